What follows belongs to an exercise in optimizing a design on an open flow for small area, a short achievable clock period and few clock cycles; a production flow would make more cautious choices.
Where RTL was checked, it was by simulation tests only, not by an equivalence proof against the original.
The runs stand in the order in which they began. Some may have run side by side, so a run need not build on the results above it, and the first need not be the original design.
The series may have gaps, and a smaller design here may also do less where the tests do not look.
The RTL of runs 1 and 3 to 5 was laid out without a check of its function.

--- flow/run.sh ---
#!/bin/bash
# synth_recipe.tcl (not shown) runs the flow's synth.tcl, then flattens the netlist and writes it again
# the make line also repeats each setting of config.mk as NAME=value (left out here)
make -C /OpenROAD-flow-scripts/flow DESIGN_CONFIG=/design/flow/config.mk WORK_HOME=/design/flow/orfs CLKGATE_MAP_FILE= SYNTH_SCRIPT=/design/flow/synth_recipe.tcl finish
--- flow/config.mk ---
export PLATFORM = sky130hd
export DESIGN_NAME = circle_boundary_link_fraction_unit
export DESIGN_NICKNAME = circle_boundary_link_fraction_unit
export VERILOG_FILES = /design/flow/design.v
export SDC_FILE = /design/flow/constraint.sdc
export NUM_CORES = 4
export LEC_CHECK = 0
export ABC_AREA = 1
export CAP_MARGIN = 20
export CORE_MARGIN = 2
export CORE_UTILIZATION = 35
export PLACE_DENSITY = 0.6
export SLEW_MARGIN = 20
--- flow/constraint.sdc ---
create_clock -name core_clock -period 22.0 [get_ports {clk}]
set_input_delay 4.4000 -clock core_clock [delete_from_list [all_inputs] [get_ports {clk}]]
set_output_delay 4.4000 -clock core_clock [all_outputs]
set_load 0.01 [all_outputs]
--- flow/design.v ---
`timescale 1ns / 1ps
package cblf_pkg;
	localparam int FRAC_BITS_DEF = 16;
	localparam int CW  = 12;
	localparam int OW  = 14;
	localparam int FW  = 17;
	localparam int DW  = 4;
	localparam int NNB = 8;
endpackage
`timescale 1ns / 1ps
module cblf_link_gen #(
	parameter int CAP   = 4,   
	parameter bit INREG = 1    
) (
	input  logic               clk,
	input  logic               arst_n,
	input  logic               in_valid,
	output logic               in_ready,
	input  logic               intake_open,
	input  logic signed [11:0] point_x,
	input  logic signed [11:0] point_y,
	input  logic [21:0]        r2,         
	input  logic               stall,      
	output logic               busy,
	output logic               lk_valid,
	output logic [2:0]         lk_k,
	output logic               lk_last,
	output logic signed [11:0] lk_x,
	output logic signed [11:0] lk_y,
	output logic [12:0]        lk_c
);
	logic               ev_v;        
	logic signed [11:0] ev_x, ev_y;
	logic               slot_ok;     
	logic [CAP-1:0]     qv;
	logic [7:0]         rest;
	logic               pop, push;
	logic [7:0]         mask_in;
	assign pop     = qv[0] && !stall && (rest == '0);
	assign slot_ok = !qv[CAP-1] || pop;
	if (INREG) begin : g_in
		logic               ir_v;
		logic signed [11:0] ir_x, ir_y;
		assign in_ready = intake_open && (!ir_v || slot_ok);
		always_ff @(posedge clk or negedge arst_n) begin
			if (!arst_n) ir_v <= 1'b0;
			else if (in_valid && in_ready) ir_v <= 1'b1;
			else if (slot_ok || mask_in == '0) ir_v <= 1'b0;
		end
		always_ff @(posedge clk) begin
			if (in_valid && in_ready) begin
				ir_x <= point_x;
				ir_y <= point_y;
			end
		end
		assign ev_v = ir_v;
		assign ev_x = ir_x;
		assign ev_y = ir_y;
		assign busy = ir_v || qv[0];
	end else begin : g_in
		assign in_ready = intake_open && slot_ok;
		assign ev_v = in_valid && in_ready;
		assign ev_x = point_x;
		assign ev_y = point_y;
		assign busy = qv[0];
	end
	logic [10:0]        x1, y1;
	logic               sx, sy;
	logic [24:0]        rx [11];
	logic [24:0]        ry [11];
	logic signed [24:0] c_full;
	logic               c_ok;
	logic signed [13:0] h, hd, hn, hdn;
	logic signed [13:0] vx, vy, vs, vd;
	assign sx = ev_x[11];
	assign sy = ev_y[11];
	assign x1 = ev_x[10:0] ^ {11{sx}};
	assign y1 = ev_y[10:0] ^ {11{sy}};
	always_comb begin
		for (int i = 0; i < 11; i++) begin
			rx[i] = '0;
			ry[i] = '0;
			rx[i][2*i] = x1[i];
			ry[i][2*i] = y1[i];
			for (int j = i + 1; j < 11; j++) begin
				rx[i][i+j+1] = x1[i] & x1[j];
				ry[i][i+j+1] = y1[i] & y1[j];
			end
		end
	end
	assign c_full = rx[0] + rx[1] + rx[2] + rx[3] + rx[4] + rx[5] + rx[6] + rx[7] + rx[8] + rx[9] + rx[10]
		+ ry[0] + ry[1] + ry[2] + ry[3] + ry[4] + ry[5] + ry[6] + ry[7] + ry[8] + ry[9] + ry[10]
		+ (sx ? 25'({x1, 1'b1}) : 25'd0) + (sy ? 25'({y1, 1'b1}) : 25'd0) - 25'(r2);
	assign c_ok = (c_full[24:13] == '0);
	assign h    = $signed({2'b0, c_full[12:1]});
	assign hd   = $signed({1'b0, c_full[12:0]} + 14'd1) >>> 1;
	assign hn   = ~h;
	assign hdn  = ~hd;
	assign vx = 14'(ev_x);
	assign vy = 14'(ev_y);
	assign vs = vx + vy;
	assign vd = vx - vy;
	always_comb begin
		mask_in[0] = vy > h;
		mask_in[1] = vy <= hn;
		mask_in[2] = vx > h;
		mask_in[3] = vs > hd;
		mask_in[4] = vd > hd;
		mask_in[5] = vx <= hn;
		mask_in[6] = vd <= hdn;
		mask_in[7] = vs <= hdn;
		if (!c_ok) mask_in = '0;
	end
	logic signed [11:0] qx [CAP];
	logic signed [11:0] qy [CAP];
	logic [12:0]        qc [CAP];
	logic [7:0]         qm [CAP];
	logic [2:0]         pick;
	logic               emit;
	always_comb begin
		pick = 3'd0;
		for (int k = 7; k >= 0; k--) begin
			if (qm[0][k]) pick = 3'(k);
		end
	end
	assign rest = qm[0] & (qm[0] - 8'd1);
	assign emit = qv[0] && !stall;
	assign push = ev_v && slot_ok && (mask_in != '0);
	assign lk_valid = qv[0];
	assign lk_k     = pick;
	assign lk_last  = (rest == '0);
	assign lk_x     = qx[0];
	assign lk_y     = qy[0];
	assign lk_c     = qc[0];
	for (genvar i = 0; i < CAP; i++) begin : g_q
		logic nxt_v, here;
		if (i + 1 < CAP) begin : g_n
			assign nxt_v = qv[i+1];
		end else begin : g_n
			assign nxt_v = 1'b0;
		end
		if (i == 0) begin : g_h
			assign here = pop ? !nxt_v : !qv[0];
		end else begin : g_h
			assign here = pop ? (qv[i] && !nxt_v) : (!qv[i] && qv[i-1]);
		end
		always_ff @(posedge clk or negedge arst_n) begin
			if (!arst_n) qv[i] <= 1'b0;
			else if (pop) qv[i] <= nxt_v || (push && here);
			else if (push && here) qv[i] <= 1'b1;
		end
		always_ff @(posedge clk) begin
			if (push && here) begin
				qx[i] <= ev_x;
				qy[i] <= ev_y;
				qc[i] <= c_full[12:0];
				qm[i] <= mask_in;
			end else if (pop) begin
				if (i + 1 < CAP) begin
					qx[i] <= qx[(i+1)%CAP];
					qy[i] <= qy[(i+1)%CAP];
					qc[i] <= qc[(i+1)%CAP];
					qm[i] <= qm[(i+1)%CAP];
				end
			end else if (i == 0 && emit) begin
				qm[i] <= rest;
			end
		end
	end
endmodule
`timescale 1ns / 1ps
module cblf_isqrt #(
	parameter int J = 15
) (
	input  logic [11:0] mq,
	input  logic [31:0] sig_i,     
	input  logic [15:0] w_i,       
	output logic [31:0] sig_o,     
	output logic [15:0] w_o
);
	localparam int TW = 31 - J;    
	logic [TW-1:0] s4, tau, diff;
	logic          take;
	assign s4 = TW'({sig_i[27-J:0], 2'b00});
	if (J == 15) begin : g_t
		assign tau = TW'({mq, 2'b11});
	end else begin : g_t
		assign tau = TW'({mq, ~w_i[14-J:0], 2'b11});
	end
	assign diff  = s4 - tau;
	assign take  = !diff[TW-1];
	assign sig_o = 32'(take ? diff[28-J:0] : s4[28-J:0]);
	assign w_o   = {w_i[14:0], take};
endmodule
`timescale 1ns / 1ps
module cblf_frac #(
	parameter logic [15:0] SPLIT = 16'b1001_0010_0100_1000,   
	parameter bit          SPLIT_SETUP = 0                      
) (
	input  logic               clk,
	input  logic               arst_n,
	input  logic               lk_valid,
	input  logic [2:0]         lk_k,
	input  logic               lk_last,
	input  logic signed [11:0] lk_x,
	input  logic signed [11:0] lk_y,
	input  logic [12:0]        lk_c,
	input  logic [11:0]        ox,
	input  logic [11:0]        oy,
	output logic               stall,      
	output logic               busy,
	output logic               out_valid,
	input  logic               out_ready,
	output logic [3:0]         link_dir,
	output logic [3:0]         back_dir,
	output logic [13:0]        fluid_x,
	output logic [13:0]        fluid_y,
	output logic [13:0]        solid_x,
	output logic [13:0]        solid_y,
	output logic [13:0]        far_x,
	output logic [13:0]        far_y,
	output logic [16:0]        wall_fraction,
	output logic               last
);
	logic               pos0, a2_0, wh0, full0;
	logic signed [12:0] sa, sb, ss;
	logic [11:0]        mq0, mq1;
	logic signed [13:0] e0;
	logic [12:0]        sig0;
	assign pos0 = (lk_k == 3'd0) || (lk_k == 3'd2) || (lk_k == 3'd3) || (lk_k == 3'd4);
	assign a2_0 = (lk_k == 3'd3) || (lk_k == 3'd4) || (lk_k == 3'd6) || (lk_k == 3'd7);
	assign sa = (lk_k == 3'd0 || lk_k == 3'd1) ? 13'sd0 : 13'(lk_x);
	assign sb = (lk_k == 3'd2 || lk_k == 3'd5) ? 13'sd0 :
		(lk_k == 3'd4 || lk_k == 3'd6) ? -(13'(lk_y)) : 13'(lk_y);
	assign ss = sa + sb;
	assign mq0 = pos0 ? 12'(ss - 13'sd1) : 12'(~ss);
	assign e0  = $signed({1'b0, lk_c}) - $signed({2'b0, mq0}) - 14'sd1;
	assign wh0 = a2_0 && !e0[13];
	assign mq1 = wh0 ? mq0 - 12'd1 : mq0;
	assign sig0 = !a2_0 ? lk_c : wh0 ? {e0[11:0], 1'b1} : {lk_c[11:0], 1'b0};
	assign full0 = (lk_c == {mq0, !a2_0});
	logic        v   [17];
	logic [11:0] m   [17];
	logic        a2  [17];
	logic        wh  [17];
	logic [31:0] sg  [17];
	logic [15:0] w   [17];
	logic        fl  [17];
	logic [2:0]  kk  [17];
	logic        ls  [17];
	logic [11:0] xx  [17];
	logic [11:0] yy  [17];
	logic [31:0] sgn [16];
	logic [15:0] wn  [16];
	logic [16:0] vbusy;
	if (SPLIT_SETUP) begin : g_s0
		always_ff @(posedge clk or negedge arst_n) begin
			if (!arst_n) v[16] <= 1'b0;
			else if (!stall) v[16] <= lk_valid;
		end
		always_ff @(posedge clk) begin
			if (!stall) begin
				m[16]  <= mq1;
				a2[16] <= a2_0;
				wh[16] <= wh0;
				sg[16] <= 32'(sig0);
				fl[16] <= full0;
				kk[16] <= lk_k;
				ls[16] <= lk_last;
				xx[16] <= lk_x;
				yy[16] <= lk_y;
			end
		end
		assign vbusy[16] = v[16];
	end else begin : g_s0
		assign v[16]  = lk_valid;
		assign m[16]  = mq1;
		assign a2[16] = a2_0;
		assign wh[16] = wh0;
		assign sg[16] = 32'(sig0);
		assign fl[16] = full0;
		assign kk[16] = lk_k;
		assign ls[16] = lk_last;
		assign xx[16] = lk_x;
		assign yy[16] = lk_y;
		assign vbusy[16] = 1'b0;
	end
	assign w[16] = '0;
	for (genvar j = 15; j >= 0; j--) begin : g_it
		cblf_isqrt #(.J(j)) u_step (
			.mq(m[j+1]), .sig_i(sg[j+1]), .w_i(w[j+1]), .sig_o(sgn[j]), .w_o(wn[j])
		);
		if (SPLIT[j] && j > 0) begin : g_reg
			always_ff @(posedge clk or negedge arst_n) begin
				if (!arst_n) v[j] <= 1'b0;
				else if (!stall) v[j] <= v[j+1];
			end
			always_ff @(posedge clk) begin
				if (!stall) begin
					m[j]  <= m[j+1];
					a2[j] <= a2[j+1];
					wh[j] <= wh[j+1];
					sg[j] <= sgn[j];
					w[j]  <= wn[j];
					fl[j] <= fl[j+1];
					kk[j] <= kk[j+1];
					ls[j] <= ls[j+1];
					xx[j] <= xx[j+1];
					yy[j] <= yy[j+1];
				end
			end
			assign vbusy[j] = vbusy[j+1] || v[j];
		end else begin : g_wire
			assign v[j]  = v[j+1];
			assign m[j]  = m[j+1];
			assign a2[j] = a2[j+1];
			assign wh[j] = wh[j+1];
			assign sg[j] = sgn[j];
			assign w[j]  = wn[j];
			assign fl[j] = fl[j+1];
			assign kk[j] = kk[j+1];
			assign ls[j] = ls[j+1];
			assign xx[j] = xx[j+1];
			assign yy[j] = yy[j+1];
			assign vbusy[j] = vbusy[j+1];
		end
	end
	assign busy = vbusy[0];
	logic        ov_a, ov_b;
	logic [2:0]  k_a, k_b, k_n;
	logic [13:0] fx_a, fy_a, fx_b, fy_b, fx_n, fy_n;
	logic [16:0] wf_a, wf_b, wf_n;
	logic        last_a, last_b;
	logic        push, take, load_a, load_b;
	assign stall = ov_b;
	assign push  = v[0] && !ov_b;
	assign take  = ov_a && out_ready;
	assign load_a = ov_b ? take : (!ov_a || take);
	assign load_b = !ov_b && ov_a && !take;
	assign k_n  = kk[0];
	assign fx_n = 14'($signed(xx[0])) + 14'(ox);
	assign fy_n = 14'($signed(yy[0])) + 14'(oy);
	assign wf_n = fl[0] ? 17'h10000 : a2[0] ? {1'b0, wh[0], w[0][15:1]} : {1'b0, w[0]};
	always_ff @(posedge clk or negedge arst_n) begin
		if (!arst_n) begin
			ov_a <= 1'b0;
			ov_b <= 1'b0;
		end else begin
			if (load_a) ov_a <= ov_b || push;
			if (ov_b) begin
				if (take) ov_b <= 1'b0;
			end else if (load_b) begin
				ov_b <= push;
			end
		end
	end
	always_ff @(posedge clk) begin
		if (load_a) begin
			k_a    <= ov_b ? k_b : k_n;
			fx_a   <= ov_b ? fx_b : fx_n;
			fy_a   <= ov_b ? fy_b : fy_n;
			wf_a   <= ov_b ? wf_b : wf_n;
			last_a <= ov_b ? last_b : ls[0];
		end
		if (load_b) begin
			k_b    <= k_n;
			fx_b   <= fx_n;
			fy_b   <= fy_n;
			wf_b   <= wf_n;
			last_b <= ls[0];
		end
	end
	logic signed [1:0] di_o, dj_o;
	always_comb begin
		case (k_a)
			3'd0, 3'd1: di_o = 2'sd0;
			3'd2, 3'd3, 3'd4: di_o = -2'sd1;
			default: di_o = 2'sd1;
		endcase
		case (k_a)
			3'd0, 3'd3, 3'd6: dj_o = -2'sd1;
			3'd2, 3'd5: dj_o = 2'sd0;
			default: dj_o = 2'sd1;
		endcase
		case (k_a)
			3'd0: begin link_dir = 4'd4; back_dir = 4'd2; end
			3'd1: begin link_dir = 4'd2; back_dir = 4'd4; end
			3'd2: begin link_dir = 4'd3; back_dir = 4'd1; end
			3'd3: begin link_dir = 4'd7; back_dir = 4'd5; end
			3'd4: begin link_dir = 4'd6; back_dir = 4'd8; end
			3'd5: begin link_dir = 4'd1; back_dir = 4'd3; end
			3'd6: begin link_dir = 4'd8; back_dir = 4'd6; end
			default: begin link_dir = 4'd5; back_dir = 4'd7; end
		endcase
	end
	assign out_valid     = ov_a;
	assign fluid_x       = fx_a;
	assign fluid_y       = fy_a;
	assign solid_x       = fx_a + 14'(di_o);
	assign solid_y       = fy_a + 14'(dj_o);
	assign far_x         = fx_a - 14'(di_o);
	assign far_y         = fy_a - 14'(dj_o);
	assign wall_fraction = wf_a;
	assign last          = last_a;
endmodule
`timescale 1ns / 1ps
module circle_boundary_link_fraction_unit #(
	parameter int FRAC_BITS = cblf_pkg::FRAC_BITS_DEF
) (
	input  logic                           clk,
	input  logic                           arst_n,
	input  logic                           cfg_valid,
	output logic                           cfg_ready,
	input  logic [1:0]                     cfg_index,
	input  logic [11:0]                    cfg_data,
	input  logic                           in_valid,
	output logic                           in_ready,
	input  logic signed [cblf_pkg::CW-1:0] point_x,
	input  logic signed [cblf_pkg::CW-1:0] point_y,
	output logic                           out_valid,
	input  logic                           out_ready,
	output logic [cblf_pkg::DW-1:0]        link_dir,
	output logic [cblf_pkg::DW-1:0]        back_dir,
	output logic [cblf_pkg::OW-1:0]        fluid_x,
	output logic [cblf_pkg::OW-1:0]        fluid_y,
	output logic [cblf_pkg::OW-1:0]        solid_x,
	output logic [cblf_pkg::OW-1:0]        solid_y,
	output logic [cblf_pkg::OW-1:0]        far_x,
	output logic [cblf_pkg::OW-1:0]        far_y,
	output logic [cblf_pkg::FW-1:0]        wall_fraction,
	output logic                           last
);
	logic [21:0] r2_q;         
	logic [11:0] cx_q, cy_q;
	logic        addc_q;
	logic        pend_v;
	logic [1:0]  pend_idx;
	logic [11:0] pend_data;
	logic        busy_gen, busy_frac, idle, stall;
	logic [10:0] r_u;
	logic [21:0] r2_n;
	logic [21:0] rr [11];
	logic        lk_valid;
	logic [2:0]  lk_k;
	logic        lk_last;
	logic signed [11:0] lk_x, lk_y;
	logic [12:0] lk_c;
	assign idle      = !busy_gen && !busy_frac;
	assign cfg_ready = !pend_v || idle;
	assign r_u = pend_data[10:0] - 11'd1;
	always_comb begin
		for (int i = 0; i < 11; i++) begin
			rr[i] = '0;
			rr[i][2*i] = r_u[i];
			for (int j = i + 1; j < 11; j++) rr[i][i+j+1] = r_u[i] & r_u[j];
		end
	end
	assign r2_n = (pend_data[10:0] == '0) ? 22'd1 :
		rr[0] + rr[1] + rr[2] + rr[3] + rr[4] + rr[5] + rr[6] + rr[7] + rr[8] + rr[9] + rr[10];
	always_ff @(posedge clk or negedge arst_n) begin
		if (!arst_n) begin
			r2_q   <= '0;
			cx_q   <= '0;
			cy_q   <= '0;
			addc_q <= 1'b1;
			pend_v <= 1'b0;
		end else begin
			if (pend_v && idle) begin
				case (pend_idx)
					2'd0: r2_q <= r2_n;
					2'd1: cx_q <= pend_data;
					2'd2: cy_q <= pend_data;
					default: addc_q <= pend_data[0];
				endcase
			end
			if (cfg_valid && cfg_ready) pend_v <= 1'b1;
			else if (idle) pend_v <= 1'b0;
		end
	end
	always_ff @(posedge clk) begin
		if (cfg_valid && cfg_ready) begin
			pend_idx  <= cfg_index;
			pend_data <= cfg_data;
		end
	end
	cblf_link_gen u_gen (
		.clk(clk), .arst_n(arst_n),
		.in_valid(in_valid), .in_ready(in_ready), .intake_open(!pend_v),
		.point_x(point_x), .point_y(point_y),
		.r2(r2_q),
		.stall(stall), .busy(busy_gen),
		.lk_valid(lk_valid), .lk_k(lk_k), .lk_last(lk_last),
		.lk_x(lk_x), .lk_y(lk_y), .lk_c(lk_c)
	);
	cblf_frac u_frac (
		.clk(clk), .arst_n(arst_n),
		.lk_valid(lk_valid), .lk_k(lk_k), .lk_last(lk_last),
		.lk_x(lk_x), .lk_y(lk_y), .lk_c(lk_c),
		.ox(addc_q ? cx_q : 12'd0), .oy(addc_q ? cy_q : 12'd0),
		.stall(stall), .busy(busy_frac),
		.out_valid(out_valid), .out_ready(out_ready),
		.link_dir(link_dir), .back_dir(back_dir),
		.fluid_x(fluid_x), .fluid_y(fluid_y),
		.solid_x(solid_x), .solid_y(solid_y),
		.far_x(far_x), .far_y(far_y),
		.wall_fraction(wall_fraction), .last(last)
	);
endmodule
==> impl_metrics.ini, run 1 <==
[status]
status = finished clean

[worst_setup_path]
crit_fanout = 83
cp-start-kind = register
required_ps = 22270
crit_slowest_cell = xnor2_1
slowest_delay_ps = 900
cp.arrival_ps = 13050
r2r_setup_slack_ps = 9220
crit_type = register to register
crit_top_cell = inv_1
cp-end-kind = register

[route]
antenna_left = 0
drtPass1Iterations = 6
viasPerCell = 5.052
drt-total-wl_um = 165300
detail_route.iter0.violations = 3242
wl_per_cell_um = 17.56
drc = 0
vias = 47540

[floorplanning]
chipWidth_um = 415.6
start_util_pct = 35.11
coreArea_um2 = 168900
dieArea_um2 = 172700
die_y_um = 415.6
io_pins = 156
rows = 151

[sta]
hold_viol = 0
final.setup.tns_ps = 0
whs_ps = 410.0
slew-limit-headroom_pct = 23.81
fin_crit_ps = 12780
fin_skew_ps = 77.39
setup_violations = 0
fmax_mhz = 78.26
worstMarginPinSlew_ps = 1136
rsz0062_at_grt = false
drv_slew = 0
timing.final.crit_share_pct = 58.08

[yosys]
synth.top_cell.area_share_pct = 33.47
synthDistinctLibCells = 72
syn_inst = 7012
synth_seq_area_share_pct = 35.96
synth_edf_count = 661
ys_async_sr_fraction_pct = 8.194
synth_area_per_cell_um2 = 8.458
netlist_area_um2 = 59300
ys_top_cells_by_area = edfxtp_1, ha_1, nand2_1, inv_1, fa_1
yosys_warnings = 276
syn-num-nets = 7916
ys.flop_type = edfxtp_1
synthTopCellsByCount = nand2_1, inv_1, ha_1
synth_most_common_cell = nand2_1
synth-seq-cells = 720
netlist.top_cell.by_area = edfxtp_1

[clock_tree]
numCtsBuffers = 82
htreeDepth = 3
post-cts-setup-buffer-count = 0
clk_pin_slew_ps = 60
cts-root-buf = clkbuf_16
clock-sinks = 720
cts_buffer_depth = 3
insertion_delay_ps = 720
cts_resized = 0
cts_tree = built
holdBufCountCts = 0

[placed_design]
hpwl_um = 130900
place.gp.congestion = 0.9211
portBuffers = 155

[grt]
antenna_found_initial = 0
grt_pass1_wl_um = 259200
grt_max_degree = 105
grt_pass1_vias = 46170
overflow = 0
grt.total_usage_pct = 18.78

[finish]
area_delta_synth_final_pct = 10.97
nets = 8032
drive_gt1_share_pct = 3.295
n_antenna_cell = 0

[run]
cap_viol_max_count = 0

[min_path]
hp-class = register to register
[area by class of cell]
class,count,area [um2]
Clock buffer,96,2105
Clock inverter,53,564.3
Sequential cell,720,21330
Multi-Input combinational cell,5171,33600
Inverter,968,3641
Timing Repair Buffer,185,1800
Fill cell,17020,103100
Tap cell,2218,2775
[routing by layer]
metal / global-route usage, % / vias up / wire length, um
met5: 0 / - / 0
met4: 5.257 / 0 / 4236
met3: 2.078 / 215 / 6626
met2: 31.42 / 1036 / 77570
met1: 25.64 / 22450 / 76850
li1: - / 23840 / -
[cell usage in the layout (no fill, tap or decap), types with 57 or more instances in the layout]
| cell type | synthesis | layout |
|---|---|---|
| fa_1 | 165 | 165 |
| nor3_1 | 69 | 67 |
| a21oi_1 | 501 | 500 |
| inv_1 | 944 | 942 |
| nor2_1 | 466 | 463 |
| xor2_1 | 240 | 239 |
| nand2_1 | 1702 | 1700 |
| dfrtp_1 | 58 | 57 |
| xnor2_1 | 149 | 149 |
| edfxtp_1 | 661 | 661 |
| o21ai_0 | 416 | 416 |
| clkdlybuf4s50_1 | 0 | 154 |
| nand3_1 | 193 | 193 |
| clkbuf_16 | 0 | 82 |
| nand4_1 | 188 | 188 |
| ha_1 | 696 | 696 |
[flip-flops by register name, indices dropped and copies added (netlist names), 14 cells and up]
name / cells
r2_q: 21
u_frac.fx_a: 14
u_frac.fx_b: 14
u_frac.fy_a: 14
u_frac.fy_b: 14
u_frac.kk: 15
u_frac.m: 60
u_frac.sg: 95
u_frac.w: 35
u_frac.wf_a: 17
u_frac.wf_b: 17
u_frac.xx: 60
u_frac.yy: 60
u_gen.qc: 52
u_gen.qm: 32
u_gen.qx: 48
u_gen.qy: 48
[path summary, 6_finish.rpt]
check / start / end / cells after the start
max in group asynchronous: arst_n / u_frac.ov_b$_DFF_PN0_ / 2
min in group asynchronous: arst_n / r2_q[18]$_DFFE_PN0P_ / 2
worst max-delay path: u_gen.g_in.ir_x[0]$_DFFE_PP_ / u_gen.qc[3][5]$_DFFE_PP_ / 42
worst min register to register: u_frac.wh[12]$_DFFE_PN_ / u_frac.wh[9]$_DFFE_PN_ / 0
worst max register to register: u_gen.g_in.ir_x[0]$_DFFE_PP_ / u_gen.qc[3][5]$_DFFE_PP_ / 42
worst min-delay path: u_frac.wh[12]$_DFFE_PN_ / u_frac.wh[9]$_DFFE_PN_ / 0
[per-stage QoR]
stage | util (%) | instances | area (um2) | setup slack [ps]
floorplan | - | 7012 | 59300 | 10880
global placement | 37.35 | 9260 | 63090 | 9629
detailed placement | 37.38 | 9262 | 63130 | 9479
CTS | 38.96 | 9411 | 65800 | 9342
global route | 38.96 | 9411 | 65810 | 8405
finish | 38.96 | 9411 | 65810 | 9222
[logic make-up (layout without fill, tap and decap cells)]
logic type | after synthesis | in the layout | synth area share, %
mux | 1 | 1 | 0.01899
xor+xnor | 391 | 391 | 5.800
compound gates | 1216 | 1216 | 11.48
buf+inv | 1121 | 1302 | 7.492
flops | 720 | 720 | 35.96
simple gates | 2702 | 2702 | 18.99
fa+ha+maj | 861 | 861 | 20.25
[worst max-delay path, delay by kind of cell, from the launching register on]
| family | cells | cell delay [ps] |
|---|---|---|
| AOI/OAI and AO/OA | 7 | 1120 |
| xor gates and xnor gates | 3 | 1450 |
| DFF | 1 | 500 |
| and+or+nand+nor | 10 | 2120 |
| adders and majority gates | 10 | 4750 |
| buffers and inverters | 12 | 2260 |
Power of run 1 is left out: the tool's default activity adds up to more than one toggle a clock period on the data nets, which glitch-free logic cannot reach.
==> run 2, diff against run 1 <==
--- a/flow/design.v
+++ b/flow/design.v
@@ -10,6 +10,6 @@
 `timescale 1ns / 1ps
 module cblf_link_gen #(
-	parameter int CAP   = 4,   
-	parameter bit INREG = 1    
+	parameter int CAP        = 3,   
+	parameter bit COMB_READY = 1    
 ) (
 	input  logic               clk,
@@ -21,5 +21,6 @@
 	input  logic signed [11:0] point_y,
 	input  logic [21:0]        r2,         
-	input  logic               stall,      
+	input  logic               stall,
+	input  logic               out_ready,
 	output logic               busy,
 	output logic               lk_valid,
@@ -30,39 +31,4 @@
 	output logic [12:0]        lk_c
 );
-	logic               ev_v;        
-	logic signed [11:0] ev_x, ev_y;
-	logic               slot_ok;     
-	logic [CAP-1:0]     qv;
-	logic [7:0]         rest;
-	logic               pop, push;
-	logic [7:0]         mask_in;
-	assign pop     = qv[0] && !stall && (rest == '0);
-	assign slot_ok = !qv[CAP-1] || pop;
-	if (INREG) begin : g_in
-		logic               ir_v;
-		logic signed [11:0] ir_x, ir_y;
-		assign in_ready = intake_open && (!ir_v || slot_ok);
-		always_ff @(posedge clk or negedge arst_n) begin
-			if (!arst_n) ir_v <= 1'b0;
-			else if (in_valid && in_ready) ir_v <= 1'b1;
-			else if (slot_ok || mask_in == '0) ir_v <= 1'b0;
-		end
-		always_ff @(posedge clk) begin
-			if (in_valid && in_ready) begin
-				ir_x <= point_x;
-				ir_y <= point_y;
-			end
-		end
-		assign ev_v = ir_v;
-		assign ev_x = ir_x;
-		assign ev_y = ir_y;
-		assign busy = ir_v || qv[0];
-	end else begin : g_in
-		assign in_ready = intake_open && slot_ok;
-		assign ev_v = in_valid && in_ready;
-		assign ev_x = point_x;
-		assign ev_y = point_y;
-		assign busy = qv[0];
-	end
 	logic [10:0]        x1, y1;
 	logic               sx, sy;
@@ -73,8 +39,9 @@
 	logic signed [13:0] h, hd, hn, hdn;
 	logic signed [13:0] vx, vy, vs, vd;
-	assign sx = ev_x[11];
-	assign sy = ev_y[11];
-	assign x1 = ev_x[10:0] ^ {11{sx}};
-	assign y1 = ev_y[10:0] ^ {11{sy}};
+	logic [7:0]         mask_in;
+	assign sx = point_x[11];
+	assign sy = point_y[11];
+	assign x1 = point_x[10:0] ^ {11{sx}};
+	assign y1 = point_y[10:0] ^ {11{sy}};
 	always_comb begin
 		for (int i = 0; i < 11; i++) begin
@@ -92,11 +59,11 @@
 		+ ry[0] + ry[1] + ry[2] + ry[3] + ry[4] + ry[5] + ry[6] + ry[7] + ry[8] + ry[9] + ry[10]
 		+ (sx ? 25'({x1, 1'b1}) : 25'd0) + (sy ? 25'({y1, 1'b1}) : 25'd0) - 25'(r2);
-	assign c_ok = (c_full[24:13] == '0);
-	assign h    = $signed({2'b0, c_full[12:1]});
-	assign hd   = $signed({1'b0, c_full[12:0]} + 14'd1) >>> 1;
-	assign hn   = ~h;
-	assign hdn  = ~hd;
-	assign vx = 14'(ev_x);
-	assign vy = 14'(ev_y);
+	assign c_ok   = (c_full[24:13] == '0);
+	assign h   = $signed({2'b0, c_full[12:1]});
+	assign hd  = $signed({1'b0, c_full[12:0]} + 14'd1) >>> 1;
+	assign hn  = ~h;
+	assign hdn = ~hd;
+	assign vx = 14'(point_x);
+	assign vy = 14'(point_y);
 	assign vs = vx + vy;
 	assign vd = vx - vy;
@@ -112,10 +79,12 @@
 		if (!c_ok) mask_in = '0;
 	end
+	logic [CAP-1:0]     qv;
 	logic signed [11:0] qx [CAP];
 	logic signed [11:0] qy [CAP];
 	logic [12:0]        qc [CAP];
 	logic [7:0]         qm [CAP];
-	logic [2:0]         pick;
-	logic               emit;
+	logic [2:0] pick;
+	logic [7:0] rest;
+	logic       emit, pop, push;
 	always_comb begin
 		pick = 3'd0;
@@ -126,5 +95,12 @@
 	assign rest = qm[0] & (qm[0] - 8'd1);
 	assign emit = qv[0] && !stall;
-	assign push = ev_v && slot_ok && (mask_in != '0);
+	assign pop  = emit && (rest == '0);
+	if (COMB_READY) begin : g_rdy
+		assign in_ready = intake_open && (!qv[CAP-1] || (qv[0] && rest == '0 && (out_ready || !stall)));
+	end else begin : g_rdy
+		assign in_ready = intake_open && !qv[CAP-1];
+	end
+	assign push = in_valid && in_ready && (mask_in != '0);
+	assign busy = qv[0];
 	assign lk_valid = qv[0];
 	assign lk_k     = pick;
@@ -140,9 +116,5 @@
 			assign nxt_v = 1'b0;
 		end
-		if (i == 0) begin : g_h
-			assign here = pop ? !nxt_v : !qv[0];
-		end else begin : g_h
-			assign here = pop ? (qv[i] && !nxt_v) : (!qv[i] && qv[i-1]);
-		end
+		assign here = pop ? (qv[i] && !nxt_v) : (!qv[i] && (i == 0 || qv[i-1]));
 		always_ff @(posedge clk or negedge arst_n) begin
 			if (!arst_n) qv[i] <= 1'b0;
@@ -152,6 +124,6 @@
 		always_ff @(posedge clk) begin
 			if (push && here) begin
-				qx[i] <= ev_x;
-				qy[i] <= ev_y;
+				qx[i] <= point_x;
+				qy[i] <= point_y;
 				qc[i] <= c_full[12:0];
 				qm[i] <= mask_in;
@@ -195,5 +167,5 @@
 `timescale 1ns / 1ps
 module cblf_frac #(
-	parameter logic [15:0] SPLIT = 16'b1001_0010_0100_1000,   
+	parameter logic [15:0] SPLIT = 16'b0000_1000_0100_0000,   
 	parameter bit          SPLIT_SETUP = 0                      
 ) (
@@ -208,5 +180,5 @@
 	input  logic [11:0]        ox,
 	input  logic [11:0]        oy,
-	output logic               stall,      
+	output logic               stall,
 	output logic               busy,
 	output logic               out_valid,
@@ -327,61 +299,36 @@
 	end
 	assign busy = vbusy[0];
-	logic        ov_a, ov_b;
-	logic [2:0]  k_a, k_b, k_n;
-	logic [13:0] fx_a, fy_a, fx_b, fy_b, fx_n, fy_n;
-	logic [16:0] wf_a, wf_b, wf_n;
-	logic        last_a, last_b;
-	logic        push, take, load_a, load_b;
-	assign stall = ov_b;
-	assign push  = v[0] && !ov_b;
-	assign take  = ov_a && out_ready;
-	assign load_a = ov_b ? take : (!ov_a || take);
-	assign load_b = !ov_b && ov_a && !take;
-	assign k_n  = kk[0];
-	assign fx_n = 14'($signed(xx[0])) + 14'(ox);
-	assign fy_n = 14'($signed(yy[0])) + 14'(oy);
-	assign wf_n = fl[0] ? 17'h10000 : a2[0] ? {1'b0, wh[0], w[0][15:1]} : {1'b0, w[0]};
+	logic        ov_q;
+	logic [2:0]  k_q;
+	logic [13:0] fx_q, fy_q;
+	logic [16:0] wf_q;
+	logic        last_q;
+	assign stall = ov_q && !out_ready;
 	always_ff @(posedge clk or negedge arst_n) begin
-		if (!arst_n) begin
-			ov_a <= 1'b0;
-			ov_b <= 1'b0;
-		end else begin
-			if (load_a) ov_a <= ov_b || push;
-			if (ov_b) begin
-				if (take) ov_b <= 1'b0;
-			end else if (load_b) begin
-				ov_b <= push;
-			end
-		end
+		if (!arst_n) ov_q <= 1'b0;
+		else if (!stall) ov_q <= v[0];
 	end
 	always_ff @(posedge clk) begin
-		if (load_a) begin
-			k_a    <= ov_b ? k_b : k_n;
-			fx_a   <= ov_b ? fx_b : fx_n;
-			fy_a   <= ov_b ? fy_b : fy_n;
-			wf_a   <= ov_b ? wf_b : wf_n;
-			last_a <= ov_b ? last_b : ls[0];
-		end
-		if (load_b) begin
-			k_b    <= k_n;
-			fx_b   <= fx_n;
-			fy_b   <= fy_n;
-			wf_b   <= wf_n;
-			last_b <= ls[0];
+		if (!stall) begin
+			k_q    <= kk[0];
+			fx_q   <= 14'($signed(xx[0])) + 14'(ox);
+			fy_q   <= 14'($signed(yy[0])) + 14'(oy);
+			wf_q   <= fl[0] ? 17'h10000 : a2[0] ? {1'b0, wh[0], w[0][15:1]} : {1'b0, w[0]};
+			last_q <= ls[0];
 		end
 	end
 	logic signed [1:0] di_o, dj_o;
 	always_comb begin
-		case (k_a)
+		case (k_q)
 			3'd0, 3'd1: di_o = 2'sd0;
 			3'd2, 3'd3, 3'd4: di_o = -2'sd1;
 			default: di_o = 2'sd1;
 		endcase
-		case (k_a)
+		case (k_q)
 			3'd0, 3'd3, 3'd6: dj_o = -2'sd1;
 			3'd2, 3'd5: dj_o = 2'sd0;
 			default: dj_o = 2'sd1;
 		endcase
-		case (k_a)
+		case (k_q)
 			3'd0: begin link_dir = 4'd4; back_dir = 4'd2; end
 			3'd1: begin link_dir = 4'd2; back_dir = 4'd4; end
@@ -394,13 +341,13 @@
 		endcase
 	end
-	assign out_valid     = ov_a;
-	assign fluid_x       = fx_a;
-	assign fluid_y       = fy_a;
-	assign solid_x       = fx_a + 14'(di_o);
-	assign solid_y       = fy_a + 14'(dj_o);
-	assign far_x         = fx_a - 14'(di_o);
-	assign far_y         = fy_a - 14'(dj_o);
-	assign wall_fraction = wf_a;
-	assign last          = last_a;
+	assign out_valid     = ov_q;
+	assign fluid_x       = fx_q;
+	assign fluid_y       = fy_q;
+	assign solid_x       = fx_q + 14'(di_o);
+	assign solid_y       = fy_q + 14'(dj_o);
+	assign far_x         = fx_q - 14'(di_o);
+	assign far_y         = fy_q - 14'(dj_o);
+	assign wall_fraction = wf_q;
+	assign last          = last_q;
 endmodule
 `timescale 1ns / 1ps
@@ -432,4 +379,7 @@
 );
 	logic [21:0] r2_q;         
+	logic [10:0] r_u;
+	logic [21:0] r2_n;
+	logic [21:0] rr [11];
 	logic [11:0] cx_q, cy_q;
 	logic        addc_q;
@@ -438,7 +388,4 @@
 	logic [11:0] pend_data;
 	logic        busy_gen, busy_frac, idle, stall;
-	logic [10:0] r_u;
-	logic [21:0] r2_n;
-	logic [21:0] rr [11];
 	logic        lk_valid;
 	logic [2:0]  lk_k;
@@ -448,27 +395,17 @@
 	assign idle      = !busy_gen && !busy_frac;
 	assign cfg_ready = !pend_v || idle;
-	assign r_u = pend_data[10:0] - 11'd1;
-	always_comb begin
-		for (int i = 0; i < 11; i++) begin
-			rr[i] = '0;
-			rr[i][2*i] = r_u[i];
-			for (int j = i + 1; j < 11; j++) rr[i][i+j+1] = r_u[i] & r_u[j];
-		end
-	end
-	assign r2_n = (pend_data[10:0] == '0) ? 22'd1 :
-		rr[0] + rr[1] + rr[2] + rr[3] + rr[4] + rr[5] + rr[6] + rr[7] + rr[8] + rr[9] + rr[10];
 	always_ff @(posedge clk or negedge arst_n) begin
 		if (!arst_n) begin
-			r2_q   <= '0;
-			cx_q   <= '0;
-			cy_q   <= '0;
-			addc_q <= 1'b1;
-			pend_v <= 1'b0;
+			r2_q     <= '0;
+			cx_q     <= '0;
+			cy_q     <= '0;
+			addc_q   <= 1'b1;
+			pend_v   <= 1'b0;
 		end else begin
 			if (pend_v && idle) begin
 				case (pend_idx)
-					2'd0: r2_q <= r2_n;
-					2'd1: cx_q <= pend_data;
-					2'd2: cy_q <= pend_data;
+					2'd0: r2_q     <= r2_n;
+					2'd1: cx_q     <= pend_data;
+					2'd2: cy_q     <= pend_data;
 					default: addc_q <= pend_data[0];
 				endcase
@@ -484,4 +421,14 @@
 		end
 	end
+	assign r_u = pend_data[10:0] - 11'd1;
+	always_comb begin
+		for (int i = 0; i < 11; i++) begin
+			rr[i] = '0;
+			rr[i][2*i] = r_u[i];
+			for (int j = i + 1; j < 11; j++) rr[i][i+j+1] = r_u[i] & r_u[j];
+		end
+	end
+	assign r2_n = (pend_data[10:0] == '0) ? 22'd1 :
+		rr[0] + rr[1] + rr[2] + rr[3] + rr[4] + rr[5] + rr[6] + rr[7] + rr[8] + rr[9] + rr[10];
 	cblf_link_gen u_gen (
 		.clk(clk), .arst_n(arst_n),
@@ -489,5 +436,5 @@
 		.point_x(point_x), .point_y(point_y),
 		.r2(r2_q),
-		.stall(stall), .busy(busy_gen),
+		.stall(stall), .out_ready(out_ready), .busy(busy_gen),
 		.lk_valid(lk_valid), .lk_k(lk_k), .lk_last(lk_last),
 		.lk_x(lk_x), .lk_y(lk_y), .lk_c(lk_c)
==> run 2 against run 1 <==
Effect of this change:
- flip-flop and latch count shrank 329
- cell area shrank 22%
- fmax shrank 32%
- critical path depth grew 69
- non-clock buffer count grew 3
- global-route usage shrank 0.34 points
- die area shrank 22%
- hold slack gained 8.8 ps
- via count shrank 16%
- synthesized cell count shrank 15%
- critical path type unchanged
- highest routed layer unchanged
==> impl_metrics.ini, run 2 <==
[finish]
num-fill-cells = 13380
final_cell_mix = nand2_1, inv_1, ha_1
final_common_cell = nand2_1
drive_gt1_share_pct = 3.206
area_delta_synth_final_pct = 11.00
nets = 6989
reg.largest.list = u_frac.sg (39), u_gen.qc (39)

[sta]
fin_crit_ps = 18710
fmax_mhz = 53.45
slew-limit-headroom_pct = 25.40
final.setup.tns_ps = 0
timing.final.crit_share_pct = 85.04
hold_viol = 0
setup_violations = 0
rsz0062_at_grt = false
fin_skew_ps = 57.10
drv_slew = 0
worstMarginPinSlew_ps = 1115

[yosys]
syn-num-nets = 6873
ys_async_sr_fraction_pct = 13.55
ys_top_cells_by_area = edfxtp_1, ha_1, nand2_1, fa_1, inv_1
synthTopCellsByCount = nand2_1, inv_1, ha_1
ys.flop_type = edfxtp_1
netlist.top_cell.by_area = edfxtp_1
synth_most_common_cell = nand2_1
synth_area_per_cell_um2 = 7.777
synth_edf_count = 338
syn_inst = 5962
synthDistinctLibCells = 72
netlist_area_um2 = 46360
synth_seq_area_share_pct = 24.75
synth-seq-cells = 391
synth.top_cell.area_share_pct = 21.89
yosys_warnings = 255

[worst_setup_path]
cp.arrival_ps = 19070
slowest_delay_ps = 700
startpoint = u_gen.qm[0][1]$_DFFE_PP_
cp-endpoint = u_frac.sg[11][12]$_DFFE_PN_
cp-end-kind = register
r2r_start = u_gen.qm[0][1]$_DFFE_PP_
crit_top_cell = nand2_1
cp-start-kind = register
required_ps = 22370
r2r_end = u_frac.sg[11][12]$_DFFE_PN_
crit_slowest_cell = xor2_1
crit_type = register to register
crit_fanout = 23
r2r_setup_slack_ps = 3290
reg2regPathDepth = 111

[floorplanning]
rows = 133
coreArea_um2 = 131500
die_y_um = 368.0
start_util_pct = 35.27
chipWidth_um = 368.0
dieArea_um2 = 135400
io_pins = 156

[clock_tree]
cts_buffer_depth = 3
post-cts-setup-buffer-count = 0
htreeDepth = 2
numCtsBuffers = 44
cts_resized = 0
insertion_delay_ps = 620
holdBufCountCts = 0
cts-root-buf = clkbuf_16
clk_pin_slew_ps = 60
clock-sinks = 391
cts_tree = built

[grt]
overflow = 0
grt.total_usage_pct = 18.45
grt_max_degree = 80
grt_pass1_wl_um = 204100
antenna_found_initial = 1
grt_pass1_vias = 38530

[route]
drc = 0
drtPass1Iterations = 6
viasPerCell = 5.046
vias = 39710
detail_route.iter0.violations = 2756
antenna_left = 0
drt-total-wl_um = 127100
wl_per_cell_um = 16.14

[min_path]
min_from = u_frac.yy[11][6]$_DFFE_PN_
hp-class = register to register
min_path_cells = 0

[run]
cap_viol_max_count = 0

[status]
status = finished clean

[placed_design]
portBuffers = 155
hpwl_um = 102700
place.gp.congestion = 0.9098
[run 2: changes by cell type after synthesis, sizes merged, moves of 12 or more]
cell	delta
o211ai	-24
edfxtp	-323
a21o	-12
nand2	-414
nor2	-30
nand4	-62
clkbuf	+25
buf	-60
o21bai	+29
inv	-73
nand3	-23
o21ai	-80
[run 2: kinds of logic (layout without fill, tap and decap cells)]
logic type	after synthesis	after routing	share of synthesized area, %
adders and majority gates	868	868	26.10
AOI/OAI and AO/OA	1127	1127	13.66
DFF	391	391	24.75
other	0	1	0
muxes	8	8	0.1943
xor gates and xnor gates	398	398	7.548
and+or+nand+nor	2160	2160	19.46
buffers and inverters	1010	1162	8.287
[run 2: worst min path at each step]
stage and end:
6_report u_frac.yy[6][6]$_DFFE_PN_, 5_1_grt u_frac.yy[6][6]$_DFFE_PN_, 4_1_cts u_frac.xx[6][5]$_DFFE_PN_, 3_5_place_dp u_frac.xx[6][5]$_DFFE_PN_, 3_3_place_gp u_frac.yy[6][6]$_DFFE_PN_, 2_1_floorplan u_frac.a2[6]$_DFFE_PN_
[run 2: stage by stage]
step                hold WS, ps  cells  setup WS (ps)  area, um2  utilization (%)
finish                    418.9   7870           3292      51470            39.15
global route              431.2   7870          964.0      51470            39.15
CTS                       419.9   7869           3321      51460            39.15
detailed placement        404.5   7787           3398      49950            37.99
global placement          400.7   7786           3679      49910            37.97
floorplan                 400.3   5962           5914      46360                -
[run 2: cell type report]
| class | instances | area, um2 | area share, % |
|---|---|---|---|
| tap | 1755 | 2196 | 4.267 |
| inverter | 892 | 3356 | 6.520 |
| clock inverter | 32 | 364.1 | 0.7075 |
| multi-input combinational | 4561 | 31100 | 60.43 |
| timing repair buffer | 188 | 1814 | 3.525 |
| clock buffer | 50 | 1154 | 2.242 |
| antenna | 1 | 2.502 | 0.004862 |
| sequential | 391 | 11480 | 22.30 |
[run 2: critical path, delay by kind of cell (launching register included)]
kind,cells,cell delay [ps]
and+or+nand+nor,55,6800
AOI/OAI and AO/OA,31,5460
DFF,1,400
adders and majority gates,8,2830
xor gates and xnor gates,3,1280
buffers and inverters,14,1660
[run 2: routing by layer]
layer  vias to the layer above  GRT usage (%)  part of all wire (%)
met4                         0          4.765                   2.5
li1                      20130              -                     -
met2                       861          30.13                    45
met3                       169          2.373                   4.8
met1                     18550          25.63                    47
met5                         -              0                     0
Testbench counts for the RTL of run 2, summed over its fixed seeds: cycles 8,839.
Power of run 2 is left out for the same reason.
==> run 3, diff against run 2 <==
--- a/flow/design.v
+++ b/flow/design.v
@@ -10,6 +10,6 @@
 `timescale 1ns / 1ps
 module cblf_link_gen #(
-	parameter int CAP        = 3,   
-	parameter bit COMB_READY = 1    
+	parameter int CAP   = 4,   
+	parameter bit INTAKE2 = 1  
 ) (
 	input  logic               clk,
@@ -21,6 +21,5 @@
 	input  logic signed [11:0] point_y,
 	input  logic [21:0]        r2,         
-	input  logic               stall,
-	input  logic               out_ready,
+	input  logic               stall,      
 	output logic               busy,
 	output logic               lk_valid,
@@ -31,17 +30,29 @@
 	output logic [12:0]        lk_c
 );
+	logic               slot_ok;     
+	logic [CAP-1:0]     qv;
+	logic [7:0]         rest;
+	logic               pop, push;
+	assign pop     = qv[0] && !stall && (rest == '0);
+	assign slot_ok = !qv[CAP-1] || pop;
+	logic               s1_v;
 	logic [10:0]        x1, y1;
 	logic               sx, sy;
+	logic               s1_move;
+	always_ff @(posedge clk or negedge arst_n) begin
+		if (!arst_n) s1_v <= 1'b0;
+		else if (s1_move) s1_v <= in_valid && in_ready;
+	end
+	always_ff @(posedge clk) begin
+		if (in_valid && in_ready) begin
+			sx <= point_x[11];
+			sy <= point_y[11];
+			x1 <= point_x[10:0] ^ {11{point_x[11]}};
+			y1 <= point_y[10:0] ^ {11{point_y[11]}};
+		end
+	end
 	logic [24:0]        rx [11];
 	logic [24:0]        ry [11];
 	logic signed [24:0] c_full;
-	logic               c_ok;
-	logic signed [13:0] h, hd, hn, hdn;
-	logic signed [13:0] vx, vy, vs, vd;
-	logic [7:0]         mask_in;
-	assign sx = point_x[11];
-	assign sy = point_y[11];
-	assign x1 = point_x[10:0] ^ {11{sx}};
-	assign y1 = point_y[10:0] ^ {11{sy}};
 	always_comb begin
 		for (int i = 0; i < 11; i++) begin
@@ -59,11 +70,63 @@
 		+ ry[0] + ry[1] + ry[2] + ry[3] + ry[4] + ry[5] + ry[6] + ry[7] + ry[8] + ry[9] + ry[10]
 		+ (sx ? 25'({x1, 1'b1}) : 25'd0) + (sy ? 25'({y1, 1'b1}) : 25'd0) - 25'(r2);
-	assign c_ok   = (c_full[24:13] == '0);
-	assign h   = $signed({2'b0, c_full[12:1]});
-	assign hd  = $signed({1'b0, c_full[12:0]} + 14'd1) >>> 1;
-	assign hn  = ~h;
-	assign hdn = ~hd;
-	assign vx = 14'(point_x);
-	assign vy = 14'(point_y);
+	logic               ev_v, ev_ok;
+	logic [12:0]        ev_c;
+	logic               ev_sx, ev_sy;
+	logic [10:0]        ev_x1, ev_y1;
+	logic               ev_move;
+	logic [7:0]         mask_in;
+	if (INTAKE2) begin : g_i2
+		logic        s2_v, s2_ok, s2_sx, s2_sy;
+		logic [12:0] s2_c;
+		logic [10:0] s2_x1, s2_y1;
+		assign ev_move  = !s2_v || slot_ok || (mask_in == '0);
+		assign s1_move  = !s1_v || ev_move;
+		assign in_ready = intake_open && (!s1_v || !s2_v || slot_ok);
+		always_ff @(posedge clk or negedge arst_n) begin
+			if (!arst_n) s2_v <= 1'b0;
+			else if (ev_move) s2_v <= s1_v;
+		end
+		always_ff @(posedge clk) begin
+			if (ev_move) begin
+				s2_ok <= (c_full[24:13] == '0);
+				s2_c  <= c_full[12:0];
+				s2_sx <= sx;
+				s2_sy <= sy;
+				s2_x1 <= x1;
+				s2_y1 <= y1;
+			end
+		end
+		assign ev_v  = s2_v;
+		assign ev_ok = s2_ok;
+		assign ev_c  = s2_c;
+		assign ev_sx = s2_sx;
+		assign ev_sy = s2_sy;
+		assign ev_x1 = s2_x1;
+		assign ev_y1 = s2_y1;
+		assign busy  = s1_v || s2_v || qv[0];
+	end else begin : g_i1
+		assign ev_move  = slot_ok || (mask_in == '0);
+		assign s1_move  = !s1_v || ev_move;
+		assign in_ready = intake_open && (!s1_v || slot_ok);
+		assign ev_v  = s1_v;
+		assign ev_ok = (c_full[24:13] == '0);
+		assign ev_c  = c_full[12:0];
+		assign ev_sx = sx;
+		assign ev_sy = sy;
+		assign ev_x1 = x1;
+		assign ev_y1 = y1;
+		assign busy  = s1_v || qv[0];
+	end
+	logic signed [11:0] ev_x, ev_y;
+	logic signed [13:0] h, hd, hn, hdn;
+	logic signed [13:0] vx, vy, vs, vd;
+	assign ev_x = {ev_sx, ev_x1 ^ {11{ev_sx}}};
+	assign ev_y = {ev_sy, ev_y1 ^ {11{ev_sy}}};
+	assign h    = $signed({2'b0, ev_c[12:1]});
+	assign hd   = $signed({1'b0, ev_c} + 14'd1) >>> 1;
+	assign hn   = ~h;
+	assign hdn  = ~hd;
+	assign vx = 14'(ev_x);
+	assign vy = 14'(ev_y);
 	assign vs = vx + vy;
 	assign vd = vx - vy;
@@ -77,14 +140,12 @@
 		mask_in[6] = vd <= hdn;
 		mask_in[7] = vs <= hdn;
-		if (!c_ok) mask_in = '0;
+		if (!ev_ok) mask_in = '0;
 	end
-	logic [CAP-1:0]     qv;
 	logic signed [11:0] qx [CAP];
 	logic signed [11:0] qy [CAP];
 	logic [12:0]        qc [CAP];
 	logic [7:0]         qm [CAP];
-	logic [2:0] pick;
-	logic [7:0] rest;
-	logic       emit, pop, push;
+	logic [2:0]         pick;
+	logic               emit;
 	always_comb begin
 		pick = 3'd0;
@@ -95,12 +156,5 @@
 	assign rest = qm[0] & (qm[0] - 8'd1);
 	assign emit = qv[0] && !stall;
-	assign pop  = emit && (rest == '0);
-	if (COMB_READY) begin : g_rdy
-		assign in_ready = intake_open && (!qv[CAP-1] || (qv[0] && rest == '0 && (out_ready || !stall)));
-	end else begin : g_rdy
-		assign in_ready = intake_open && !qv[CAP-1];
-	end
-	assign push = in_valid && in_ready && (mask_in != '0);
-	assign busy = qv[0];
+	assign push = ev_v && slot_ok && (mask_in != '0);
 	assign lk_valid = qv[0];
 	assign lk_k     = pick;
@@ -116,5 +170,9 @@
 			assign nxt_v = 1'b0;
 		end
-		assign here = pop ? (qv[i] && !nxt_v) : (!qv[i] && (i == 0 || qv[i-1]));
+		if (i == 0) begin : g_h
+			assign here = pop ? !nxt_v : !qv[0];
+		end else begin : g_h
+			assign here = pop ? (qv[i] && !nxt_v) : (!qv[i] && qv[i-1]);
+		end
 		always_ff @(posedge clk or negedge arst_n) begin
 			if (!arst_n) qv[i] <= 1'b0;
@@ -123,8 +181,8 @@
 		end
 		always_ff @(posedge clk) begin
-			if (push && here) begin
-				qx[i] <= point_x;
-				qy[i] <= point_y;
-				qc[i] <= c_full[12:0];
+			if (here && ev_v) begin
+				qx[i] <= ev_x;
+				qy[i] <= ev_y;
+				qc[i] <= ev_c;
 				qm[i] <= mask_in;
 			end else if (pop) begin
@@ -160,5 +218,30 @@
 		assign tau = TW'({mq, ~w_i[14-J:0], 2'b11});
 	end
-	assign diff  = s4 - tau;
+	logic [TW-1:0] nt;
+	logic [TW-1:0] g [6];
+	logic [TW-1:0] p [6];
+	logic [TW:0]   cc;
+	assign nt = ~tau;
+	always_comb begin
+		for (int i = 0; i < TW; i++) begin
+			g[0][i] = s4[i] & nt[i];
+			p[0][i] = s4[i] ^ nt[i];
+		end
+		g[0][0] = s4[0] | nt[0];    
+		for (int l = 0; l < 5; l++) begin
+			for (int i = 0; i < TW; i++) begin
+				if (((i >> l) & 1) == 1) begin
+					g[l+1][i] = g[l][i] | (p[l][i] & g[l][((i >> l) << l) - 1]);
+					p[l+1][i] = p[l][i] & p[l][((i >> l) << l) - 1];
+				end else begin
+					g[l+1][i] = g[l][i];
+					p[l+1][i] = p[l][i];
+				end
+			end
+		end
+		cc[0] = 1'b1;
+		for (int i = 0; i < TW; i++) cc[i+1] = g[5][i];
+		for (int i = 0; i < TW; i++) diff[i] = s4[i] ^ nt[i] ^ cc[i];
+	end
 	assign take  = !diff[TW-1];
 	assign sig_o = 32'(take ? diff[28-J:0] : s4[28-J:0]);
@@ -167,6 +250,6 @@
 `timescale 1ns / 1ps
 module cblf_frac #(
-	parameter logic [15:0] SPLIT = 16'b0000_1000_0100_0000,   
-	parameter bit          SPLIT_SETUP = 0                      
+	parameter logic [15:0] SPLIT = 16'b0010_0100_1001_0010,   
+	parameter bit          SPLIT_SETUP = 1                      
 ) (
 	input  logic               clk,
@@ -180,5 +263,5 @@
 	input  logic [11:0]        ox,
 	input  logic [11:0]        oy,
-	output logic               stall,
+	output logic               stall,      
 	output logic               busy,
 	output logic               out_valid,
@@ -299,55 +382,82 @@
 	end
 	assign busy = vbusy[0];
-	logic        ov_q;
-	logic [2:0]  k_q;
-	logic [13:0] fx_q, fy_q;
-	logic [16:0] wf_q;
-	logic        last_q;
-	assign stall = ov_q && !out_ready;
-	always_ff @(posedge clk or negedge arst_n) begin
-		if (!arst_n) ov_q <= 1'b0;
-		else if (!stall) ov_q <= v[0];
-	end
-	always_ff @(posedge clk) begin
-		if (!stall) begin
-			k_q    <= kk[0];
-			fx_q   <= 14'($signed(xx[0])) + 14'(ox);
-			fy_q   <= 14'($signed(yy[0])) + 14'(oy);
-			wf_q   <= fl[0] ? 17'h10000 : a2[0] ? {1'b0, wh[0], w[0][15:1]} : {1'b0, w[0]};
-			last_q <= ls[0];
-		end
-	end
-	logic signed [1:0] di_o, dj_o;
+	logic        ov_a, ov_b;
+	logic [2:0]  k_b, k_s;
+	logic [13:0] fx_b, fy_b, fx_n, fy_n, fx_s, fy_s;
+	logic [16:0] wf_b, wf_n, wf_s;
+	logic        last_b, last_s;
+	logic        push, take, load_a, load_b;
+	assign stall = ov_b;
+	assign push  = v[0] && !ov_b;
+	assign take  = ov_a && out_ready;
+	assign load_a = ov_b ? take : (!ov_a || take);
+	assign load_b = !ov_b && ov_a && !take;
+	assign fx_n = 14'($signed(xx[0])) + 14'(ox);
+	assign fy_n = 14'($signed(yy[0])) + 14'(oy);
+	assign wf_n = fl[0] ? 17'h10000 : a2[0] ? {1'b0, wh[0], w[0][15:1]} : {1'b0, w[0]};
+	assign k_s    = ov_b ? k_b : kk[0];
+	assign fx_s   = ov_b ? fx_b : fx_n;
+	assign fy_s   = ov_b ? fy_b : fy_n;
+	assign wf_s   = ov_b ? wf_b : wf_n;
+	assign last_s = ov_b ? last_b : ls[0];
+	logic signed [1:0] di_s, dj_s;
+	logic [3:0]        dir_s, back_s;
 	always_comb begin
-		case (k_q)
-			3'd0, 3'd1: di_o = 2'sd0;
-			3'd2, 3'd3, 3'd4: di_o = -2'sd1;
-			default: di_o = 2'sd1;
+		case (k_s)
+			3'd0, 3'd1: di_s = 2'sd0;
+			3'd2, 3'd3, 3'd4: di_s = -2'sd1;
+			default: di_s = 2'sd1;
 		endcase
-		case (k_q)
-			3'd0, 3'd3, 3'd6: dj_o = -2'sd1;
-			3'd2, 3'd5: dj_o = 2'sd0;
-			default: dj_o = 2'sd1;
+		case (k_s)
+			3'd0, 3'd3, 3'd6: dj_s = -2'sd1;
+			3'd2, 3'd5: dj_s = 2'sd0;
+			default: dj_s = 2'sd1;
 		endcase
-		case (k_q)
-			3'd0: begin link_dir = 4'd4; back_dir = 4'd2; end
-			3'd1: begin link_dir = 4'd2; back_dir = 4'd4; end
-			3'd2: begin link_dir = 4'd3; back_dir = 4'd1; end
-			3'd3: begin link_dir = 4'd7; back_dir = 4'd5; end
-			3'd4: begin link_dir = 4'd6; back_dir = 4'd8; end
-			3'd5: begin link_dir = 4'd1; back_dir = 4'd3; end
-			3'd6: begin link_dir = 4'd8; back_dir = 4'd6; end
-			default: begin link_dir = 4'd5; back_dir = 4'd7; end
+		case (k_s)
+			3'd0: begin dir_s = 4'd4; back_s = 4'd2; end
+			3'd1: begin dir_s = 4'd2; back_s = 4'd4; end
+			3'd2: begin dir_s = 4'd3; back_s = 4'd1; end
+			3'd3: begin dir_s = 4'd7; back_s = 4'd5; end
+			3'd4: begin dir_s = 4'd6; back_s = 4'd8; end
+			3'd5: begin dir_s = 4'd1; back_s = 4'd3; end
+			3'd6: begin dir_s = 4'd8; back_s = 4'd6; end
+			default: begin dir_s = 4'd5; back_s = 4'd7; end
 		endcase
 	end
-	assign out_valid     = ov_q;
-	assign fluid_x       = fx_q;
-	assign fluid_y       = fy_q;
-	assign solid_x       = fx_q + 14'(di_o);
-	assign solid_y       = fy_q + 14'(dj_o);
-	assign far_x         = fx_q - 14'(di_o);
-	assign far_y         = fy_q - 14'(dj_o);
-	assign wall_fraction = wf_q;
-	assign last          = last_q;
+	always_ff @(posedge clk or negedge arst_n) begin
+		if (!arst_n) begin
+			ov_a <= 1'b0;
+			ov_b <= 1'b0;
+		end else begin
+			if (load_a) ov_a <= ov_b || push;
+			if (ov_b) begin
+				if (take) ov_b <= 1'b0;
+			end else if (load_b) begin
+				ov_b <= push;
+			end
+		end
+	end
+	always_ff @(posedge clk) begin
+		if (load_a) begin
+			link_dir      <= dir_s;
+			back_dir      <= back_s;
+			fluid_x       <= fx_s;
+			fluid_y       <= fy_s;
+			solid_x       <= fx_s + 14'(di_s);
+			solid_y       <= fy_s + 14'(dj_s);
+			far_x         <= fx_s - 14'(di_s);
+			far_y         <= fy_s - 14'(dj_s);
+			wall_fraction <= wf_s;
+			last          <= last_s;
+		end
+		if (load_b) begin
+			k_b    <= kk[0];
+			fx_b   <= fx_n;
+			fy_b   <= fy_n;
+			wf_b   <= wf_n;
+			last_b <= ls[0];
+		end
+	end
+	assign out_valid = ov_a;
 endmodule
 `timescale 1ns / 1ps
@@ -379,7 +489,4 @@
 );
 	logic [21:0] r2_q;         
-	logic [10:0] r_u;
-	logic [21:0] r2_n;
-	logic [21:0] rr [11];
 	logic [11:0] cx_q, cy_q;
 	logic        addc_q;
@@ -388,4 +495,7 @@
 	logic [11:0] pend_data;
 	logic        busy_gen, busy_frac, idle, stall;
+	logic [10:0] r_u;
+	logic [21:0] r2_n;
+	logic [21:0] rr [11];
 	logic        lk_valid;
 	logic [2:0]  lk_k;
@@ -395,17 +505,27 @@
 	assign idle      = !busy_gen && !busy_frac;
 	assign cfg_ready = !pend_v || idle;
+	assign r_u = pend_data[10:0] - 11'd1;
+	always_comb begin
+		for (int i = 0; i < 11; i++) begin
+			rr[i] = '0;
+			rr[i][2*i] = r_u[i];
+			for (int j = i + 1; j < 11; j++) rr[i][i+j+1] = r_u[i] & r_u[j];
+		end
+	end
+	assign r2_n = (pend_data[10:0] == '0) ? 22'd1 :
+		rr[0] + rr[1] + rr[2] + rr[3] + rr[4] + rr[5] + rr[6] + rr[7] + rr[8] + rr[9] + rr[10];
 	always_ff @(posedge clk or negedge arst_n) begin
 		if (!arst_n) begin
-			r2_q     <= '0;
-			cx_q     <= '0;
-			cy_q     <= '0;
-			addc_q   <= 1'b1;
-			pend_v   <= 1'b0;
+			r2_q   <= '0;
+			cx_q   <= '0;
+			cy_q   <= '0;
+			addc_q <= 1'b1;
+			pend_v <= 1'b0;
 		end else begin
 			if (pend_v && idle) begin
 				case (pend_idx)
-					2'd0: r2_q     <= r2_n;
-					2'd1: cx_q     <= pend_data;
-					2'd2: cy_q     <= pend_data;
+					2'd0: r2_q <= r2_n;
+					2'd1: cx_q <= pend_data;
+					2'd2: cy_q <= pend_data;
 					default: addc_q <= pend_data[0];
 				endcase
@@ -421,14 +541,4 @@
 		end
 	end
-	assign r_u = pend_data[10:0] - 11'd1;
-	always_comb begin
-		for (int i = 0; i < 11; i++) begin
-			rr[i] = '0;
-			rr[i][2*i] = r_u[i];
-			for (int j = i + 1; j < 11; j++) rr[i][i+j+1] = r_u[i] & r_u[j];
-		end
-	end
-	assign r2_n = (pend_data[10:0] == '0) ? 22'd1 :
-		rr[0] + rr[1] + rr[2] + rr[3] + rr[4] + rr[5] + rr[6] + rr[7] + rr[8] + rr[9] + rr[10];
 	cblf_link_gen u_gen (
 		.clk(clk), .arst_n(arst_n),
@@ -436,5 +546,5 @@
 		.point_x(point_x), .point_y(point_y),
 		.r2(r2_q),
-		.stall(stall), .out_ready(out_ready), .busy(busy_gen),
+		.stall(stall), .busy(busy_gen),
 		.lk_valid(lk_valid), .lk_k(lk_k), .lk_last(lk_last),
 		.lk_x(lk_x), .lk_y(lk_y), .lk_c(lk_c)
--- a/flow/config.mk
+++ b/flow/config.mk
@@ -6,5 +6,4 @@
 export NUM_CORES = 4
 export LEC_CHECK = 0
-export ABC_AREA = 1
 export CAP_MARGIN = 20
 export CORE_MARGIN = 2
==> run 3 against run 2 <==
Effect of this change:
- still clean on timing, DRC and antenna
- flip-flop and latch count increased by 503
- critical path depth decreased by 74
- cell area increased by 34%
- worst setup slack improved by 7700 ps
- first-iteration DRC count decreased by 9.7%
- synthesized cell count decreased by 6.8%
- core utilization increased by 0.58 points
- fmax increased by 70%
- synthesized area increased by 31%
- clock skew increased by 7.5 ps
- count of clock-buffer cells in the layout increased by 74
==> impl_metrics.ini, run 3 <==
[yosys]
syn_inst = 5557
ys_async_sr_fraction_pct = 6.823
synth_most_common_cell = edfxtp_1
yosys_warnings = 320
syn-num-nets = 6474
netlist_area_um2 = 60870
ys_top_cells_by_area = edfxtp_1, ha_1, fa_1, xnor2_1, inv_1
ys.flop_type = edfxtp_1
synth_area_per_cell_um2 = 10.95
netlist.top_cell.by_area = edfxtp_1
synth-seq-cells = 894
synthTopCellsByCount = edfxtp_1, ha_1, inv_1
synth.top_cell.area_share_pct = 41.09
synth_seq_area_share_pct = 43.60
synthDistinctLibCells = 87
synth_edf_count = 833

[placed_design]
portBuffers = 155
hpwl_um = 109200
place.gp.congestion = 0.8278

[sta]
final.setup.tns_ps = 0
timing.final.crit_share_pct = 49.93
slew-limit-headroom_pct = 30.89
fmax_mhz = 91.03
worstMarginPinSlew_ps = 1037
rsz0062_at_grt = false
fin_skew_ps = 64.59
setup_violations = 0
fin_crit_ps = 10990
drv_slew = 0
hold_viol = 0

[status]
status = finished clean

[grt]
grt_pass1_wl_um = 229900
antenna_found_initial = 3
grt_max_degree = 157
overflow = 0
grt.total_usage_pct = 16.07
grt_pass1_vias = 40960

[finish]
drive_gt1_share_pct = 6.667
n_antenna_cell = 0
largest_reg_flops = 118
nets = 6637
final_cell_mix = edfxtp_1, ha_1, inv_1
regMostFlops = u_frac.sg
final_common_cell = edfxtp_1
area_delta_synth_final_pct = 13.06

[worst_setup_path]
required_ps = 22460
cp-endpoint = u_frac.sg[10][15]$_DFFE_PN_
crit_top_cell = a21o_1
r2r_start = u_frac.w[13][0]$_DFFE_PN_
cp.arrival_ps = 11440
slowest_delay_ps = 710
r2r_setup_slack_ps = 11010
cp-end-kind = register
crit_fanout = 19
crit_slowest_cell = a2111oi_0
cp-start-kind = register
crit_type = register to register
r2r_end = u_frac.sg[10][15]$_DFFE_PN_
reg2regPathDepth = 37
startpoint = u_frac.w[13][0]$_DFFE_PN_

[clock_tree]
htreeDepth = 3
cts_tree = built
clk_pin_slew_ps = 60
cts_buffer_depth = 3
cts_resized = 0
post-cts-setup-buffer-count = 0
cts-root-buf = clkbuf_16
holdBufCountCts = 0
numCtsBuffers = 100
clock-sinks = 894
insertion_delay_ps = 750

[run]
cap_viol_max_count = 0

[route]
vias = 40570
drc = 0
viasPerCell = 4.990
antenna_left = 0
detail_route.iter0.violations = 2489
wl_per_cell_um = 17.58
dr.max_layer_used = met4
wl_met1_um = 67470
dr_wl_met2_um = 67110
drtPass1Iterations = 7
drt-total-wl_um = 142900
dr_wl_met3_um = 5120

[floorplanning]
io_pins = 156
die_y_um = 421.0
start_util_pct = 35.14
coreArea_um2 = 173200
rows = 153
dieArea_um2 = 177300
chipWidth_um = 421.0

[min_path]
hp-class = register to register
==> run 3: area by class of cell <==
class / count / area [um2]
Clock buffer: 124 / 2674
Clock inverter: 63 / 972.2
Fill cell: 16530 / 104400
Inverter: 554 / 2087
Multi-Input combinational cell: 3977 / 31790
Sequential cell: 894 / 26540
Tap cell: 2325 / 2909
Timing Repair Buffer: 193 / 1844
==> run 3: logic make-up (layout without fill, tap and decap cells) <==
kind of cell    after synthesis  count (layout)  synth area share (%)
fa+ha+maj                   875             875                 20.46
simple gates               1354            1354                 10.38
buf+inv                     686             934                 4.271
flops                       894             894                 43.60
mux                         205             205                 3.646
compound gates             1124            1124                 11.61
xor+xnor                    419             419                 6.028
==> run 3: worst min path at each step <==
stage,cells after the start,slack (ps),startpoint,endpoint
2_1_floorplan,0,400,u_frac.a2[13]$_DFFE_PN_,u_frac.a2[10]$_DFFE_PN_
3_3_place_gp,0,400,u_frac.xx[16][5]$_DFFE_PN_,u_frac.xx[13][5]$_DFFE_PN_
3_5_place_dp,0,400,u_frac.a2[13]$_DFFE_PN_,u_frac.a2[10]$_DFFE_PN_
4_1_cts,0,390,u_frac.kk[4][0]$_DFFE_PN_,u_frac.kk[1][0]$_DFFE_PN_
5_1_grt,0,410,u_frac.kk[4][0]$_DFFE_PN_,u_frac.kk[1][0]$_DFFE_PN_
6_report,0,390,u_frac.kk[4][0]$_DFFE_PN_,u_frac.kk[1][0]$_DFFE_PN_
==> run 3: critical path: cells and delay by family (launching register included) <==
kind                       cells  cell delay (ps)
adders and majority gates      4             1110
muxes                          1              400
AOI/OAI and AO/OA             23             6200
DFF                            1              500
buffers and inverters          5             1310
and+or+nand+nor                4             1190
==> run 3: per-stage QoR <==
step	hold WS, ps	utilization [%]	instance area (um2)	worst slack, ps	cells
floorplan	400.3	-	60870	6673	5557
global placement	400.4	37.61	65170	11120	7942
detailed placement	404.5	37.62	65170	10980	7943
CTS	390.3	39.72	68820	10960	8130
global route	406.2	39.72	68820	10200	8130
finish	394.4	39.72	68820	11010	8130
==> run 3: per-layer routing <==
metal  GRT usage (%)  vias up
met3           1.894      174
met4           4.448        0
met5               0        -
met2           26.49      693
met1           22.26    19690
li1                -    20020
Power of run 3 is left out for the same reason.
==> run 4, diff against run 3 <==
--- a/flow/design.v
+++ b/flow/design.v
@@ -10,6 +10,5 @@
 `timescale 1ns / 1ps
 module cblf_link_gen #(
-	parameter int CAP   = 4,   
-	parameter bit INTAKE2 = 1  
+	parameter int CAP   = 4    
 ) (
 	input  logic               clk,
@@ -34,5 +33,5 @@
 	logic [7:0]         rest;
 	logic               pop, push;
-	assign pop     = qv[0] && !stall && (rest == '0);
+	assign pop     = qv[0] && !stall && qs[0];
 	assign slot_ok = !qv[CAP-1] || pop;
 	logic               s1_v;
@@ -52,7 +51,7 @@
 		end
 	end
-	logic [24:0]        rx [11];
-	logic [24:0]        ry [11];
-	logic signed [24:0] c_full;
+	logic [22:0] rx [12];
+	logic [22:0] ry [12];
+	logic [22:0] xsq, ysq;
 	always_comb begin
 		for (int i = 0; i < 11; i++) begin
@@ -66,8 +65,13 @@
 			end
 		end
+		rx[11] = sx ? 23'({x1, 1'b1}) : 23'd0;
+		ry[11] = sy ? 23'({y1, 1'b1}) : 23'd0;
 	end
-	assign c_full = rx[0] + rx[1] + rx[2] + rx[3] + rx[4] + rx[5] + rx[6] + rx[7] + rx[8] + rx[9] + rx[10]
-		+ ry[0] + ry[1] + ry[2] + ry[3] + ry[4] + ry[5] + ry[6] + ry[7] + ry[8] + ry[9] + ry[10]
-		+ (sx ? 25'({x1, 1'b1}) : 25'd0) + (sy ? 25'({y1, 1'b1}) : 25'd0) - 25'(r2);
+	assign xsq = rx[0] + rx[1] + rx[2] + rx[3] + rx[4] + rx[5] + rx[6] + rx[7] + rx[8] + rx[9] + rx[10] + rx[11];
+	assign ysq = ry[0] + ry[1] + ry[2] + ry[3] + ry[4] + ry[5] + ry[6] + ry[7] + ry[8] + ry[9] + ry[10] + ry[11];
+	logic               s2_v, s2_sx, s2_sy;
+	logic [22:0]        s2_xsq, s2_ysq;
+	logic [10:0]        s2_x1, s2_y1;
+	logic signed [24:0] c_full;
 	logic               ev_v, ev_ok;
 	logic [12:0]        ev_c;
@@ -76,46 +80,30 @@
 	logic               ev_move;
 	logic [7:0]         mask_in;
-	if (INTAKE2) begin : g_i2
-		logic        s2_v, s2_ok, s2_sx, s2_sy;
-		logic [12:0] s2_c;
-		logic [10:0] s2_x1, s2_y1;
-		assign ev_move  = !s2_v || slot_ok || (mask_in == '0);
-		assign s1_move  = !s1_v || ev_move;
-		assign in_ready = intake_open && (!s1_v || !s2_v || slot_ok);
-		always_ff @(posedge clk or negedge arst_n) begin
-			if (!arst_n) s2_v <= 1'b0;
-			else if (ev_move) s2_v <= s1_v;
-		end
-		always_ff @(posedge clk) begin
-			if (ev_move) begin
-				s2_ok <= (c_full[24:13] == '0);
-				s2_c  <= c_full[12:0];
-				s2_sx <= sx;
-				s2_sy <= sy;
-				s2_x1 <= x1;
-				s2_y1 <= y1;
-			end
+	assign ev_move  = !s2_v || slot_ok || (mask_in == '0);
+	assign s1_move  = !s1_v || ev_move;
+	assign in_ready = intake_open && (!s1_v || !s2_v || slot_ok);
+	always_ff @(posedge clk or negedge arst_n) begin
+		if (!arst_n) s2_v <= 1'b0;
+		else if (ev_move) s2_v <= s1_v;
+	end
+	always_ff @(posedge clk) begin
+		if (ev_move) begin
+			s2_xsq <= xsq;
+			s2_ysq <= ysq;
+			s2_sx  <= sx;
+			s2_sy  <= sy;
+			s2_x1  <= x1;
+			s2_y1  <= y1;
 		end
-		assign ev_v  = s2_v;
-		assign ev_ok = s2_ok;
-		assign ev_c  = s2_c;
-		assign ev_sx = s2_sx;
-		assign ev_sy = s2_sy;
-		assign ev_x1 = s2_x1;
-		assign ev_y1 = s2_y1;
-		assign busy  = s1_v || s2_v || qv[0];
-	end else begin : g_i1
-		assign ev_move  = slot_ok || (mask_in == '0);
-		assign s1_move  = !s1_v || ev_move;
-		assign in_ready = intake_open && (!s1_v || slot_ok);
-		assign ev_v  = s1_v;
-		assign ev_ok = (c_full[24:13] == '0);
-		assign ev_c  = c_full[12:0];
-		assign ev_sx = sx;
-		assign ev_sy = sy;
-		assign ev_x1 = x1;
-		assign ev_y1 = y1;
-		assign busy  = s1_v || qv[0];
 	end
+	assign c_full = 25'(s2_xsq) + 25'(s2_ysq) - 25'(r2);
+	assign ev_v  = s2_v;
+	assign ev_ok = (c_full[24:13] == '0);
+	assign ev_c  = c_full[12:0];
+	assign ev_sx = s2_sx;
+	assign ev_sy = s2_sy;
+	assign ev_x1 = s2_x1;
+	assign ev_y1 = s2_y1;
+	assign busy  = s1_v || s2_v || qv[0];
 	logic signed [11:0] ev_x, ev_y;
 	logic signed [13:0] h, hd, hn, hdn;
@@ -146,4 +134,5 @@
 	logic [12:0]        qc [CAP];
 	logic [7:0]         qm [CAP];
+	logic [CAP-1:0]     qs;           
 	logic [2:0]         pick;
 	logic               emit;
@@ -159,5 +148,5 @@
 	assign lk_valid = qv[0];
 	assign lk_k     = pick;
-	assign lk_last  = (rest == '0);
+	assign lk_last  = qs[0];
 	assign lk_x     = qx[0];
 	assign lk_y     = qy[0];
@@ -186,6 +175,8 @@
 				qc[i] <= ev_c;
 				qm[i] <= mask_in;
+				qs[i] <= (mask_in != '0) && ((mask_in & (mask_in - 8'd1)) == '0);
 			end else if (pop) begin
 				if (i + 1 < CAP) begin
+					qs[i] <= qs[(i+1)%CAP];
 					qx[i] <= qx[(i+1)%CAP];
 					qy[i] <= qy[(i+1)%CAP];
@@ -195,4 +186,5 @@
 			end else if (i == 0 && emit) begin
 				qm[i] <= rest;
+				qs[i] <= (rest != '0) && ((rest & (rest - 8'd1)) == '0);
 			end
 		end
@@ -250,5 +242,5 @@
 `timescale 1ns / 1ps
 module cblf_frac #(
-	parameter logic [15:0] SPLIT = 16'b0010_0100_1001_0010,   
+	parameter logic [15:0] SPLIT = 16'b0101_0101_0101_0100,   
 	parameter bit          SPLIT_SETUP = 1                      
 ) (
@@ -278,19 +270,28 @@
 	output logic               last
 );
-	logic               pos0, a2_0, wh0, full0;
-	logic signed [12:0] sa, sb, ss;
-	logic [11:0]        mq0, mq1;
+	logic               a2_0, wh0, full0;
+	logic signed [12:0] pa, pb;
+	logic signed [1:0]  kc;
+	logic [11:0]        mq0, mq0m, mq1;
 	logic signed [13:0] e0;
 	logic [12:0]        sig0;
-	assign pos0 = (lk_k == 3'd0) || (lk_k == 3'd2) || (lk_k == 3'd3) || (lk_k == 3'd4);
+	always_comb begin
+		case (lk_k)
+			3'd0:    begin pa = '0;           pb = 13'(lk_y);    kc = -2'sd1; end
+			3'd1:    begin pa = '0;           pb = ~(13'(lk_y));   kc = 2'sd0;  end
+			3'd2:    begin pa = 13'(lk_x);    pb = '0;           kc = -2'sd1; end
+			3'd3:    begin pa = 13'(lk_x);    pb = 13'(lk_y);    kc = -2'sd1; end
+			3'd4:    begin pa = 13'(lk_x);    pb = ~(13'(lk_y));   kc = 2'sd0;  end
+			3'd5:    begin pa = ~(13'(lk_x));   pb = '0;           kc = 2'sd0;  end
+			3'd6:    begin pa = ~(13'(lk_x));   pb = 13'(lk_y);    kc = 2'sd0;  end
+			default: begin pa = ~(13'(lk_x));   pb = ~(13'(lk_y));   kc = 2'sd1;  end
+		endcase
+	end
 	assign a2_0 = (lk_k == 3'd3) || (lk_k == 3'd4) || (lk_k == 3'd6) || (lk_k == 3'd7);
-	assign sa = (lk_k == 3'd0 || lk_k == 3'd1) ? 13'sd0 : 13'(lk_x);
-	assign sb = (lk_k == 3'd2 || lk_k == 3'd5) ? 13'sd0 :
-		(lk_k == 3'd4 || lk_k == 3'd6) ? -(13'(lk_y)) : 13'(lk_y);
-	assign ss = sa + sb;
-	assign mq0 = pos0 ? 12'(ss - 13'sd1) : 12'(~ss);
-	assign e0  = $signed({1'b0, lk_c}) - $signed({2'b0, mq0}) - 14'sd1;
-	assign wh0 = a2_0 && !e0[13];
-	assign mq1 = wh0 ? mq0 - 12'd1 : mq0;
+	assign mq0  = 12'(pa + pb + 13'(kc));
+	assign mq0m = 12'(pa + pb + 13'(kc) - 13'sd1);
+	assign e0   = 14'($signed({1'b0, lk_c})) + 14'(~pa) + 14'(~pb) + 14'sd1 - 14'(kc);
+	assign wh0  = a2_0 && !e0[13];
+	assign mq1  = wh0 ? mq0m : mq0;
 	assign sig0 = !a2_0 ? lk_c : wh0 ? {e0[11:0], 1'b1} : {lk_c[11:0], 1'b0};
 	assign full0 = (lk_c == {mq0, !a2_0});
==> run 4 against run 3 <==
Effect of this change:
- highest routed layer unchanged
- synthesized area rose by 12%
- still clean on timing, DRC and antenna
- clock skew is 8.3 ps higher
- count of clock-buffer cells in the layout is 13 higher
==> impl_metrics.ini, run 4 <==
[worst_setup_path]
crit_type = register to register
cp-start-kind = register
crit_fanout = 68
startpoint = u_gen.s2_ysq[3]$_DFFE_PP_
r2r_start = u_gen.s2_ysq[3]$_DFFE_PP_
cp-end-kind = register
crit_slowest_cell = o22ai_1
crit_path_cell_trace = ha_1, a211oi_1, nor2_1, nor2_1, ha_1, o2111ai_1, nand3b_1, xor2_1, inv_1, or3_1, or3_1, nor3_1, xnor2_1, ha_1, o21ai_0, o21ai_0, a21oi_1, o22ai_1, nand3_1, or2_2, o21ai_0, or3_2, buf_4
r2r_setup_slack_ps = 13940
cp.arrival_ps = 8430
r2r_end = u_gen.s2_ysq[22]$_DFFE_PP_
reg2regPathDepth = 23
slowest_delay_ps = 780
required_ps = 22380

[sta]
worstMarginPinSlew_ps = 1088
fmax_mhz = 124.1
fin_skew_ps = 72.90
slew-limit-headroom_pct = 27.44
final.setup.tns_ps = 0
timing.final.crit_share_pct = 36.61
fin_crit_ps = 8055
setup_violations = 0
drv_slew = 0
rsz0062_at_grt = false
hold_viol = 0

[placed_design]
portBuffers = 155
hpwl_um = 117000
place.gp.congestion = 0.8725

[route]
vias = 44580
drc = 0
viasPerCell = 5.027
drtPass1Iterations = 6
antenna_left = 0
detail_route.iter0.violations = 2531
drt-total-wl_um = 152600
wl_per_cell_um = 17.21

[finish]
area_delta_synth_final_pct = 12.50
final_cell_mix = edfxtp_1, ha_1, inv_1
final_common_cell = edfxtp_1
regMostFlops = u_frac.sg
largest_reg_flops = 153
drive_gt1_share_pct = 7.967
n_antenna_cell = 0
nets = 7161

[yosys]
synthTopCellsByCount = edfxtp_1, ha_1, inv_1
syn_inst = 6060
ys_top_cells_by_area = edfxtp_1, ha_1, fa_1, xnor2_1, mux2_2
netlist_area_um2 = 68270
synth.top_cell.area_share_pct = 43.94
yosys_warnings = 278
synth-seq-cells = 1062
netlist.top_cell.by_area = edfxtp_1
synthDistinctLibCells = 99
synth_most_common_cell = edfxtp_1
ys.flop_type = edfxtp_1
synth_seq_area_share_pct = 46.26
syn-num-nets = 6995
synth_edf_count = 999
ys_async_sr_fraction_pct = 5.932
synth_area_per_cell_um2 = 11.26

[floorplanning]
io_pins = 156
chipWidth_um = 445.6
coreArea_um2 = 194400
rows = 162
dieArea_um2 = 198600
start_util_pct = 35.12
die_y_um = 445.6

[grt]
grt_pass1_vias = 44850
grt.total_usage_pct = 15.34
grt_max_degree = 186
antenna_found_initial = 0
grt_pass1_wl_um = 245800
overflow = 0

[run]
cap_viol_max_count = 0

[clock_tree]
clk_pin_slew_ps = 60
insertion_delay_ps = 760
post-cts-setup-buffer-count = 0
holdBufCountCts = 0
cts_buffer_depth = 3
numCtsBuffers = 114
cts-root-buf = clkbuf_16
clock-sinks = 1062
htreeDepth = 3
cts_tree = built
cts_resized = 0

[min_path]
hp-class = register to register
min_from = u_frac.yy[6][10]$_DFFE_PN_
min_path_cells = 0
holdPathEnd = u_frac.yy[4][10]$_DFFE_PN_

[status]
status = finished clean
-- run 4: how the worst max path moves through the flow --
stage	endpoint	slack (ps)	cells past startpoint
5_1_grt	u_gen.s2_y1[9]$_DFFE_PP_	13270	23
2_1_floorplan	u_frac.solid_x[13]$_DFFE_PP_	3660	15
3_5_place_dp	u_gen.s2_ysq[20]$_DFFE_PP_	14060	23
3_3_place_gp	u_gen.s2_xsq[22]$_DFFE_PP_	14180	23
4_1_cts	in_ready	13940	4
6_report	u_gen.s2_ysq[22]$_DFFE_PP_	13940	23
-- run 4: area by class of cell --
class / count / area, um2
clock buffer: 137 / 2982
clock inverter: 79 / 937.1
fill: 18440 / 117600
inverter: 528 / 1989
multi-input combinational: 4324 / 34230
sequential: 1062 / 31580
tap: 2542 / 3181
timing repair buffer: 196 / 1899
-- run 4: critical path: cells and delay by family, from the launching register on --
| family | cells | cell delay, ps |
|---|---|---|
| compound gates | 7 | 2030 |
| buf+inv | 2 | 890 |
| simple gates | 9 | 2440 |
| fa+ha+maj | 3 | 1070 |
| xor+xnor | 2 | 800 |
| flops | 1 | 370 |
-- run 4: cell families after synthesis --
family	count (synthesis)	share of synthesized area, %
AND/OR/NAND/NOR	1489	10.47
AO/OA/AOI/OAI	1241	11.48
flip-flops	1062	46.26
adder cells (fa/ha/maj)	892	18.12
buffers and inverters	674	3.777
XOR/XNOR	441	5.685
multiplexers	261	4.206
-- run 4: layer usage --
metal | part of all wire (%) | up-vias | GRT usage (%)
met3 | 3.4 | 177 | 1.716
li1 | - | 22130 | -
met1 | 48 | 21550 | 21.07
met4 | 2.3 | 0 | 4.294
met2 | 47 | 717 | 25.51
met5 | 0 | - | 0
-- run 4: through the flow --
step	util (%)	instances	instance area (um2)	setup WS [ps]	hold slack [ps]
final	39.51	8868	76800	13940	397.9
after global routing	39.51	8868	76800	13270	396.3
after CTS	39.48	8867	76750	13940	395.4
after detailed placement	37.47	8651	72830	14060	404.5
after global placement	37.47	8651	72830	14180	400.4
after floorplan	-	6060	68270	3655	400.3
Power of run 4 is left out for the same reason.
==> run 5, diff against run 4 <==
--- a/flow/design.v
+++ b/flow/design.v
@@ -33,5 +33,5 @@
 	logic [7:0]         rest;
 	logic               pop, push;
-	assign pop     = qv[0] && !stall && qs[0];
+	assign pop     = qv[0] && !stall && (rest == '0);
 	assign slot_ok = !qv[CAP-1] || pop;
 	logic               s1_v;
@@ -80,7 +80,7 @@
 	logic               ev_move;
 	logic [7:0]         mask_in;
-	assign ev_move  = !s2_v || slot_ok || (mask_in == '0);
+	assign ev_move  = !s2_v || slot_ok;
 	assign s1_move  = !s1_v || ev_move;
-	assign in_ready = intake_open && (!s1_v || !s2_v || slot_ok);
+	assign in_ready = intake_open && (!s1_v || !s2_v || !qv[CAP-1]);
 	always_ff @(posedge clk or negedge arst_n) begin
 		if (!arst_n) s2_v <= 1'b0;
@@ -107,25 +107,26 @@
 	assign busy  = s1_v || s2_v || qv[0];
 	logic signed [11:0] ev_x, ev_y;
-	logic signed [13:0] h, hd, hn, hdn;
-	logic signed [13:0] vx, vy, vs, vd;
+	logic signed [13:0] vx, vy, vs, vd, vx1, vy1, vs1, vd1;
+	logic signed [15:0] cc;
 	assign ev_x = {ev_sx, ev_x1 ^ {11{ev_sx}}};
 	assign ev_y = {ev_sy, ev_y1 ^ {11{ev_sy}}};
-	assign h    = $signed({2'b0, ev_c[12:1]});
-	assign hd   = $signed({1'b0, ev_c} + 14'd1) >>> 1;
-	assign hn   = ~h;
-	assign hdn  = ~hd;
-	assign vx = 14'(ev_x);
-	assign vy = 14'(ev_y);
-	assign vs = vx + vy;
-	assign vd = vx - vy;
+	assign vx  = 14'(ev_x);
+	assign vy  = 14'(ev_y);
+	assign vs  = vx + vy;
+	assign vd  = vx - vy;
+	assign vx1 = vx - 14'sd1;
+	assign vy1 = vy - 14'sd1;
+	assign vs1 = vs - 14'sd1;
+	assign vd1 = vd - 14'sd1;
+	assign cc  = $signed({3'b0, ev_c});
 	always_comb begin
-		mask_in[0] = vy > h;
-		mask_in[1] = vy <= hn;
-		mask_in[2] = vx > h;
-		mask_in[3] = vs > hd;
-		mask_in[4] = vd > hd;
-		mask_in[5] = vx <= hn;
-		mask_in[6] = vd <= hdn;
-		mask_in[7] = vs <= hdn;
+		mask_in[0] = cc <= $signed({vy1, 1'b1});
+		mask_in[1] = cc <= $signed({~vy, 1'b1});
+		mask_in[2] = cc <= $signed({vx1, 1'b1});
+		mask_in[3] = cc <= $signed({vs1, 1'b0});
+		mask_in[4] = cc <= $signed({vd1, 1'b0});
+		mask_in[5] = cc <= $signed({~vx, 1'b1});
+		mask_in[6] = cc <= $signed({~vd, 1'b0});
+		mask_in[7] = cc <= $signed({~vs, 1'b0});
 		if (!ev_ok) mask_in = '0;
 	end
@@ -134,5 +135,4 @@
 	logic [12:0]        qc [CAP];
 	logic [7:0]         qm [CAP];
-	logic [CAP-1:0]     qs;           
 	logic [2:0]         pick;
 	logic               emit;
@@ -148,5 +148,5 @@
 	assign lk_valid = qv[0];
 	assign lk_k     = pick;
-	assign lk_last  = qs[0];
+	assign lk_last  = (rest == '0);
 	assign lk_x     = qx[0];
 	assign lk_y     = qy[0];
@@ -175,8 +175,6 @@
 				qc[i] <= ev_c;
 				qm[i] <= mask_in;
-				qs[i] <= (mask_in != '0) && ((mask_in & (mask_in - 8'd1)) == '0);
 			end else if (pop) begin
 				if (i + 1 < CAP) begin
-					qs[i] <= qs[(i+1)%CAP];
 					qx[i] <= qx[(i+1)%CAP];
 					qy[i] <= qy[(i+1)%CAP];
@@ -186,5 +184,4 @@
 			end else if (i == 0 && emit) begin
 				qm[i] <= rest;
-				qs[i] <= (rest != '0) && ((rest & (rest - 8'd1)) == '0);
 			end
 		end
@@ -210,30 +207,5 @@
 		assign tau = TW'({mq, ~w_i[14-J:0], 2'b11});
 	end
-	logic [TW-1:0] nt;
-	logic [TW-1:0] g [6];
-	logic [TW-1:0] p [6];
-	logic [TW:0]   cc;
-	assign nt = ~tau;
-	always_comb begin
-		for (int i = 0; i < TW; i++) begin
-			g[0][i] = s4[i] & nt[i];
-			p[0][i] = s4[i] ^ nt[i];
-		end
-		g[0][0] = s4[0] | nt[0];    
-		for (int l = 0; l < 5; l++) begin
-			for (int i = 0; i < TW; i++) begin
-				if (((i >> l) & 1) == 1) begin
-					g[l+1][i] = g[l][i] | (p[l][i] & g[l][((i >> l) << l) - 1]);
-					p[l+1][i] = p[l][i] & p[l][((i >> l) << l) - 1];
-				end else begin
-					g[l+1][i] = g[l][i];
-					p[l+1][i] = p[l][i];
-				end
-			end
-		end
-		cc[0] = 1'b1;
-		for (int i = 0; i < TW; i++) cc[i+1] = g[5][i];
-		for (int i = 0; i < TW; i++) diff[i] = s4[i] ^ nt[i] ^ cc[i];
-	end
+	assign diff  = s4 - tau;
 	assign take  = !diff[TW-1];
 	assign sig_o = 32'(take ? diff[28-J:0] : s4[28-J:0]);
@@ -242,6 +214,5 @@
 `timescale 1ns / 1ps
 module cblf_frac #(
-	parameter logic [15:0] SPLIT = 16'b0101_0101_0101_0100,   
-	parameter bit          SPLIT_SETUP = 1                      
+	parameter logic [15:0] SPLIT = 16'b0101_0101_0101_0100    
 ) (
 	input  logic               clk,
@@ -273,5 +244,5 @@
 	logic signed [12:0] pa, pb;
 	logic signed [1:0]  kc;
-	logic [11:0]        mq0, mq0m, mq1;
+	logic [11:0]        mq0, mq0m;
 	logic signed [13:0] e0;
 	logic [12:0]        sig0;
@@ -293,5 +264,4 @@
 	assign e0   = 14'($signed({1'b0, lk_c})) + 14'(~pa) + 14'(~pb) + 14'sd1 - 14'(kc);
 	assign wh0  = a2_0 && !e0[13];
-	assign mq1  = wh0 ? mq0m : mq0;
 	assign sig0 = !a2_0 ? lk_c : wh0 ? {e0[11:0], 1'b1} : {lk_c[11:0], 1'b0};
 	assign full0 = (lk_c == {mq0, !a2_0});
@@ -310,36 +280,38 @@
 	logic [15:0] wn  [16];
 	logic [16:0] vbusy;
-	if (SPLIT_SETUP) begin : g_s0
-		always_ff @(posedge clk or negedge arst_n) begin
-			if (!arst_n) v[16] <= 1'b0;
-			else if (!stall) v[16] <= lk_valid;
-		end
-		always_ff @(posedge clk) begin
-			if (!stall) begin
-				m[16]  <= mq1;
-				a2[16] <= a2_0;
-				wh[16] <= wh0;
-				sg[16] <= 32'(sig0);
-				fl[16] <= full0;
-				kk[16] <= lk_k;
-				ls[16] <= lk_last;
-				xx[16] <= lk_x;
-				yy[16] <= lk_y;
-			end
-		end
-		assign vbusy[16] = v[16];
-	end else begin : g_s0
-		assign v[16]  = lk_valid;
-		assign m[16]  = mq1;
-		assign a2[16] = a2_0;
-		assign wh[16] = wh0;
-		assign sg[16] = 32'(sig0);
-		assign fl[16] = full0;
-		assign kk[16] = lk_k;
-		assign ls[16] = lk_last;
-		assign xx[16] = lk_x;
-		assign yy[16] = lk_y;
-		assign vbusy[16] = 1'b0;
+	logic        s0_v, s0_a2, s0_wh, s0_fl, s0_ls;
+	logic [11:0] s0_mq0, s0_mq0m;
+	logic [12:0] s0_sig;
+	logic [2:0]  s0_k;
+	logic [11:0] s0_x, s0_y;
+	always_ff @(posedge clk or negedge arst_n) begin
+		if (!arst_n) s0_v <= 1'b0;
+		else if (!stall) s0_v <= lk_valid;
 	end
+	always_ff @(posedge clk) begin
+		if (!stall) begin
+			s0_mq0  <= mq0;
+			s0_mq0m <= mq0m;
+			s0_a2   <= a2_0;
+			s0_wh   <= wh0;
+			s0_sig  <= sig0;
+			s0_fl   <= full0;
+			s0_k    <= lk_k;
+			s0_ls   <= lk_last;
+			s0_x    <= lk_x;
+			s0_y    <= lk_y;
+		end
+	end
+	assign v[16]  = s0_v;
+	assign m[16]  = s0_wh ? s0_mq0m : s0_mq0;
+	assign a2[16] = s0_a2;
+	assign wh[16] = s0_wh;
+	assign sg[16] = 32'(s0_sig);
+	assign fl[16] = s0_fl;
+	assign kk[16] = s0_k;
+	assign ls[16] = s0_ls;
+	assign xx[16] = s0_x;
+	assign yy[16] = s0_y;
+	assign vbusy[16] = s0_v;
 	assign w[16] = '0;
 	for (genvar j = 15; j >= 0; j--) begin : g_it
@@ -505,5 +477,10 @@
 	logic [12:0] lk_c;
 	assign idle      = !busy_gen && !busy_frac;
-	assign cfg_ready = !pend_v || idle;
+	logic idle_q;
+	always_ff @(posedge clk or negedge arst_n) begin
+		if (!arst_n) idle_q <= 1'b1;
+		else idle_q <= idle && !(in_valid && in_ready);
+	end
+	assign cfg_ready = !pend_v || idle_q;
 	assign r_u = pend_data[10:0] - 11'd1;
 	always_comb begin
==> run 5 against run 4 <==
Effect of this change:
- still clean
- largest cell class unchanged
- fmax up 8.2%
- worst setup slack better by 610 ps
- critical path depth up 2
- routed wire length up 6.0%
==> impl_metrics.ini, run 5 <==
[sta]
rsz0062_at_grt = false
timing.final.crit_share_pct = 33.85
drv_slew = 0
fin_crit_ps = 7448
setup_violations = 0
hold_viol = 0
slew-limit-headroom_pct = 23.75
fin_skew_ps = 71.87
final.setup.tns_ps = 0
worstMarginPinSlew_ps = 1134
fmax_mhz = 134.3
whs_ps = 403.5

[min_path]
min_from = u_frac.yy[6][8]$_DFFE_PN_
hp-class = register to register

[finish]
nets = 7481
post_layout_nonfiller_instances = 9349
largest_reg_flops = 140
num-fill-cells = 18990
regMostFlops = u_frac.sg
area_delta_synth_final_pct = 12.27
drive_gt1_share_pct = 6.844
final_common_cell = edfxtp_1
utilization_pct = 39.60
final_cell_mix = edfxtp_1, ha_1, nand2_1

[worst_setup_path]
required_ps = 22410
cp-start-kind = register
crit_type = register to register
r2r_start = u_frac.s0_wh$_DFFE_PN_
startpoint = u_frac.s0_wh$_DFFE_PN_
cp-end-kind = register
crit_fanout = 22
cp.arrival_ps = 7850

[clock_tree]
clk_pin_slew_ps = 60
holdBufCountCts = 0
insertion_delay_ps = 770
numCtsBuffers = 117
htreeDepth = 3
cts_tree = built
cts_buffer_depth = 3
cts-root-buf = clkbuf_16
post-cts-setup-buffer-count = 0
cts_resized = 0
clock-sinks = 1071

[yosys]
synthDistinctLibCells = 92
ys_async_sr_fraction_pct = 5.976
synth_area_per_cell_um2 = 10.79
synth.top_cell.area_share_pct = 43.43
syn-num-nets = 7327
netlist_area_um2 = 69630
ys_top_cells_by_area = edfxtp_1, ha_1, xnor2_1, fa_1, nand2_1
synth_edf_count = 1007
syn_inst = 6453
netlist.top_cell.by_area = edfxtp_1
synth-seq-cells = 1071
yosys_warnings = 210
ys.flop_type = edfxtp_1
synth_seq_area_share_pct = 45.73
synth_most_common_cell = edfxtp_1
synthTopCellsByCount = edfxtp_1, ha_1, nand2_1

[grt]
grt_pass1_vias = 46980
grt_max_degree = 193
overflow = 0
grt_pass1_wl_um = 257400
antenna_found_initial = 4
grt.total_usage_pct = 15.66

[status]
status = finished clean

[floorplanning]
rows = 163
die_y_um = 450.0
coreArea_um2 = 197400
chipWidth_um = 450.0
io_pins = 156
start_util_pct = 35.27
dieArea_um2 = 202500

[route]
detail_route.iter0.violations = 3287
antenna_left = 0
vias = 47600
wl_per_cell_um = 17.29
viasPerCell = 5.092
drtPass1Iterations = 7
drt-total-wl_um = 161700
drc = 0

[placed_design]
place.gp.congestion = 0.8843
hpwl_um = 123000
dp.cells = 9128
portBuffers = 155

[run]
cap_viol_max_count = 0
run 5: changes by cell type after synthesis, sizes merged, moves of 41 or more:
cell	before	now
mux2	204	145
o21bai	58	99
a21oi	305	432
nand2	483	587
nor2	358	413
xnor2	283	342
run 5: final cells by class:
class / instances / area [um2] / area share, %
multi-input combinational: 4692 / 35280 / 45.13
sequential: 1071 / 31840 / 40.73
tap: 2640 / 3303 / 4.225
clock buffer: 140 / 3077 / 3.936
inverter: 520 / 1959 / 2.506
timing repair buffer: 205 / 1941 / 2.482
clock inverter: 79 / 765.7 / 0.9795
antenna: 2 / 5.005 / 0.006402
run 5: final timing paths:
check                                              end  cells after the start  slack (ps)
min in group asynchronous         r2_q[18]$_DFFE_PN0P_                      1        3460
max reg2reg                u_frac.sg[14][11]$_DFFE_PN_                     25       14550
max in group asynchronous        u_frac.ov_b$_DFF_PN0_                      2       17510
min reg2reg                  u_frac.yy[4][8]$_DFFE_PN_                      0         400
max                        u_frac.sg[14][11]$_DFFE_PN_                     25       14550
min                          u_frac.yy[4][8]$_DFFE_PN_                      0         400
run 5: per-layer routing:
layer  vias up  share of wire (%)  wire length, um  GRT usage, %
met5         -                  0                0             0
met3       225                3.7             6063         1.721
li1      23600                  -                -             -
met2       911                 46            74410         25.75
met4         0                2.5             3972         4.105
met1     22870                 48            77240         21.92
run 5: critical path, cell delays in order (launching register included):
cell and delay, ps:
edfxtp_1 830, mux2i_1 450, ha_1 300, a21o_1 180, a21o_1 200, a21oi_1 200
o21ai_0 160, a41oi_1 310, a21oi_1 150, nand2_1 100, and2_1 490, clkinv_1 410
mux2_2 380, ha_1 320, a21o_1 190, a21oi_1 210, o21bai_1 90, a21oi_1 220
o21bai_1 90, a21oi_1 220, nor2b_1 80, o21a_1 180, o21a_1 190, o31ai_1 270
and2_1 620, o21ai_0 240
run 5: cells by family (layout without fill, tap and decap cells):
kind of cell,after synthesis,after routing,share of synthesized area [%]
simple gates,1659,1659,11.18
compound gates,1482,1482,13.35
flops,1071,1071,45.73
fa+ha+maj,837,837,16.38
buf+inv,690,944,3.757
xor+xnor,517,517,6.503
mux,197,197,3.092
other cells,0,2,0
run 5: stage by stage:
| step | worst slack (ps) | instance area, um2 |
|---|---|---|
| 5_1_grt | 13950 | 78170 |
| 6_report | 14550 | 78180 |
| 3_3_place_gp | 14940 | 74320 |
| 2_1_floorplan | 3040 | 69630 |
| 4_1_cts | 14570 | 78160 |
| 3_5_place_dp | 14690 | 74320 |
Power of run 5 is left out for the same reason.
==> run 6, diff against run 5 <==
--- a/flow/design.v
+++ b/flow/design.v
@@ -25,4 +25,7 @@
 	output logic [2:0]         lk_k,
 	output logic               lk_last,
+	output logic               lk_first,
+	output logic               lk_take,
+	input  logic               tag_full,
 	output logic signed [11:0] lk_x,
 	output logic signed [11:0] lk_y,
@@ -32,6 +35,6 @@
 	logic [CAP-1:0]     qv;
 	logic [7:0]         rest;
-	logic               pop, push;
-	assign pop     = qv[0] && !stall && (rest == '0);
+	logic               pop, push, emit, hfirst;
+	assign pop     = emit && (rest == '0);
 	assign slot_ok = !qv[CAP-1] || pop;
 	logic               s1_v;
@@ -136,5 +139,4 @@
 	logic [7:0]         qm [CAP];
 	logic [2:0]         pick;
-	logic               emit;
 	always_comb begin
 		pick = 3'd0;
@@ -144,5 +146,12 @@
 	end
 	assign rest = qm[0] & (qm[0] - 8'd1);
-	assign emit = qv[0] && !stall;
+	assign emit = qv[0] && !stall && !(hfirst && tag_full);
+	assign lk_take  = emit;
+	assign lk_first = hfirst;
+	always_ff @(posedge clk or negedge arst_n) begin
+		if (!arst_n) hfirst <= 1'b1;
+		else if (pop || !qv[0]) hfirst <= 1'b1;
+		else if (emit) hfirst <= 1'b0;
+	end
 	assign push = ev_v && slot_ok && (mask_in != '0);
 	assign lk_valid = qv[0];
@@ -214,5 +223,6 @@
 `timescale 1ns / 1ps
 module cblf_frac #(
-	parameter logic [15:0] SPLIT = 16'b0101_0101_0101_0100    
+	parameter int          TD    = 4,                         
+	parameter logic [15:0] SPLIT = 16'b1010_1010_1010_1010    
 ) (
 	input  logic               clk,
@@ -221,4 +231,7 @@
 	input  logic [2:0]         lk_k,
 	input  logic               lk_last,
+	input  logic               lk_first,   
+	input  logic               lk_take,    
+	output logic               tag_full,
 	input  logic signed [11:0] lk_x,
 	input  logic signed [11:0] lk_y,
@@ -275,6 +288,4 @@
 	logic [2:0]  kk  [17];
 	logic        ls  [17];
-	logic [11:0] xx  [17];
-	logic [11:0] yy  [17];
 	logic [31:0] sgn [16];
 	logic [15:0] wn  [16];
@@ -284,8 +295,7 @@
 	logic [12:0] s0_sig;
 	logic [2:0]  s0_k;
-	logic [11:0] s0_x, s0_y;
 	always_ff @(posedge clk or negedge arst_n) begin
 		if (!arst_n) s0_v <= 1'b0;
-		else if (!stall) s0_v <= lk_valid;
+		else if (!stall) s0_v <= lk_take;
 	end
 	always_ff @(posedge clk) begin
@@ -299,6 +309,4 @@
 			s0_k    <= lk_k;
 			s0_ls   <= lk_last;
-			s0_x    <= lk_x;
-			s0_y    <= lk_y;
 		end
 	end
@@ -311,6 +319,4 @@
 	assign kk[16] = s0_k;
 	assign ls[16] = s0_ls;
-	assign xx[16] = s0_x;
-	assign yy[16] = s0_y;
 	assign vbusy[16] = s0_v;
 	assign w[16] = '0;
@@ -334,6 +340,4 @@
 					kk[j] <= kk[j+1];
 					ls[j] <= ls[j+1];
-					xx[j] <= xx[j+1];
-					yy[j] <= yy[j+1];
 				end
 			end
@@ -349,10 +353,37 @@
 			assign kk[j] = kk[j+1];
 			assign ls[j] = ls[j+1];
-			assign xx[j] = xx[j+1];
-			assign yy[j] = yy[j+1];
 			assign vbusy[j] = vbusy[j+1];
 		end
 	end
 	assign busy = vbusy[0];
+	localparam int TPW = (TD <= 2) ? 1 : (TD <= 4) ? 2 : 3;    
+	logic [13:0]         tfx [TD];
+	logic [13:0]         tfy [TD];
+	logic [TPW-1:0] twp, trp;
+	logic [TPW:0] tcnt;
+	logic                tpush, tpop;
+	assign tpush    = lk_take && lk_first;
+	assign tpop     = !stall && v[0] && ls[0];
+	assign tag_full = (tcnt == (TPW+1)'(TD));
+	always_ff @(posedge clk or negedge arst_n) begin
+		if (!arst_n) begin
+			twp  <= '0;
+			trp  <= '0;
+			tcnt <= '0;
+		end else begin
+			if (tpush) twp <= (twp == (TPW)'(TD - 1)) ? '0 : twp + 1'b1;
+			if (tpop)  trp <= (trp == (TPW)'(TD - 1)) ? '0 : trp + 1'b1;
+			if (tpush && !tpop) tcnt <= tcnt + 1'b1;
+			else if (tpop && !tpush) tcnt <= tcnt - 1'b1;
+		end
+	end
+	for (genvar i = 0; i < TD; i++) begin : g_tag
+		always_ff @(posedge clk) begin
+			if (tpush && twp == (TPW)'(i)) begin
+				tfx[i] <= 14'(lk_x) + 14'(ox);
+				tfy[i] <= 14'(lk_y) + 14'(oy);
+			end
+		end
+	end
 	logic        ov_a, ov_b;
 	logic [2:0]  k_b, k_s;
@@ -361,11 +392,11 @@
 	logic        last_b, last_s;
 	logic        push, take, load_a, load_b;
-	assign stall = ov_b;
-	assign push  = v[0] && !ov_b;
-	assign take  = ov_a && out_ready;
+	assign stall  = ov_b;
+	assign push   = v[0] && !ov_b;
+	assign take   = ov_a && out_ready;
 	assign load_a = ov_b ? take : (!ov_a || take);
 	assign load_b = !ov_b && ov_a && !take;
-	assign fx_n = 14'($signed(xx[0])) + 14'(ox);
-	assign fy_n = 14'($signed(yy[0])) + 14'(oy);
+	assign fx_n = tfx[trp];
+	assign fy_n = tfy[trp];
 	assign wf_n = fl[0] ? 17'h10000 : a2[0] ? {1'b0, wh[0], w[0][15:1]} : {1'b0, w[0]};
 	assign k_s    = ov_b ? k_b : kk[0];
@@ -473,8 +504,8 @@
 	logic        lk_valid;
 	logic [2:0]  lk_k;
-	logic        lk_last;
+	logic        lk_last, lk_first, lk_take, tag_full;
 	logic signed [11:0] lk_x, lk_y;
 	logic [12:0] lk_c;
-	assign idle      = !busy_gen && !busy_frac;
+	assign idle      = !busy_gen;
 	logic idle_q;
 	always_ff @(posedge clk or negedge arst_n) begin
@@ -526,4 +557,5 @@
 		.stall(stall), .busy(busy_gen),
 		.lk_valid(lk_valid), .lk_k(lk_k), .lk_last(lk_last),
+		.lk_first(lk_first), .lk_take(lk_take), .tag_full(tag_full),
 		.lk_x(lk_x), .lk_y(lk_y), .lk_c(lk_c)
 	);
@@ -531,4 +563,5 @@
 		.clk(clk), .arst_n(arst_n),
 		.lk_valid(lk_valid), .lk_k(lk_k), .lk_last(lk_last),
+		.lk_first(lk_first), .lk_take(lk_take), .tag_full(tag_full),
 		.lk_x(lk_x), .lk_y(lk_y), .lk_c(lk_c),
 		.ox(addc_q ? cx_q : 12'd0), .oy(addc_q ? cy_q : 12'd0),
==> run 6 against run 5 <==
Effect of this change:
- first-iteration DRC count shrank 1.8%
- synthesized area up 1.5%
- register-to-register slack improved by 710 ps
- clock skew increased by 8.2 ps
- die area rose by 1.5%
- highest routed layer unchanged
- cell count is 2.3% higher
- global-route usage is 0.55 points higher
- still clean
- flip-flop and latch count shrank 24
==> impl_metrics.ini, run 6 <==
[finish]
final_common_cell = edfxtp_1
nets = 7689
area_delta_synth_final_pct = 12.24
largest_reg_flops = 160
final_cell_mix = edfxtp_1, ha_1, nand2_1
stdcell_area_um2 = 79350
reg.largest.list = u_frac.sg (160), u_frac.m (96), u_frac.w (64)
regMostFlops = u_frac.sg
drive_gt1_share_pct = 7.208

[worst_setup_path]
cp.arrival_ps = 7200
crit_type = register to register
reg2regPathDepth = 25
cp-end-kind = register
r2r_start = u_frac.w[3][0]$_DFFE_PN_
required_ps = 22470
cp-endpoint = u_frac.sg[1][26]$_DFFE_PN_
cp-start-kind = register
r2r_end = u_frac.sg[1][26]$_DFFE_PN_
startpoint = u_frac.w[3][0]$_DFFE_PN_
r2r_setup_slack_ps = 15260
crit_fanout = 25

[yosys]
synth-seq-cells = 1047
syn_inst = 6658
yosys_warnings = 178
ys_top_cells_by_area = edfxtp_1, ha_1, xnor2_1, fa_1, nand2_1
netlist.top_cell.by_area = edfxtp_1
synth_seq_area_share_pct = 43.96
synthDistinctLibCells = 108
synth_most_common_cell = edfxtp_1
synthTopCellsByCount = edfxtp_1, ha_1, nand2_1
synth_edf_count = 974
synth.top_cell.area_share_pct = 41.37
syn-num-nets = 7540
netlist_area_um2 = 70690
ys.flop_type = edfxtp_1
ys_async_sr_fraction_pct = 6.972
synth_area_per_cell_um2 = 10.62

[clock_tree]
clk_pin_slew_ps = 60
clock-sinks = 1047
htreeDepth = 3
holdBufCountCts = 0
insertion_delay_ps = 790
post-cts-setup-buffer-count = 0
cts_buffer_depth = 3
numCtsBuffers = 116
cts_tree = built
cts_resized = 0
cts-root-buf = clkbuf_16

[min_path]
min_path_cells = 0
hp-class = register to register

[floorplanning]
dieArea_um2 = 205600
coreArea_um2 = 200300
start_util_pct = 35.30
rows = 164
chipWidth_um = 453.4
die_y_um = 453.4
io_pins = 156

[status]
status = finished clean

[sta]
setup_violations = 0
slew-limit-headroom_pct = 28.53
rsz0062_at_grt = false
fin_skew_ps = 80.06
final.setup.tns_ps = 0
fin_crit_ps = 6737
fmax_mhz = 148.4
worstMarginPinSlew_ps = 1072
hold_viol = 0
timing.final.crit_share_pct = 30.62
drv_slew = 0

[grt]
grt_pass1_wl_um = 267700
grt_pass1_vias = 48890
grt.total_usage_pct = 16.22
grt_max_degree = 184
overflow = 0
antenna_found_initial = 2

[route]
drt-total-wl_um = 169300
drtPass1Iterations = 6
vias = 49190
antenna_left = 0
drc = 0
detail_route.iter0.violations = 3227
viasPerCell = 5.142
wl_per_cell_um = 17.70

[run]
cap_viol_max_count = 0

[placed_design]
portBuffers = 155
place.gp.congestion = 0.8945
place_area_um2 = 75370
hpwl_um = 130000
run 6: cell type report:
class                      instances  area [um2]
fill                           19310      120900
multi-input combinational       4863       36860
sequential                      1047       31080
tap                             2656        3323
clock buffer                     136        2999
inverter                         573        2166
timing repair buffer             206        1944
clock inverter                    84       973.4
antenna                            1       2.502
run 6: worst min-delay path by stage:
stage	to	start	slack, ps
final	u_frac.a2[11]$_DFFE_PN_	u_frac.a2[13]$_DFFE_PN_	380
after global placement	u_frac.ls[7]$_DFFE_PN_	u_frac.ls[9]$_DFFE_PN_	400
after global routing	u_frac.a2[11]$_DFFE_PN_	u_frac.a2[13]$_DFFE_PN_	390
after CTS	u_frac.a2[11]$_DFFE_PN_	u_frac.a2[13]$_DFFE_PN_	360
after detailed placement	u_frac.fl[7]$_DFFE_PN_	u_frac.fl[9]$_DFFE_PN_	400
after floorplan	u_frac.a2[11]$_DFFE_PN_	u_frac.a2[13]$_DFFE_PN_	400
run 6: cell families after synthesis:
group           synth area share, %
simple gates                  11.13
compound gates                14.41
flops                         43.96
fa+ha+maj                     16.26
buf+inv                       4.037
xor+xnor                      6.221
mux                           3.982
run 6: worst max-delay path, cell delays in order (launching register included):
cell,delay [ps]
edfxtp_1,450
ha_1,260
ha_1,230
a211oi_1,310
o21bai_1,160
a31o_2,290
a31oi_1,380
nor4_1,160
o21ai_0,280
and2_1,190
inv_1,340
nand2_1,180
nand2_1,90
ha_1,330
a21o_1,180
a21oi_1,210
nor2_1,80
o31a_1,290
o41a_1,370
a211oi_1,330
a2bb2oi_1,270
nand2_1,150
a31o_2,270
a211oi_1,240
xnor2_1,90
mux2_2,260
run 6: stage by stage:
stage          cells  worst slack, ps  hold WS (ps)  utilization [%]
2_1_floorplan   6658             4352         400.3                -
3_3_place_gp    9345            15150         400.9            37.63
3_5_place_dp    9345            15140         404.5            37.63
4_1_cts         9565            15220         364.0            39.62
5_1_grt         9566            14740         386.2            39.62
6_report        9566            15260         382.1            39.62
run 6: metal layers:
layer / track usage, % / wire (um) / vias up
met1: 20.17 / 73750 / 23680
met4: 5.643 / 5416 / 0
met3: 1.723 / 5611 / 245
li1: - / - / 24410
met5: 0 / 0 / -
met2: 29.04 / 84570 / 857
Testbench counts for the RTL of run 6, summed over its fixed seeds: cycles 8,852.
Power of run 6 is left out for the same reason.
==> run 7, diff against run 6 <==
--- a/flow/config.mk
+++ b/flow/config.mk
@@ -8,5 +8,5 @@
 export CAP_MARGIN = 20
 export CORE_MARGIN = 2
-export CORE_UTILIZATION = 35
-export PLACE_DENSITY = 0.6
+export CORE_UTILIZATION = 60
+export PLACE_DENSITY = 0.75
 export SLEW_MARGIN = 20
==> run 7 against run 6 <==
Effect of this change:
- flip-flop and latch count stayed put
- first-iteration DRC count is 37% higher
- still clean on timing, DRC and antenna
- via count grew 2.5%
- critical path depth shrank 3
- sequential share of layout area is 0.74 points higher
- synthesized cell count is the same
==> impl_metrics.ini, run 7 <==
[route]
drt-total-wl_um = 164400
drc = 0
vias = 50410
viasPerCell = 5.985
detail_route.iter0.violations = 4405
antenna_left = 0
drtPass1Iterations = 8
wl_per_cell_um = 19.52

[yosys]
synth_most_common_cell = edfxtp_1
synth_seq_area_share_pct = 43.96
ys.flop_type = edfxtp_1
netlist.top_cell.by_area = edfxtp_1
ys_async_sr_fraction_pct = 6.972
synthDistinctLibCells = 108
synth_edf_count = 974
netlist_area_um2 = 70690
syn_inst = 6658
synth-seq-cells = 1047
ys_top_cells_by_area = edfxtp_1, ha_1, xnor2_1, fa_1, nand2_1
synth_area_per_cell_um2 = 10.62
yosys_warnings = 178
synth.top_cell.area_share_pct = 41.37
synthTopCellsByCount = edfxtp_1, ha_1, nand2_1
syn-num-nets = 7540

[worst_setup_path]
crit_top_cell = ha_1
cp_top_family = simple AND/OR/NAND/NOR gates
cp-start-kind = register
startpoint = u_gen.s2_xsq[3]$_DFFE_PP_
r2r_start = u_gen.s2_xsq[3]$_DFFE_PP_
crit_slowest_cell = xnor2_1
crit_path_cell_trace = ha_1, a211oi_1, o21ai_0, and3b_1, or2_2, a21oi_1, ha_1, and3_1, o21ai_0, nand3b_1, xnor2_1, clkinv_1, ha_1, nand3_1, or3_1, nor2_1, mux2i_1, o32a_1, a21oi_2, and2b_1, nor2_1, a31oi_1
worst-path-buf-inv = 1
cp-end-kind = register
crit_fanout = 12
required_ps = 22580
slowest_delay_ps = 690
crit_type = register to register
cp.arrival_ps = 7510

[floorplanning]
io_pins = 156
chipWidth_um = 347.3
dieArea_um2 = 120600
die_y_um = 347.3
rows = 125
start_util_pct = 60.67
coreArea_um2 = 116500

[sta]
worstMarginPinSlew_ps = 1135
hold_viol = 0
final.setup.tns_ps = 0
fmax_mhz = 144.2
slew-limit-headroom_pct = 24.35
rsz0062_at_grt = false
fin_skew_ps = 73.32
timing.final.crit_share_pct = 31.52
fin_crit_ps = 6935
setup_violations = 0
drv_slew = 0

[finish]
area.sequential_um2 = 31080
regMostFlops = u_frac.sg
final_common_cell = edfxtp_1
drive_gt1_share_pct = 7.175
largest_reg_flops = 160
final_cell_mix = edfxtp_1, ha_1, nand2_1
n_antenna_cell = 0
nets = 7685
area_delta_synth_final_pct = 10.17
multi_input_area_um2 = 36850
reg.largest.list = u_frac.sg (160), u_frac.m (96), u_frac.w (64)
num-fill-cells = 8757

[clock_tree]
clock-sinks = 1047
holdBufCountCts = 0
cts_tree = built
htreeDepth = 3
cts_resized = 0
clk_pin_slew_ps = 70
numCtsBuffers = 112
insertion_delay_ps = 750
cts-root-buf = clkbuf_16
cts_buffer_depth = 3
post-cts-setup-buffer-count = 0

[grt]
grtUsageMet3_pct = 3.086
grt.met1_usage_pct = 37.99
grt_pass1_wl_um = 263300
grt.total_usage_pct = 27.11
grt_pass1_vias = 49330
grtUsageMet2_pct = 44.58
antenna_found_initial = 1
overflow = 0
top_usage_layer = met2
grt_max_degree = 184

[run]
cap_viol_max_count = 0

[min_path]
hp-class = register to register
min_from = u_frac.wh[11]$_DFFE_PN_

[placed_design]
place.gp.congestion = 0.9585
portBuffers = 155
hpwl_um = 122800

[status]
status = finished clean
## run 7: metal layers
layer	up-vias	wire length, um
met2	1515	76530
li1	24390	-
met5	-	0
met4	0	4720
met3	258	9940
met1	24250	73200
## run 7: cells by family after synthesis
group                    Yosys count  share of synthesized area (%)
XOR/XNOR                         497                          6.221
flip-flops                      1047                          43.96
AO/OA/AOI/OAI                   1577                          14.41
adder cells (fa/ha/maj)          844                          16.26
multiplexers                     260                          3.982
AND/OR/NAND/NOR                 1685                          11.13
buffers and inverters            748                          4.037
## run 7: per-stage QoR
step                      setup slack [ps]  hold WS (ps)  instance area, um2  cells  util, %
after detailed placement             15210         404.5               73960   8213    63.48
after global routing                 14560         367.3               77880   8423    66.84
after global placement               15310         400.3               73960   8213    63.47
after floorplan                       4352         400.3               70690   6658        -
final                                15060         360.3               77880   8423    66.84
after CTS                            15030         347.4               77880   8423    66.84
## run 7: final timing paths
kind | end | slack, ps | cells past startpoint
hold reg to reg | u_frac.wh[9]$_DFFE_PN_ | 360 | 0
hold / removal | u_frac.wh[9]$_DFFE_PN_ | 360 | 0
max in group asynchronous | u_frac.ov_b$_DFF_PN0_ | 17450 | 2
setup reg to reg | u_gen.qm[0][3]$_DFFE_PP_ | 15060 | 22
setup / recovery | u_gen.qm[0][3]$_DFFE_PP_ | 15060 | 22
min in group asynchronous | pend_v$_DFFE_PN0P_ | 3620 | 1
## run 7: cell type report
cell class                 instances  area share, %
multi-input combinational       4863          47.32
tap                             1524          2.448
sequential                      1047          39.91
inverter                         573          2.781
clock inverter                    79          1.263
timing repair buffer             206          2.517
clock buffer                     131          3.767
Power of run 7 is left out for the same reason.
==> run 8, diff against run 7 <==
--- a/flow/design.v
+++ b/flow/design.v
@@ -111,4 +111,7 @@
 	logic signed [11:0] ev_x, ev_y;
 	logic signed [13:0] vx, vy, vs, vd, vx1, vy1, vs1, vd1;
+	logic signed [13:0] ax, ay, as_, ad;
+	logic               px, py, ps, pd;
+	logic               sx_ok, sy_ok, ss_ok, sd_ok;
 	logic signed [15:0] cc;
 	assign ev_x = {ev_sx, ev_x1 ^ {11{ev_sx}}};
@@ -122,14 +125,26 @@
 	assign vs1 = vs - 14'sd1;
 	assign vd1 = vd - 14'sd1;
+	assign px  = !vx1[13];
+	assign py  = !vy1[13];
+	assign ps  = !vs1[13];
+	assign pd  = !vd1[13];
+	assign ax  = px ? vx1 : ~vx;
+	assign ay  = py ? vy1 : ~vy;
+	assign as_ = ps ? vs1 : ~vs;
+	assign ad  = pd ? vd1 : ~vd;
 	assign cc  = $signed({3'b0, ev_c});
+	assign sx_ok = cc <= $signed({ax, 1'b1});
+	assign sy_ok = cc <= $signed({ay, 1'b1});
+	assign ss_ok = cc <= $signed({as_, 1'b0});
+	assign sd_ok = cc <= $signed({ad, 1'b0});
 	always_comb begin
-		mask_in[0] = cc <= $signed({vy1, 1'b1});
-		mask_in[1] = cc <= $signed({~vy, 1'b1});
-		mask_in[2] = cc <= $signed({vx1, 1'b1});
-		mask_in[3] = cc <= $signed({vs1, 1'b0});
-		mask_in[4] = cc <= $signed({vd1, 1'b0});
-		mask_in[5] = cc <= $signed({~vx, 1'b1});
-		mask_in[6] = cc <= $signed({~vd, 1'b0});
-		mask_in[7] = cc <= $signed({~vs, 1'b0});
+		mask_in[0] = sy_ok && py;
+		mask_in[1] = sy_ok && !py;
+		mask_in[2] = sx_ok && px;
+		mask_in[3] = ss_ok && ps;
+		mask_in[4] = sd_ok && pd;
+		mask_in[5] = sx_ok && !px;
+		mask_in[6] = sd_ok && !pd;
+		mask_in[7] = ss_ok && !ps;
 		if (!ev_ok) mask_in = '0;
 	end
@@ -281,5 +296,4 @@
 	logic        v   [17];
 	logic [11:0] m   [17];
-	logic        a2  [17];
 	logic        wh  [17];
 	logic [31:0] sg  [17];
@@ -291,5 +305,5 @@
 	logic [15:0] wn  [16];
 	logic [16:0] vbusy;
-	logic        s0_v, s0_a2, s0_wh, s0_fl, s0_ls;
+	logic        s0_v, s0_wh, s0_fl, s0_ls;
 	logic [11:0] s0_mq0, s0_mq0m;
 	logic [12:0] s0_sig;
@@ -303,5 +317,4 @@
 			s0_mq0  <= mq0;
 			s0_mq0m <= mq0m;
-			s0_a2   <= a2_0;
 			s0_wh   <= wh0;
 			s0_sig  <= sig0;
@@ -313,5 +326,4 @@
 	assign v[16]  = s0_v;
 	assign m[16]  = s0_wh ? s0_mq0m : s0_mq0;
-	assign a2[16] = s0_a2;
 	assign wh[16] = s0_wh;
 	assign sg[16] = 32'(s0_sig);
@@ -333,5 +345,4 @@
 				if (!stall) begin
 					m[j]  <= m[j+1];
-					a2[j] <= a2[j+1];
 					wh[j] <= wh[j+1];
 					sg[j] <= sgn[j];
@@ -346,5 +357,4 @@
 			assign v[j]  = v[j+1];
 			assign m[j]  = m[j+1];
-			assign a2[j] = a2[j+1];
 			assign wh[j] = wh[j+1];
 			assign sg[j] = sgn[j];
@@ -399,5 +409,5 @@
 	assign fx_n = tfx[trp];
 	assign fy_n = tfy[trp];
-	assign wf_n = fl[0] ? 17'h10000 : a2[0] ? {1'b0, wh[0], w[0][15:1]} : {1'b0, w[0]};
+	assign wf_n = fl[0] ? 17'h10000 : (kk[0][1:0] == 2'b11 || kk[0] == 3'd4 || kk[0] == 3'd6) ? {1'b0, wh[0], w[0][15:1]} : {1'b0, w[0]};
 	assign k_s    = ov_b ? k_b : kk[0];
 	assign fx_s   = ov_b ? fx_b : fx_n;
--- a/flow/config.mk
+++ b/flow/config.mk
@@ -8,5 +8,5 @@
 export CAP_MARGIN = 20
 export CORE_MARGIN = 2
-export CORE_UTILIZATION = 60
-export PLACE_DENSITY = 0.75
+export CORE_UTILIZATION = 35
+export PLACE_DENSITY = 0.6
 export SLEW_MARGIN = 20
==> run 8 against run 7 <==
Effect of this change:
- core utilization shrank 27 points
- count of clock-buffer cells in the layout increased by 9
- critical endpoint is now u_frac.sg[1][24]$_DFFE_PN_
- cell count is 10% higher
- routed wire length grew 1.2%
- critical path depth up 4
- still clean on timing, DRC and antenna
- flip-flop and latch count fell by 9
- fmax down 5.7%
- die area up 67%
- global-route usage shrank 11 points
- hold slack gained 30 ps
==> impl_metrics.ini, run 8 <==
[status]
status = finished clean

[floorplanning]
chipWidth_um = 448.7
die_y_um = 448.7
coreArea_um2 = 197000
start_util_pct = 35.14
dieArea_um2 = 201400
io_pins = 156
rows = 163

[worst_setup_path]
startpoint = u_frac.w[3][6]$_DFFE_PN_
crit_type = register to register
cp.arrival_ps = 7870
cp-start-kind = register
cp_top_family = compound AO/OA/AOI/OAI gates
required_ps = 22510
crit_fanout = 27
worst-path-buf-inv = 2
slowest_delay_ps = 730
crit_top_cell = a21oi_1
cp-end-kind = register
crit_slowest_cell = and2_1
r2r_start = u_frac.w[3][6]$_DFFE_PN_

[yosys]
synth.top_cell.area_share_pct = 41.86
syn-num-nets = 7245
synthTopCellsByCount = edfxtp_1, ha_1, inv_1
synth-seq-cells = 1038
synthDistinctLibCells = 109
yosys_warnings = 160
synth_edf_count = 965
synth_seq_area_share_pct = 44.51
ys_top_cells_by_area = edfxtp_1, ha_1, xnor2_1, mux2_2, fa_1
synth_area_per_cell_um2 = 10.84
syn_inst = 6386
netlist_area_um2 = 69220
ys_async_sr_fraction_pct = 7.033
ys.flop_type = edfxtp_1
synth_most_common_cell = edfxtp_1
netlist.top_cell.by_area = edfxtp_1

[clock_tree]
holdBufCountCts = 0
post-cts-setup-buffer-count = 0
cts-root-buf = clkbuf_16
numCtsBuffers = 113
clk_pin_slew_ps = 60
cts_tree = built
insertion_delay_ps = 770
cts_resized = 0
cts_buffer_depth = 3
htreeDepth = 3
clock-sinks = 1038

[sta]
drv_slew = 0
hold_viol = 0
fmax_mhz = 135.9
timing.final.crit_share_pct = 33.45
fin_crit_ps = 7358
fin_ws_ps = 14640
worstMarginPinSlew_ps = 1031
fin_skew_ps = 56.60
slew-limit-headroom_pct = 30.90
setup_violations = 0
rsz0062_at_grt = false
final.setup.tns_ps = 0

[route]
detail_route.iter0.violations = 2988
drt-total-wl_um = 166300
antenna_left = 0
drtPass1Iterations = 6
drc = 0
viasPerCell = 5.104
vias = 47310
wl_per_cell_um = 17.94

[finish]
final_cell_mix = edfxtp_1, ha_1, inv_1
num-fill-cells = 19080
reg.largest.list = u_frac.sg (160), u_frac.m (96), u_frac.w (64)
drive_gt1_share_pct = 8.386
stdcell_area_um2 = 77710
regMostFlops = u_frac.sg
area_delta_synth_final_pct = 12.27
final_common_cell = edfxtp_1
n_antenna_cell = 0
largest_reg_flops = 160
multi_input_area_um2 = 35730
area.sequential_um2 = 30810
nets = 7390

[placed_design]
place_area_um2 = 73800
dp_worst_setup_slack_ps = 14810
place.gp.congestion = 0.8909
hpwl_um = 126600
portBuffers = 155

[run]
cap_viol_max_count = 0

[grt]
grt.total_usage_pct = 16.25
overflow = 0
antenna_found_initial = 0
grt_pass1_wl_um = 263900
grt_max_degree = 187
grt_pass1_vias = 47540

[min_path]
min_from = u_frac.s0_ls$_DFFE_PN_
hp-class = register to register
[run 8: cell count changes after synthesis, moves of 23 or more]
cell / before / now
nor2_1: 443 / 375
nand2_1: 582 / 521
mux2_2: 170 / 228
o31ai_1: 67 / 27
o21ai_0: 424 / 397
nand3_1: 80 / 106
ha_1: 713 / 690
[run 8: layout make-up]
class                   count  area share [%]
flip-flops and latches   1038           39.64
repair buffers            197           2.473
inverters                 553           2.687
multi-input cells        4628           45.98
clock buffers             140           3.846
clock inverters            74           1.125
well taps                2640           4.250
[run 8: worst paths after layout]
path / slack [ps] / endpoint / cells after the start
worst min register to register: 390 / u_frac.ls[15]$_DFFE_PN_ / 0
min in group asynchronous: 3520 / u_frac.ov_a$_DFFE_PN0P_ / 1
worst max-delay path: 14640 / u_frac.sg[1][24]$_DFFE_PN_ / 26
max in group asynchronous: 17410 / r2_q[18]$_DFFE_PN0P_ / 2
worst min-delay path: 390 / u_frac.ls[15]$_DFFE_PN_ / 0
worst max register to register: 14640 / u_frac.sg[1][24]$_DFFE_PN_ / 26
[run 8: cells by family after synthesis]
kind of cell / synth area share (%)
and+or+nand+nor: 10.58
buffers and inverters: 3.996
DFF: 44.51
xor gates and xnor gates: 6.753
AOI/OAI and AO/OA: 13.13
adders and majority gates: 16.13
muxes: 4.895
[run 8: per-layer routing]
layer	vias to the layer above	track usage, %	part of all wire [%]
li1	23350	-	-
met1	22900	20.59	44
met2	820	28.47	49
met3	245	2.011	3.3
met4	0	5.540	3.6
met5	-	0	0
[run 8: through the flow]
| stage | cells | hold slack (ps) | utilization (%) |
|---|---|---|---|
| after floorplan | 6386 | 400.3 | - |
| after global placement | 9054 | 401.0 | 37.46 |
| after detailed placement | 9054 | 404.5 | 37.46 |
| after CTS | 9268 | 365.9 | 39.42 |
| after global routing | 9270 | 379.9 | 39.45 |
| final | 9270 | 390.4 | 39.45 |
Testbench counts for the RTL of run 8, summed over its fixed seeds: cycles 8,852.
Power of run 8 is left out for the same reason.
==> run 9, diff against run 8 <==
--- a/flow/design.v
+++ b/flow/design.v
@@ -16,5 +16,5 @@
 	input  logic               in_valid,
 	output logic               in_ready,
-	input  logic               intake_open,
+	input  logic               intake_open_n,   
 	input  logic signed [11:0] point_x,
 	input  logic signed [11:0] point_y,
@@ -42,7 +42,9 @@
 	logic               sx, sy;
 	logic               s1_move;
+	logic s1_v_n, s2_v_n;
+	assign s1_v_n = s1_move ? (in_valid && in_ready) : s1_v;
 	always_ff @(posedge clk or negedge arst_n) begin
 		if (!arst_n) s1_v <= 1'b0;
-		else if (s1_move) s1_v <= in_valid && in_ready;
+		else s1_v <= s1_v_n;
 	end
 	always_ff @(posedge clk) begin
@@ -84,9 +86,14 @@
 	logic [7:0]         mask_in;
 	assign ev_move  = !s2_v || slot_ok;
+	assign s2_v_n   = ev_move ? s1_v : s2_v;
 	assign s1_move  = !s1_v || ev_move;
-	assign in_ready = intake_open && (!s1_v || !s2_v || !qv[CAP-1]);
+	logic qlast_n;
+	always_ff @(posedge clk or negedge arst_n) begin
+		if (!arst_n) in_ready <= 1'b1;
+		else in_ready <= intake_open_n && (!s1_v_n || !s2_v_n || !qlast_n);
+	end
 	always_ff @(posedge clk or negedge arst_n) begin
 		if (!arst_n) s2_v <= 1'b0;
-		else if (ev_move) s2_v <= s1_v;
+		else s2_v <= s2_v_n;
 	end
 	always_ff @(posedge clk) begin
@@ -177,5 +184,9 @@
 	assign lk_c     = qc[0];
 	for (genvar i = 0; i < CAP; i++) begin : g_q
-		logic nxt_v, here;
+		logic nxt_v, here, qv_n;
+		assign qv_n = pop ? (nxt_v || (push && here)) : ((push && here) || qv[i]);
+		if (i == CAP - 1) begin : g_last
+			assign qlast_n = qv_n;
+		end
 		if (i + 1 < CAP) begin : g_n
 			assign nxt_v = qv[i+1];
@@ -190,6 +201,5 @@
 		always_ff @(posedge clk or negedge arst_n) begin
 			if (!arst_n) qv[i] <= 1'b0;
-			else if (pop) qv[i] <= nxt_v || (push && here);
-			else if (push && here) qv[i] <= 1'b1;
+			else qv[i] <= qv_n;
 		end
 		always_ff @(posedge clk) begin
@@ -518,10 +528,15 @@
 	logic [12:0] lk_c;
 	assign idle      = !busy_gen;
-	logic idle_q;
+	logic idle_q, pend_v_n, idle_q_n;
 	always_ff @(posedge clk or negedge arst_n) begin
 		if (!arst_n) idle_q <= 1'b1;
-		else idle_q <= idle && !(in_valid && in_ready);
+		else idle_q <= idle_q_n;
+	end
+	assign pend_v_n = (cfg_valid && cfg_ready) || (pend_v && !idle);
+	assign idle_q_n = idle && !(in_valid && in_ready);
+	always_ff @(posedge clk or negedge arst_n) begin
+		if (!arst_n) cfg_ready <= 1'b1;
+		else cfg_ready <= !pend_v_n || idle_q_n;
 	end
-	assign cfg_ready = !pend_v || idle_q;
 	assign r_u = pend_data[10:0] - 11'd1;
 	always_comb begin
@@ -550,6 +565,5 @@
 				endcase
 			end
-			if (cfg_valid && cfg_ready) pend_v <= 1'b1;
-			else if (idle) pend_v <= 1'b0;
+			pend_v <= pend_v_n;
 		end
 	end
@@ -562,5 +576,5 @@
 	cblf_link_gen u_gen (
 		.clk(clk), .arst_n(arst_n),
-		.in_valid(in_valid), .in_ready(in_ready), .intake_open(!pend_v),
+		.in_valid(in_valid), .in_ready(in_ready), .intake_open_n(!pend_v_n || idle_q_n),
 		.point_x(point_x), .point_y(point_y),
 		.r2(r2_q),
==> run 9 against run 8 <==
Effect of this change:
- first-iteration DRC count rose by 3.6%
- via count rose by 0.83%
- critical path depth is 1 higher
- synthesized area shrank 0.21%
- highest routed layer unchanged
==> impl_metrics.ini, run 9 <==
[sta]
rsz0062_at_grt = false
final.setup.tns_ps = 0
timing.final.crit_share_pct = 34.47
drv_slew = 0
fin_skew_ps = 50.08
hold_viol = 0
fin_crit_ps = 7583
fin_ws_ps = 14420
slew-limit-headroom_pct = 28.39
fmax_mhz = 131.9
setup_violations = 0
worstMarginPinSlew_ps = 1063

[yosys]
synthDistinctLibCells = 93
netlist.top_cell.by_area = edfxtp_1
ys.flop_type = edfxtp_1
synth_area_per_cell_um2 = 10.67
netlist_area_um2 = 69070
yosys_warnings = 160
synth.top_cell.area_share_pct = 41.95
synth_most_common_cell = edfxtp_1
ys_top_cells_by_area = edfxtp_1, ha_1, xnor2_1, fa_1, nand2_1
ys_async_sr_fraction_pct = 7.122
synth_edf_count = 965
syn_inst = 6474
syn-num-nets = 7329
synth-seq-cells = 1039
synth_seq_area_share_pct = 44.64
synthTopCellsByCount = edfxtp_1, ha_1, nand2_1

[worst_setup_path]
r2r_end = u_gen.qv[2]$_DFF_PN0_
reg2regPathDepth = 27
crit_type = register to register
r2r_setup_slack_ps = 14420
cp-start-kind = register
cp-end-kind = register
crit_fanout = 20
crit_slowest_cell = edfxtp_1
required_ps = 22620
slowest_delay_ps = 780
r2r_start = u_gen.s2_sy$_DFFE_PN_
cp.arrival_ps = 8210

[floorplanning]
dieArea_um2 = 200900
coreArea_um2 = 196800
start_util_pct = 35.10
io_pins = 156
die_y_um = 448.2
rows = 163
chipWidth_um = 448.2

[min_path]
holdPathEnd = u_frac.kk[15][1]$_DFFE_PN_
min_from = u_frac.s0_k[1]$_DFFE_PN_
min_path_cells = 0
hp-class = register to register

[run]
cap_viol_max_count = 0

[finish]
regMostFlops = u_frac.sg
nets = 7487
final_cell_mix = edfxtp_1, ha_1, nand2_1
drive_gt1_share_pct = 7.356
reg.largest.list = u_frac.sg (160), u_frac.m (96), u_frac.w (64)
stdcell_area_um2 = 77620
area_delta_synth_final_pct = 12.37
final_common_cell = edfxtp_1
post_layout_nonfiller_instances = 9370
largest_reg_flops = 160
num-fill-cells = 19050

[placed_design]
hpwl_um = 127600
dp.cells = 9156
place.gp.congestion = 0.8750
dp_worst_setup_slack_ps = 14470
portBuffers = 155
place_area_um2 = 73750

[clock_tree]
cts_buffer_depth = 3
cts-root-buf = clkbuf_16
cts_tree = built
post-cts-setup-buffer-count = 0
holdBufCountCts = 0
numCtsBuffers = 114
clk_pin_slew_ps = 60
insertion_delay_ps = 760
htreeDepth = 3
cts_resized = 0
clock-sinks = 1039

[route]
drtPass1Iterations = 7
antenna_left = 0
drt-total-wl_um = 168400
detail_route.iter0.violations = 3096
vias = 47710
wl_per_cell_um = 17.98
drc = 0
viasPerCell = 5.091

[grt]
overflow = 0
grt_pass1_wl_um = 264600
grt_pass1_vias = 47420
antenna_found_initial = 3
grt.total_usage_pct = 16.56
grt_max_degree = 190

[status]
status = finished clean
[run 9: cell count changes after synthesis, sizes merged, moves of 24 or more]
| cell | delta |
|---|---|
| nor2 | +24 |
| xnor2 | +26 |
| o21ai | +39 |
| a21oi | +34 |
| nand2 | +87 |
| mux2 | -42 |
| nand3 | -37 |
[run 9: cells by family (layout without fill, tap and decap cells)]
logic type,count (synthesis),count (layout),synth area share [%]
multiplexers,272,272,4.315
AO/OA/AOI/OAI,1494,1494,13.48
buffers and inverters,720,975,3.952
AND/OR/NAND/NOR,1605,1605,10.76
other,0,1,0
flip-flops,1039,1039,44.64
adder cells (fa/ha/maj),815,815,16.12
XOR/XNOR,529,529,6.735
[run 9: worst max-delay path by stage]
stage | endpoint | depth (start not counted) | slack (ps) | start
3_5_place_dp | u_gen.qv[1]$_DFF_PN0_ | 27 | 14470 | u_gen.s2_sy$_DFFE_PN_
2_1_floorplan | u_frac.far_x[12]$_DFFE_PP_ | 18 | 4590 | u_frac.ov_b$_DFF_PN0_
6_report | u_gen.qv[2]$_DFF_PN0_ | 27 | 14420 | u_gen.s2_sy$_DFFE_PN_
3_3_place_gp | u_gen.qv[2]$_DFF_PN0_ | 26 | 14340 | u_gen.s2_sy$_DFFE_PN_
4_1_cts | u_gen.qv[2]$_DFF_PN0_ | 27 | 14460 | u_gen.s2_sy$_DFFE_PN_
5_1_grt | u_gen.qv[2]$_DFF_PN0_ | 27 | 14010 | u_gen.s2_sy$_DFFE_PN_
[run 9: layer usage]
layer  global-route usage, %  vias up  part of all wire [%]
li1                        -    23540                     -
met1                   21.55    23140                    45
met2                   29.04      802                    49
met3                   2.019      217                   3.4
met4                   4.206        0                   2.4
met5                       0        -                     0
[run 9: through the flow]
| stage | hold slack (ps) | utilization (%) |
|---|---|---|
| 4_1_cts | 415.8 | 39.43 |
| 5_1_grt | 422.2 | 39.44 |
| 3_3_place_gp | 401.5 | 37.47 |
| 3_5_place_dp | 404.5 | 37.47 |
| 2_1_floorplan | 400.3 | - |
| 6_report | 404.5 | 39.44 |
[run 9: critical path, delay by kind of cell (launching register included)]
kind | cells | cell delay, ps
AOI/OAI and AO/OA | 15 | 3280
and+or+nand+nor | 6 | 1230
adders and majority gates | 3 | 1090
xor gates and xnor gates | 2 | 820
DFF | 1 | 780
buffers and inverters | 1 | 250
[run 9: area by class of cell]
type	instances	area, um2	area share [%]
multi-input combinational	4715	35610	45.88
tap	2640	3303	4.256
antenna	1	2.502	0.003224
inverter	563	2121	2.732
sequential	1039	30830	39.73
clock buffer	137	3000	3.866
timing repair buffer	199	1892	2.437
clock inverter	76	857.1	1.104
Testbench counts for the RTL of run 9, summed over its fixed seeds: cycles 8,820.
Power of run 9 is left out for the same reason.
==> run 10, diff against run 9 <==
--- a/flow/design.v
+++ b/flow/design.v
@@ -79,24 +79,35 @@
 	logic [10:0]        s2_x1, s2_y1;
 	logic signed [24:0] c_full;
+	logic               s3_v, s3_ok, s3_sx, s3_sy;
+	logic [12:0]        s3_c;
+	logic [10:0]        s3_x1, s3_y1;
+	logic               s3_v_n;
 	logic               ev_v, ev_ok;
 	logic [12:0]        ev_c;
 	logic               ev_sx, ev_sy;
 	logic [10:0]        ev_x1, ev_y1;
-	logic               ev_move;
+	logic               ev_move, s2_move;
 	logic [7:0]         mask_in;
-	assign ev_move  = !s2_v || slot_ok;
-	assign s2_v_n   = ev_move ? s1_v : s2_v;
-	assign s1_move  = !s1_v || ev_move;
+	assign ev_move  = !s3_v || slot_ok;
+	assign s3_v_n   = ev_move ? s2_v : s3_v;
+	assign s2_move  = !s2_v || ev_move;
+	assign s2_v_n   = s2_move ? s1_v : s2_v;
+	assign s1_move  = !s1_v || s2_move;
 	logic qlast_n;
 	always_ff @(posedge clk or negedge arst_n) begin
 		if (!arst_n) in_ready <= 1'b1;
-		else in_ready <= intake_open_n && (!s1_v_n || !s2_v_n || !qlast_n);
+		else in_ready <= intake_open_n && (!s1_v_n || !s2_v_n || !s3_v_n || !qlast_n);
 	end
 	always_ff @(posedge clk or negedge arst_n) begin
-		if (!arst_n) s2_v <= 1'b0;
-		else s2_v <= s2_v_n;
+		if (!arst_n) begin
+			s2_v <= 1'b0;
+			s3_v <= 1'b0;
+		end else begin
+			s2_v <= s2_v_n;
+			s3_v <= s3_v_n;
+		end
 	end
 	always_ff @(posedge clk) begin
-		if (ev_move) begin
+		if (s2_move) begin
 			s2_xsq <= xsq;
 			s2_ysq <= ysq;
@@ -106,19 +117,24 @@
 			s2_y1  <= y1;
 		end
+		if (ev_move) begin
+			s3_ok <= (c_full[24:13] == '0);
+			s3_c  <= c_full[12:0];
+			s3_sx <= s2_sx;
+			s3_sy <= s2_sy;
+			s3_x1 <= s2_x1;
+			s3_y1 <= s2_y1;
+		end
 	end
 	assign c_full = 25'(s2_xsq) + 25'(s2_ysq) - 25'(r2);
-	assign ev_v  = s2_v;
-	assign ev_ok = (c_full[24:13] == '0);
-	assign ev_c  = c_full[12:0];
-	assign ev_sx = s2_sx;
-	assign ev_sy = s2_sy;
-	assign ev_x1 = s2_x1;
-	assign ev_y1 = s2_y1;
-	assign busy  = s1_v || s2_v || qv[0];
+	assign ev_v  = s3_v;
+	assign ev_ok = s3_ok;
+	assign ev_c  = s3_c;
+	assign ev_sx = s3_sx;
+	assign ev_sy = s3_sy;
+	assign ev_x1 = s3_x1;
+	assign ev_y1 = s3_y1;
+	assign busy  = s1_v || s2_v || s3_v || qv[0];
 	logic signed [11:0] ev_x, ev_y;
-	logic signed [13:0] vx, vy, vs, vd, vx1, vy1, vs1, vd1;
-	logic signed [13:0] ax, ay, as_, ad;
-	logic               px, py, ps, pd;
-	logic               sx_ok, sy_ok, ss_ok, sd_ok;
+	logic signed [13:0] vx, vy, vs, vd, hd;
 	logic signed [15:0] cc;
 	assign ev_x = {ev_sx, ev_x1 ^ {11{ev_sx}}};
@@ -128,30 +144,15 @@
 	assign vs  = vx + vy;
 	assign vd  = vx - vy;
-	assign vx1 = vx - 14'sd1;
-	assign vy1 = vy - 14'sd1;
-	assign vs1 = vs - 14'sd1;
-	assign vd1 = vd - 14'sd1;
-	assign px  = !vx1[13];
-	assign py  = !vy1[13];
-	assign ps  = !vs1[13];
-	assign pd  = !vd1[13];
-	assign ax  = px ? vx1 : ~vx;
-	assign ay  = py ? vy1 : ~vy;
-	assign as_ = ps ? vs1 : ~vs;
-	assign ad  = pd ? vd1 : ~vd;
 	assign cc  = $signed({3'b0, ev_c});
-	assign sx_ok = cc <= $signed({ax, 1'b1});
-	assign sy_ok = cc <= $signed({ay, 1'b1});
-	assign ss_ok = cc <= $signed({as_, 1'b0});
-	assign sd_ok = cc <= $signed({ad, 1'b0});
+	assign hd  = $signed({1'b0, ev_c} + 14'd1) >>> 1;
 	always_comb begin
-		mask_in[0] = sy_ok && py;
-		mask_in[1] = sy_ok && !py;
-		mask_in[2] = sx_ok && px;
-		mask_in[3] = ss_ok && ps;
-		mask_in[4] = sd_ok && pd;
-		mask_in[5] = sx_ok && !px;
-		mask_in[6] = sd_ok && !pd;
-		mask_in[7] = ss_ok && !ps;
+		mask_in[0] = cc <  $signed({vy, 1'b0});
+		mask_in[1] = cc <= $signed({~vy, 1'b1});
+		mask_in[2] = cc <  $signed({vx, 1'b0});
+		mask_in[3] = hd <  vs;
+		mask_in[4] = hd <  vd;
+		mask_in[5] = cc <= $signed({~vx, 1'b1});
+		mask_in[6] = cc <= $signed({~vd, 1'b0});
+		mask_in[7] = cc <= $signed({~vs, 1'b0});
 		if (!ev_ok) mask_in = '0;
 	end
==> run 10 against run 9 <==
Effect of this change:
- still clean
- core utilization is 0.067 points higher
- register-to-register slack better by 860 ps
- flip-flop and latch count is 39 higher
- synthesized cell count is 0.20% lower
- largest cell class unchanged
==> impl_metrics.ini, run 10 <==
[min_path]
hp-class = register to register

[sta]
timing.final.crit_share_pct = 30.57
rsz0062_at_grt = false
drv_slew = 0
worstMarginPinSlew_ps = 1064
slew-limit-headroom_pct = 28.87
hold_viol = 0
fin_crit_ps = 6725
setup_violations = 0
fmax_mhz = 148.7
fin_skew_ps = 66.34
final.setup.tns_ps = 0

[yosys]
yosys_warnings = 160
syn-num-nets = 7370
netlist_area_um2 = 70890
synth_area_per_cell_um2 = 10.97
synth-seq-cells = 1078
synth_edf_count = 1003
synth.top_cell.area_share_pct = 42.49
ys.flop_type = edfxtp_1
ys_top_cells_by_area = edfxtp_1, ha_1, xnor2_1, mux2_2, fa_1
ys_async_sr_fraction_pct = 6.957
netlist.top_cell.by_area = edfxtp_1
synth_most_common_cell = edfxtp_1
synth_seq_area_share_pct = 45.14
syn_inst = 6461
synthDistinctLibCells = 100
synthTopCellsByCount = edfxtp_1, ha_1, inv_1

[route]
vias = 47710
drt-total-wl_um = 163900
wl_per_cell_um = 17.42
drc = 0
drtPass1Iterations = 9
antenna_left = 0
detail_route.iter0.violations = 3324
viasPerCell = 5.070

[clock_tree]
cts_tree = built
cts_buffer_depth = 3
cts_resized = 0
htreeDepth = 3
cts-root-buf = clkbuf_16
clk_pin_slew_ps = 60
post-cts-setup-buffer-count = 0
insertion_delay_ps = 780
holdBufCountCts = 0
numCtsBuffers = 116
clock-sinks = 1078

[worst_setup_path]
crit_fanout = 12
reg2regPathDepth = 26
cp.arrival_ps = 7220
required_ps = 22500
startpoint = u_gen.y1[3]$_DFFE_PP_
cp_top_family = compound AO/OA/AOI/OAI gates
cp-start-kind = register
path_depth = 26
r2r_end = u_gen.s2_ysq[21]$_DFFE_PN_
worst-path-buf-inv = 2
crit_top_cell = a21oi_1
crit_type = register to register
crit_slowest_cell = edfxtp_1
cp-endpoint = u_gen.s2_ysq[21]$_DFFE_PN_
slowest_delay_ps = 590
r2r_start = u_gen.y1[3]$_DFFE_PP_
cp-end-kind = register
r2r_setup_slack_ps = 15270

[grt]
grt_max_degree = 83
grt.total_usage_pct = 15.73
grt_pass1_vias = 47810
grt_pass1_wl_um = 260300
overflow = 0
antenna_found_initial = 3

[floorplanning]
rows = 165
dieArea_um2 = 206200
start_util_pct = 35.15
die_y_um = 454.0
io_pins = 156
coreArea_um2 = 201700
chipWidth_um = 454.0

[finish]
post_layout_nonfiller_instances = 9410
num-fill-cells = 19160
nets = 7544
largest_reg_flops = 160
reg.largest.list = u_frac.sg (160), u_frac.m (96), u_frac.w (64)
regMostFlops = u_frac.sg
area_delta_synth_final_pct = 12.41
final_cell_mix = edfxtp_1, ha_1, inv_1
drive_gt1_share_pct = 8.180
final_common_cell = edfxtp_1

[run]
cap_viol_max_count = 0

[status]
status = finished clean

[placed_design]
hpwl_um = 124500
place.gp.congestion = 0.8719
dp.cells = 9188
portBuffers = 155
## run 10: cell count changes in the layout (fill, tap and decap cells not counted), moves of 17 or more
cell | previous run | this run
and2_1 | 115 | 134
edfxtp_1 | 965 | 1003
ha_1 | 686 | 739
inv_1 | 556 | 610
mux2_1 | 0 | 17
mux2_2 | 186 | 233
nand2_1 | 603 | 500
o21ai_0 | 442 | 319
xnor2_1 | 370 | 330
## run 10: worst reg2reg max path: cells and delay by family (launching register included)
kind / cells / cell delay (ps)
AO/OA/AOI/OAI: 12 / 2530
XOR/XNOR: 1 / 160
adder cells (fa/ha/maj): 5 / 2300
buffers and inverters: 2 / 100
flip-flops: 1 / 590
AND/OR/NAND/NOR: 6 / 850
## run 10: metal layers
layer / vias to the layer above / wire length [um] / GRT usage (%)
met5: - / 0 / 0
met4: 0 / 5998 / 6.042
met3: 269 / 5395 / 1.807
met2: 822 / 80430 / 27.42
met1: 23050 / 72130 / 19.88
li1: 23570 / - / -
## run 10: logic make-up (layout without fill, tap and decap cells)
kind of cell,Yosys count,after routing,share of synthesized area [%]
compound gates,1372,1372,12.42
other cells,0,2,0
flops,1078,1078,45.14
mux,332,332,5.129
simple gates,1542,1542,10.31
buf+inv,766,1041,4.128
fa+ha+maj,869,869,16.67
xor+xnor,502,502,6.202
## run 10: worst min path at each step
| stage | from | endpoint | slack [ps] | cells past startpoint |
|---|---|---|---|---|
| CTS | u_frac.ls[15]$_DFFE_PN_ | u_frac.ls[13]$_DFFE_PN_ | 380 | 0 |
| finish | u_frac.kk[13][0]$_DFFE_PN_ | u_frac.kk[11][0]$_DFFE_PN_ | 390 | 0 |
| global route | u_frac.ls[15]$_DFFE_PN_ | u_frac.ls[13]$_DFFE_PN_ | 390 | 0 |
| floorplan | u_frac.fl[13]$_DFFE_PN_ | u_frac.fl[11]$_DFFE_PN_ | 400 | 0 |
| global placement | u_frac.ls[15]$_DFFE_PN_ | u_frac.ls[13]$_DFFE_PN_ | 400 | 0 |
| detailed placement | u_frac.fl[15]$_DFFE_PN_ | u_frac.fl[13]$_DFFE_PN_ | 400 | 0 |
## run 10: cell type report
type / instances / area (um2) / area share, %
multi-input combinational: 4617 / 36030 / 45.21
sequential: 1078 / 32000 / 40.16
tap: 2672 / 3343 / 4.196
clock buffer: 134 / 2990 / 3.753
inverter: 617 / 2323 / 2.916
timing repair buffer: 205 / 1934 / 2.428
clock inverter: 85 / 1061 / 1.332
antenna: 2 / 5.005 / 0.006281
## run 10: through the flow
stage | instance area [um2] | setup slack [ps] | hold slack (ps) | util [%]
floorplan | 70890 | 4956 | 400.3 | -
detailed placement | 75610 | 15110 | 404.5 | 37.48
CTS | 79660 | 15270 | 383.2 | 39.49
finish | 79680 | 15270 | 388.2 | 39.51
global route | 79680 | 14730 | 393.5 | 39.51
global placement | 75600 | 15040 | 401.5 | 37.48
Testbench counts for the RTL of run 10, summed over its fixed seeds: cycles 8,852.
Power of run 10 is left out for the same reason.
==> run 11, diff against run 10 <==
--- a/flow/config.mk
+++ b/flow/config.mk
@@ -9,4 +9,6 @@
 export CORE_MARGIN = 2
 export CORE_UTILIZATION = 35
+export CTS_BUF_LIST = sky130_fd_sc_hd__clkbuf_8
+export CTS_CLUSTER_SIZE = 30
 export PLACE_DENSITY = 0.6
 export SLEW_MARGIN = 20
==> run 11 against run 10 <==
Effect of this change:
- still clean on timing, DRC and antenna
- via count rose by 0.81%
- global-route usage rose by 0.19 points
- sequential share of layout area rose by 0.22 points
- synthesized cell count did not move
- hold slack improved by 5.3 ps
- routed wire length rose by 0.89%
- critical path type unchanged
- highest routed layer unchanged
==> impl_metrics.ini, run 11 <==
[finish]
nets = 7609
final_cell_mix = edfxtp_1, ha_1, inv_1
largest_reg_flops = 160
regMostFlops = u_frac.sg
drive_gt1_share_pct = 9.072
reg.largest.list = u_frac.sg (160), u_frac.m (96), u_frac.w (64)
area_delta_synth_final_pct = 11.81
num-fill-cells = 19310
final_common_cell = edfxtp_1
stdcell_area_um2 = 79260

[yosys]
ys_async_sr_fraction_pct = 6.957
synth_most_common_cell = edfxtp_1
synth_compound_area_share_pct = 12.42
synth.top_cell.area_share_pct = 42.49
syn_inst = 6461
synth_area_per_cell_um2 = 10.97
netlist_area_um2 = 70890
netlist.top_cell.by_area = edfxtp_1
synthDistinctLibCells = 100
synth_seq_area_share_pct = 45.14
ys_top_cells_by_area = edfxtp_1, ha_1, xnor2_1, mux2_2, fa_1
synthTopCellsByCount = edfxtp_1, ha_1, inv_1
ys.flop_type = edfxtp_1
syn-num-nets = 7370
synth_comb_area_leader = adder cells
synth-seq-cells = 1078
synth_adder_area_share_pct = 16.67
synth_edf_count = 1003
synth-simple-area-share_pct = 10.31
yosys_warnings = 160
yosys-mux-area-fraction_pct = 5.129
synthXorXnorAreaFrac_pct = 6.202

[worst_setup_path]
crit_type = register to register
r2r_setup_slack_ps = 15170
cp.arrival_ps = 7650
r2r_start = u_gen.s3_sx$_DFFE_PP_
reg2regPathDepth = 23
crit_fanout = 18
required_ps = 22820
cp-start-kind = register
cp-end-kind = register
r2r_end = u_gen.in_ready$_DFF_PN1_

[placed_design]
hpwl_um = 124500
place_area_um2 = 75610
place.gp.congestion = 0.8719
portBuffers = 155

[clock_tree]
cts_tree = built
cts_resized = 0
post-cts-setup-buffer-count = 0
clock-sinks = 1078
numCtsBuffers = 181
cts-root-buf = clkbuf_8
htreeDepth = 4
clk_pin_slew_ps = 60
cts_buffer_depth = 3
holdBufCountCts = 0
insertion_delay_ps = 960

[route]
detail_route.iter0.violations = 3237
antenna_left = 0
vias = 48090
viasPerCell = 5.052
drt-total-wl_um = 165400
drtPass1Iterations = 6
wl_per_cell_um = 17.37
drc = 0

[grt]
grt_pass1_vias = 48560
overflow = 0
grt_pass1_wl_um = 262600
grt.total_usage_pct = 15.93
antenna_found_initial = 4
grt_max_degree = 83

[min_path]
min_from = u_gen.s2_y1[9]$_DFFE_PN_
holdPathEnd = u_gen.s3_y1[9]$_DFFE_PP_
hp-class = register to register
min_path_cells = 0

[floorplanning]
rows = 165
chipWidth_um = 454.0
die_y_um = 454.0
io_pins = 156
dieArea_um2 = 206200
coreArea_um2 = 201700
start_util_pct = 35.15

[sta]
slew-limit-headroom_pct = 29.39
worstMarginPinSlew_ps = 1056
setup_violations = 0
fin_skew_ps = 60.19
final.setup.tns_ps = 0
whs_ps = 393.5
rsz0062_at_grt = false
fmax_mhz = 146.5
timing.final.crit_share_pct = 31.03
hold_viol = 0
fin_crit_ps = 6826
drv_slew = 0

[status]
status = finished clean

[run]
cap_viol_max_count = 0
run 11: layout make-up:
type                            count  area [um2]  share of cell area, %
Clock buffer                      188        2587                  3.265
Clock inverter                    140        1036                  1.307
Inverter                          617        2323                  2.932
Tap cell                         2672        3343                  4.218
Multi-Input combinational cell   4617       36030                  45.45
Timing Repair Buffer              205        1934                  2.441
Antenna cell                        3       7.507               0.009472
Sequential cell                  1078       32000                  40.38
run 11: how the worst max path moves through the flow:
| stage | from | endpoint | slack, ps | cells after the start |
|---|---|---|---|---|
| after floorplan | u_frac.ov_b$_DFF_PN0_ | u_frac.solid_x[12]$_DFFE_PP_ | 4960 | 16 |
| final | u_gen.s3_sx$_DFFE_PP_ | u_gen.in_ready$_DFF_PN1_ | 15170 | 23 |
| after detailed placement | out_ready | u_frac.fluid_y[11]$_DFFE_PP_ | 15110 | 5 |
| after CTS | u_frac.ov_a$_DFFE_PN0P_ | out_valid | 15190 | 1 |
| after global placement | u_gen.qm[0][0]$_DFFE_PP_ | u_frac.s0_sig[7]$_DFFE_PN_ | 15040 | 23 |
| after global routing | u_gen.s3_sx$_DFFE_PP_ | u_gen.in_ready$_DFF_PN1_ | 14690 | 26 |
run 11: per-stage QoR:
stage               worst slack, ps  util (%)  instances
finish                        15170     39.30       9520
global route                  14690     39.30       9520
CTS                           15190     39.28       9516
detailed placement            15110     37.48       9188
global placement              15040     37.48       9187
floorplan                      4956         -       6461
run 11: layer usage:
| layer | track usage (%) | up-vias | routed length [um] |
|---|---|---|---|
| met5 | 0 | - | 0 |
| met4 | 6.743 | 0 | 6227 |
| met3 | 2.300 | 303 | 6126 |
| met2 | 27.38 | 914 | 80670 |
| met1 | 19.90 | 23140 | 72380 |
| li1 | - | 23740 | - |
run 11: worst max-delay path, stage by stage, from the launching register on:
cell and delay (ps):
edfxtp_1 360, buf_4 230, xnor2_1 810, inv_1 400, ha_1 380, inv_1 70
a21oi_1 60, o21bai_1 230, a21oi_1 110, o21bai_1 220, a21oi_1 100, o21ai_0 240
and2_1 190, o21ai_0 120, a21oi_1 350, xnor2_1 200, ha_1 300, a22o_1 200
o41ai_1 660, nand3_1 510, a41oi_1 460, nand2b_1 230, a22o_1 200, a21boi_0 90
run 11: kinds of logic after synthesis:
kind of cell	Yosys count
DFF	1078
and+or+nand+nor	1542
muxes	332
AOI/OAI and AO/OA	1372
adders and majority gates	869
xor gates and xnor gates	502
buffers and inverters	766
Power of run 11 is left out for the same reason.
==> run 12, diff against run 11 <==
--- a/flow/config.mk
+++ b/flow/config.mk
@@ -9,6 +9,5 @@
 export CORE_MARGIN = 2
 export CORE_UTILIZATION = 35
-export CTS_BUF_LIST = sky130_fd_sc_hd__clkbuf_8
-export CTS_CLUSTER_SIZE = 30
+export CTS_BUF_LIST = sky130_fd_sc_hd__clkbuf_4 sky130_fd_sc_hd__clkbuf_8
 export PLACE_DENSITY = 0.6
 export SLEW_MARGIN = 20
==> run 12 against run 11 <==
Effect of this change:
- non-clock buffer count is the same
- critical endpoint unchanged
- clock skew increased by 2.2 ps
- cell area up 0.20%
- still clean on timing, DRC and antenna
- flip-flop and latch count did not move
==> impl_metrics.ini, run 12 <==
[sta]
drv_slew = 0
timing.final.crit_share_pct = 30.82
hold_viol = 0
final.setup.tns_ps = 0
fin_skew_ps = 62.44
fmax_mhz = 147.5
worstMarginPinSlew_ps = 1059
rsz0062_at_grt = false
slew-limit-headroom_pct = 29.21
fin_crit_ps = 6780
setup_violations = 0

[floorplanning]
chipWidth_um = 454.0
rows = 165
io_pins = 156
start_util_pct = 35.15
dieArea_um2 = 206200
die_y_um = 454.0
coreArea_um2 = 201700

[worst_setup_path]
crit_fanout = 18
r2r_start = u_gen.s3_sx$_DFFE_PP_
startpoint = u_gen.s3_sx$_DFFE_PP_
cp-start-kind = register
required_ps = 22820
crit_type = register to register
cp-end-kind = register
cp.arrival_ps = 7600

[yosys]
synthTopCellsByCount = edfxtp_1, ha_1, inv_1
synthDistinctLibCells = 100
netlist.top_cell.by_area = edfxtp_1
yosys_warnings = 160
ys_top_cells_by_area = edfxtp_1, ha_1, xnor2_1, mux2_2, fa_1
ys_async_sr_fraction_pct = 6.957
synth_area_per_cell_um2 = 10.97
ys.flop_type = edfxtp_1
synth_seq_area_share_pct = 45.14
synth_edf_count = 1003
synth_most_common_cell = edfxtp_1
synth.top_cell.area_share_pct = 42.49
syn_inst = 6461
syn-num-nets = 7370
synth-seq-cells = 1078
netlist_area_um2 = 70890

[route]
drt-total-wl_um = 165500
drtPass1Iterations = 8
viasPerCell = 5.063
vias = 48200
drc = 0
wl_per_cell_um = 17.38
detail_route.iter0.violations = 3320
antenna_left = 0

[grt]
antenna_found_initial = 4
grt_max_degree = 83
grt_pass1_vias = 48560
grt.total_usage_pct = 15.93
grt_pass1_wl_um = 262600
overflow = 0

[placed_design]
hpwl_um = 124500
place.gp.congestion = 0.8719
portBuffers = 155

[clock_tree]
cts_resized = 0
post-cts-setup-buffer-count = 0
numCtsBuffers = 181
cts_tree = built
clock-sinks = 1078
htreeDepth = 4
clk_pin_slew_ps = 60
insertion_delay_ps = 960
cts-root-buf = clkbuf_8
cts_buffer_depth = 3
holdBufCountCts = 0

[finish]
largest_reg_flops = 160
reg.largest.list = u_frac.sg (160), u_frac.m (96), u_frac.w (64)
num-fill-cells = 19280
final_common_cell = edfxtp_1
nets = 7609
area_delta_synth_final_pct = 12.03
final_cell_mix = edfxtp_1, ha_1, inv_1
drive_gt1_share_pct = 9.701
regMostFlops = u_frac.sg

[run]
cap_viol_max_count = 0

[status]
status = finished clean

[min_path]
hp-class = register to register
min_from = u_gen.s2_y1[9]$_DFFE_PN_
run 12: path summary, 6_finish.rpt:
kind / endpoint / slack [ps] / depth (start not counted)
max: u_gen.in_ready$_DFF_PN1_ / 15220 / 23
min: u_gen.s3_y1[9]$_DFFE_PP_ / 390 / 0
max reg2reg: u_gen.in_ready$_DFF_PN1_ / 15220 / 23
min reg2reg: u_gen.s3_y1[9]$_DFFE_PP_ / 390 / 0
max in group asynchronous: r2_q[11]$_DFFE_PN0P_ / 17590 / 2
min in group asynchronous: u_frac.v[5]$_DFFE_PN0N_ / 3360 / 1
run 12: cell type report:
class / count / area [um2] / share of cell area (%)
multi-input cells: 4617 / 36030 / 45.36
repair buffers: 205 / 1934 / 2.436
diodes: 3 / 7.507 / 0.009453
clock buffers: 231 / 2910 / 3.664
flip-flops and latches: 1078 / 32000 / 40.29
clock inverters: 97 / 874.6 / 1.101
inverters: 617 / 2323 / 2.926
well taps: 2672 / 3343 / 4.210
run 12: per-stage QoR:
step | cells | instance area, um2 | util (%) | worst slack [ps] | hold WS [ps]
after global routing | 9520 | 79420 | 39.38 | 14690 | 381.5
after global placement | 9187 | 75600 | 37.48 | 15040 | 401.5
final | 9520 | 79420 | 39.38 | 15220 | 392.7
after detailed placement | 9188 | 75610 | 37.48 | 15110 | 404.5
after CTS | 9516 | 79390 | 39.36 | 15190 | 376.4
after floorplan | 6461 | 70890 | - | 4956 | 400.3
run 12: layer usage:
layer,vias to the layer above,global-route usage [%],share of wire (%)
met5,-,0,0
met1,23250,19.91,44
li1,23730,-,-
met2,923,27.37,49
met4,0,6.743,3.8
met3,301,2.303,3.7
run 12: cells by family (layout without fill, tap and decap cells):
| group | after synthesis | in the layout | synth area share (%) |
|---|---|---|---|
| adder cells (fa/ha/maj) | 869 | 869 | 16.67 |
| multiplexers | 332 | 332 | 5.129 |
| buffers and inverters | 766 | 1150 | 4.128 |
| AND/OR/NAND/NOR | 1542 | 1542 | 10.31 |
| other | 0 | 3 | 0 |
| AO/OA/AOI/OAI | 1372 | 1372 | 12.42 |
| XOR/XNOR | 502 | 502 | 6.202 |
| flip-flops | 1078 | 1078 | 45.14 |
run 12: worst max-delay path: stages (launching register included):
cell      delay, ps
edfxtp_1        360
buf_4           230
xnor2_1         820
inv_1           390
ha_1            380
inv_1            70
a21oi_1          60
o21bai_1        230
a21oi_1         100
o21bai_1        220
a21oi_1         100
o21ai_0         240
and2_1          190
o21ai_0         120
a21oi_1         340
xnor2_1         190
ha_1            300
a22o_1          200
o41ai_1         660
nand3_1         500
a41oi_1         450
nand2b_1        230
a22o_1          200
a21boi_0         90
Power of run 12 is left out for the same reason.
==> run 13, diff against run 12 <==
--- a/flow/design.v
+++ b/flow/design.v
@@ -79,12 +79,10 @@
 	logic [10:0]        s2_x1, s2_y1;
 	logic signed [24:0] c_full;
-	logic               s3_v, s3_ok, s3_sx, s3_sy;
+	logic               s3_v, s3_ok;
 	logic [12:0]        s3_c;
-	logic [10:0]        s3_x1, s3_y1;
+	logic signed [11:0] s3_x, s3_y;
 	logic               s3_v_n;
 	logic               ev_v, ev_ok;
 	logic [12:0]        ev_c;
-	logic               ev_sx, ev_sy;
-	logic [10:0]        ev_x1, ev_y1;
 	logic               ev_move, s2_move;
 	logic [7:0]         mask_in;
@@ -120,8 +118,6 @@
 			s3_ok <= (c_full[24:13] == '0);
 			s3_c  <= c_full[12:0];
-			s3_sx <= s2_sx;
-			s3_sy <= s2_sy;
-			s3_x1 <= s2_x1;
-			s3_y1 <= s2_y1;
+			s3_x  <= {s2_sx, s2_x1 ^ {11{s2_sx}}};
+			s3_y  <= {s2_sy, s2_y1 ^ {11{s2_sy}}};
 		end
 	end
@@ -130,14 +126,10 @@
 	assign ev_ok = s3_ok;
 	assign ev_c  = s3_c;
-	assign ev_sx = s3_sx;
-	assign ev_sy = s3_sy;
-	assign ev_x1 = s3_x1;
-	assign ev_y1 = s3_y1;
 	assign busy  = s1_v || s2_v || s3_v || qv[0];
-	logic signed [11:0] ev_x, ev_y;
 	logic signed [13:0] vx, vy, vs, vd, hd;
 	logic signed [15:0] cc;
-	assign ev_x = {ev_sx, ev_x1 ^ {11{ev_sx}}};
-	assign ev_y = {ev_sy, ev_y1 ^ {11{ev_sy}}};
+	logic signed [11:0] ev_x, ev_y;
+	assign ev_x = s3_x;
+	assign ev_y = s3_y;
 	assign vx  = 14'(ev_x);
 	assign vy  = 14'(ev_y);
@@ -161,12 +153,26 @@
 	logic [12:0]        qc [CAP];
 	logic [7:0]         qm [CAP];
-	logic [2:0]         pick;
+	logic [2:0]         pick;            
+	logic [2:0]         pk_in, pk_q1, pk_rest;
+	assign rest = qm[0] & (qm[0] - 8'd1);
 	always_comb begin
-		pick = 3'd0;
+		pk_in   = 3'd0;
+		pk_q1   = 3'd0;
+		pk_rest = 3'd0;
 		for (int k = 7; k >= 0; k--) begin
-			if (qm[0][k]) pick = 3'(k);
+			if (mask_in[k]) pk_in = 3'(k);
+			if (qm[1][k]) pk_q1 = 3'(k);
+			if (rest[k]) pk_rest = 3'(k);
+		end
+	end
+	always_ff @(posedge clk) begin
+		if (!qv[0] || (pop && !qv[1])) begin
+			if (ev_v) pick <= pk_in;
+		end else if (pop) begin
+			pick <= pk_q1;
+		end else if (emit) begin
+			pick <= pk_rest;
 		end
 	end
-	assign rest = qm[0] & (qm[0] - 8'd1);
 	assign emit = qv[0] && !stall && !(hfirst && tag_full);
 	assign lk_take  = emit;
@@ -540,5 +546,5 @@
 		else cfg_ready <= !pend_v_n || idle_q_n;
 	end
-	assign r_u = pend_data[10:0] - 11'd1;
+	assign r_u = pend_data[10:0];
 	always_comb begin
 		for (int i = 0; i < 11; i++) begin
@@ -548,6 +554,6 @@
 		end
 	end
-	assign r2_n = (pend_data[10:0] == '0) ? 22'd1 :
-		rr[0] + rr[1] + rr[2] + rr[3] + rr[4] + rr[5] + rr[6] + rr[7] + rr[8] + rr[9] + rr[10];
+	assign r2_n = rr[0] + rr[1] + rr[2] + rr[3] + rr[4] + rr[5] + rr[6] + rr[7] + rr[8] + rr[9] + rr[10]
+		+ ~{10'd0, r_u, 1'b0} + 22'd2;
 	always_ff @(posedge clk or negedge arst_n) begin
 		if (!arst_n) begin
--- a/flow/config.mk
+++ b/flow/config.mk
@@ -9,5 +9,4 @@
 export CORE_MARGIN = 2
 export CORE_UTILIZATION = 35
-export CTS_BUF_LIST = sky130_fd_sc_hd__clkbuf_4 sky130_fd_sc_hd__clkbuf_8
 export PLACE_DENSITY = 0.6
 export SLEW_MARGIN = 20
==> run 13 against run 12 <==
Effect of this change:
- cell count is essentially flat
- synthesized cell count grew 1.6%
- critical path type unchanged
- register-to-register slack gained 160 ps
- die area grew 1.9%
- largest cell class unchanged
- still clean
- non-clock buffer count shrank 9
- hold slack lost 62 ps
- global-route usage grew 0.14 points
- routed wire length grew 2.9%
- fmax grew 2.5%
==> impl_metrics.ini, run 13 <==
[status]
status = finished clean

[clock_tree]
clock-sinks = 1081
cts-root-buf = clkbuf_16
htreeDepth = 3
cts_tree = built
clk_pin_slew_ps = 60
post-cts-setup-buffer-count = 0
insertion_delay_ps = 790
cts_resized = 0
holdBufCountCts = 0
numCtsBuffers = 121
cts_buffer_depth = 3

[sta]
setup_violations = 0
final.setup.tns_ps = 0
drv_slew = 0
fin_crit_ps = 6618
fmax_mhz = 151.1
worstMarginPinSlew_ps = 1011
hold_viol = 0
slew-limit-headroom_pct = 32.30
fin_skew_ps = 107.1
timing.final.crit_share_pct = 30.08
rsz0062_at_grt = false

[yosys]
synth_most_common_cell = edfxtp_1
synthXorXnorAreaFrac_pct = 6.316
synth-simple-area-share_pct = 10.36
syn_inst = 6566
ys_async_sr_fraction_pct = 6.938
synth-seq-cells = 1081
synthDistinctLibCells = 107
synth_adder_area_share_pct = 17.11
ys_top_cells_by_area = edfxtp_1, ha_1, xnor2_1, fa_1, mux2_2
synth_seq_area_share_pct = 44.42
synth_comb_area_leader = adder cells
synth_compound_area_share_pct = 12.45
synthTopCellsByCount = edfxtp_1, ha_1, inv_1
synth_edf_count = 1006
yosys-mux-area-fraction_pct = 5.235
synth_area_per_cell_um2 = 11.00
ys.flop_type = edfxtp_1
netlist_area_um2 = 72250
yosys_warnings = 160
netlist.top_cell.by_area = edfxtp_1
syn-num-nets = 7510
synth.top_cell.area_share_pct = 41.81

[worst_setup_path]
cp.arrival_ps = 7140
crit_type = register to register
r2r_start = u_frac.w[3][2]$_DFFE_PN_
crit_slowest_cell = a221o_1
crit_path_cell_trace = ha_1, a21oi_1, nand4b_1, a21oi_1, nand2b_1, a21o_1, a21oi_1, o21a_1, inv_1, mux2_2, ha_1, nand2_1, o21ai_1, o21ai_0, a21oi_1, nand2_1, o31ai_1, nor4_1, nor3_1, a221o_1, buf_4, mux2_2
required_ps = 22530
cp-start-kind = register
crit_fanout = 16
slowest_delay_ps = 610
cp-end-kind = register
startpoint = u_frac.w[3][2]$_DFFE_PN_
crit_top_cell = a21oi_1

[finish]
reg.largest.list = u_frac.sg (160), u_frac.m (96), u_frac.w (64)
nets = 7662
final_common_cell = edfxtp_1
drive_gt1_share_pct = 7.972
area_delta_synth_final_pct = 11.98
largest_reg_flops = 160
final_cell_mix = edfxtp_1, ha_1, inv_1
regMostFlops = u_frac.sg

[placed_design]
hpwl_um = 129100
place.gp.congestion = 0.8543
portBuffers = 155

[grt]
overflow = 0
antenna_found_initial = 1
grt_max_degree = 82
grt_pass1_vias = 49110
grt_pass1_wl_um = 271400
grt.total_usage_pct = 16.07

[floorplanning]
start_util_pct = 35.24
io_pins = 156
die_y_um = 458.3
coreArea_um2 = 205000
chipWidth_um = 458.3
dieArea_um2 = 210100
rows = 166

[run]
cap_viol_max_count = 0

[min_path]
hp-class = register to register
min_from = u_frac.s0_k[0]$_DFFE_PN_

[route]
drt-total-wl_um = 170200
drc = 0
drtPass1Iterations = 6
detail_route.iter0.violations = 3137
wl_per_cell_um = 17.89
antenna_left = 0
vias = 48630
viasPerCell = 5.111
run 13: metrics by stage:
stage / worst slack [ps] / std cells / util (%) / hold slack (ps) / area, um2
3_3_place_gp: 15180 / 9283 / 37.42 / 400.2 / 76720
5_1_grt: 14870 / 9512 / 39.46 / 343.1 / 80900
2_1_floorplan: 4864 / 6566 / - / 400.3 / 72250
6_report: 15380 / 9514 / 39.46 / 330.4 / 80900
3_5_place_dp: 15140 / 9283 / 37.42 / 404.5 / 76720
4_1_cts: 15340 / 9512 / 39.46 / 314.7 / 80890
run 13: kinds of logic (layout without fill, tap and decap cells):
group | count (synthesis) | in the layout
and+or+nand+nor | 1563 | 1563
AOI/OAI and AO/OA | 1413 | 1413
DFF | 1081 | 1081
adders and majority gates | 903 | 903
buffers and inverters | 740 | 998
xor gates and xnor gates | 521 | 521
muxes | 344 | 344
other | 1 | 3
run 13: worst max-delay path: cells and delay by family (launching register included):
family	cells	cell delay (ps)
DFF	1	460
buffers and inverters	2	920
muxes	2	810
and+or+nand+nor	6	950
AOI/OAI and AO/OA	10	2440
adders and majority gates	2	760
run 13: path summary, 6_finish.rpt:
path	slack, ps	to	depth (start not counted)
max in group asynchronous	17790	r2_q[6]$_DFFE_PN0P_	1
min	330	u_frac.kk[15][0]$_DFFE_PN_	0
min in group asynchronous	3660	cy_q[11]$_DFFE_PN0P_	1
min reg2reg	330	u_frac.kk[15][0]$_DFFE_PN_	0
max	15380	u_frac.sg[1][10]$_DFFE_PN_	22
max reg2reg	15380	u_frac.sg[1][10]$_DFFE_PN_	22
run 13: cell type report:
class | instances | area [um2]
Antenna cell | 2 | 5.005
Clock buffer | 156 | 3291
Clock inverter | 73 | 887.1
Fill cell | 19520 | 124100
Inverter | 573 | 2158
Multi-Input combinational cell | 4745 | 37250
Sequential cell | 1081 | 32090
Tap cell | 2688 | 3363
Timing Repair Buffer | 196 | 1861
run 13: per-layer routing:
layer	part of all wire, %	track usage (%)
met5	0	0
met4	2.9	4.773
met3	3.2	1.864
met2	49	28.32
met1	45	20.58
Testbench counts for the RTL of run 13, summed over its fixed seeds: cycles 8,852.
Power of run 13 is left out for the same reason.
==> run 14, diff against run 13 <==
--- a/flow/design.v
+++ b/flow/design.v
@@ -256,5 +256,5 @@
 module cblf_frac #(
 	parameter int          TD    = 4,                         
-	parameter logic [15:0] SPLIT = 16'b1010_1010_1010_1010    
+	parameter logic [15:0] SPLIT = 16'b0101_0101_0101_0100    
 ) (
 	input  logic               clk,
@@ -323,5 +323,5 @@
 	logic [16:0] vbusy;
 	logic        s0_v, s0_wh, s0_fl, s0_ls;
-	logic [11:0] s0_mq0, s0_mq0m;
+	logic [11:0] s0_mq;
 	logic [12:0] s0_sig;
 	logic [2:0]  s0_k;
@@ -332,6 +332,5 @@
 	always_ff @(posedge clk) begin
 		if (!stall) begin
-			s0_mq0  <= mq0;
-			s0_mq0m <= mq0m;
+			s0_mq   <= wh0 ? mq0m : mq0;
 			s0_wh   <= wh0;
 			s0_sig  <= sig0;
@@ -342,5 +341,5 @@
 	end
 	assign v[16]  = s0_v;
-	assign m[16]  = s0_wh ? s0_mq0m : s0_mq0;
+	assign m[16]  = s0_mq;
 	assign wh[16] = s0_wh;
 	assign sg[16] = 32'(s0_sig);
==> run 14 against run 13 <==
Effect of this change:
- synthesized area is 3.3% lower
- hold slack better by 54 ps
- synthesized cell count is 0.12% higher
- first-iteration DRC count up 2.5%
- critical path type unchanged
- critical endpoint is now u_frac.sg[4][20]$_DFFE_PN_
- still clean on timing, DRC and antenna
- cell area decreased by 2.8%
- flip-flop and latch count down 59
- register-to-register slack got worse by 300 ps
==> impl_metrics.ini, run 14 <==
[worst_setup_path]
r2r_setup_slack_ps = 15080
crit_top_cell = a21oi_1
r2r_start = u_frac.w[6][3]$_DFFE_PN_
required_ps = 22500
cp-start-kind = register
crit_fanout = 35
crit_type = register to register
r2r_end = u_frac.sg[4][20]$_DFFE_PN_
cp.arrival_ps = 7420
crit_slowest_cell = edfxtp_1
reg2regPathDepth = 23
crit_path_cell_trace = ha_1, a21oi_1, a21oi_1, nor3_1, o21ai_1, nand2_1, o21a_1, buf_4, clkinv_1, mux2_2, ha_1, a21o_1, a21oi_1, nor2b_1, o31a_1, o41ai_2, o21ai_1, a221o_1, a41oi_1, and2_1, buf_4, inv_2, mux2_2
slowest_delay_ps = 460
cp-end-kind = register

[placed_design]
place.gp.congestion = 0.8851
place_area_um2 = 74480
portBuffers = 155
dp_worst_setup_slack_ps = 14740
hpwl_um = 126300

[yosys]
synth-simple-area-share_pct = 11.13
ys.flop_type = edfxtp_1
syn-num-nets = 7516
synth-seq-cells = 1022
synth_compound_area_share_pct = 13.45
yosys_warnings = 160
synth.top_cell.area_share_pct = 40.73
synthXorXnorAreaFrac_pct = 6.228
synthDistinctLibCells = 104
synthTopCellsByCount = edfxtp_1, ha_1, inv_1
synth_most_common_cell = edfxtp_1
ys_async_sr_fraction_pct = 7.241
synth_comb_area_leader = adder cells
synth_seq_area_share_pct = 43.39
syn_inst = 6574
yosys-mux-area-fraction_pct = 3.926
synth_edf_count = 948
ys_top_cells_by_area = edfxtp_1, ha_1, fa_1, xnor2_1, inv_1
netlist.top_cell.by_area = edfxtp_1
synth_area_per_cell_um2 = 10.63
netlist_area_um2 = 69890
synth_adder_area_share_pct = 17.64

[finish]
reg.largest.list = u_frac.sg (140), u_frac.m (84)
final_common_cell = edfxtp_1
largest_reg_flops = 140
nets = 7658
area_delta_synth_final_pct = 12.51
regMostFlops = u_frac.sg
drive_gt1_share_pct = 7.262
stdcell_area_um2 = 78630
final_cell_mix = edfxtp_1, ha_1, inv_1

[grt]
grt_pass1_vias = 48620
antenna_found_initial = 1
grt_max_degree = 177
grt_pass1_wl_um = 265000
grt.total_usage_pct = 16.16
overflow = 0

[clock_tree]
numCtsBuffers = 112
holdBufCountCts = 0
cts-root-buf = clkbuf_16
cts_tree = built
clk_pin_slew_ps = 70
clock-sinks = 1022
insertion_delay_ps = 760
htreeDepth = 3
post-cts-setup-buffer-count = 0
cts_buffer_depth = 3
cts_resized = 0

[sta]
slew-limit-headroom_pct = 30.34
drv_slew = 0
fin_crit_ps = 6917
worstMarginPinSlew_ps = 1045
setup_violations = 0
fin_ws_ps = 15080
fmax_mhz = 144.6
fin_skew_ps = 96.40
rsz0062_at_grt = false
final.setup.tns_ps = 0
timing.final.crit_share_pct = 31.44
hold_viol = 0

[min_path]
min_path_cells = 0
hp-class = register to register
min_from = u_frac.s0_k[0]$_DFFE_PN_
holdPathEnd = u_frac.kk[14][0]$_DFFE_PN_

[floorplanning]
chipWidth_um = 450.9
die_y_um = 450.9
start_util_pct = 35.11
rows = 164
dieArea_um2 = 203300
coreArea_um2 = 199000
io_pins = 156

[route]
drc = 0
vias = 48400
wl_per_cell_um = 17.55
antenna_left = 0
viasPerCell = 5.110
detail_route.iter0.violations = 3214
drt-total-wl_um = 166300
drtPass1Iterations = 8

[run]
cap_viol_max_count = 0

[status]
status = finished clean
## run 14: cell families (layout without fill, tap and decap cells)
family,after synthesis,count (layout)
XOR/XNOR,497,497
flip-flops,1022,1022
buffers and inverters,771,1013
AND/OR/NAND/NOR,1636,1636
multiplexers,248,248
other,1,2
adder cells (fa/ha/maj),901,901
AO/OA/AOI/OAI,1498,1498
## run 14: final cells by class
class,count,area (um2)
fill,19130,120400
tap,2656,3323
clock inverter,87,1266
antenna,1,2.502
sequential,1022,30320
timing repair buffer,201,1911
clock buffer,127,2880
multi-input combinational,4781,36680
inverter,598,2252
## run 14: layer usage
layer | vias to the layer above | GRT usage, % | wire length, um
li1 | 23910 | - | -
met1 | 23400 | 20.80 | 74570
met2 | 840 | 28.43 | 81810
met3 | 254 | 1.903 | 5487
met4 | 0 | 4.562 | 4401
met5 | - | 0 | 0
## run 14: how the worst max path moves through the flow
stage / cells past startpoint / slack [ps] / end / start
2_1_floorplan: 16 / 6560 / u_frac.solid_y[12]$_DFFE_PP_ / u_frac.ov_b$_DFF_PN0_
3_3_place_gp: 4 / 14770 / u_frac.fluid_y[8]$_DFFE_PP_ / out_ready
3_5_place_dp: 4 / 14740 / u_frac.fluid_y[1]$_DFFE_PP_ / out_ready
4_1_cts: 23 / 15160 / u_frac.sg[4][20]$_DFFE_PN_ / u_frac.w[6][3]$_DFFE_PN_
5_1_grt: 23 / 14520 / u_frac.sg[4][9]$_DFFE_PN_ / u_frac.w[6][3]$_DFFE_PN_
6_report: 23 / 15080 / u_frac.sg[4][20]$_DFFE_PN_ / u_frac.w[6][3]$_DFFE_PN_
## run 14: metrics by stage
stage / std cells / hold slack, ps / utilization [%]
after floorplan: 6574 / 400.3 / -
after global placement: 9258 / 400.0 / 37.42
after detailed placement: 9258 / 405.2 / 37.42
after CTS: 9472 / 362.3 / 39.50
after global routing: 9473 / 371.4 / 39.51
final: 9473 / 384.8 / 39.51
## run 14: worst max-delay path, delay by kind of cell (launching register included)
family	cells	cell delay, ps
compound gates	11	2830
fa+ha+maj	2	740
buf+inv	4	1180
flops	1	460
mux	2	700
simple gates	4	750
Testbench counts for the RTL of run 14, summed over its fixed seeds: cycles 8,803.
Power of run 14 is left out for the same reason.
==> run 15, diff against run 14 <==
--- a/flow/config.mk
+++ b/flow/config.mk
@@ -9,4 +9,4 @@
 export CORE_MARGIN = 2
 export CORE_UTILIZATION = 35
-export PLACE_DENSITY = 0.6
+export PLACE_DENSITY = 0.8
 export SLEW_MARGIN = 20
==> run 15 against run 14 <==
Effect of this change:
- cell area decreased by 0.60%
- flip-flop and latch count unchanged
- count of clock-buffer cells in the layout increased by 2
- synthesized cell count unchanged
- sequential share of layout area increased by 0.23 points
- non-clock buffer count increased by 4
- register-to-register slack got worse by 150 ps
- critical path depth decreased by 1
- cell count decreased by 0.18%
- core utilization decreased by 0.24 points
- critical path type unchanged
- critical endpoint is now u_frac.sg[4][9]$_DFFE_PN_
- largest cell class unchanged
==> impl_metrics.ini, run 15 <==
[grt]
overflow = 0
antenna_found_initial = 3
grt_pass1_vias = 49640
grt.total_usage_pct = 16.40
grt_max_degree = 84
grt_pass1_wl_um = 268300

[sta]
setup_violations = 0
rsz0062_at_grt = false
worstMarginPinSlew_ps = 1105
hold_viol = 0
fmax_mhz = 141.4
final.setup.tns_ps = 0
slew-limit-headroom_pct = 24.22
fin_ws_ps = 14930
fin_crit_ps = 7071
whs_ps = 402.6
fin_skew_ps = 70.03
drv_slew = 0
timing.final.crit_share_pct = 32.14

[yosys]
ys.flop_type = edfxtp_1
syn-num-nets = 7516
synth_seq_area_share_pct = 43.39
ys_async_sr_fraction_pct = 7.241
syn_inst = 6574
synth_most_common_cell = edfxtp_1
synth_area_per_cell_um2 = 10.63
synth_edf_count = 948
ys_top_cells_by_area = edfxtp_1, ha_1, fa_1, xnor2_1, inv_1
netlist_area_um2 = 69890
yosys_warnings = 160
synth-seq-cells = 1022
netlist.top_cell.by_area = edfxtp_1
synth.top_cell.area_share_pct = 40.73
synthDistinctLibCells = 104
synthTopCellsByCount = edfxtp_1, ha_1, inv_1

[route]
drc = 0
drt-total-wl_um = 170400
vias = 49510
viasPerCell = 5.236
wl_per_cell_um = 18.02
detail_route.iter0.violations = 3919
antenna_left = 0
drtPass1Iterations = 6

[status]
status = finished clean

[clock_tree]
htreeDepth = 3
cts_resized = 0
cts_tree = built
cts-root-buf = clkbuf_16
numCtsBuffers = 106
clk_pin_slew_ps = 60
post-cts-setup-buffer-count = 0
insertion_delay_ps = 770
holdBufCountCts = 0
clock-sinks = 1022
cts_buffer_depth = 3

[finish]
nets = 7656
num-fill-cells = 18740
regMostFlops = u_frac.sg
final_cell_mix = edfxtp_1, ha_1, inv_1
final_common_cell = edfxtp_1
drive_gt1_share_pct = 7.044
multi_input_area_um2 = 36700
area_delta_synth_final_pct = 11.83
largest_reg_flops = 140
reg.largest.list = u_frac.sg (140), u_frac.m (84)
area.sequential_um2 = 30320
n_antenna_cell = 0
post_layout_nonfiller_instances = 9456

[worst_setup_path]
cp.arrival_ps = 7600
worst-path-buf-inv = 3
r2r_start = u_frac.m[6][0]$_DFFE_PN_
r2r_end = u_frac.sg[4][9]$_DFFE_PN_
crit_fanout = 31
cp_top_family = compound AO/OA/AOI/OAI gates
crit_path_cell_trace = inv_1, ha_1, a21o_1, or3_1, nor3_1, o21ai_1, nand2_1, o21a_1, clkinv_1, mux2_2, ha_1, a21o_1, a21oi_1, nor2b_1, o31a_1, o41ai_2, o21ai_1, a221o_1, a41oi_1, and2_1, inv_2, mux2_2
cp-start-kind = register
required_ps = 22530
cp-end-kind = register
crit_type = register to register
reg2regPathDepth = 22
slowest_delay_ps = 850
crit_slowest_cell = and2_1
r2r_setup_slack_ps = 14930

[min_path]
holdPathEnd = u_frac.ls[6]$_DFFE_PN_
min_from = u_frac.ls[8]$_DFFE_PN_
hp-class = register to register
min_path_cells = 0

[run]
cap_viol_max_count = 0

[placed_design]
place.gp.congestion = 0.9546
hpwl_um = 130800
portBuffers = 155
dp_worst_setup_slack_ps = 15100
dp.cells = 9262

[floorplanning]
start_util_pct = 35.11
die_y_um = 450.9
dieArea_um2 = 203300
rows = 164
chipWidth_um = 450.9
io_pins = 156
coreArea_um2 = 199000
run 15: area by class of cell:
type / count / share of cell area (%)
multi-input cells: 4781 / 46.95
clock inverters: 65 / 1.098
inverters: 598 / 2.881
clock buffers: 129 / 3.555
well taps: 2656 / 4.252
repair buffers: 205 / 2.467
flip-flops and latches: 1022 / 38.80
run 15: metrics by stage:
step / instance area [um2] / util, %
6_report: 78160 / 39.27
3_5_place_dp: 74500 / 37.43
5_1_grt: 78160 / 39.27
2_1_floorplan: 69890 / -
3_3_place_gp: 74500 / 37.43
4_1_cts: 78140 / 39.26
run 15: cell families after synthesis:
kind of cell	synth area share (%)
xor gates and xnor gates	6.228
AOI/OAI and AO/OA	13.45
muxes	3.926
adders and majority gates	17.64
DFF	43.39
and+or+nand+nor	11.13
other	0.005366
buffers and inverters	4.229
run 15: layer usage:
layer  vias up  share of wire, %  track usage [%]
met2      1439                50            29.05
li1      23850                 -                -
met1     23860                41            19.65
met3       360               4.7            2.342
met5         -            0.0076                0
met4         2               4.8            7.306
run 15: worst max path at each step:
stage | end | cells after the start | slack, ps | start
3_3_place_gp | u_frac.sg[4][9]$_DFFE_PN_ | 22 | 15250 | u_frac.m[6][0]$_DFFE_PN_
3_5_place_dp | u_frac.sg[4][9]$_DFFE_PN_ | 21 | 15100 | u_frac.w[6][5]$_DFFE_PN_
2_1_floorplan | u_frac.solid_y[12]$_DFFE_PP_ | 16 | 6560 | u_frac.ov_b$_DFF_PN0_
6_report | u_frac.sg[4][9]$_DFFE_PN_ | 22 | 14930 | u_frac.m[6][0]$_DFFE_PN_
5_1_grt | u_frac.sg[4][9]$_DFFE_PN_ | 21 | 14450 | u_frac.w[6][3]$_DFFE_PN_
4_1_cts | u_frac.sg[4][9]$_DFFE_PN_ | 22 | 15030 | u_frac.m[6][0]$_DFFE_PN_
run 15: worst register-to-register path, stage by stage (launching register included):
cell and delay [ps]:
edfxtp_1 340, inv_1 60, ha_1 370, a21o_1 220, or3_1 310, nor3_1 350
o21ai_1 200, nand2_1 110, o21a_1 140, clkinv_1 290, mux2_2 410, ha_1 350
a21o_1 180, a21oi_1 210, nor2b_1 80, o31a_1 290, o41ai_2 500, o21ai_1 200
a221o_1 420, a41oi_1 280, and2_1 850, inv_2 300, mux2_2 350
Power of run 15 is left out for the same reason.
==> run 16, diff against run 15 <==
--- a/flow/config.mk
+++ b/flow/config.mk
@@ -8,5 +8,5 @@
 export CAP_MARGIN = 20
 export CORE_MARGIN = 2
-export CORE_UTILIZATION = 35
-export PLACE_DENSITY = 0.8
+export CORE_UTILIZATION = 50
+export PLACE_DENSITY = 0.65
 export SLEW_MARGIN = 20
==> run 16 against run 15 <==
Effect of this change:
- still clean on timing, DRC and antenna
- count of clock-buffer cells in the layout up 10
- register-to-register slack better by 230 ps
- sequential share of layout area up 0.47 points
- cell count down 8.0%
- die area down 30%
- core utilization up 16 points
- critical endpoint is now u_frac.sg[10][9]$_DFFE_PN_
==> impl_metrics.ini, run 16 <==
[status]
status = finished clean

[clock_tree]
cts_buffer_depth = 3
cts_tree = built
cts-root-buf = clkbuf_16
clock-sinks = 1022
holdBufCountCts = 0
numCtsBuffers = 108
cts_resized = 0
post-cts-setup-buffer-count = 0
htreeDepth = 3
clk_pin_slew_ps = 60
insertion_delay_ps = 730

[yosys]
synth.top_cell.area_share_pct = 40.73
ys_top_cells_by_area = edfxtp_1, ha_1, fa_1, xnor2_1, inv_1
syn-num-nets = 7516
synth_edf_count = 948
synthTopCellsByCount = edfxtp_1, ha_1, inv_1
netlist.top_cell.by_area = edfxtp_1
netlist_area_um2 = 69890
synth_seq_area_share_pct = 43.39
syn_inst = 6574
synth-seq-cells = 1022
yosys_warnings = 160
synth_most_common_cell = edfxtp_1
ys.flop_type = edfxtp_1
synth_area_per_cell_um2 = 10.63
ys_async_sr_fraction_pct = 7.241
synthDistinctLibCells = 104

[finish]
regMostFlops = u_frac.sg
drive_gt1_share_pct = 7.231
final_cell_mix = edfxtp_1, ha_1, inv_1
num-fill-cells = 12030
final_common_cell = edfxtp_1
reg.largest.list = u_frac.sg (140), u_frac.m (84)
area_delta_synth_final_pct = 10.48
area.sequential_um2 = 30320
nets = 7666
multi_input_area_um2 = 36680
largest_reg_flops = 140

[floorplanning]
die_y_um = 377.9
rows = 137
io_pins = 156
start_util_pct = 50.21
coreArea_um2 = 139200
chipWidth_um = 377.9
dieArea_um2 = 142800

[route]
drc = 0
detail_route.iter0.violations = 3468
drt-total-wl_um = 169600
vias = 48970
viasPerCell = 5.632
wl_per_cell_um = 19.50
drtPass1Iterations = 7
antenna_left = 0

[worst_setup_path]
crit_slowest_cell = and2_1
crit_fanout = 24
cp.arrival_ps = 7330
crit_type = register to register
required_ps = 22480
cp-end-kind = register
crit_path_cell_trace = ha_1, a31oi_1, o21ai_0, nand3_1, a31o_2, a31oi_1, a21o_1, nand2_1, and2_1, clkinv_1, mux2_2, ha_1, a21o_1, a21o_1, a21oi_1, o21ai_0, nand2_1, a31oi_1, o31a_1, o21a_1, o21ai_0, nand2_1, mux2_2
slowest_delay_ps = 680
reg2regPathDepth = 23
cp-start-kind = register

[grt]
grt_pass1_wl_um = 264500
grt.total_usage_pct = 23.53
overflow = 0
antenna_found_initial = 1
grt_max_degree = 170
grt_pass1_vias = 48520

[sta]
hold_viol = 0
timing.final.crit_share_pct = 31.12
final.setup.tns_ps = 0
rsz0062_at_grt = false
fin_crit_ps = 6846
slew-limit-headroom_pct = 29.28
worstMarginPinSlew_ps = 1050
setup_violations = 0
fin_skew_ps = 54.64
fmax_mhz = 146.1
drv_slew = 0

[min_path]
min_path_cells = 0
hp-class = register to register

[run]
cap_viol_max_count = 0

[placed_design]
hpwl_um = 130300
portBuffers = 155
place.gp.congestion = 0.9089
[run 16: cell count changes in the layout (fill, tap and decap cells not counted), moves of 3 or more]
cell / delta
clkinv_2: +3
bufinv_16: -5
buf_4: +8
clkinvlp_4: +5
clkbuf_1: +4
clkbuf_8: +3
clkbuf_16: +3
[run 16: logic make-up (layout without fill, tap and decap cells)]
kind of cell	count (synthesis)	after routing	synth area share, %
buffers and inverters	771	1015	4.229
other	1	2	0.005366
adders and majority gates	901	901	17.64
muxes	248	248	3.926
and+or+nand+nor	1636	1636	11.13
xor gates and xnor gates	497	497	6.228
AOI/OAI and AO/OA	1498	1498	13.45
DFF	1022	1022	43.39
[run 16: cell type report]
class / count / area share, %
inverters: 598 / 2.917
repair buffers: 213 / 2.586
clock inverters: 65 / 0.9042
clock buffers: 139 / 3.769
diodes: 1 / 0.003241
flip-flops and latches: 1022 / 39.27
multi-input cells: 4781 / 47.51
well taps: 1876 / 3.040
[run 16: path summary, 6_finish.rpt]
| kind | startpoint | endpoint | slack, ps |
|---|---|---|---|
| worst max-delay path | u_frac.w[12][2]$_DFFE_PN_ | u_frac.sg[10][9]$_DFFE_PN_ | 15150 |
| worst min-delay path | u_frac.fl[4]$_DFFE_PN_ | u_frac.fl[2]$_DFFE_PN_ | 420 |
| worst max register to register | u_frac.w[12][2]$_DFFE_PN_ | u_frac.sg[10][9]$_DFFE_PN_ | 15150 |
| worst min register to register | u_frac.fl[4]$_DFFE_PN_ | u_frac.fl[2]$_DFFE_PN_ | 420 |
| max in group asynchronous | arst_n | r2_q[20]$_DFFE_PN0P_ | 17280 |
| min in group asynchronous | arst_n | u_frac.ov_a$_DFFE_PN0P_ | 3540 |
[run 16: critical path: cells and delay by family (launching register included)]
family                     cells  cell delay, ps
AOI/OAI and AO/OA             13            2610
and+or+nand+nor                5            1520
muxes                          2             840
adders and majority gates      2             730
buffers and inverters          1             450
DFF                            1             430
[run 16: layer usage]
layer	up-vias	routed length [um]	track usage, %
met2	976	86170	42.67
li1	23910	-	-
met1	23800	70660	28.55
met5	-	0	0
met4	0	6573	8.652
met3	288	6171	2.827
[run 16: metrics by stage]
stage / instances / cell area, um2 / setup slack [ps] / hold slack [ps] / util [%]
after floorplan: 6574 / 69890 / 6563 / 400.3 / -
after global placement: 8490 / 73590 / 15260 / 400.5 / 52.87
after detailed placement: 8490 / 73600 / 15230 / 404.5 / 52.87
after CTS: 8694 / 77200 / 15220 / 414.5 / 55.47
after global routing: 8694 / 77210 / 14620 / 415.5 / 55.47
final: 8695 / 77220 / 15150 / 418.0 / 55.48
Power of run 16 is left out for the same reason.
==> run 17, diff against run 16 <==
--- a/flow/design.v
+++ b/flow/design.v
@@ -390,5 +390,4 @@
 	logic                tpush, tpop;
 	assign tpush    = lk_take && lk_first;
-	assign tpop     = !stall && v[0] && ls[0];
 	assign tag_full = (tcnt == (TPW+1)'(TD));
 	always_ff @(posedge clk or negedge arst_n) begin
@@ -414,5 +413,5 @@
 	logic        ov_a, ov_b;
 	logic [2:0]  k_b, k_s;
-	logic [13:0] fx_b, fy_b, fx_n, fy_n, fx_s, fy_s;
+	logic [13:0] fx_s, fy_s;
 	logic [16:0] wf_b, wf_n, wf_s;
 	logic        last_b, last_s;
@@ -423,10 +422,9 @@
 	assign load_a = ov_b ? take : (!ov_a || take);
 	assign load_b = !ov_b && ov_a && !take;
-	assign fx_n = tfx[trp];
-	assign fy_n = tfy[trp];
 	assign wf_n = fl[0] ? 17'h10000 : (kk[0][1:0] == 2'b11 || kk[0] == 3'd4 || kk[0] == 3'd6) ? {1'b0, wh[0], w[0][15:1]} : {1'b0, w[0]};
 	assign k_s    = ov_b ? k_b : kk[0];
-	assign fx_s   = ov_b ? fx_b : fx_n;
-	assign fy_s   = ov_b ? fy_b : fy_n;
+	assign fx_s   = tfx[trp];
+	assign fy_s   = tfy[trp];
+	assign tpop   = load_a && (ov_b ? last_b : (push && ls[0]));
 	assign wf_s   = ov_b ? wf_b : wf_n;
 	assign last_s = ov_b ? last_b : ls[0];
@@ -483,6 +481,4 @@
 		if (load_b) begin
 			k_b    <= kk[0];
-			fx_b   <= fx_n;
-			fy_b   <= fy_n;
 			wf_b   <= wf_n;
 			last_b <= ls[0];
--- a/flow/config.mk
+++ b/flow/config.mk
@@ -8,5 +8,5 @@
 export CAP_MARGIN = 20
 export CORE_MARGIN = 2
-export CORE_UTILIZATION = 50
-export PLACE_DENSITY = 0.65
+export CORE_UTILIZATION = 35
+export PLACE_DENSITY = 0.6
 export SLEW_MARGIN = 20
==> run 17 against run 16 <==
Effect of this change:
- still clean
- cell area down 0.67%
- fmax shrank 0.19%
- worst setup slack worse by 13 ps
- routed wire length decreased by 4.8%
- global-route usage down 7.4 points
- die area up 40%
- sequential share of layout area fell by 0.83 points
- count of clock-buffer cells in the layout shrank 11
==> impl_metrics.ini, run 17 <==
[status]
status = finished clean

[yosys]
synthTopCellsByCount = edfxtp_1, ha_1, inv_1, nand2_1, a21oi_1
synth_most_common_cell = edfxtp_1
ys_async_sr_fraction_pct = 7.445
ys.flop_type = edfxtp_1
syn_inst = 6502
netlist_area_um2 = 68610
synthDistinctLibCells = 96
synth_edf_count = 920
synth_seq_area_share_pct = 42.97
ys_top_cells_by_area = edfxtp_1, ha_1, fa_1, xnor2_1, a21oi_1
synth_area_per_cell_um2 = 10.55
netlist.top_cell.by_area = edfxtp_1
yosys_warnings = 160
synth-seq-cells = 994
synth.top_cell.area_share_pct = 40.27
syn-num-nets = 7444

[finish]
num-fill-cells = 18900
reg.largest.list = u_frac.sg (140), u_frac.m (84)
drive_gt1_share_pct = 6.670
largest_reg_flops = 140
area_delta_synth_final_pct = 11.79
regMostFlops = u_frac.sg
nets = 7582
final_cell_mix = edfxtp_1, ha_1, inv_1
stdcell_area_um2 = 76690
final_common_cell = edfxtp_1

[worst_setup_path]
crit_fanout = 26
required_ps = 22490
crit_path_cell_trace = ha_1, a21o_1, a2111o_1, o2111ai_1, a311oi_1, o21ai_0, nand2b_1, nand2_1, nand2_1, buf_4, mux2_2, ha_1, a211oi_1, o21ai_0, a311oi_1, nor3b_1, o21ai_0, a21boi_1, o31a_1, o31ai_1, nand2_1, buf_4, mux2_2
cp-start-kind = register
cp-end-kind = register
slowest_delay_ps = 520
cp.arrival_ps = 7350
worst-path-buf-inv = 2
crit_slowest_cell = a311oi_1
crit_type = register to register
cp_top_family = compound AO/OA/AOI/OAI gates

[grt]
antenna_found_initial = 1
grt_pass1_wl_um = 258900
overflow = 0
grt_max_degree = 175
grt_pass1_vias = 47820
grt.total_usage_pct = 16.08

[floorplanning]
chipWidth_um = 446.7
io_pins = 156
die_y_um = 446.7
dieArea_um2 = 199600
rows = 162
start_util_pct = 35.22
coreArea_um2 = 194800

[route]
drc = 0
dr_wl_met3_um = 5251
drtPass1Iterations = 5
wl_per_cell_um = 17.25
viasPerCell = 5.071
antenna_left = 0
dr.max_layer_used = met4
wl_met1_um = 71720
vias = 47450
drt-total-wl_um = 161400
dr_wl_met2_um = 79410
detail_route.iter0.violations = 3052

[clock_tree]
cts_tree = built
clk_pin_slew_ps = 60
insertion_delay_ps = 760
cts_buffer_depth = 3
cts_resized = 0
clock-sinks = 994
cts-root-buf = clkbuf_16
numCtsBuffers = 105
htreeDepth = 3
post-cts-setup-buffer-count = 0
holdBufCountCts = 0

[run]
cap_viol_max_count = 0

[sta]
drv_slew = 0
fin_crit_ps = 6859
final.setup.tns_ps = 0
slew-limit-headroom_pct = 30.81
fmax_mhz = 145.8
rsz0062_at_grt = false
fin_ws_ps = 15140
setup_violations = 0
worstMarginPinSlew_ps = 1038
fin_skew_ps = 69.87
hold_viol = 0
timing.final.crit_share_pct = 31.18

[placed_design]
hpwl_um = 123000
place_area_um2 = 73180
place.gp.congestion = 0.8735
dp_worst_setup_slack_ps = 14900
portBuffers = 155

[min_path]
hp-class = register to register
run 17: final cells by class:
class                   count  area, um2  area share [%]
clock buffers             128       2764           3.604
well taps                2624       3283           4.281
repair buffers            200       1903           2.481
flip-flops and latches    994      29480           38.44
inverters                 576       2170           2.829
diodes                      1      2.502        0.003263
clock inverters            71      729.5          0.9511
multi-input cells        4763      36360           47.41
run 17: worst paths after layout:
kind                                            start                   endpoint  slack [ps]  cells after the start
setup / recovery             u_frac.w[8][5]$_DFFE_PN_  u_frac.sg[6][6]$_DFFE_PN_       15140                     23
hold / removal             u_frac.kk[10][1]$_DFFE_PN_  u_frac.kk[8][1]$_DFFE_PN_         420                      0
setup reg to reg             u_frac.w[8][5]$_DFFE_PN_  u_frac.sg[6][6]$_DFFE_PN_       15140                     23
hold reg to reg            u_frac.kk[10][1]$_DFFE_PN_  u_frac.kk[8][1]$_DFFE_PN_         420                      0
max in group asynchronous                      arst_n        cy_q[1]$_DFFE_PN0P_       17740                      1
min in group asynchronous                      arst_n  u_frac.twp[1]$_DFFE_PN0P_        3740                      1
run 17: kinds of logic after synthesis:
family / after synthesis / share of synthesized area, %
other: 1 / 0.005466
adder cells (fa/ha/maj): 902 / 17.98
multiplexers: 216 / 3.458
flip-flops: 994 / 42.97
AND/OR/NAND/NOR: 1638 / 11.29
XOR/XNOR: 501 / 6.396
buffers and inverters: 745 / 4.156
AO/OA/AOI/OAI: 1505 / 13.74
run 17: per-stage QoR:
step | std cells | hold WS, ps | utilization (%)
floorplan | 6502 | 400.3 | -
global placement | 9157 | 400.7 | 37.57
detailed placement | 9157 | 404.5 | 37.57
CTS | 9356 | 418.2 | 39.36
global route | 9356 | 421.6 | 39.37
finish | 9357 | 416.8 | 39.37
run 17: per-layer routing:
metal / vias up / track usage [%]
li1: 23640 / -
met1: 22850 / 20.47
met2: 743 / 28.34
met3: 223 / 1.930
met4: 0 / 4.945
met5: - / 0
run 17: worst reg2reg max path: stages (launching register included):
cell	delay, ps
edfxtp_1	430
ha_1	400
a21o_1	210
a2111o_1	440
o2111ai_1	330
a311oi_1	180
o21ai_0	170
nand2b_1	90
nand2_1	120
nand2_1	60
buf_4	240
mux2_2	360
ha_1	360
a211oi_1	400
o21ai_0	290
a311oi_1	520
nor3b_1	100
o21ai_0	270
a21boi_1	150
o31a_1	290
o31ai_1	290
nand2_1	280
buf_4	310
mux2_2	320
Testbench counts for the RTL of run 17, summed over its fixed seeds: cycles 8,803.
Power of run 17 is left out for the same reason.

-- static timing again, ports no longer ideal --
In the flow no input, the clock included, has a driving cell. The finished layouts below were timed again as built, in two steps. Step 1 (the two cells are an assumption about what drives the block):
set clk [get_ports {clk}]
set_driving_cell -lib_cell sky130_fd_sc_hd__clkbuf_16 $clk
set_driving_cell -lib_cell sky130_fd_sc_hd__buf_2 [delete_from_list [all_inputs] $clk]
Step 2 times the ports against the registers' clock, not the clock port: input delays grow and output delays shrink by t, the midpoint of the rising clock arrivals with the driver on. a / b / c = no drivers / after step 1 / after step 2; a / b = the first two.
run | shift t [ns] | setup WS [ns] | worst setup path at the end | worst slew at a driven data input, ns | pins driven straight from the clock port
run 1 | 0.766 | 9.222 / 9.222 / 9.222 | register to register | 0.04 | 1
run 2 | 0.662 | 3.292 / 3.292 / 3.292 | register to register | 0.10 | 1
run 3 | 0.797 | 11.015 / 11.015 / 11.015 | register to register | 0.04 | 1
run 4 | 0.804 | 13.945 / 13.945 / 13.945 | register to register | 0.07 | 1
run 5 | 0.812 | 14.552 / 14.552 / 14.552 | register to register | 0.06 | 1
run 6 | 0.833 | 15.263 / 15.256 / 15.144 | input to register | 0.06 | 1
run 7 | 0.775 | 15.065 / 15.065 / 15.065 | register to register | 0.05 | 1
run 8 | 0.828 | 14.642 / 14.642 / 14.642 | register to register | 0.04 | 1
run 9 | 0.824 | 14.417 / 14.417 / 14.417 | register to register | 0.05 | 1
run 10 | 0.816 | 15.275 / 15.275 / 15.009 | input to register | 0.20 | 1
run 11 | 1.008 | 15.174 / 15.174 / 14.950 | input to register | 0.20 | 1
run 12 | 1.008 | 15.220 / 15.220 / 14.947 | input to register | 0.21 | 1
run 13 | 0.825 | 15.383 / 15.383 / 15.038 | input to register | 0.19 | 1
run 14 | 0.798 | 15.083 / 15.083 / 14.932 | input to register | 0.05 | 1
run 15 | 0.826 | 14.929 / 14.929 / 14.929 | register to register | 0.14 | 1
run 16 | 0.780 | 15.154 / 15.154 / 15.154 | register to register | 0.08 | 1
run 17 | 0.801 | 15.141 / 15.141 / 14.758 | input to register | 0.19 | 1
After both steps setup and hold are still met in every run listed. For run 17, which loses most, drivers alone change the setup slack by 0.000 ns; drivers and shift together by -0.383 ns.
